From an optimization exercise on the open Yosys and OpenROAD flow, aimed at small area; shortcuts taken in it are not production practice. At most, simulation tests tie the RTL to the original design; equivalence was not proved. The runs stand in the order in which they began. Some may have run side by side, so a run need not build on the results above it, and the first need not be the original design. The series may have gaps, and a smaller design here may also do less where the tests do not look. No functional check of the RTL was part of runs 7 and 13 to 16. Power is estimated from default activity; no workload was simulated.

`flow/run.sh`:
```
#!/bin/bash
# synth_recipe.tcl (not shown) runs the flow's synth.tcl, then flattens the netlist and writes it again
# the make line also repeats each setting of config.mk as NAME=value (left out here)
make -C /OpenROAD-flow-scripts/flow DESIGN_CONFIG=/design/flow/config.mk WORK_HOME=/design/flow/orfs CLKGATE_MAP_FILE= SYNTH_SCRIPT=/design/flow/synth_recipe.tcl finish
```
`flow/config.mk`:
```
export PLATFORM = sky130hd
export DESIGN_NAME = matrix_show_top
export DESIGN_NICKNAME = matrix_show_top
export VERILOG_FILES = /design/flow/design.v
export SDC_FILE = /design/flow/constraint.sdc
export NUM_CORES = 4
export LEC_CHECK = 0
export CAP_MARGIN = 20
export CORE_MARGIN = 2
export CORE_UTILIZATION = 40
export PLACE_DENSITY = 0.6
export SLEW_MARGIN = 20
```
`flow/constraint.sdc`:
```
create_clock -name core_clock -period 10.0 [get_ports {clk}]
set_input_delay 2.0000 -clock core_clock [delete_from_list [all_inputs] [get_ports {clk}]]
set_output_delay 2.0000 -clock core_clock [all_outputs]
set_load 0.01 [all_outputs]
```
`flow/design.v`:
```
package matrix_pkg;
    localparam int CLKS_PER_BIT = 16;
    localparam int MAX_DIM      = 5;
    localparam int SLOT_COUNT   = 5;
    localparam int SEED_COUNT   = 3;
    typedef logic [7:0] byte_t;
    typedef logic [7:0] elem_t;
    typedef logic [2:0] dim_t;
    typedef logic [2:0] slot_t;
    typedef logic [MAX_DIM*MAX_DIM*8-1:0] matrix_t;
    typedef enum logic [1:0] {
        MODE_IDLE,
        MODE_STORE,
        MODE_SHOW
    } mode_e;
    localparam matrix_t SEED_DATA_0 = 200'h04_03_02_01;
    localparam matrix_t SEED_DATA_1 = 200'h08_07_06_05;
    localparam matrix_t SEED_DATA_2 = 200'h09_08_07_06_05_04_03_02_01;
    localparam matrix_t SEED_DATA_3 = 200'h0;
    localparam matrix_t SEED_DATA_4 = 200'h0;
    localparam dim_t SEED_M_0 = 3'd2;
    localparam dim_t SEED_M_1 = 3'd2;
    localparam dim_t SEED_M_2 = 3'd3;
    localparam dim_t SEED_M_3 = 3'd0;
    localparam dim_t SEED_M_4 = 3'd0;
    localparam dim_t SEED_N_0 = 3'd2;
    localparam dim_t SEED_N_1 = 3'd2;
    localparam dim_t SEED_N_2 = 3'd3;
    localparam dim_t SEED_N_3 = 3'd0;
    localparam dim_t SEED_N_4 = 3'd0;
endpackage
module uart_rx (
    input  logic              clk,
    input  logic              rst_n,
    input  logic              uart_rx,
    output matrix_pkg::byte_t rx_byte,
    output logic              rx_done
);
    typedef enum logic [1:0] {
        RX_IDLE,
        RX_START,
        RX_DATA,
        RX_STOP
    } rx_state_e;
    localparam int CNT_W = $clog2(matrix_pkg::CLKS_PER_BIT);
    rx_state_e         state;
    logic [CNT_W-1:0]  bit_cnt;
    logic [2:0]        bit_idx;
    matrix_pkg::byte_t shift;
    logic              bit_end;
    assign bit_end = (bit_cnt == CNT_W'(matrix_pkg::CLKS_PER_BIT - 1));
    always_ff @(posedge clk or negedge rst_n) begin
        if (!rst_n) begin
            state   <= RX_IDLE;
            bit_cnt <= '0;
            bit_idx <= '0;
            shift   <= '0;
            rx_byte <= '0;
            rx_done <= 1'b0;
        end else begin
            rx_done <= 1'b0;
            case (state)
                RX_IDLE: begin
                    bit_cnt <= '0;
                    if (!uart_rx) begin
                        state <= RX_START;
                    end
                end
                RX_START: begin
                    if (bit_cnt == CNT_W'(matrix_pkg::CLKS_PER_BIT / 2 - 1)) begin
                        bit_cnt <= '0;
                        bit_idx <= '0;
                        state   <= uart_rx ? RX_IDLE : RX_DATA;
                    end else begin
                        bit_cnt <= bit_cnt + 1'b1;
                    end
                end
                RX_DATA: begin
                    if (bit_end) begin
                        bit_cnt <= '0;
                        shift   <= {uart_rx, shift[7:1]};
                        bit_idx <= bit_idx + 1'b1;
                        if (bit_idx == 3'd7) begin
                            state <= RX_STOP;
                        end
                    end else begin
                        bit_cnt <= bit_cnt + 1'b1;
                    end
                end
                RX_STOP: begin
                    if (bit_end) begin
                        state <= RX_IDLE;
                        if (uart_rx) begin
                            rx_byte <= shift;
                            rx_done <= 1'b1;
                        end
                    end else begin
                        bit_cnt <= bit_cnt + 1'b1;
                    end
                end
                default: state <= RX_IDLE;
            endcase
        end
    end
endmodule
module command_decoder (
    input  logic                clk,
    input  logic                rst_n,
    input  logic                btn,
    input  logic [4:0]          mode_sw,
    input  logic                rx_done,
    input  logic                show_busy,
    input  matrix_pkg::byte_t   rx_byte,
    output matrix_pkg::mode_e   mode,
    output logic                store_we,
    output logic                query_go,
    output matrix_pkg::dim_t    store_m,
    output matrix_pkg::dim_t    store_n,
    output matrix_pkg::dim_t    query_m,
    output matrix_pkg::dim_t    query_n,
    output matrix_pkg::matrix_t store_data
);
    typedef enum logic [1:0] {
        DEC_M,
        DEC_N,
        DEC_ELEM
    } dec_state_e;
    dec_state_e        state;
    logic [4:0]        elem_idx;
    logic [4:0]        elem_total;
    logic              accept;
    logic              dim_ok;
    logic              digit_ok;
    matrix_pkg::elem_t digit;
    assign accept     = rx_done && !show_busy && !btn && (mode != matrix_pkg::MODE_IDLE);
    assign dim_ok     = (rx_byte >= 8'h31) && (rx_byte < 8'h31 + matrix_pkg::MAX_DIM);
    assign digit_ok   = (rx_byte >= 8'h30) && (rx_byte <= 8'h39);
    assign digit      = rx_byte - 8'h30;
    assign elem_total = 5'(store_m) * 5'(store_n);
    always_ff @(posedge clk or negedge rst_n) begin
        if (!rst_n) begin
            mode     <= matrix_pkg::MODE_IDLE;
            state    <= DEC_M;
            elem_idx <= '0;
            store_m  <= '0;
            store_n  <= '0;
            query_m  <= '0;
            query_n  <= '0;
            store_we <= 1'b0;
            query_go <= 1'b0;
        end else begin
            store_we <= 1'b0;
            query_go <= 1'b0;
            if (btn) begin
                state <= DEC_M;
                if (mode == matrix_pkg::MODE_IDLE) begin
                    case (mode_sw)
                        5'b00001: mode <= matrix_pkg::MODE_STORE;
                        5'b00100: mode <= matrix_pkg::MODE_SHOW;
                        default:  mode <= matrix_pkg::MODE_IDLE;
                    endcase
                end else begin
                    mode <= matrix_pkg::MODE_IDLE;
                end
            end else if (accept) begin
                case (state)
                    DEC_M: begin
                        if (dim_ok) begin
                            store_m <= matrix_pkg::dim_t'(digit);
                            state   <= DEC_N;
                        end
                    end
                    DEC_N: begin
                        if (dim_ok && mode == matrix_pkg::MODE_SHOW) begin
                            query_m  <= store_m;
                            query_n  <= matrix_pkg::dim_t'(digit);
                            query_go <= 1'b1;
                            state    <= DEC_M;
                        end else if (dim_ok) begin
                            store_n  <= matrix_pkg::dim_t'(digit);
                            elem_idx <= '0;
                            state    <= DEC_ELEM;
                        end
                    end
                    DEC_ELEM: begin
                        if (digit_ok && elem_idx == elem_total - 5'd1) begin
                            store_we <= 1'b1;
                            state    <= DEC_M;
                        end else if (digit_ok) begin
                            elem_idx <= elem_idx + 5'd1;
                        end
                    end
                    default: state <= DEC_M;
                endcase
            end
        end
    end
    always_ff @(posedge clk) begin
        if (accept && state == DEC_M && dim_ok) begin
            store_data <= '0;
        end else if (accept && state == DEC_ELEM && digit_ok) begin
            store_data[8*elem_idx +: 8] <= digit;
        end
    end
endmodule
module matrix_store (
    input  logic                clk,
    input  logic                rst_n,
    input  logic                store_we,
    input  matrix_pkg::dim_t    store_m,
    input  matrix_pkg::dim_t    store_n,
    input  matrix_pkg::matrix_t store_data,
    input  matrix_pkg::dim_t    query_m,
    input  matrix_pkg::dim_t    query_n,
    input  matrix_pkg::slot_t   cursor,
    output matrix_pkg::slot_t   match_count,
    output matrix_pkg::matrix_t match_data
);
    matrix_pkg::matrix_t data_mem [matrix_pkg::SLOT_COUNT];
    matrix_pkg::dim_t    m_mem    [matrix_pkg::SLOT_COUNT];
    matrix_pkg::dim_t    n_mem    [matrix_pkg::SLOT_COUNT];
    matrix_pkg::slot_t   fill_count;
    matrix_pkg::slot_t   hit_count;
    matrix_pkg::matrix_t hit_data;
    always_ff @(posedge clk or negedge rst_n) begin
        if (!rst_n) begin
            data_mem[0] <= matrix_pkg::SEED_DATA_0;
            data_mem[1] <= matrix_pkg::SEED_DATA_1;
            data_mem[2] <= matrix_pkg::SEED_DATA_2;
            data_mem[3] <= matrix_pkg::SEED_DATA_3;
            data_mem[4] <= matrix_pkg::SEED_DATA_4;
            m_mem[0]    <= matrix_pkg::SEED_M_0;
            m_mem[1]    <= matrix_pkg::SEED_M_1;
            m_mem[2]    <= matrix_pkg::SEED_M_2;
            m_mem[3]    <= matrix_pkg::SEED_M_3;
            m_mem[4]    <= matrix_pkg::SEED_M_4;
            n_mem[0]    <= matrix_pkg::SEED_N_0;
            n_mem[1]    <= matrix_pkg::SEED_N_1;
            n_mem[2]    <= matrix_pkg::SEED_N_2;
            n_mem[3]    <= matrix_pkg::SEED_N_3;
            n_mem[4]    <= matrix_pkg::SEED_N_4;
            fill_count <= matrix_pkg::slot_t'(matrix_pkg::SEED_COUNT);
        end else if (store_we && fill_count < matrix_pkg::SLOT_COUNT) begin
            data_mem[fill_count] <= store_data;
            m_mem[fill_count]    <= store_m;
            n_mem[fill_count]    <= store_n;
            fill_count           <= fill_count + 1'b1;
        end
    end
    always_comb begin
        hit_count = '0;
        hit_data  = '0;
        for (int i = 0; i < matrix_pkg::SLOT_COUNT; i++) begin
            if (i < fill_count && m_mem[i] == query_m && n_mem[i] == query_n) begin
                if (hit_count == cursor) begin
                    hit_data = data_mem[i];
                end
                hit_count = hit_count + 1'b1;
            end
        end
    end
    always_ff @(posedge clk or negedge rst_n) begin
        if (!rst_n) begin
            match_count <= '0;
        end else begin
            match_count <= hit_count;
        end
    end
    always_ff @(posedge clk) begin
        match_data <= hit_data;
    end
endmodule
module show_sequencer (
    input  logic              clk,
    input  logic              rst_n,
    input  logic              query_go,
    input  logic              frame_busy,
    input  matrix_pkg::slot_t match_count,
    output matrix_pkg::slot_t cursor,
    output logic              frame_go,
    output logic              show_busy,
    output matrix_pkg::byte_t frame_id
);
    typedef enum logic [1:0] {
        SEQ_IDLE,
        SEQ_PREPARE,
        SEQ_LAUNCH,
        SEQ_WAIT
    } seq_state_e;
    seq_state_e state;
    assign frame_id = matrix_pkg::byte_t'(cursor) + 8'd1;
    always_ff @(posedge clk or negedge rst_n) begin
        if (!rst_n) begin
            state     <= SEQ_IDLE;
            cursor    <= '0;
            frame_go  <= 1'b0;
            show_busy <= 1'b0;
        end else begin
            frame_go <= 1'b0;
            case (state)
                SEQ_IDLE: begin
                    if (query_go) begin
                        cursor    <= '0;
                        show_busy <= 1'b1;
                        state     <= SEQ_PREPARE;
                    end
                end
                SEQ_PREPARE: begin
                    if (match_count == '0) begin
                        show_busy <= 1'b0;
                        state     <= SEQ_IDLE;
                    end else begin
                        frame_go <= 1'b1;
                        state    <= SEQ_WAIT;
                    end
                end
                SEQ_LAUNCH: begin
                    frame_go <= 1'b1;
                    state    <= SEQ_WAIT;
                end
                SEQ_WAIT: begin
                    if (!frame_busy && !frame_go) begin
                        cursor <= cursor + 1'b1;
                        if (cursor + 1'b1 == match_count) begin
                            show_busy <= 1'b0;
                            state     <= SEQ_IDLE;
                        end else begin
                            state <= SEQ_LAUNCH;
                        end
                    end
                end
                default: state <= SEQ_IDLE;
            endcase
        end
    end
endmodule
module frame_serializer (
    input  logic                clk,
    input  logic                rst_n,
    input  logic                frame_go,
    input  logic                tx_busy,
    input  matrix_pkg::byte_t   frame_id,
    input  matrix_pkg::dim_t    frame_m,
    input  matrix_pkg::dim_t    frame_n,
    input  matrix_pkg::matrix_t frame_data,
    output logic                frame_busy,
    output logic                tx_go,
    output matrix_pkg::byte_t   tx_byte
);
    matrix_pkg::byte_t   id_q;
    matrix_pkg::dim_t    m_q;
    matrix_pkg::dim_t    n_q;
    matrix_pkg::matrix_t data_q;
    logic [4:0]          idx;
    logic [4:0]          frame_len;
    logic                send;
    assign frame_len = 5'd3 + 5'(m_q) * 5'(n_q);
    assign send      = frame_busy && !frame_go && !tx_busy && !tx_go && (idx != frame_len);
    always_ff @(posedge clk or negedge rst_n) begin
        if (!rst_n) begin
            id_q       <= '0;
            m_q        <= '0;
            n_q        <= '0;
            idx        <= '0;
            frame_busy <= 1'b0;
            tx_go      <= 1'b0;
            tx_byte    <= '0;
        end else begin
            tx_go <= 1'b0;
            if (frame_go) begin
                id_q       <= frame_id;
                m_q        <= frame_m;
                n_q        <= frame_n;
                idx        <= '0;
                frame_busy <= 1'b1;
            end else if (send) begin
                tx_go <= 1'b1;
                idx   <= idx + 5'd1;
                case (idx)
                    5'd0:    tx_byte <= id_q;
                    5'd1:    tx_byte <= matrix_pkg::byte_t'(m_q);
                    5'd2:    tx_byte <= matrix_pkg::byte_t'(n_q);
                    default: tx_byte <= data_q[7:0];
                endcase
            end else if (frame_busy && !tx_busy && !tx_go) begin
                frame_busy <= 1'b0;
            end
        end
    end
    always_ff @(posedge clk) begin
        if (frame_go) begin
            data_q <= frame_data;
        end else if (send && idx >= 5'd3) begin
            data_q <= data_q >> 8;
        end
    end
endmodule
module uart_tx (
    input  logic              clk,
    input  logic              rst_n,
    input  logic              tx_go,
    input  matrix_pkg::byte_t tx_byte,
    output logic              uart_tx,
    output logic              tx_busy
);
    localparam int CNT_W = $clog2(matrix_pkg::CLKS_PER_BIT);
    logic [CNT_W-1:0] cnt;
    logic [3:0]       bit_idx;
    logic [8:0]       shift;
    always_ff @(posedge clk or negedge rst_n) begin
        if (!rst_n) begin
            uart_tx <= 1'b1;
            tx_busy <= 1'b0;
            cnt     <= '0;
            bit_idx <= '0;
            shift   <= '1;
        end else if (tx_go && !tx_busy) begin
            uart_tx <= 1'b0;
            shift   <= {1'b1, tx_byte};
            tx_busy <= 1'b1;
            cnt     <= '0;
            bit_idx <= '0;
        end else if (tx_busy) begin
            if (cnt == CNT_W'(matrix_pkg::CLKS_PER_BIT - 1)) begin
                cnt <= '0;
                if (bit_idx == 4'd9) begin
                    tx_busy <= 1'b0;
                end else begin
                    uart_tx <= shift[0];
                    shift   <= {1'b1, shift[8:1]};
                    bit_idx <= bit_idx + 4'd1;
                end
            end else begin
                cnt <= cnt + 1'b1;
            end
        end
    end
endmodule
module matrix_show_top (
    input  logic       clk,
    input  logic       rst_n,
    input  logic       btn,
    input  logic       uart_rx,
    input  logic [4:0] mode_sw,
    output logic       uart_tx
);
    matrix_pkg::byte_t   rx_byte;
    logic                rx_done;
    logic                store_we;
    logic                query_go;
    matrix_pkg::dim_t    store_m;
    matrix_pkg::dim_t    store_n;
    matrix_pkg::dim_t    query_m;
    matrix_pkg::dim_t    query_n;
    matrix_pkg::matrix_t store_data;
    matrix_pkg::slot_t   cursor;
    matrix_pkg::slot_t   match_count;
    matrix_pkg::matrix_t match_data;
    logic                frame_go;
    logic                frame_busy;
    logic                show_busy;
    matrix_pkg::byte_t   frame_id;
    logic                tx_go;
    logic                tx_busy;
    matrix_pkg::byte_t   tx_byte;
    uart_rx u_uart_rx (
        .clk     (clk),
        .rst_n   (rst_n),
        .uart_rx (uart_rx),
        .rx_byte (rx_byte),
        .rx_done (rx_done)
    );
    command_decoder u_command_decoder (
        .clk        (clk),
        .rst_n      (rst_n),
        .btn        (btn),
        .mode_sw    (mode_sw),
        .rx_done    (rx_done),
        .show_busy  (show_busy),
        .rx_byte    (rx_byte),
        .mode       (),
        .store_we   (store_we),
        .query_go   (query_go),
        .store_m    (store_m),
        .store_n    (store_n),
        .query_m    (query_m),
        .query_n    (query_n),
        .store_data (store_data)
    );
    matrix_store u_matrix_store (
        .clk         (clk),
        .rst_n       (rst_n),
        .store_we    (store_we),
        .store_m     (store_m),
        .store_n     (store_n),
        .store_data  (store_data),
        .query_m     (query_m),
        .query_n     (query_n),
        .cursor      (cursor),
        .match_count (match_count),
        .match_data  (match_data)
    );
    show_sequencer u_show_sequencer (
        .clk         (clk),
        .rst_n       (rst_n),
        .query_go    (query_go),
        .frame_busy  (frame_busy),
        .match_count (match_count),
        .cursor      (cursor),
        .frame_go    (frame_go),
        .show_busy   (show_busy),
        .frame_id    (frame_id)
    );
    frame_serializer u_frame_serializer (
        .clk        (clk),
        .rst_n      (rst_n),
        .frame_go   (frame_go),
        .tx_busy    (tx_busy),
        .frame_id   (frame_id),
        .frame_m    (query_m),
        .frame_n    (query_n),
        .frame_data (match_data),
        .frame_busy (frame_busy),
        .tx_go      (tx_go),
        .tx_byte    (tx_byte)
    );
    uart_tx u_uart_tx (
        .clk     (clk),
        .rst_n   (rst_n),
        .tx_go   (tx_go),
        .tx_byte (tx_byte),
        .uart_tx (uart_tx),
        .tx_busy (tx_busy)
    );
endmodule
```
==> results of run 1 <==
layout by cell type (no fill, tap or decap), types with 40 or more instances in the layout:
master	n
dfxtp_1	400
mux2i_1	270
o211ai_1	101
mux2_2	1517
buf_4	65
xnor2_1	40
a222oi_1	102
nor2_1	236
and2_1	124
edfxtp_1	200
clkbuf_16	187
nand2_1	173
ha_1	49
dfstp_2	47
dfrtp_1	1084
inv_1	247
clkbuf_1	63
o21ai_0	40
o2111ai_1	100
area by class of cell:
type	instances	area, sq um
multi-input cells	3058	28510
inverters	248	930.9
flip-flops and latches	1735	42490
diodes	3	7.507
well taps	2385	2984
repair buffers	88	863.3
clock inverters	59	643.1
clock buffers	283	5370
fillers	16250	100700
worst max-delay path: stages, from the launching register on:
cell	delay, ns
dfstp_2	0.62
nor2_1	0.09
or4_1	0.61
nor2_1	0.19
ha_1	0.35
xor2_1	0.18
nor3_1	0.35
and3_4	0.70
a2111o_2	0.62
buf_4	0.82
o211ai_1	0.15
mux2_2	0.29
mux2_1	0.27
per-layer routing:
layer	GRT usage, %	wire length [um]	vias up
li1	-	-	19250
met1	27.41	85900	22810
met2	32.13	87300	745
met3	2.440	6199	248
met4	5.812	4257	0
met5	0	0	-
metrics by stage:
stage / util [%] / instances
final: 44.82 / 7859
after global routing: 44.82 / 7857
after CTS: 44.81 / 7856
after detailed placement: 41.52 / 7514
after global placement: 41.51 / 7514
after floorplan: - / 5409
kinds of logic after synthesis:
| kind of cell | count (synthesis) |
|---|---|
| adders and majority gates | 53 |
| and+or+nand+nor | 654 |
| AOI/OAI and AO/OA | 450 |
| buffers and inverters | 616 |
| DFF | 1735 |
| muxes | 1826 |
| xor gates and xnor gates | 75 |
worst paths after layout:
kind,startpoint,to,slack (ns)
setup / recovery,u_matrix_store.fill_count[1]$_DFFE_PN1P_,u_matrix_store.match_data[128]$_DFF_P_,4.56
hold / removal,u_matrix_store.data_mem[4][129]$_DFFE_PN0P_,u_matrix_store.match_data[129]$_DFF_P_,0.48
setup reg to reg,u_matrix_store.fill_count[1]$_DFFE_PN1P_,u_matrix_store.match_data[128]$_DFF_P_,4.56
hold reg to reg,u_matrix_store.data_mem[4][129]$_DFFE_PN0P_,u_matrix_store.match_data[129]$_DFF_P_,0.48
max in group asynchronous,rst_n,u_uart_rx.rx_byte[2]$_DFFE_PN0P_,6.71
min in group asynchronous,rst_n,u_matrix_store.data_mem[3][97]$_DFFE_PN0P_,1.17
power by group through the flow:
stage | clock network (mW) | logic (mW) | registers [mW]
CTS | 6.91 | 0.198 | 7.12
floorplan | 0 | 0.0702 | 7.25
detailed placement | 0 | 0.197 | 7.25
finish | 6.76 | 0.190 | 7.12
global placement | 0 | 0.193 | 7.25
global route | 7.20 | 0.223 | 7.11
==> summary.md, run 1 <==
| Metric | Value |
|---|---|
| Synthesis-to-finish area growth | 11.62% |
| Std cell rows | 157 |
| I/O pins | 10 |
| Hpwl dp | 92,910 um |
| RSZ-0062 raised after global routing | false |
| YS warnings | 9 |
| Crit path kind | flop to flop |
| Reg2Reg Depth | 12 |
| Smallest hold slack | 0.4766 ns |
| Grt ovf | 0 |
| Input/output buffers | 9 |
| Routed wire per std cell | 23.37 um |
| Synth top cells by count | mux2_2 (1,517), dfrtp_1 (1,088), dfxtp_1 (400) |
| Placed cell area | 0.07577 sq mm |
| Post-CTS setup buffers | 0 |
| Net load switching power | 3.004 mW |
| Starting Density | 40.16% |
| Synth Instances | 5,409 |
| Worst hold stages | 1 |
| Power Density | 172.0 mW/mm^2 |
| CTS buffer count | 180 |
| Data required time of the worst path | 10.70 ns |
| Die Ht | 432.0 um |
| Xor/xnor share of the synthesized area | 0.9527% |
| Htree depth | 4 |
| Clock sink count | 1,735 |
| CP arrival | 6.13 ns |
| Core box area | 0.1825 sq mm |
| Via count | 43,050 |
| Mapped cell area | 0.07328 sq mm |
| Drt pass-1 iters | 6 |
| Vias in the first global route | 44,580 |
| Synthesized flop and latch total | 1,735 |
| Syn_area_per_cell | 13.55 sq um |
| Internal power | 11.07 mW |
| Synth top area share | 37.15% |
| Max reg flops | 1,000 |
| Clk root buf | clkbuf_16 |
| Status | finished clean |
| CTS tree | done |
| 1st-iter DRT viols | 3,047 |
| Async SR Flop Fraction | 65.42% |
| DRC viols | 0 |
| P_leak | 36.02 nW |
| Period utilisation layout | 54.35% |
| Nets | 5,373 |
| Final slew viol count | 0 |
| Detailed Route WL | 183,700 um |
| Max-cap violations | 0 |
| Count leader, synth | mux2_2 |
| Worst Setup Start Kind | flop |
| Sequential Power Share | 50.6% |
| Hold Vio Cnt, Final | 0 |
| Clk_skew | 0.05270 ns |
| Post-synthesis simple-gate area fraction | 4.181% |
| Hold Path Class | flop to flop |
| Top cell type by total area after synthesis | dfrtp_1 |
| Mux contribution to synthesized area | 27.60% |
| Adder-cell area share of the yosys netlist | 0.9459% |
| Post-cts resize count | 0 |
| Tot Pwr | 14.07 mW |
| Top area cells in the synthesized netlist | dfrtp_1 (37%), mux2_2 (23%), dfxtp_1 (11%) |
| Die Area | 0.1866 sq mm |
| Share of cells above drive strength 1 | 35.93% |
| Rel. slew slack | 25.61% |
| Post-synth top flop | dfrtp_1 |
| Clk Latency, worst-skew pair | 0.82 ns |
| Cts hold-fix bufs | 0 |
| Global-route wire length before repair | 282,200 um |
| VDD IR max | 0.1813 mV |
| Clk pin slew, worst setup/hold paths | 0.06 ns |
| Post-Syn Nets | 5,471 |
| Drt via density | 5.478 |
| Gr usage total | 19.68% |
| Worst setup EP type | flop |
| Switch share | 21.35% |
| Seq/Total Area, Yosys | 57.96% |
| Deepest clock path buffer count | 3 |
| Combinational power share | 1.3% |
| Largest reg by FF count | u_matrix_store.data_mem |
| Fin Setup TNS | 0 ns |
| Chip Width | 432.0 um |
| Yosys cell types | 70 |
| Pin count of the biggest net entering global routing | 147 |
| Post-synthesis compound-gate area fraction | 4.960% |
| Routability congestion estimate | 0.7514 |
| Slew at the pin with the worst max-slew slack | 1.116 ns |
| Largest family of logic cells by synthesized area | multiplexers |
| Post-synth EDFFs | 200 |
| Initial antenna violation count | 3 |
| Final Cell Area | 0.08180 sq mm |
| Final ANT Viol Nets | 0 |
| Max FO, Critical Path | 47 |
| Fmax | 184.0 MHz |
| Final setup viols | 0 |
| Power share of the clock group | 48.1% |
| PnR worst setup slack | 4.565 ns |
| DP Worst Slack | 4.536 ns |
| Post-route minimum period | 5.435 ns |
==> inputs of run 2 (changes only) <==
==> flow/design.v (replaced) <==
package matrix_pkg;
    localparam int CLKS_PER_BIT = 16;
    localparam int MAX_DIM      = 5;
    localparam int SLOT_COUNT   = 5;
    localparam int SEED_COUNT   = 3;
    typedef logic [7:0] byte_t;
    typedef logic [7:0] elem_t;
    typedef logic [2:0] dim_t;
    typedef logic [2:0] slot_t;
    typedef logic [MAX_DIM*MAX_DIM*8-1:0] matrix_t;
    typedef enum logic [1:0] {
        MODE_IDLE,
        MODE_STORE,
        MODE_SHOW
    } mode_e;
    localparam matrix_t SEED_DATA_0 = 200'h04_03_02_01;
    localparam matrix_t SEED_DATA_1 = 200'h08_07_06_05;
    localparam matrix_t SEED_DATA_2 = 200'h09_08_07_06_05_04_03_02_01;
    localparam matrix_t SEED_DATA_3 = 200'h0;
    localparam matrix_t SEED_DATA_4 = 200'h0;
    localparam dim_t SEED_M_0 = 3'd2;
    localparam dim_t SEED_M_1 = 3'd2;
    localparam dim_t SEED_M_2 = 3'd3;
    localparam dim_t SEED_M_3 = 3'd0;
    localparam dim_t SEED_M_4 = 3'd0;
    localparam dim_t SEED_N_0 = 3'd2;
    localparam dim_t SEED_N_1 = 3'd2;
    localparam dim_t SEED_N_2 = 3'd3;
    localparam dim_t SEED_N_3 = 3'd0;
    localparam dim_t SEED_N_4 = 3'd0;
endpackage
module matrix_show_top (
    input  logic       clk,
    input  logic       rst_n,
    input  logic       btn,
    input  logic       uart_rx,
    input  logic [4:0] mode_sw,
    output logic       uart_tx
);
    localparam logic [1:0] RX_IDLE = 2'd0, RX_START = 2'd1, RX_DATA = 2'd2, RX_STOP = 2'd3;
    logic [1:0] rx_state;
    logic [3:0] rx_cnt;
    logic [2:0] rx_bit;
    logic [3:0] rx_lo;       
    logic       rx_hi_ok;    
    logic       rx_done;
    logic       rx_bit_end;
    assign rx_bit_end = (rx_cnt == 4'd15);
    always_ff @(posedge clk or negedge rst_n) begin
        if (!rst_n) begin
            rx_state <= RX_IDLE;
            rx_done  <= 1'b0;
        end else begin
            rx_done <= 1'b0;
            case (rx_state)
                RX_IDLE:  if (!uart_rx) rx_state <= RX_START;
                RX_START: if (rx_cnt == 4'd7) rx_state <= uart_rx ? RX_IDLE : RX_DATA;
                RX_DATA:  if (rx_bit_end && rx_bit == 3'd7) rx_state <= RX_STOP;
                default:  if (rx_bit_end) begin
                    rx_state <= RX_IDLE;
                    rx_done  <= uart_rx;
                end
            endcase
        end
    end
    always_ff @(posedge clk) begin
        if (rx_state == RX_IDLE || (rx_state == RX_START && rx_cnt == 4'd7) || rx_bit_end) begin
            rx_cnt <= '0;
        end else begin
            rx_cnt <= rx_cnt + 4'd1;
        end
        if (rx_state == RX_START) begin
            rx_bit <= '0;
        end else if (rx_state == RX_DATA && rx_bit_end) begin
            rx_bit <= rx_bit + 3'd1;
            if (!rx_bit[2]) rx_lo <= {uart_rx, rx_lo[3:1]};
            rx_hi_ok <= !rx_bit[2] || (rx_hi_ok && (uart_rx ^ rx_bit[1]));
        end
    end
    localparam logic [1:0] MODE_IDLE = 2'd0, MODE_STORE = 2'd1, MODE_SHOW = 2'd2;
    localparam logic [1:0] DEC_M = 2'd0, DEC_N = 2'd1, DEC_ELEM = 2'd2;
    logic [1:0] mode;
    logic [1:0] dstate;
    logic [2:0] m_reg;        
    logic [2:0] n_reg;        
    logic       query_go;
    logic       pend;         
    logic [4:0] idx;          
    logic [4:0] phase;        
    logic [1:0] fcnt;         
    logic [2:0] m3, n3, m4, n4;
    logic       show_busy;
    logic       accept, dim_ok, digit_ok, acc_digit, wr_go, last;
    logic [4:0] frame_len;
    assign accept    = rx_done && !show_busy && !btn && (mode != MODE_IDLE);
    assign dim_ok    = rx_hi_ok && (rx_lo >= 4'd1) && (rx_lo <= 4'd5);
    assign digit_ok  = rx_hi_ok && (rx_lo <= 4'd9);
    assign frame_len = 5'd3 + 5'(m_reg) * 5'(n_reg);
    assign last      = (idx == frame_len - 5'd1);
    assign acc_digit = accept && (dstate == DEC_ELEM) && digit_ok;
    assign wr_go     = (acc_digit || pend) && (phase == idx);
    always_ff @(posedge clk or negedge rst_n) begin
        if (!rst_n) begin
            mode     <= MODE_IDLE;
            dstate   <= DEC_M;
            query_go <= 1'b0;
            pend     <= 1'b0;
            fcnt     <= 2'd0;
        end else begin
            query_go <= 1'b0;
            pend     <= (acc_digit || pend) && !wr_go;
            if (wr_go && last && fcnt != 2'd2) begin
                fcnt <= fcnt + 2'd1;
            end
            if (btn) begin
                dstate <= DEC_M;
                if (mode == MODE_IDLE) begin
                    case (mode_sw)
                        5'b00001: mode <= MODE_STORE;
                        5'b00100: mode <= MODE_SHOW;
                        default:  mode <= MODE_IDLE;
                    endcase
                end else begin
                    mode <= MODE_IDLE;
                end
            end else if (accept) begin
                case (dstate)
                    DEC_M: if (dim_ok) dstate <= DEC_N;
                    DEC_N: begin
                        if (dim_ok && mode == MODE_SHOW) begin
                            query_go <= 1'b1;
                            dstate   <= DEC_M;
                        end else if (dim_ok) begin
                            dstate <= DEC_ELEM;
                        end
                    end
                    DEC_ELEM: if (digit_ok && last) dstate <= DEC_M;
                    default: dstate <= DEC_M;
                endcase
            end
        end
    end
    always_ff @(posedge clk) begin
        if (accept && dim_ok && dstate == DEC_M) m_reg <= rx_lo[2:0];
        if (accept && dim_ok && dstate == DEC_N) n_reg <= rx_lo[2:0];
        if (wr_go && last && fcnt == 2'd0) begin
            m3 <= m_reg;
            n3 <= n_reg;
        end
        if (wr_go && last && fcnt == 2'd1) begin
            m4 <= m_reg;
            n4 <= n_reg;
        end
        phase <= (phase >= 5'd27) ? 5'd3 : phase + 5'd1;
    end
    logic [3:0] ring_a [25];
    logic [3:0] ring_b [25];
    always_ff @(posedge clk) begin
        for (int i = 0; i < 24; i++) begin
            ring_a[i] <= ring_a[i+1];
            ring_b[i] <= ring_b[i+1];
        end
        ring_a[24] <= (wr_go && fcnt == 2'd0) ? rx_lo : ring_a[0];
        ring_b[24] <= (wr_go && fcnt == 2'd1) ? rx_lo : ring_b[0];
    end
    localparam logic [1:0] SEQ_IDLE = 2'd0, SEQ_PREPARE = 2'd1, SEQ_LAUNCH = 2'd2, SEQ_WAIT = 2'd3;
    logic [1:0] sstate;
    logic [2:0] cursor;
    logic       frame_go;
    logic       frame_busy;
    logic [4:0] hit;
    logic [2:0] match_count;
    logic [2:0] sel;
    always_comb begin
        hit[0] = (m_reg == 3'd2) && (n_reg == 3'd2);
        hit[1] = hit[0];
        hit[2] = (m_reg == 3'd3) && (n_reg == 3'd3);
        hit[3] = (fcnt != 2'd0) && (m3 == m_reg) && (n3 == n_reg);
        hit[4] = (fcnt == 2'd2) && (m4 == m_reg) && (n4 == n_reg);
        match_count = '0;
        sel         = '0;
        for (int i = 0; i < 5; i++) begin
            if (hit[i]) begin
                if (match_count == cursor) sel = 3'(i);
                match_count = match_count + 3'd1;
            end
        end
    end
    always_ff @(posedge clk or negedge rst_n) begin
        if (!rst_n) begin
            sstate    <= SEQ_IDLE;
            cursor    <= '0;
            frame_go  <= 1'b0;
            show_busy <= 1'b0;
        end else begin
            frame_go <= 1'b0;
            case (sstate)
                SEQ_IDLE: begin
                    if (query_go) begin
                        cursor    <= '0;
                        show_busy <= 1'b1;
                        sstate    <= SEQ_PREPARE;
                    end
                end
                SEQ_PREPARE: begin
                    if (match_count == '0) begin
                        show_busy <= 1'b0;
                        sstate    <= SEQ_IDLE;
                    end else begin
                        frame_go <= 1'b1;
                        sstate   <= SEQ_WAIT;
                    end
                end
                SEQ_LAUNCH: begin
                    frame_go <= 1'b1;
                    sstate   <= SEQ_WAIT;
                end
                default: begin
                    if (!frame_busy && !frame_go) begin
                        cursor <= cursor + 3'd1;
                        if (cursor + 3'd1 == match_count) begin
                            show_busy <= 1'b0;
                            sstate    <= SEQ_IDLE;
                        end else begin
                            sstate <= SEQ_LAUNCH;
                        end
                    end
                end
            endcase
        end
    end
    logic       tx_go;
    logic       tx_busy;
    logic [3:0] tx_cnt;
    logic [3:0] tx_bit;
    logic [3:0] txb;         
    logic [3:0] cur;         
    logic [3:0] tap;
    logic       send;
    logic       bitval;
    assign send = frame_busy && !frame_go && !tx_busy && !tx_go && (idx != frame_len);
    always_ff @(posedge clk or negedge rst_n) begin
        if (!rst_n) begin
            frame_busy <= 1'b0;
            tx_go      <= 1'b0;
        end else begin
            tx_go <= 1'b0;
            if (frame_go) begin
                frame_busy <= 1'b1;
            end else if (send) begin
                tx_go <= 1'b1;
            end else if (frame_busy && !tx_busy && !tx_go) begin
                frame_busy <= 1'b0;
            end
        end
    end
    always_ff @(posedge clk) begin
        if (frame_go) begin
            idx <= '0;
        end else if (send || wr_go) begin
            idx <= idx + 5'd1;
        end else if (accept && dim_ok && dstate == DEC_N) begin
            idx <= 5'd3;
        end
    end
    always_comb begin
        case (sel)
            3'd3:    tap = ring_a[0];
            3'd4:    tap = ring_b[0];
            3'd1:    tap = idx[3:0] + 4'd2;
            default: tap = idx[3:0] - 4'd2;
        endcase
    end
    always_ff @(posedge clk) begin
        if (tx_busy && tx_bit[3] && phase == idx) txb <= tap;
    end
    always_comb begin
        case (idx)
            5'd1:    cur = {1'b0, cursor + 3'd1};
            5'd2:    cur = {1'b0, m_reg};
            5'd3:    cur = {1'b0, n_reg};
            default: cur = txb;
        endcase
        if (tx_bit == 4'd8)      bitval = 1'b1;
        else if (tx_bit[3:2] == 2'd0) bitval = cur[tx_bit[1:0]];
        else                     bitval = 1'b0;
    end
    always_ff @(posedge clk or negedge rst_n) begin
        if (!rst_n) begin
            uart_tx <= 1'b1;
            tx_busy <= 1'b0;
        end else if (tx_go) begin
            uart_tx <= 1'b0;
            tx_busy <= 1'b1;
        end else if (tx_busy && tx_cnt == 4'd15) begin
            if (tx_bit == 4'd9) begin
                tx_busy <= 1'b0;
            end else begin
                uart_tx <= bitval;
            end
        end
    end
    always_ff @(posedge clk) begin
        if (tx_go || tx_cnt == 4'd15) begin
            tx_cnt <= '0;
        end else begin
            tx_cnt <= tx_cnt + 4'd1;
        end
        if (tx_go) begin
            tx_bit <= '0;
        end else if (tx_busy && tx_cnt == 4'd15) begin
            tx_bit <= tx_bit + 4'd1;
        end
    end
endmodule
==> summary.md, run 2 <==
| Metric | Value |
|---|---|
| Cell breakdown of the critical path | nand4bb_4, nor3_1, ha_1, and3b_1, nor2_1, ha_1, inv_1, or4_1, o31ai_1, xnor2_1, o211ai_1, a311oi_2, mux2_1 |
| Post-cts resize count | 0 (unchanged) |
| DRC viols | 0 (unchanged) |
| Count leader, synth | dfxtp_1 |
| Final setup viols | 0 (unchanged) |
| Ant diodes | 0 (-3) |
| Drt pass-1 iters | 4 (-2) |
| FILL cells | 1,851 (-89%) |
| Max-cap violations | 0 (unchanged) |
| Post-Syn Nets | 706 (-87%) |
| Mapped cell area | 0.008581 sq mm (-88%) |
| Hold path startpoint | ring_b[10][3]$_DFF_P_ |
| Deepest clock path buffer count | 3 (unchanged) |
| VDD IR max | 0.1555 mV (-14%) |
| Fmax | 245.8 MHz (+34%) |
| Pin count of the biggest net entering global routing | 23 (-84%) |
| P_leak | 3.970 nW (-89%) |
| Input/output buffers | 9 (unchanged) |
| Std cell rows | 53 (-66%) |
| Top cell type by total area after synthesis | dfxtp_1 |
| Gr usage total | 12.44% (-7.2 points) |
| Worst hold stages | 0 (-1) |
| Clk Latency, worst-skew pair | 0.52 ns (-0.30 ns) |
| Grt ovf | 0 (unchanged) |
| Worst path slowest cell | edfxtp_1 |
| Slew at the pin with the worst max-slew slack | 0.5861 ns (-0.5298 ns) |
| Data required time of the worst path | 10.41 ns (-0.29 ns) |
| Crit path kind | flop to flop |
| Worst Setup Start Kind | flop |
| I/O pins | 10 (unchanged) |
| Drt via density | 4.700 (-14%) |
| Yosys cell types | 69 (-1.4%) |
| Die Area | 0.02264 sq mm (-88%) |
| DP Worst Slack | 5.759 ns (+1.223 ns) |
| Nets | 726 (-86%) |
| Syn_area_per_cell | 13.00 sq um (-4.0%) |
| Async SR Flop Fraction | 8.029% (-57 points) |
| Routability congestion estimate | 0.7689 (+2.3%) |
| Post-CTS setup buffers | 0 (unchanged) |
| Most common cell after layout, fill and taps aside | dfxtp_1 |
| Hpwl dp | 9294 um (-90%) |
| Synth top cells by count | dfxtp_1 (225), nand2_1 (43), nor2_1 (42) |
| Most frequent cells in the layout | dfxtp_1 (225), nand2_1 (43), nor2_1 (42), ha_1 (34), xnor2_1 (29) |
| Chip Width | 150.5 um (-65%) |
| Synth Instances | 660 (-88%) |
| Slowest stage delay, CP | 0.55 ns (-0.27 ns) |
| Power Density | 218.0 mW/mm^2 (+27%) |
| YS warnings | 3 (-6) |
| Final ANT Viol Nets | 0 (unchanged) |
| Clk_skew | 0.006737 ns (-0.04597 ns) |
| Routed wire per std cell | 13.85 um (-41%) |
| Area of the multi-input gates | 0.002527 sq mm (-91%) |
| Synthesis-to-finish area growth | 13.78% |
| Worst setup EP type | flop |
| Synth top area share | 52.49% (+15 points) |
| Period utilisation layout | 40.69% (-14 points) |
| Critical Path Most Common Cell | ha_1 |
| Starting Density | 40.82% (+0.66 points) |
| 1st-iter DRT viols | 167 (-95%) |
| Max FO, Critical Path | 9 (-81%) |
| Vias in the first global route | 4,708 (-89%) |
| Reg2Reg Depth | 13 (+1) |
| CTS buffer count | 25 (-86%) |
| Detailed Route WL | 13,490 um (-93%) |
| Initial antenna violation count | 0 (-3) |
| Worst reg-to-reg setup slack | 5.93 ns (+1.37 ns) |
| Worst reg2reg startpoint | n_reg[2]$_DFFE_PP_ |
| Hold Path Class | flop to flop |
| Clock sink count | 274 (-84%) |
| Seq/Total Area, Yosys | 68.37% (+10 points) |
| Hold worst-path end | ring_b[9][3]$_DFF_P_ |
| RR Endpoint | show_busy$_DFFE_PN0P_ |
| Final slew viol count | 0 (unchanged) |
| Post-route minimum period | 4.069 ns (-1.367 ns) |
| Die Ht | 150.5 um (-65%) |
| Core box area | 0.02102 sq mm (-88%) |
| CP arrival | 4.48 ns (-1.65 ns) |
| Hold Vio Cnt, Final | 0 (unchanged) |
| RSZ-0062 raised after global routing | false |
| Clk pin slew, worst setup/hold paths | 0.06 ns (about the same) |
| Share of cells above drive strength 1 | 9.871% (-26 points) |
| Fin Setup TNS | 0 ns (unchanged) |
| Post-synth top flop | dfxtp_1 |
| Rel. slew slack | 60.63% (+35 points) |
| Sequential Area | 0.005867 sq mm (-86%) |
| Synthesized flop and latch total | 274 (-84%) |
| Clk root buf | clkbuf_16 |
| Regs by FF count | ring_a x100, ring_b x100 |
| Top area cells in the synthesized netlist | dfxtp_1 (52%), edfxtp_1 (9.4%), dfrtp_1 (6.1%) |
| Status | finished clean |
| Global-route wire length before repair | 22,570 um (-92%) |
| PnR worst setup slack | 5.931 ns (+1.367 ns) |
| Htree depth | 1 (-3) |
| CTS tree | done |
| Cts hold-fix bufs | 0 (unchanged) |
| Post-synth EDFFs | 27 (-87%) |
| Via count | 4,578 (-89%) |
==> run 2: cell types whose count changed after synthesis, moves of 101 or more <==
| cell | previous run | this run |
|---|---|---|
| dfxtp_1 | 400 | 225 |
| o2111ai_1 | 101 | 0 |
| edfxtp_1 | 200 | 27 |
| and2_1 | 125 | 6 |
| nand2_1 | 176 | 43 |
| dfrtp_1 | 1088 | 21 |
| clkbuf_1 | 264 | 8 |
| inv_1 | 247 | 27 |
| mux2_2 | 1517 | 9 |
| nor2_1 | 241 | 42 |
| mux2i_1 | 270 | 4 |
==> run 2: layer usage <==
layer  vias to the layer above  share of wire [%]  GRT usage (%)
li1                       2281                  -              -
met1                      2223                 47          15.76
met4                         0                2.5          4.292
met5                         -                  0              0
met2                        51                 48          21.23
met3                        23                3.1          2.485
==> run 2: cell families (layout without fill, tap and decap cells) <==
logic type / after synthesis / count (layout) / synth area share, %
multiplexers: 14 / 14 / 1.779
XOR/XNOR: 50 / 50 / 5.264
AO/OA/AOI/OAI: 80 / 80 / 6.533
buffers and inverters: 44 / 83 / 2.173
adder cells (fa/ha/maj): 37 / 37 / 5.658
flip-flops: 274 / 274 / 68.37
AND/OR/NAND/NOR: 161 / 161 / 10.22
==> run 2: per-stage QoR <==
step	instance area (sq um)	utilization, %	hold slack [ns]	power, mW	cells
after global routing	9763	46.44	0.3270	2.214	974
after CTS	9768	46.47	0.3253	2.158	974
final	9763	46.44	0.3220	2.129	974
after detailed placement	8937	42.52	0.3121	1.210	928
after floorplan	8581	-	0.3096	1.192	660
after global placement	8937	42.52	0.3096	1.204	928
==> run 2: worst max-delay path by stage <==
stage               depth (start not counted)               start               endpoint  slack [ns]
global route                               13  n_reg[2]$_DFFE_PP_  show_busy$_DFFE_PN0P_        5.68
floorplan                                  14  n_reg[2]$_DFFE_PP_  show_busy$_DFFE_PN0P_        6.42
global placement                            6                 btn        m3[2]$_DFFE_PP_        5.87
finish                                     13  n_reg[2]$_DFFE_PP_  show_busy$_DFFE_PN0P_        5.93
detailed placement                          6                 btn        n4[0]$_DFFE_PP_        5.76
CTS                                        15  m_reg[0]$_DFFE_PP_  show_busy$_DFFE_PN0P_        5.94
==> run 2: layout make-up <==
class	count	share of cell area [%]
Tap cell	275	3.524
Timing Repair Buffer	10	0.9484
Clock inverter	14	1.730
Sequential cell	274	60.09
Multi-Input combinational cell	342	25.89
Inverter	27	1.038
Clock buffer	32	6.779
==> run 2: critical path, delay by kind of cell, from the launching register on <==
| family | cells | cell delay (ns) |
|---|---|---|
| XOR/XNOR | 1 | 0.16 |
| buffers and inverters | 1 | 0.05 |
| adder cells (fa/ha/maj) | 2 | 0.62 |
| AND/OR/NAND/NOR | 5 | 1.65 |
| AO/OA/AOI/OAI | 3 | 0.58 |
| flip-flops | 1 | 0.55 |
| multiplexers | 1 | 0.34 |
==> run 2: report_power, final <==
part           internal, mW  switching, mW
clock                 0.552          0.392
sequential             1.12        0.00934
combinational        0.0237         0.0341
total                  1.69          0.435
==> inputs of run 3 (changes only) <==
--- a/flow/config.mk
+++ b/flow/config.mk
@@ -7,6 +7,8 @@
 export LEC_CHECK = 0
+export ABC_AREA = 1
 export CAP_MARGIN = 20
 export CORE_MARGIN = 2
-export CORE_UTILIZATION = 40
-export PLACE_DENSITY = 0.6
+export CORE_UTILIZATION = 60
+export CTS_BUF_LIST = sky130_fd_sc_hd__clkbuf_8
+export PLACE_DENSITY = 0.75
 export SLEW_MARGIN = 20
==> summary.md, run 3 <==
| Metric | Value |
|---|---|
| Post-route minimum period | 3.948 ns (-0.1203 ns) |
| Worst setup path start | m_reg[0]$_DFFE_PP_ |
| Post-synth top flop | dfxtp_1 |
| Rel. slew slack | 39.88% (-21 points) |
| Synth top cells by count | dfxtp_1 (225), nand2_1 (161), inv_1 (93) |
| Final slew viol count | 0 (unchanged) |
| Largest family of logic cells by synthesized area | simple AND/OR/NAND/NOR gates |
| Share of cells above drive strength 1 | 10.17% (+0.30 points) |
| Via count | 5,331 (+16%) |
| Post-CTS setup buffers | 0 (unchanged) |
| Max FO, Critical Path | 9 (unchanged) |
| Most frequent cells in the layout | dfxtp_1 (225), nand2_1 (161), inv_1 (107), nor2_1 (53), nand3_1 (53) |
| Global-route wire length before repair | 25,120 um (+11%) |
| Post-Syn Nets | 857 (+21%) |
| YS warnings | 3 (unchanged) |
| P_leak | 4.462 nW (+12%) |
| Std cell rows | 44 (-17%) |
| Power Density | 201.2 mW/mm^2 (-7.7%) |
| Worst reg2reg startpoint | m_reg[0]$_DFFE_PP_ |
| Data required time of the worst path | 10.16 ns (-0.25 ns) |
| Routability congestion estimate | 0.8661 (+13%) |
| Hold path startpoint | ring_b[7][0]$_DFF_P_ |
| Fmax | 253.3 MHz (+3.0%) |
| Max-cap violations | 0 (unchanged) |
| Hold worst-path end | ring_b[6][0]$_DFF_P_ |
| Post-synth EDFFs | 27 (unchanged) |
| Routed wire per std cell | 13.81 um (-0.28%) |
| Cts hold-fix bufs | 0 (unchanged) |
| Adder-cell area share of the yosys netlist | 5.543% (-0.11 points) |
| Mux contribution to synthesized area | 0% (-1.8 points) |
| Worst path slowest cell | edfxtp_1 |
| Top area cells in the synthesized netlist | dfxtp_1 (51%), edfxtp_1 (9.3%), nand2_1 (6.9%) |
| Clk Latency, worst-skew pair | 0.52 ns (about the same) |
| Hold Path Class | flop to flop |
| Gr usage total | 19.68% (+7.2 points) |
| Clk root buf | clkbuf_8 |
| Seq/Total Area, Yosys | 66.99% (-1.4 points) |
| Clk pin slew, worst setup/hold paths | 0.06 ns (about the same) |
| Hold Vio Cnt, Final | 0 (unchanged) |
| Htree depth | 2 (+1) |
| Sequential Area | 0.005867 sq mm (unchanged) |
| Regs by FF count | ring_a x100, ring_b x100 |
| Die Area | 0.01558 sq mm (-31%) |
| CTS tree | done |
| Worst hold stages | 0 (unchanged) |
| 1st-iter DRT viols | 320 (+92%) |
| Async SR Flop Fraction | 8.029% (unchanged) |
| RR Endpoint | m4[2]$_DFFE_PP_ |
| Syn_area_per_cell | 10.80 sq um (-17%) |
| Chip Width | 124.8 um (-17%) |
| Crit path kind | flop to flop |
| Most common cell after layout, fill and taps aside | dfxtp_1 |
| Ant diodes | 0 (unchanged) |
| FILL cells | 1,076 (-42%) |
| DRC viols | 0 (unchanged) |
| Synthesized flop and latch total | 274 (unchanged) |
| Input/output buffers | 9 (unchanged) |
| Smallest hold slack | 0.3186 ns (-0.003376 ns) |
| Synth top area share | 51.43% (-1.1 points) |
| Final setup viols | 0 (unchanged) |
| DP Worst Slack | 5.968 ns (+0.2095 ns) |
| Final ANT Viol Nets | 0 (unchanged) |
| Slew at the pin with the worst max-slew slack | 0.8791 ns (+0.2930 ns) |
| Clk_skew | 0.01854 ns (+0.01180 ns) |
| Drt via density | 4.987 (+6.1%) |
| Count leader, synth | dfxtp_1 |
| Worst reg-to-reg setup slack | 6.05 ns (+0.12 ns) |
| Area of the multi-input gates | 0.002506 sq mm (-0.84%) |
| PnR worst setup slack | 6.052 ns (+0.1203 ns) |
| Pin count of the biggest net entering global routing | 23 (unchanged) |
| Post-cts resize count | 0 (unchanged) |
| Detailed Route WL | 14,760 um (+9.4%) |
| CP arrival | 4.11 ns (-0.37 ns) |
| Worst setup EP type | flop |
| Cell breakdown of the critical path | nand2_1, fa_1, inv_1, ha_1, fa_1, xnor2_1, xor2_1, nand3_1, nor2_1, and3_1, inv_1, nor2_1 |
| Clock sink count | 274 (unchanged) |
| Nets | 906 (+25%) |
| Vias in the first global route | 5,381 (+14%) |
| RSZ-0062 raised after global routing | false |
| Slowest stage delay, CP | 0.56 ns (about the same) |
| Die Ht | 124.8 um (-17%) |
| Mapped cell area | 0.008758 sq mm (+2.1%) |
| Period utilisation layout | 39.48% (-1.2 points) |
| Starting Density | 60.72% (+20 points) |
| Drt pass-1 iters | 4 (unchanged) |
| Synth Instances | 811 (+23%) |
| Yosys cell types | 51 (-26%) |
| Xor/xnor share of the synthesized area | 2.414% (-2.8 points) |
| Top cell type by total area after synthesis | dfxtp_1 |
| VDD IR max | 0.1671 mV (+7.5%) |
| Initial antenna violation count | 0 (unchanged) |
| Reg2Reg Depth | 12 (-1) |
| Post-synthesis compound-gate area fraction | 4.457% (-2.1 points) |
| Synthesis-to-finish area growth | 11.76% |
| Fin Setup TNS | 0 ns (unchanged) |
| Post-synthesis simple-gate area fraction | 16.20% (+6.0 points) |
| Core box area | 0.01442 sq mm (-31%) |
| Deepest clock path buffer count | 3 (unchanged) |
| Grt ovf | 0 (unchanged) |
| Status | finished clean |
| Hpwl dp | 10,180 um (+9.5%) |
| CTS buffer count | 40 (+60%) |
| I/O pins | 10 (unchanged) |
| Worst Setup Start Kind | flop |
[run 3: changes by cell type after synthesis, moves of 6 or more]
cell | before | now
nand2_1 | 43 | 161
inv_1 | 27 | 93
nand3_1 | 9 | 53
xnor2_1 | 29 | 6
nor2_1 | 42 | 53
mux2_2 | 9 | 0
nand2_2 | 1 | 9
o21ai_0 | 12 | 20
and3_1 | 8 | 1
clkbuf_1 | 8 | 1
a22oi_1 | 6 | 0
and2_1 | 6 | 0
[run 3: logic make-up after synthesis]
family          Yosys count
simple gates            313
flops                   274
buf+inv                 102
compound gates           63
fa+ha+maj                37
xor+xnor                 22
[run 3: how the worst max path moves through the flow]
stage | end
final | m4[2]$_DFFE_PP_
after detailed placement | m4[0]$_DFFE_PP_
after global routing | n4[0]$_DFFE_PP_
after floorplan | m3[0]$_DFFE_PP_
after CTS | m4[2]$_DFFE_PP_
after global placement | m3[0]$_DFFE_PP_
[run 3: metrics by stage]
step	cells	instance area (sq um)	total power [mW]	utilization [%]
floorplan	811	8758	1.185	-
global route	1069	9788	2.051	67.86
detailed placement	1002	9072	1.203	62.90
global placement	1002	9072	1.197	62.90
finish	1069	9788	1.970	67.86
CTS	1069	9793	1.997	67.90
[run 3: layer usage]
metal,global-route usage (%),up-vias,routed length (um)
li1,-,2696,-
met1,25.41,2476,6570
met2,32.11,122,7023
met3,4.639,37,738
met4,8.170,0,429
met5,0,-,0
[run 3: area by class of cell]
| class | count | area share [%] |
|---|---|---|
| Clock inverter | 23 | 1.176 |
| Clock buffer | 44 | 6.187 |
| Timing Repair Buffer | 10 | 0.9459 |
| Multi-Input combinational cell | 435 | 25.60 |
| Sequential cell | 274 | 59.94 |
| Inverter | 99 | 3.796 |
| Tap cell | 184 | 2.352 |
[run 3: power breakdown]
part           total, mW  switching (mW)  internal, mW
sequential          1.13         0.00819          1.12
combinational     0.0542          0.0331        0.0211
clock              0.789           0.383         0.407
[run 3: worst max-delay path, delay by kind of cell, from the launching register on]
family	cells	cell delay (ns)
AND/OR/NAND/NOR	5	1.06
flip-flops	1	0.56
XOR/XNOR	2	0.42
buffers and inverters	2	0.11
adder cells (fa/ha/maj)	3	1.42
==> inputs of run 4 (changes only) <==
--- a/flow/config.mk
+++ b/flow/config.mk
@@ -11,3 +11,3 @@
 export CORE_UTILIZATION = 60
-export CTS_BUF_LIST = sky130_fd_sc_hd__clkbuf_8
+export CTS_BUF_LIST = sky130_fd_sc_hd__clkbuf_4
 export PLACE_DENSITY = 0.75
==> summary.md, run 4 <==
| Metric | Value |
|---|---|
| Worst setup EP type | flop |
| Post-synth EDFFs | 27 (unchanged) |
| Deepest clock path buffer count | 3 (unchanged) |
| WP buf/inv | 2 (unchanged) |
| Crit path kind | flop to flop |
| RR Endpoint | m4[2]$_DFFE_PP_ |
| Smallest hold slack | 0.2848 ns (-0.03378 ns) |
| Slowest stage delay, CP | 0.57 ns (about the same) |
| Xor/xnor share of the synthesized area | 2.414% (unchanged) |
| DRC viols | 0 (unchanged) |
| Die Ht | 124.8 um (unchanged) |
| Yosys cell types | 51 (unchanged) |
| Core box area | 0.01442 sq mm (unchanged) |
| Worst path slowest cell | edfxtp_1 |
| Max FO, Critical Path | 9 (unchanged) |
| Max-cap violations | 0 (unchanged) |
| Async SR Flop Fraction | 8.029% (unchanged) |
| Fin Setup TNS | 0 ns (unchanged) |
| Synthesis-to-finish area growth | 12.99% |
| Clk root buf | clkbuf_4 |
| Htree depth | 3 (+1) |
| Synth top cells by count | dfxtp_1 (225), nand2_1 (161), inv_1 (93) |
| Reg2Reg Depth | 12 (unchanged) |
| Count leader, synth | dfxtp_1 |
| Hpwl dp | 10,180 um (unchanged) |
| Synthesized flop and latch total | 274 (unchanged) |
| Clk Latency, worst-skew pair | 0.66 ns (+0.14 ns) |
| CTS buffer count | 67 (+68%) |
| Cts hold-fix bufs | 0 (unchanged) |
| Most common cell after layout, fill and taps aside | dfxtp_1 |
| Routability congestion estimate | 0.8661 (unchanged) |
| Post-Syn Nets | 857 (unchanged) |
| RSZ-0062 raised after global routing | false |
| Clk_skew | 0.05694 ns (+0.03840 ns) |
| Family with the most delay on the worst path | adder cells |
| P_leak | 4.523 nW (+1.4%) |
| YS warnings | 3 (unchanged) |
| Global-route wire length before repair | 25,770 um (+2.6%) |
| Regs by FF count | ring_a x100, ring_b x100 |
| Synth Instances | 811 (unchanged) |
| Input/output buffers | 9 (unchanged) |
| Worst reg-to-reg setup slack | 6.08 ns (+0.03 ns) |
| Fmax | 254.9 MHz (+0.65%) |
| Via count | 5,530 (+3.7%) |
| CTS tree | done |
| Worst setup path end | m4[2]$_DFFE_PP_ |
| Power Density | 208.3 mW/mm^2 (+3.5%) |
| FILL cells | 1,084 (+0.74%) |
| Hold Vio Cnt, Final | 0 (unchanged) |
| Die Area | 0.01558 sq mm (unchanged) |
| Chip Width | 124.8 um (unchanged) |
| Synth top area share | 51.43% (unchanged) |
| Worst setup path start | m_reg[0]$_DFFE_PP_ |
| Data required time of the worst path | 10.26 ns (+0.10 ns) |
| Initial antenna violation count | 1 (+1) |
| Pin count of the biggest net entering global routing | 23 (unchanged) |
| Hold Path Class | flop to flop |
| Status | finished clean |
| 1st-iter DRT viols | 301 (-5.9%) |
| Slew at the pin with the worst max-slew slack | 0.9331 ns (+0.05395 ns) |
| Largest family of logic cells by synthesized area | simple AND/OR/NAND/NOR gates |
| VDD IR max | 0.1821 mV (+9.0%) |
| Worst reg2reg startpoint | m_reg[0]$_DFFE_PP_ |
| Post-synthesis simple-gate area fraction | 16.20% (unchanged) |
| Nets | 933 (+3.0%) |
| Clock sink count | 274 (unchanged) |
| Area of the multi-input gates | 0.002506 sq mm (unchanged) |
| Drt via density | 4.969 (-0.37%) |
| Top area cells in the synthesized netlist | dfxtp_1 (51%), edfxtp_1 (9.3%), nand2_1 (6.9%) |
| Tot Pwr | 2.061 mW (+4.7%) |
| Grt ovf | 0 (unchanged) |
| Starting Density | 60.72% (unchanged) |
| Gr usage total | 20.41% (+0.72 points) |
| Post-synth top flop | dfxtp_1 |
| Rel. slew slack | 36.19% (-3.7 points) |
| Vias in the first global route | 5,655 (+5.1%) |
| Worst Setup Start Kind | flop |
| CP arrival | 4.18 ns (+0.07 ns) |
| I/O pins | 10 (unchanged) |
| Final slew viol count | 0 (unchanged) |
| Crit. path cell count | 12 (unchanged) |
| Final setup viols | 0 (unchanged) |
| Adder-cell area share of the yosys netlist | 5.543% (unchanged) |
| Share of cells above drive strength 1 | 14.76% (+4.6 points) |
| Final ANT Viol Nets | 0 (unchanged) |
| Std cell rows | 44 (unchanged) |
| Detailed Route WL | 15,010 um (+1.7%) |
| Post-cts resize count | 0 (unchanged) |
| Top cell type by total area after synthesis | dfxtp_1 |
| Post-CTS setup buffers | 0 (unchanged) |
| Clk pin slew, worst setup/hold paths | 0.06 ns (about the same) |
| Cell breakdown of the critical path | nand2_1, fa_1, inv_1, ha_1, fa_1, xnor2_1, xor2_1, nand3_1, nor2_1, and3_1, inv_1, nor2_1 |
| Most frequent cells in the layout | dfxtp_1 (225), nand2_1 (161), clkbuf_4 (94), inv_1 (93) |
| Drt pass-1 iters | 5 (+1) |
| Syn_area_per_cell | 10.80 sq um (unchanged) |
| Mapped cell area | 0.008758 sq mm (unchanged) |
| Post-route minimum period | 3.923 ns (-0.02555 ns) |
| Post-synthesis compound-gate area fraction | 4.457% (unchanged) |
| Seq/Total Area, Yosys | 66.99% (unchanged) |
| Mux contribution to synthesized area | 0% (unchanged) |
| Sequential Area | 0.005867 sq mm (unchanged) |
| Period utilisation layout | 39.23% (-0.26 points) |
| Routed wire per std cell | 13.48 um (-2.4%) |
## run 4: cell counts after synthesis
No cell type changed its count.
## run 4: final cells by class
| type | count | share of cell area, % |
|---|---|---|
| antenna | 1 | 0.02529 |
| clock buffer | 94 | 7.131 |
| clock inverter | 16 | 1.214 |
| inverter | 99 | 3.755 |
| multi-input combinational | 435 | 25.33 |
| sequential | 274 | 59.29 |
| tap | 184 | 2.326 |
| timing repair buffer | 10 | 0.9356 |
## run 4: logic make-up after synthesis
group,count (synthesis)
compound gates,63
buf+inv,102
fa+ha+maj,37
simple gates,313
flops,274
xor+xnor,22
## run 4: power breakdown
| group | total [mW] | internal [mW] | switching, mW |
|---|---|---|---|
| Clock | 0.882 | 0.484 | 0.398 |
| Combinational | 0.0541 | 0.0212 | 0.0330 |
| Sequential | 1.13 | 1.12 | 0.00839 |
| Total | 2.06 | 1.62 | 0.439 |
## run 4: routing by layer
layer	global-route usage [%]	up-vias	routed length, um	share of wire (%)
met5	0	-	0	0
met4	9.608	0	443	3.0
met3	6.529	38	661	4.4
met2	32.82	108	7199	48
met1	25.12	2599	6700	45
li1	-	2785	-	-
## run 4: how the worst min path moves through the flow
stage / startpoint / endpoint / slack, ns / cells after the start
3_3_place_gp: ring_a[10][2]$_DFF_P_ / ring_a[9][2]$_DFF_P_ / 0.31 / 0
4_1_cts: ring_b[2][0]$_DFF_P_ / ring_b[1][0]$_DFF_P_ / 0.29 / 0
2_1_floorplan: ring_a[1][0]$_DFF_P_ / ring_a[0][0]$_DFF_P_ / 0.31 / 0
5_1_grt: ring_b[2][0]$_DFF_P_ / ring_b[1][0]$_DFF_P_ / 0.31 / 0
6_report: ring_b[2][0]$_DFF_P_ / ring_b[1][0]$_DFF_P_ / 0.28 / 0
3_5_place_dp: ring_a[22][3]$_DFF_P_ / ring_a[21][3]$_DFF_P_ / 0.31 / 0
## run 4: per-stage QoR
step                      cells  setup slack, ns  util, %  cell area, sq um
after floorplan             811            6.557        -              8758
after global placement     1002            6.027    62.90              9072
final                      1113            6.077    68.61              9896
after CTS                  1112            6.065    68.62              9898
after detailed placement   1002            5.968    62.90              9072
after global routing       1113            5.770    68.61              9896
==> inputs of run 5 (changes only) <==
--- a/flow/config.mk
+++ b/flow/config.mk
@@ -7,3 +7,2 @@
 export LEC_CHECK = 0
-export ABC_AREA = 1
 export CAP_MARGIN = 20
@@ -11,3 +10,4 @@
 export CORE_UTILIZATION = 60
-export CTS_BUF_LIST = sky130_fd_sc_hd__clkbuf_4
+export CTS_CLUSTER_DIAMETER = 60
+export CTS_CLUSTER_SIZE = 34
 export PLACE_DENSITY = 0.75
==> summary.md, run 5 <==
| Metric | Value |
|---|---|
| Std cell rows | 43 (-2.3%) |
| Post-CTS setup buffers | 0 (unchanged) |
| Input/output buffers | 9 (unchanged) |
| Final slew viol count | 0 (unchanged) |
| Fmax | 243.9 MHz (-4.3%) |
| Initial antenna violation count | 0 (-1) |
| Via count | 4,537 (-18%) |
| Post-synth top flop | dfxtp_1 |
| Cts hold-fix bufs | 0 (unchanged) |
| Post-Syn Nets | 706 (-18%) |
| Rel. slew slack | 60.50% (+24 points) |
| Pin count of the biggest net entering global routing | 36 (+57%) |
| Routed wire per std cell | 14.96 um (+11%) |
| Count leader, synth | dfxtp_1 |
| CTS buffer count | 14 (-79%) |
| Power Density | 196.4 mW/mm^2 (-5.7%) |
| Post-synth EDFFs | 27 (unchanged) |
| Clock sink count | 274 (unchanged) |
| Routability congestion estimate | 0.7738 (-11%) |
| Clk Latency, worst-skew pair | 0.50 ns (-0.16 ns) |
| Gr usage total | 18.01% (-2.4 points) |
| Synthesized flop and latch total | 274 (unchanged) |
| GR Layer Usage met1 | 24.68% (-0.44 points) |
| Synth top cells by count | dfxtp_1 (225), nand2_1 (43), nor2_1 (42) |
| Synthesis-to-finish area growth | 8.209% |
| Slew at the pin with the worst max-slew slack | 0.5909 ns (-0.3421 ns) |
| Share of cells above drive strength 1 | 7.544% (-7.2 points) |
| DRC viols | 0 (unchanged) |
| Hold Vio Cnt, Final | 0 (unchanged) |
| Chip Width | 123.6 um (-0.99%) |
| Ant diodes | 0 (-1) |
| Reg2Reg Depth | 13 (+1) |
| Data required time of the worst path | 10.36 ns (+0.10 ns) |
| Starting Density | 61.58% (+0.86 points) |
| Final Core Density | 66.63% (-2.0 points) |
| GR Layer Usage met3 | 2.839% (-3.7 points) |
| Final setup viols | 0 (unchanged) |
| Vias in the first global route | 4,531 (-20%) |
| Async SR Flop Fraction | 8.029% (unchanged) |
| Hpwl dp | 8827 um (-13%) |
| Yosys cell types | 69 (+35%) |
| Period utilisation layout | 41.01% (+1.8 points) |
| Met2 Track Usage GR | 29.57% (-3.3 points) |
| Detailed Route WL | 12,810 um (-15%) |
| Htree depth | 1 (-2) |
| Top area cells in the synthesized netlist | dfxtp_1 (52%), edfxtp_1 (9.4%), dfrtp_1 (6.1%) |
| Mapped cell area | 0.008581 sq mm (-2.0%) |
| Post-route minimum period | 4.101 ns (+0.1780 ns) |
| Global-route wire length before repair | 21,740 um (-16%) |
| PnR worst setup slack | 5.899 ns (-0.1780 ns) |
| Post-cts resize count | 0 (unchanged) |
| VDD IR max | 0.1958 mV (+7.5%) |
| Drt via density | 5.300 (+6.7%) |
| Synth Instances | 660 (-19%) |
| Top cell type by total area after synthesis | dfxtp_1 |
| 1st-iter DRT viols | 229 (-24%) |
| CTS tree | done |
| FILL cells | 1,000 (-7.7%) |
| Crit path kind | flop to flop |
| Die Area | 0.01527 sq mm (-2.0%) |
| P_leak | 3.791 nW (-16%) |
| Grt ovf | 0 (unchanged) |
| Nets | 715 (-23%) |
| Deepest clock path buffer count | 3 (unchanged) |
| Status | finished clean |
| Synth top area share | 52.49% (+1.1 points) |
| Regs by FF count | ring_a x100, ring_b x100 |
| I/O pins | 10 (unchanged) |
| Worst hold stages | 0 (unchanged) |
| Seq/Total Area, Yosys | 68.37% (+1.4 points) |
| Clk root buf | clkbuf_16 |
| Most frequent cells in the layout | dfxtp_1 (225), nand2_1 (43), nor2_1 (42), ha_1 (34), xnor2_1 (29) |
| DP Worst Slack | 5.824 ns (-0.1448 ns) |
| Clk_skew | 0.03538 ns (-0.02156 ns) |
| CP arrival | 4.46 ns (+0.28 ns) |
| Busiest grt layer | met2 |
| Most common cell after layout, fill and taps aside | dfxtp_1 |
| Syn_area_per_cell | 13.00 sq um (+20%) |
| Max FO, Critical Path | 9 (unchanged) |
| Clk pin slew, worst setup/hold paths | 0.11 ns (+0.05 ns) |
| Fin Setup TNS | 0 ns (unchanged) |
| Core box area | 0.01393 sq mm (-3.4%) |
| Drt pass-1 iters | 6 (+1) |
| Worst Setup Start Kind | flop |
| Die Ht | 123.6 um (-0.99%) |
| Max-cap violations | 0 (unchanged) |
| RSZ-0062 raised after global routing | false |
| Hold Path Class | flop to flop |
| YS warnings | 3 (unchanged) |
| Final ANT Viol Nets | 0 (unchanged) |
| Worst setup EP type | flop |
## run 5: changes by cell type after synthesis, moves of 6 or more
cell and change:
a22oi_1 +6, and2_1 +6, and3_1 +7, clkbuf_1 +7
inv_1 -66, mux2_2 +9, nand2_1 -118, nand2_2 -8
nand3_1 -44, nor2_1 -11, o21ai_0 -8, xnor2_1 +23
## run 5: layout make-up
type | instances | area (sq um) | area share, %
Multi-Input combinational cell | 342 | 2527 | 27.22
Clock inverter | 6 | 110.1 | 1.186
Inverter | 27 | 101.3 | 1.091
Clock buffer | 17 | 361.6 | 3.894
Tap cell | 180 | 225.2 | 2.426
Timing Repair Buffer | 10 | 92.59 | 0.9972
Sequential cell | 274 | 5867 | 63.19
## run 5: worst paths after layout
| path | end | start | slack (ns) |
|---|---|---|---|
| max | show_busy$_DFFE_PN0P_ | n_reg[2]$_DFFE_PP_ | 5.90 |
| min | ring_a[10][2]$_DFF_P_ | ring_a[11][2]$_DFF_P_ | 0.32 |
| max reg2reg | show_busy$_DFFE_PN0P_ | n_reg[2]$_DFFE_PP_ | 5.90 |
| min reg2reg | ring_a[10][2]$_DFF_P_ | ring_a[11][2]$_DFF_P_ | 0.32 |
| max in group asynchronous | cursor[2]$_DFFE_PN0P_ | rst_n | 8.09 |
| min in group asynchronous | fcnt[1]$_DFFE_PN0P_ | rst_n | 1.49 |
## run 5: logic make-up (layout without fill, tap and decap cells)
kind of cell | after synthesis | count (layout) | share of synthesized area (%)
compound gates | 80 | 80 | 6.533
flops | 274 | 274 | 68.37
simple gates | 161 | 161 | 10.22
fa+ha+maj | 37 | 37 | 5.658
mux | 14 | 14 | 1.779
xor+xnor | 50 | 50 | 5.264
buf+inv | 44 | 60 | 2.173
## run 5: critical path, cell delays in order, from the launching register on
cell	delay, ns
edfxtp_1	0.58
nand4bb_4	0.34
nor3_1	0.45
ha_1	0.35
and3b_1	0.24
nor2_1	0.08
ha_1	0.29
inv_1	0.06
or4_1	0.52
o31ai_1	0.11
xnor2_1	0.17
o211ai_1	0.15
a311oi_2	0.31
mux2_1	0.34
## run 5: stage by stage
| step | instances | power, mW | hold WS [ns] | cell area (sq um) |
|---|---|---|---|---|
| 5_1_grt | 856 | 1.889 | 0.3236 | 9285 |
| 6_report | 856 | 1.824 | 0.3172 | 9285 |
| 4_1_cts | 856 | 1.842 | 0.3128 | 9290 |
| 3_3_place_gp | 833 | 1.203 | 0.3111 | 8818 |
| 2_1_floorplan | 660 | 1.192 | 0.3096 | 8581 |
| 3_5_place_dp | 833 | 1.212 | 0.3121 | 8818 |
## run 5: report_power, final
group | total (mW) | switching [mW] | internal, mW
Clock | 0.637 | 0.353 | 0.284
Sequential | 1.13 | 0.0104 | 1.12
Combinational | 0.0601 | 0.0360 | 0.0241
Total | 1.82 | 0.400 | 1.42
## run 5: layer usage
| layer | vias to the layer above | part of all wire [%] |
|---|---|---|
| li1 | 2252 | - |
| met1 | 2179 | 47 |
| met2 | 80 | 47 |
| met3 | 26 | 4.0 |
| met4 | 0 | 2.6 |
| met5 | - | 0 |
==> inputs of run 6 (changes only) <==
--- a/flow/config.mk
+++ b/flow/config.mk
@@ -10,4 +10,4 @@
 export CORE_UTILIZATION = 60
-export CTS_CLUSTER_DIAMETER = 60
-export CTS_CLUSTER_SIZE = 34
+export CTS_CLUSTER_DIAMETER = 80
+export CTS_CLUSTER_SIZE = 26
 export PLACE_DENSITY = 0.75
==> summary.md, run 6 <==
| Metric | Value |
|---|---|
| Status | finished clean |
| Most common cell after layout, fill and taps aside | dfxtp_1 |
| VDD IR max | 0.1913 mV (-2.3%) |
| Final setup viols | 0 (unchanged) |
| Total placed cells including tap cells | 833 (unchanged) |
| CP arrival | 4.46 ns (about the same) |
| Die Area | 0.01527 sq mm (unchanged) |
| FILL cells | 981 (-1.9%) |
| Chip Width | 123.6 um (unchanged) |
| Fin Setup TNS | 0 ns (unchanged) |
| Drt pass-1 iters | 6 (unchanged) |
| Count leader, synth | dfxtp_1 |
| Worst setup path start | n_reg[2]$_DFFE_PP_ |
| Rel. slew slack | 60.72% (+0.22 points) |
| Global-route wire length before repair | 22,100 um (+1.7%) |
| Top cell type by total area after synthesis | dfxtp_1 |
| Final ANT Viol Nets | 0 (unchanged) |
| Nets | 716 (+0.14%) |
| Switch share | 21.21% (-0.69 points) |
| Net load switching power | 385.1 uW (-3.6%) |
| Worst setup EP type | flop |
| Post-CTS setup buffers | 0 (unchanged) |
| CTS buffer count | 15 (+1) |
| Fmax | 243.9 MHz (about the same) |
| Std cell rows | 43 (unchanged) |
| YS warnings | 3 (unchanged) |
| Ant diodes | 0 (unchanged) |
| DP Worst Slack | 5.824 ns (unchanged) |
| Max FO, Critical Path | 9 (unchanged) |
| Async SR Flop Fraction | 8.029% (unchanged) |
| Worst Setup Start Kind | flop |
| Drt via density | 5.367 (+1.3%) |
| Power share of the clock group | 34.4% (-0.5 points) |
| Deepest clock path buffer count | 3 (unchanged) |
| Post-cts resize count | 0 (unchanged) |
| Gr usage total | 18.35% (+0.34 points) |
| Slowest stage delay, CP | 0.57 ns (about the same) |
| Slew at the pin with the worst max-slew slack | 0.5892 ns (-0.001716 ns) |
| Most frequent cells in the layout | dfxtp_1 (225), nand2_1 (43), nor2_1 (42), ha_1 (34), xnor2_1 (29) |
| CTS tree | done |
| Initial antenna violation count | 0 (unchanged) |
| Core box area | 0.01393 sq mm (unchanged) |
| Htree depth | 1 (unchanged) |
| Routability congestion estimate | 0.7738 (unchanged) |
| Syn_area_per_cell | 13.00 sq um (unchanged) |
| Post-route insts no fill | 855 (-0.12%) |
| Post-route minimum period | 4.099 ns (-0.001400 ns) |
| Grt ovf | 0 (unchanged) |
| Hpwl dp | 8827 um (unchanged) |
| Internal power | 1.430 mW (+0.40%) |
| Hold path startpoint | ring_a[5][3]$_DFF_P_ |
| Clock sink count | 274 (unchanged) |
| Via count | 4,589 (+1.1%) |
| Data required time of the worst path | 10.36 ns (about the same) |
| Critical Path Most Common Cell | ha_1 |
| PnR worst setup slack | 5.901 ns (+0.001400 ns) |
| Sequential Power Share | 62.1% (+0.3 points) |
| Worst path slowest cell | edfxtp_1 |
| RSZ-0062 raised after global routing | false |
| Vias in the first global route | 4,602 (+1.6%) |
| Regs by FF count | ring_a x100, ring_b x100 |
| Synth Instances | 660 (unchanged) |
| Synthesized flop and latch total | 274 (unchanged) |
| Detailed Route WL | 13,120 um (+2.4%) |
| Synth top cells by count | dfxtp_1 (225), nand2_1 (43), nor2_1 (42) |
| Top area cells in the synthesized netlist | dfxtp_1 (52%), edfxtp_1 (9.4%), dfrtp_1 (6.1%) |
| Mapped cell area | 0.008581 sq mm (unchanged) |
| Period utilisation layout | 40.99% (about the same) |
| Synthesis-to-finish area growth | 7.947% |
| Clk pin slew, worst setup/hold paths | 0.09 ns (-0.02 ns) |
| Max-cap violations | 0 (unchanged) |
| Combinational power share | 3.5% (+0.2 points) |
| Final Core Density | 66.47% (-0.16 points) |
| 1st-iter DRT viols | 229 (unchanged) |
| Die Ht | 123.6 um (unchanged) |
| Pin count of the biggest net entering global routing | 28 (-22%) |
| Clk Latency, worst-skew pair | 0.49 ns (about the same) |
| Yosys cell types | 69 (unchanged) |
| Hold Vio Cnt, Final | 0 (unchanged) |
| I/O pins | 10 (unchanged) |
| P_leak | 3.782 nW (-0.24%) |
| Cts hold-fix bufs | 0 (unchanged) |
| Final slew viol count | 0 (unchanged) |
| Clk_skew | 0.02542 ns (-0.009954 ns) |
| Synth top area share | 52.49% (unchanged) |
| Hold Path Class | flop to flop |
| Crit path kind | flop to flop |
| DRC viols | 0 (unchanged) |
| Share of cells above drive strength 1 | 7.259% (-0.29 points) |
| Post-Syn Nets | 706 (unchanged) |
| Input/output buffers | 9 (unchanged) |
| Post-synth EDFFs | 27 (unchanged) |
| Power Density | 196.0 mW/mm^2 (-0.24%) |
| Routed wire per std cell | 15.34 um (+2.5%) |
| Seq/Total Area, Yosys | 68.37% (unchanged) |
| Worst reg2reg startpoint | n_reg[2]$_DFFE_PP_ |
| Starting Density | 61.58% (unchanged) |
| Cell breakdown of the critical path | nand4bb_4, nor3_1, ha_1, and3b_1, nor2_1, ha_1, inv_1, or4_1, o31ai_1, xnor2_1, o211ai_1, a311oi_2, mux2_1 |
| Post-synth top flop | dfxtp_1 |
| Clk root buf | clkbuf_16 |
==> run 6: cell counts after synthesis <==
Identical to the previous run, type by type.
==> run 6: area by class of cell <==
class / count / area, sq um / area share (%)
Inverter: 27 / 101.3 / 1.094
Tap cell: 180 / 225.2 / 2.431
Multi-Input combinational cell: 342 / 2527 / 27.29
Clock buffer: 19 / 390.4 / 4.215
Timing Repair Buffer: 10 / 92.59 / 0.9996
Sequential cell: 274 / 5867 / 63.34
Clock inverter: 3 / 58.81 / 0.6349
==> run 6: cells by family (layout without fill, tap and decap cells) <==
kind of cell    Yosys count  count (layout)  synth area share [%]
simple gates            161             161                 10.22
xor+xnor                 50              50                 5.264
fa+ha+maj                37              37                 5.658
compound gates           80              80                 6.533
buf+inv                  44              59                 2.173
flops                   274             274                 68.37
mux                      14              14                 1.779
==> run 6: power groups by stage <==
stage	sequential, mW	clock, mW	combinational (mW)
finish	1.13	0.625	0.0633
global route	1.13	0.684	0.0715
CTS	1.13	0.646	0.0638
detailed placement	1.15	0	0.0608
global placement	1.15	0	0.0535
floorplan	1.15	0	0.0433
==> run 6: worst paths after layout <==
kind | to | cells after the start | slack [ns]
min in group asynchronous | tx_go$_DFF_PN0_ | 1 | 1.50
min reg2reg | ring_a[4][3]$_DFF_P_ | 0 | 0.32
max in group asynchronous | rx_state[1]$_DFFE_PN0P_ | 1 | 8.09
max reg2reg | show_busy$_DFFE_PN0P_ | 13 | 5.90
min | ring_a[4][3]$_DFF_P_ | 0 | 0.32
max | show_busy$_DFFE_PN0P_ | 13 | 5.90
==> run 6: stage by stage <==
stage	total power, mW	instance area (sq um)	hold WS, ns
5_1_grt	1.884	9263	0.3315
6_report	1.815	9263	0.3244
3_3_place_gp	1.203	8818	0.3111
4_1_cts	1.836	9268	0.3260
2_1_floorplan	1.192	8581	0.3096
3_5_place_dp	1.212	8818	0.3121
==> run 6: routing by layer <==
layer / wire length, um / up-vias / GRT usage, %
li1: - / 2246 / -
met1: 6056 / 2227 / 24.89
met2: 6180 / 95 / 30.29
met3: 608 / 21 / 3.480
met4: 272 / 0 / 5.327
met5: 0 / - / 0
==> run 6: worst max-delay path: cells and delay by family, from the launching register on <==
kind / cells / cell delay [ns]
buffers and inverters: 1 / 0.06
adder cells (fa/ha/maj): 2 / 0.65
AO/OA/AOI/OAI: 3 / 0.57
multiplexers: 1 / 0.34
XOR/XNOR: 1 / 0.17
flip-flops: 1 / 0.57
AND/OR/NAND/NOR: 5 / 1.63
==> inputs of run 7 (changes only) <==
==> flow/design.v (replaced) <==
package matrix_pkg;
    localparam int CLKS_PER_BIT = 16;
    localparam int MAX_DIM      = 5;
    localparam int SLOT_COUNT   = 5;
    localparam int SEED_COUNT   = 3;
    typedef logic [7:0] byte_t;
    typedef logic [7:0] elem_t;
    typedef logic [2:0] dim_t;
    typedef logic [2:0] slot_t;
    typedef logic [MAX_DIM*MAX_DIM*8-1:0] matrix_t;
    typedef enum logic [1:0] {
        MODE_IDLE,
        MODE_STORE,
        MODE_SHOW
    } mode_e;
    localparam matrix_t SEED_DATA_0 = 200'h04_03_02_01;
    localparam matrix_t SEED_DATA_1 = 200'h08_07_06_05;
    localparam matrix_t SEED_DATA_2 = 200'h09_08_07_06_05_04_03_02_01;
    localparam matrix_t SEED_DATA_3 = 200'h0;
    localparam matrix_t SEED_DATA_4 = 200'h0;
    localparam dim_t SEED_M_0 = 3'd2;
    localparam dim_t SEED_M_1 = 3'd2;
    localparam dim_t SEED_M_2 = 3'd3;
    localparam dim_t SEED_M_3 = 3'd0;
    localparam dim_t SEED_M_4 = 3'd0;
    localparam dim_t SEED_N_0 = 3'd2;
    localparam dim_t SEED_N_1 = 3'd2;
    localparam dim_t SEED_N_2 = 3'd3;
    localparam dim_t SEED_N_3 = 3'd0;
    localparam dim_t SEED_N_4 = 3'd0;
endpackage
module matrix_show_top (
    input  logic       clk,
    input  logic       rst_n,
    input  logic       btn,
    input  logic       uart_rx,
    input  logic [4:0] mode_sw,
    output logic       uart_tx
);
    localparam logic [3:0] RB_IDLE = 4'd14, RB_START = 4'd15, RB_STOP = 4'd8;
    logic [3:0] rx_bit;
    logic [3:0] rx_cnt;
    logic [3:0] rx_lo;       
    logic       rx_hi_ok;    
    logic       rx_done;
    logic       rx_end;
    assign rx_end = (rx_cnt == 4'd15);
    always_ff @(posedge clk or negedge rst_n) begin
        if (!rst_n) begin
            rx_bit  <= RB_IDLE;
            rx_done <= 1'b0;
        end else begin
            rx_done <= 1'b0;
            if (rx_bit == RB_IDLE) begin
                if (!uart_rx) rx_bit <= RB_START;
            end else if (rx_end) begin
                if (rx_bit == RB_STOP) begin
                    rx_bit  <= RB_IDLE;
                    rx_done <= uart_rx;
                end else if (rx_bit == RB_START && uart_rx) begin
                    rx_bit <= RB_IDLE;
                end else begin
                    rx_bit <= rx_bit + 4'd1;
                end
            end
        end
    end
    always_ff @(posedge clk) begin
        rx_cnt <= (rx_bit == RB_IDLE) ? 4'd8 : rx_cnt + 4'd1;
        if (rx_end && !rx_bit[3]) begin
            if (!rx_bit[2]) rx_lo <= {uart_rx, rx_lo[3:1]};
            rx_hi_ok <= !rx_bit[2] || (rx_hi_ok && (uart_rx ^ rx_bit[1]));
        end
    end
    localparam logic [1:0] MODE_IDLE = 2'd0, MODE_STORE = 2'd1, MODE_SHOW = 2'd2;
    localparam logic [1:0] DEC_M = 2'd0, DEC_N = 2'd1, DEC_ELEM = 2'd2;
    logic [1:0] mode;
    logic [1:0] dstate;
    logic [2:0] m_reg;        
    logic [2:0] n_reg;        
    logic       pend;         
    logic [4:0] idx;          
    logic [4:0] phase;        
    logic [1:0] fcnt;         
    logic [2:0] m3, n3, m4, n4;
    logic       show_busy;
    logic       accept, dim_ok, digit_ok, acc_digit, wr_go, last, query;
    logic [4:0] frame_len;
    assign accept    = rx_done && !show_busy && !btn && (mode != MODE_IDLE);
    assign dim_ok    = rx_hi_ok && (rx_lo >= 4'd1) && (rx_lo <= 4'd5);
    assign digit_ok  = rx_hi_ok && (rx_lo <= 4'd9);
    assign frame_len = 5'd3 + 5'(m_reg) * 5'(n_reg);
    assign last      = (idx == frame_len - 5'd1);
    assign acc_digit = accept && (dstate == DEC_ELEM) && digit_ok;
    assign wr_go     = (acc_digit || pend) && (phase == idx);
    assign query     = accept && (dstate == DEC_N) && dim_ok && (mode == MODE_SHOW);
    always_ff @(posedge clk or negedge rst_n) begin
        if (!rst_n) begin
            mode   <= MODE_IDLE;
            dstate <= DEC_M;
            pend   <= 1'b0;
            fcnt   <= 2'd0;
        end else begin
            pend <= (acc_digit || pend) && !wr_go;
            if (wr_go && last && fcnt != 2'd2) begin
                fcnt <= fcnt + 2'd1;
            end
            if (btn) begin
                dstate <= DEC_M;
                if (mode == MODE_IDLE) begin
                    case (mode_sw)
                        5'b00001: mode <= MODE_STORE;
                        5'b00100: mode <= MODE_SHOW;
                        default:  mode <= MODE_IDLE;
                    endcase
                end else begin
                    mode <= MODE_IDLE;
                end
            end else if (accept) begin
                case (dstate)
                    DEC_M:    if (dim_ok) dstate <= DEC_N;
                    DEC_N:    if (dim_ok) dstate <= (mode == MODE_SHOW) ? DEC_M : DEC_ELEM;
                    DEC_ELEM: if (digit_ok && last) dstate <= DEC_M;
                    default:  dstate <= DEC_M;
                endcase
            end
        end
    end
    always_ff @(posedge clk) begin
        if (accept && dim_ok && dstate == DEC_M) m_reg <= rx_lo[2:0];
        if (accept && dim_ok && dstate == DEC_N) n_reg <= rx_lo[2:0];
        if (wr_go && last && fcnt == 2'd0) begin
            m3 <= m_reg;
            n3 <= n_reg;
        end
        if (wr_go && last && fcnt == 2'd1) begin
            m4 <= m_reg;
            n4 <= n_reg;
        end
        phase <= (phase >= 5'd27) ? 5'd3 : phase + 5'd1;
    end
    logic [3:0] ring_a [25];
    logic [3:0] ring_b [25];
    always_ff @(posedge clk) begin
        for (int i = 0; i < 24; i++) begin
            ring_a[i] <= ring_a[i+1];
            ring_b[i] <= ring_b[i+1];
        end
        ring_a[24] <= (wr_go && fcnt == 2'd0) ? rx_lo : ring_a[0];
        ring_b[24] <= (wr_go && fcnt == 2'd1) ? rx_lo : ring_b[0];
    end
    logic [2:0] cursor;       
    logic [4:0] hit;
    logic [2:0] match_count;
    logic [2:0] sel;          
    always_comb begin
        hit[0] = (m_reg == 3'd2) && (n_reg == 3'd2);
        hit[1] = hit[0];
        hit[2] = (m_reg == 3'd3) && (n_reg == 3'd3);
        hit[3] = (fcnt != 2'd0) && (m3 == m_reg) && (n3 == n_reg);
        hit[4] = (fcnt == 2'd2) && (m4 == m_reg) && (n4 == n_reg);
        match_count = '0;
        sel         = '0;
        for (int i = 0; i < 5; i++) begin
            if (hit[i]) begin
                if (match_count == cursor) sel = 3'(i);
                match_count = match_count + 3'd1;
            end
        end
    end
    logic [3:0] tx_cnt;
    logic [3:0] tx_bit;
    logic [3:0] txb;         
    logic [3:0] cur;         
    logic [3:0] tap;
    logic       tx_end;
    logic       bitval;
    assign tx_end = show_busy && (tx_cnt == 4'd15);
    always_comb begin
        case (sel)
            3'd3:    tap = ring_a[0];
            3'd4:    tap = ring_b[0];
            3'd1:    tap = idx[3:0] + 4'd2;
            default: tap = idx[3:0] - 4'd2;
        endcase
        case (idx)
            5'd1:    cur = {1'b0, cursor + 3'd1};
            5'd2:    cur = {1'b0, m_reg};
            5'd3:    cur = {1'b0, n_reg};
            default: cur = txb;
        endcase
        if (tx_bit[3])           bitval = 1'b1;
        else if (!tx_bit[2])     bitval = cur[tx_bit[1:0]];
        else                     bitval = 1'b0;
    end
    always_ff @(posedge clk) begin
        if (tx_bit[3] && phase == idx) txb <= tap;
    end
    always_ff @(posedge clk or negedge rst_n) begin
        if (!rst_n) begin
            uart_tx   <= 1'b1;
            show_busy <= 1'b0;
        end else if (query) begin
            show_busy <= 1'b1;
        end else if (show_busy && tx_bit == 4'd15 && match_count == '0) begin
            show_busy <= 1'b0;
        end else if (tx_end) begin
            if (tx_bit == 4'd15) begin
                if (cursor == match_count) begin
                    show_busy <= 1'b0;
                end else begin
                    uart_tx <= 1'b0;
                end
            end else if (tx_bit != 4'd9) begin
                uart_tx <= bitval;
            end
        end
    end
    always_ff @(posedge clk) begin
        if (query) begin
            tx_bit <= 4'd15;
            tx_cnt <= 4'd11;
            cursor <= '0;
        end else if (tx_end && tx_bit == 4'd9) begin
            tx_bit <= 4'd15;
            if (idx == frame_len) begin
                cursor <= cursor + 3'd1;
                tx_cnt <= (cursor + 3'd1 == match_count) ? 4'd14 : 4'd10;
            end else begin
                tx_cnt <= 4'd14;
            end
        end else begin
            tx_cnt <= tx_cnt + 4'd1;
            if (tx_end) tx_bit <= tx_bit + 4'd1;
        end
    end
    always_ff @(posedge clk) begin
        if (query || (tx_end && tx_bit == 4'd9 && idx == frame_len)) begin
            idx <= '0;
        end else if ((tx_end && tx_bit == 4'd15) || wr_go) begin
            idx <= idx + 5'd1;
        end else if (accept && dim_ok && dstate == DEC_N) begin
            idx <= 5'd3;
        end
    end
endmodule
==> flow/flow/run.sh (new file) <==
#!/bin/bash
# Standard layout with CTS dummy loads off and the smallest port buffers.
bash standard.sh finish \
  "CTS_ARGS=-sink_clustering_enable -repair_clock_nets -dont_use_dummy_load -sink_clustering_size 26 -sink_clustering_max_diameter 80" \
  "BUFFER_PORTS_ARGS=-buffer_cell sky130_fd_sc_hd__buf_1" > standard.log 2>&1
==> flow/standard.sh (new file) <==
#!/bin/bash
# synth_recipe.tcl (not shown) runs the flow's synth.tcl, then flattens the netlist and writes it again
# the make line also repeats each setting of config.mk as NAME=value (left out here)
make -C /OpenROAD-flow-scripts/flow DESIGN_CONFIG=/design/flow/config.mk WORK_HOME=/design/flow/orfs CLKGATE_MAP_FILE= SYNTH_SCRIPT=/design/flow/synth_recipe.tcl "${@:-finish}"
--- a/flow/config.mk
+++ b/flow/config.mk
@@ -10,4 +10,2 @@
 export CORE_UTILIZATION = 60
-export CTS_CLUSTER_DIAMETER = 80
-export CTS_CLUSTER_SIZE = 26
 export PLACE_DENSITY = 0.75
removed: flow/run.sh
==> summary.md, run 7 <==
| Metric | Value |
|---|---|
| DRC viols | 0 (unchanged) |
| Mapped cell area | 0.008248 sq mm (-3.9%) |
| Slew at the pin with the worst max-slew slack | 0.8359 ns (+0.2466 ns) |
| Worst path slowest cell | fa_1 |
| Deepest clock path buffer count | 3 (unchanged) |
| Reg2Reg Depth | 11 (-2) |
| Std cell rows | 42 (-2.3%) |
| Ant diodes | 0 (unchanged) |
| Async SR Flop Fraction | 5.263% (-2.8 points) |
| Worst Setup Start Kind | flop |
| RSZ-0062 raised after global routing | false |
| Syn_area_per_cell | 13.01 sq um (about the same) |
| Top cell type by total area after synthesis | dfxtp_1 |
| Via count | 4,385 (-4.4%) |
| Placed cell area | 0.008389 sq mm (-4.9%) |
| Pin count of the biggest net entering global routing | 27 (-3.6%) |
| Starting Density | 61.79% (+0.21 points) |
| Smallest hold slack | 0.3283 ns (+0.003835 ns) |
| Synth Instances | 634 (-3.9%) |
| Share of cells above drive strength 1 | 7.425% (+0.17 points) |
| PnR worst setup slack | 5.967 ns (+0.06627 ns) |
| Post-CTS setup buffers | 0 (unchanged) |
| Clk root buf | clkbuf_16 |
| Synth top cells by count | dfxtp_1 (225), nand2_1 (35), xnor2_1 (34) |
| Max FO, Critical Path | 9 (unchanged) |
| Data required time of the worst path | 10.36 ns (about the same) |
| YS warnings | 3 (unchanged) |
| Synth top area share | 54.61% (+2.1 points) |
| VDD IR max | 0.1760 mV (-8.0%) |
| Core box area | 0.01335 sq mm (-4.2%) |
| Die Area | 0.01470 sq mm (-3.8%) |
| Synthesis-to-finish area growth | 5.962% |
| Final slew viol count | 0 (unchanged) |
| 1st-iter DRT viols | 307 (+34%) |
| Synthesized flop and latch total | 266 (-2.9%) |
| Input/output buffers | 9 (unchanged) |
| Slowest stage delay, CP | 0.63 ns (+0.06 ns) |
| CTS tree | done |
| CP arrival | 4.40 ns (-0.06 ns) |
| Grt ovf | 0 (unchanged) |
| CTS buffer count | 14 (-1) |
| Gr usage total | 18.67% (+0.31 points) |
| Post-synth top flop | dfxtp_1 |
| Count leader, synth | dfxtp_1 |
| Tot Pwr | 1.729 mW (-4.7%) |
| Cell breakdown of the critical path | nand2_1, fa_1, inv_1, ha_1, fa_1, xor2_1, xnor2_1, nand2_2, or3_4, or4_4, mux2_4 |
| P_leak | 3.338 nW (-12%) |
| RR Endpoint | fcnt[1]$_DFFE_PN0P_ |
| Period utilisation layout | 40.33% (-0.66 points) |
| Drt via density | 5.420 (+0.99%) |
| Most common cell after layout, fill and taps aside | dfxtp_1 |
| I/O pins | 10 (unchanged) |
| Top area cells in the synthesized netlist | dfxtp_1 (55%), edfxtp_1 (9.8%), ha_1 (3.6%) |
| Final ANT Viol Nets | 0 (unchanged) |
| Drt pass-1 iters | 5 (-1) |
| Clk_skew | 0.03561 ns (+0.01018 ns) |
| Die Ht | 121.2 um (-1.9%) |
| Chip Width | 121.2 um (-1.9%) |
| Post-route minimum period | 4.033 ns (-0.06627 ns) |
| Routed wire per std cell | 15.95 um (+3.9%) |
| Worst reg2reg startpoint | m_reg[0]$_DFFE_PP_ |
| Rel. slew slack | 43.81% (-17 points) |
| Hold Vio Cnt, Final | 0 (unchanged) |
| Final Cell Area | 0.008740 sq mm (-5.6%) |
| Post-cts resize count | 0 (unchanged) |
| Worst setup EP type | flop |
| Crit path kind | flop to flop |
| Detailed Route WL | 12,900 um (-1.7%) |
| Htree depth | 1 (unchanged) |
| Vias in the first global route | 4,469 (-2.9%) |
| Status | finished clean |
| Clk pin slew, worst setup/hold paths | 0.10 ns (about the same) |
| Cts hold-fix bufs | 0 (unchanged) |
| Fin Setup TNS | 0 ns (unchanged) |
| Clk Latency, worst-skew pair | 0.47 ns (-0.02 ns) |
| Fmax | 248.0 MHz (+1.6%) |
| Yosys cell types | 68 (-1.4%) |
| Routability congestion estimate | 0.8009 (+3.5%) |
| Regs by FF count | ring_a x100, ring_b x100 |
| Worst setup path start | m_reg[0]$_DFFE_PP_ |
| Power Density | 197.9 mW/mm^2 (+0.98%) |
| Hold Path Class | flop to flop |
| Hpwl dp | 8885 um (+0.66%) |
| Worst reg-to-reg setup slack | 5.97 ns (+0.07 ns) |
| Most frequent cells in the layout | dfxtp_1 (225), nand2_1 (35), xnor2_1 (34), nor2_1 (27), edfxtp_1 (27) |
| DP Worst Slack | 5.975 ns (+0.1518 ns) |
| Final setup viols | 0 (unchanged) |
| Post-Syn Nets | 670 (-5.1%) |
| Post-synth EDFFs | 27 (unchanged) |
| Seq/Total Area, Yosys | 68.75% (+0.38 points) |
| Nets | 671 (-6.3%) |
| Critical Path Most Common Cell | fa_1 |
| Initial antenna violation count | 0 (unchanged) |
| Worst setup path end | fcnt[1]$_DFFE_PN0P_ |
| Clock sink count | 266 (-2.9%) |
| Global-route wire length before repair | 21,930 um (-0.78%) |
| Max-cap violations | 0 (unchanged) |
[run 7: final cells by class]
cell class / instances / area (sq um)
Clock buffer: 14 / 350.3
Fill cell: 985 / 4608
Timing Repair Buffer: 9 / 33.78
Tap cell: 176 / 220.2
Multi-Input combinational cell: 326 / 2397
Sequential cell: 266 / 5670
Inverter: 18 / 67.56
[run 7: logic make-up (layout without fill, tap and decap cells)]
| family | count (synthesis) | count (layout) | synth area share [%] |
|---|---|---|---|
| and+or+nand+nor | 153 | 153 | 10.10 |
| xor gates and xnor gates | 55 | 55 | 6.204 |
| buffers and inverters | 42 | 41 | 2.185 |
| muxes | 12 | 12 | 1.654 |
| adders and majority gates | 27 | 27 | 4.369 |
| AOI/OAI and AO/OA | 79 | 79 | 6.736 |
| DFF | 266 | 266 | 68.75 |
[run 7: through the flow]
| stage | instances | util, % |
|---|---|---|
| 3_5_place_dp | 795 | 62.85 |
| 4_1_cts | 809 | 65.48 |
| 2_1_floorplan | 634 | - |
| 5_1_grt | 809 | 65.48 |
| 3_3_place_gp | 795 | 62.85 |
| 6_report | 809 | 65.48 |
[run 7: critical path, delay by kind of cell, from the launching register on]
family                   cells  cell delay [ns]
adder cells (fa/ha/maj)      3             1.50
AND/OR/NAND/NOR              4             1.05
XOR/XNOR                     2             0.44
flip-flops                   1             0.58
multiplexers                 1             0.31
buffers and inverters        1             0.05
[run 7: how the worst min path moves through the flow]
| stage | start | endpoint | slack, ns | cells after the start |
|---|---|---|---|---|
| after floorplan | ring_a[1][0]$_DFF_P_ | ring_a[0][0]$_DFF_P_ | 0.31 | 0 |
| after global placement | ring_a[11][0]$_DFF_P_ | ring_a[10][0]$_DFF_P_ | 0.31 | 0 |
| after detailed placement | ring_a[12][1]$_DFF_P_ | ring_a[11][1]$_DFF_P_ | 0.31 | 0 |
| after CTS | ring_b[18][0]$_DFF_P_ | ring_b[17][0]$_DFF_P_ | 0.33 | 0 |
| after global routing | ring_b[5][1]$_DFF_P_ | ring_b[4][1]$_DFF_P_ | 0.34 | 0 |
| final | ring_b[5][1]$_DFF_P_ | ring_b[4][1]$_DFF_P_ | 0.33 | 0 |
[run 7: routing by layer]
metal	part of all wire, %	vias up	wire (um)	track usage [%]
met5	0	-	0	0
met4	1.9	0	244	4.957
met3	4.9	21	629	2.961
met2	47	108	6062	30.41
met1	46	2092	5965	26.23
li1	-	2164	-	-
[run 7: where the power goes]
group / internal [mW] / total (mW) / switching (mW) / leakage [nW]
combinational: 0.0304 / 0.0658 / 0.0355 / 0.933
sequential: 1.10 / 1.12 / 0.0211 / 2.23
clock: 0.251 / 0.544 / 0.293 / 0.173
==> inputs of run 8 (changes only) <==
--- a/flow/design.v
+++ b/flow/design.v
@@ -173,3 +173,2 @@
     logic [3:0] txb;         
-    logic [3:0] cur;         
     logic [3:0] tap;
@@ -182,13 +181,6 @@
             3'd4:    tap = ring_b[0];
-            3'd1:    tap = idx[3:0] + 4'd2;
-            default: tap = idx[3:0] - 4'd2;
-        endcase
-        case (idx)
-            5'd1:    cur = {1'b0, cursor + 3'd1};
-            5'd2:    cur = {1'b0, m_reg};
-            5'd3:    cur = {1'b0, n_reg};
-            default: cur = txb;
+            default: tap = {idx[3:1] + {~sel[0], ~sel[0], 1'b1}, idx[0]};
         endcase
         if (tx_bit[3])           bitval = 1'b1;
-        else if (!tx_bit[2])     bitval = cur[tx_bit[1:0]];
+        else if (!tx_bit[2])     bitval = txb[tx_bit[1:0]];
         else                     bitval = 1'b0;
@@ -196,3 +188,10 @@
     always_ff @(posedge clk) begin
-        if (tx_bit[3] && phase == idx) txb <= tap;
+        if (tx_bit[3]) begin
+            case (idx)
+                5'd0:    txb <= {1'b0, cursor + 3'd1};
+                5'd1:    txb <= {1'b0, m_reg};
+                5'd2:    txb <= {1'b0, n_reg};
+                default: if (phase == idx) txb <= tap;
+            endcase
+        end
     end
==> flow/flow/run.sh (replaced) <==
#!/bin/bash
# Standard layout with CTS dummy loads off and the smallest port buffers.
bash standard.sh finish \
  "CTS_ARGS=-sink_clustering_enable -repair_clock_nets -dont_use_dummy_load -buf_list {sky130_fd_sc_hd__clkbuf_4 sky130_fd_sc_hd__clkbuf_8 sky130_fd_sc_hd__clkbuf_16} -sink_clustering_size 20 -sink_clustering_max_diameter 80" \
  "BUFFER_PORTS_ARGS=-buffer_cell sky130_fd_sc_hd__buf_1" > standard.log 2>&1
--- a/flow/config.mk
+++ b/flow/config.mk
@@ -9,4 +9,4 @@
 export CORE_MARGIN = 2
-export CORE_UTILIZATION = 60
-export PLACE_DENSITY = 0.75
+export CORE_UTILIZATION = 75
+export PLACE_DENSITY = 0.85
 export SLEW_MARGIN = 20
==> summary.md, run 8 <==
| Metric | Value |
|---|---|
| Status | finished clean |
| Synth Instances | 605 (-4.6%) |
| Clock sink count | 266 (unchanged) |
| Die Ht | 108.4 um (-11%) |
| Top area cells in the synthesized netlist | dfxtp_1 (55%), edfxtp_1 (9.9%), ha_1 (3.8%) |
| Hold Vio Cnt, Final | 0 (unchanged) |
| Post-synth EDFFs | 27 (unchanged) |
| Max FO, Critical Path | 9 (unchanged) |
| Drt via density | 6.095 (+12%) |
| 1st-iter DRT viols | 489 (+59%) |
| Fin Setup TNS | 0 ns (unchanged) |
| Initial antenna violation count | 0 (unchanged) |
| Routed wire per std cell | 21.60 um (+35%) |
| Worst setup EP type | flop |
| Async SR Flop Fraction | 5.263% (unchanged) |
| Worst path slowest cell | edfxtp_1 |
| Std cell rows | 38 (-9.5%) |
| Detailed Route WL | 16,390 um (+27%) |
| Hold Path Class | flop to flop |
| Count leader, synth | dfxtp_1 |
| Nets | 658 (-1.9%) |
| Top cell type by total area after synthesis | dfxtp_1 |
| Hpwl dp | 9470 um (+6.6%) |
| Gr usage total | 29.11% (+10 points) |
| Seq/Total Area, Yosys | 69.32% (+0.57 points) |
| Period utilisation layout | 43.42% (+3.1 points) |
| Most frequent cells in the layout | dfxtp_1 (225), nor2_1 (31), nand2_1 (28), edfxtp_1 (27), xnor2_1 (26) |
| Synth top cells by count | dfxtp_1 (225), nor2_1 (31), nand2_1 (28) |
| Routability congestion estimate | 0.9011 (+13%) |
| Post-route minimum period | 4.342 ns (+0.3094 ns) |
| DP Worst Slack | 5.867 ns (-0.1087 ns) |
| Regs by FF count | ring_a x100, ring_b x100 |
| Global-route wire length before repair | 25,860 um (+18%) |
| Yosys cell types | 74 (+8.8%) |
| Die Area | 0.01176 sq mm (-20%) |
| Starting Density | 76.13% (+14 points) |
| DRC viols | 0 (unchanged) |
| Clk_skew | 0.04106 ns (+0.005450 ns) |
| Post-Syn Nets | 642 (-4.2%) |
| Post-synth top flop | dfxtp_1 |
| Slew at the pin with the worst max-slew slack | 1.064 ns (+0.2284 ns) |
| Chip Width | 108.4 um (-11%) |
| Via count | 4,626 (+5.5%) |
| Post-CTS setup buffers | 0 (unchanged) |
| Most common cell after layout, fill and taps aside | dfxtp_1 |
| Synthesized flop and latch total | 266 (unchanged) |
| Grt ovf | 0 (unchanged) |
| FILL cells | 512 (-48%) |
| I/O pins | 10 (unchanged) |
| Worst Setup Start Kind | flop |
| Deepest clock path buffer count | 3 (unchanged) |
| Rel. slew slack | 28.51% (-15 points) |
| Ant diodes | 0 (unchanged) |
| Drt pass-1 iters | 8 (+3) |
| Smallest hold slack | 0.2847 ns (-0.04353 ns) |
| Max-cap violations | 0 (unchanged) |
| Slowest stage delay, CP | 0.53 ns (-0.10 ns) |
| Synth top area share | 55.06% (+0.45 points) |
| RSZ-0062 raised after global routing | false |
| Post-cts resize count | 0 (unchanged) |
| PnR worst setup slack | 5.658 ns (-0.3094 ns) |
| Input/output buffers | 9 (unchanged) |
| Clk pin slew, worst setup/hold paths | 0.08 ns (-0.02 ns) |
| Htree depth | 1 (unchanged) |
| Share of cells above drive strength 1 | 8.562% (+1.1 points) |
| Clk root buf | clkbuf_8 |
| YS warnings | 3 (unchanged) |
| Final slew viol count | 0 (unchanged) |
| Core box area | 0.01075 sq mm (-19%) |
| CP arrival | 4.70 ns (+0.30 ns) |
| CTS tree | done |
| Crit path kind | flop to flop |
| Cts hold-fix bufs | 0 (unchanged) |
| Final ANT Viol Nets | 0 (unchanged) |
| Vias in the first global route | 4,724 (+5.7%) |
| Clk Latency, worst-skew pair | 0.53 ns (+0.06 ns) |
| Synthesis-to-finish area growth | 6.424% |
| Syn_area_per_cell | 13.52 sq um (+3.9%) |
| Cell breakdown of the critical path | nand4bb_1, nor3_2, ha_1, nor2b_1, and4_1, and2_2, or3_1, a221oi_4, nor2_1, fa_1, xnor2_1, xnor2_1, or3_1, a21oi_1 |
| Final setup viols | 0 (unchanged) |
| CTS buffer count | 17 (+3) |
| Data required time of the worst path | 10.36 ns (about the same) |
| Fmax | 230.3 MHz (-7.1%) |
| Mapped cell area | 0.008180 sq mm (-0.82%) |
| Pin count of the biggest net entering global routing | 21 (-22%) |
[run 8: cell type report]
cell class | count | area (sq um) | share of cell area [%]
multi-input combinational | 302 | 2341 | 26.89
timing repair buffer | 9 | 33.78 | 0.3880
sequential | 266 | 5670 | 65.13
inverter | 25 | 93.84 | 1.078
tap | 140 | 175.2 | 2.012
clock buffer | 17 | 391.6 | 4.498
[run 8: layer usage]
layer | vias to the layer above | routed length (um) | GRT usage [%]
met2 | 251 | 8245 | 50.54
li1 | 2071 | - | -
met3 | 66 | 1048 | 4.762
met1 | 2238 | 6581 | 37.69
met5 | - | 0 | 0
met4 | 0 | 518 | 8.883
[run 8: kinds of logic after synthesis]
family	count (synthesis)	synth area share (%)
mux	12	1.774
buf+inv	37	2.141
flops	266	69.32
simple gates	146	9.972
compound gates	61	5.491
xor+xnor	55	6.745
fa+ha+maj	28	4.558
[run 8: critical path: cells and delay by family (launching register included)]
kind,cells,cell delay [ns]
and+or+nand+nor,8,1.95
adders and majority gates,2,0.73
AOI/OAI and AO/OA,2,0.63
DFF,1,0.53
xor gates and xnor gates,2,0.31
[run 8: final timing paths]
path                            slack (ns)  cells after the start             startpoint                    end
worst max-delay path                  5.66                     14     n_reg[2]$_DFFE_PP_       txb[3]$_DFFE_PP_
worst min-delay path                  0.28                      0  ring_b[14][2]$_DFF_P_  ring_b[13][2]$_DFF_P_
worst max register to register        5.66                     14     n_reg[2]$_DFFE_PP_       txb[3]$_DFFE_PP_
worst min register to register        0.28                      0  ring_b[14][2]$_DFF_P_  ring_b[13][2]$_DFF_P_
max in group asynchronous             7.94                      1                  rst_n    fcnt[1]$_DFFE_PN0P_
min in group asynchronous             1.55                      1                  rst_n  show_busy$_DFFE_PN0P_
[run 8: per-stage QoR]
stage / instances / cell area [sq um] / util (%)
finish: 759 / 8706 / 81.02
global route: 759 / 8706 / 81.02
CTS: 759 / 8700 / 80.96
detailed placement: 742 / 8308 / 77.32
global placement: 742 / 8308 / 77.32
floorplan: 605 / 8180 / -
Power of run 8 is not shown: the default activity estimate is doubtful for this run.
==> inputs of run 9 (changes only) <==
==> flow/flow/run.sh (replaced) <==
#!/bin/bash
# Standard layout with CTS dummy loads off and the smallest port buffers.
bash standard.sh finish \
  "CTS_ARGS=-sink_clustering_enable -repair_clock_nets -dont_use_dummy_load -buf_list sky130_fd_sc_hd__clkbuf_8 -sink_clustering_size 14 -sink_clustering_max_diameter 60" \
  "BUFFER_PORTS_ARGS=-buffer_cell sky130_fd_sc_hd__buf_1" > standard.log 2>&1
==> summary.md, run 9 <==
| Metric | Value |
|---|---|
| Hold Vio Cnt, Final | 0 (unchanged) |
| Post-cts resize count | 0 (unchanged) |
| Worst setup path start | n_reg[2]$_DFFE_PP_ |
| Yosys cell types | 74 (unchanged) |
| Synthesis-to-finish area growth | 5.506% |
| Gr usage total | 26.11% (-3.0 points) |
| Pin count of the biggest net entering global routing | 15 (-29%) |
| Top cell type by total area after synthesis | dfxtp_1 |
| Worst Setup Start Kind | flop |
| Final setup viols | 0 (unchanged) |
| Slowest stage delay, CP | 0.53 ns (about the same) |
| Mapped cell area | 0.008180 sq mm (unchanged) |
| Chip Width | 108.4 um (unchanged) |
| Starting Density | 76.13% (unchanged) |
| Drt via density | 5.740 (-5.8%) |
| Cts hold-fix bufs | 0 (unchanged) |
| Clock sink count | 266 (unchanged) |
| Clk pin slew, worst setup/hold paths | 0.09 ns (about the same) |
| Cell breakdown of the critical path | nand4bb_1, nor3_2, ha_1, nor2b_1, and4_1, and2_2, or3_1, a221oi_4, nor2_1, fa_1, xnor2_1, xnor2_1, or3_1, a21oi_1 |
| Data required time of the worst path | 10.37 ns (about the same) |
| Synth top cells by count | dfxtp_1 (225), nor2_1 (31), nand2_1 (28) |
| Regs by FF count | ring_a x100, ring_b x100 |
| Slew at the pin with the worst max-slew slack | 1.037 ns (-0.02759 ns) |
| Final ANT Viol Nets | 0 (unchanged) |
| Total placed cells including tap cells | 742 (unchanged) |
| Async SR Flop Fraction | 5.263% (unchanged) |
| Initial antenna violation count | 0 (unchanged) |
| Syn_area_per_cell | 13.52 sq um (unchanged) |
| Status | finished clean |
| Post-CTS setup buffers | 0 (unchanged) |
| Hold path startpoint | ring_a[11][0]$_DFF_P_ |
| Count leader, synth | dfxtp_1 |
| Period utilisation layout | 41.62% (-1.8 points) |
| YS warnings | 3 (unchanged) |
| Detailed Route WL | 14,610 um (-11%) |
| Post-synth EDFFs | 27 (unchanged) |
| Input/output buffers | 9 (unchanged) |
| Post-route insts no fill | 765 (+0.79%) |
| Crit path kind | flop to flop |
| Post-route minimum period | 4.162 ns (-0.1800 ns) |
| Worst setup EP type | flop |
| Max FO, Critical Path | 9 (unchanged) |
| Family with the most delay on the worst path | simple AND/OR/NAND/NOR gates |
| Synth Instances | 605 (unchanged) |
| I/O pins | 10 (unchanged) |
| CP arrival | 4.54 ns (-0.16 ns) |
| Via count | 4,391 (-5.1%) |
| DRC viols | 0 (unchanged) |
| Post-synth top flop | dfxtp_1 |
| Routed wire per std cell | 19.10 um (-12%) |
| Synth top area share | 55.06% (unchanged) |
| Deepest clock path buffer count | 3 (unchanged) |
| Most common cell after layout, fill and taps aside | dfxtp_1 |
| Top area cells in the synthesized netlist | dfxtp_1 (55%), edfxtp_1 (9.9%), ha_1 (3.8%) |
| RSZ-0062 raised after global routing | false |
| Clk_skew | 0.04058 ns (-0.0004804 ns) |
| Die Ht | 108.4 um (unchanged) |
| Grt ovf | 0 (unchanged) |
| 1st-iter DRT viols | 270 (-45%) |
| Nets | 664 (+0.91%) |
| Seq/Total Area, Yosys | 69.32% (unchanged) |
| Hpwl dp | 9470 um (unchanged) |
| Vias in the first global route | 4,541 (-3.9%) |
| Clk root buf | clkbuf_8 |
| Synthesized flop and latch total | 266 (unchanged) |
| CTS buffer count | 23 (+6) |
| Most frequent cells in the layout | dfxtp_1 (225), nor2_1 (31), nand2_1 (28), edfxtp_1 (27), xnor2_1 (26) |
| Fmax | 240.2 MHz (+4.3%) |
| Rel. slew slack | 30.36% (+1.9 points) |
| CTS tree | done |
| Global-route wire length before repair | 23,190 um (-10%) |
| Post-Syn Nets | 642 (unchanged) |
| Worst reg2reg startpoint | n_reg[2]$_DFFE_PP_ |
| Routability congestion estimate | 0.9011 (unchanged) |
| WP buf/inv | 0 (unchanged) |
| Htree depth | 1 (unchanged) |
| Final Core Density | 80.32% (-0.70 points) |
| Hold Path Class | flop to flop |
| Ant diodes | 0 (unchanged) |
| Drt pass-1 iters | 5 (-3) |
| Fin Setup TNS | 0 ns (unchanged) |
| Clk Latency, worst-skew pair | 0.52 ns (about the same) |
| Die Area | 0.01176 sq mm (unchanged) |
| Worst path slowest cell | edfxtp_1 |
| Std cell rows | 38 (unchanged) |
| Final slew viol count | 0 (unchanged) |
| Core box area | 0.01075 sq mm (unchanged) |
| Max-cap violations | 0 (unchanged) |
| Share of cells above drive strength 1 | 9.440% (+0.88 points) |
## run 9: logic make-up (layout without fill, tap and decap cells)
group / Yosys count / after routing / synth area share [%]
AO/OA/AOI/OAI: 61 / 61 / 5.491
XOR/XNOR: 55 / 55 / 6.745
adder cells (fa/ha/maj): 28 / 28 / 4.558
buffers and inverters: 37 / 57 / 2.141
flip-flops: 266 / 266 / 69.32
multiplexers: 12 / 12 / 1.774
AND/OR/NAND/NOR: 146 / 146 / 9.972
## run 9: layout make-up
type / instances / area, sq um
multi-input cells: 302 / 2341
fillers: 562 / 2115
inverters: 25 / 93.84
well taps: 140 / 175.2
repair buffers: 9 / 33.78
clock buffers: 23 / 316.6
flip-flops and latches: 266 / 5670
## run 9: path summary, 6_finish.rpt
check                      slack [ns]               endpoint  depth (start not counted)
max reg2reg                      5.84       txb[3]$_DFFE_PP_                         14
min in group asynchronous        1.54    fcnt[1]$_DFFE_PN0P_                          1
min                              0.28  ring_a[10][0]$_DFF_P_                          0
max                              5.84       txb[3]$_DFFE_PP_                         14
max in group asynchronous        7.94  show_busy$_DFFE_PN0P_                          1
min reg2reg                      0.28  ring_a[10][0]$_DFF_P_                          0
## run 9: per-stage QoR
stage	hold slack [ns]	worst slack (ns)	instance area [sq um]
2_1_floorplan	0.3096	6.205	8180
5_1_grt	0.2800	5.625	8631
6_report	0.2809	5.838	8631
3_3_place_gp	0.3101	6.023	8308
3_5_place_dp	0.3121	5.867	8308
4_1_cts	0.2763	5.863	8625
## run 9: metal layers
| metal | wire (um) | part of all wire, % | up-vias | global-route usage [%] |
|---|---|---|---|---|
| met2 | 7440 | 51 | 126 | 45.18 |
| li1 | - | - | 2088 | - |
| met4 | 502 | 3.4 | 0 | 11.26 |
| met3 | 718 | 4.9 | 42 | 4.762 |
| met1 | 5949 | 41 | 2135 | 32.14 |
| met5 | 0 | 0 | - | 0 |
## run 9: worst reg2reg max path: stages (launching register included)
cell and delay (ns):
edfxtp_1 0.53, nand4bb_1 0.29, nor3_2 0.30, ha_1 0.29, nor2b_1 0.12, and4_1 0.21, and2_2 0.19, or3_1 0.39
a221oi_4 0.46, nor2_1 0.13, fa_1 0.39, xnor2_1 0.15, xnor2_1 0.13, or3_1 0.31, a21oi_1 0.13
Power of run 9 is not shown: the default activity estimate is doubtful for this run.
==> inputs of run 10 (changes only) <==
==> flow/flow/run.sh (replaced) <==
#!/bin/bash
# Layout flow: the standard flow (standard.sh) in two parts.
#  1. Synthesis as standard, except that ABC maps the logic with an area
#     script (flow/abc_area.script) and adders are left to ABC instead of
#     being mapped to ha/fa cells. Registers are mapped before ABC runs, so
#     they come out as in the standard synthesis.
#  2. The rest of the standard flow, with CTS dummy loads off, smaller
#     clock buffers and the smallest buffer on the ports.
# Each step's full output goes to a log file of its own in this folder.
set -euo pipefail
here=$(pwd)
rm -rf "$here/scripts_abc"
cp -r "$FLOW_HOME/scripts" "$here/scripts_abc"
cp "$here/flow/abc_area.script" "$here/scripts_abc/abc_area.script"

bash standard.sh synth \
  "SCRIPTS_DIR=$here/scripts_abc" "ABC_AREA=1" "ADDER_MAP_FILE=" > synth.log 2>&1

bash standard.sh finish \
  "CTS_ARGS=-sink_clustering_enable -repair_clock_nets -dont_use_dummy_load -buf_list sky130_fd_sc_hd__clkbuf_8 -sink_clustering_size 14 -sink_clustering_max_diameter 60" \
  "BUFFER_PORTS_ARGS=-buffer_cell sky130_fd_sc_hd__buf_1" > finish.log 2>&1
==> flow/flow/abc_area.script (new file) <==
strash
ifraig
dc2
strash
dch -f
amap -m
topo
==> summary.md, run 10 <==
| Metric | Value |
|---|---|
| Clk root buf | clkbuf_8 |
| Clk pin slew, worst setup/hold paths | 0.09 ns (about the same) |
| Most common cell after layout, fill and taps aside | dfxtp_1 |
| WL met3 | 1064 um (+48%) |
| Htree depth | 1 (unchanged) |
| Vias in the first global route | 4,712 (+3.8%) |
| 1st-iter DRT viols | 556 (+110%) |
| Pin count of the biggest net entering global routing | 15 (unchanged) |
| Max-cap violations | 0 (unchanged) |
| RSZ-0062 raised after global routing | false |
| Routability congestion estimate | 0.8745 (-3.0%) |
| Worst setup path start | m_reg[0]$_DFFE_PP_ |
| Period utilisation layout | 40.29% (-1.3 points) |
| Initial antenna violation count | 0 (unchanged) |
| Synthesis-to-finish area growth | 7.011% |
| Power share of the clock group | 31.1% |
| Async SR Flop Fraction | 5.263% (unchanged) |
| Die Ht | 103.8 um (-4.2%) |
| Deepest clock path buffer count | 3 (unchanged) |
| Cts hold-fix bufs | 0 (unchanged) |
| Wire length on met1 | 5725 um (-3.8%) |
| Worst reg-to-reg setup slack | 5.97 ns (+0.13 ns) |
| Top area cells in the synthesized netlist | dfxtp_1 (60%), edfxtp_1 (11%), nor2_1 (4.8%) |
| Synthesized flop and latch total | 266 (unchanged) |
| Synth top cells by count | dfxtp_1 (225), nor2_1 (96), clkinv_1 (69) |
| Worst reg2reg startpoint | m_reg[0]$_DFFE_PP_ |
| Mapped cell area | 0.007477 sq mm (-8.6%) |
| Hold Path Class | flop to flop |
| Count leader, synth | dfxtp_1 |
| Top cell type by total area after synthesis | dfxtp_1 |
| DRC viols | 0 (unchanged) |
| Synth top area share | 60.24% (+5.2 points) |
| Power Density | 205.1 mW/mm^2 |
| Detailed Route WL | 14,440 um (-1.2%) |
| Regs by FF count | ring_a x100, ring_b x100 |
| Fmax | 248.2 MHz (+3.3%) |
| Core box area | 0.009729 sq mm (-9.5%) |
| Hpwl dp | 9471 um (about the same) |
| Clk_skew | 0.03864 ns (-0.001941 ns) |
| Fin Setup TNS | 0 ns (unchanged) |
| Syn_area_per_cell | 11.85 sq um (-12%) |
| Worst path slowest cell | nor2_1 |
| FILL cells | 535 (-4.8%) |
| Post-synth top flop | dfxtp_1 |
| P_leak | 3.005 nW |
| Internal power | 1.304 mW |
| Max FO, Critical Path | 7 (-2) |
| Input/output buffers | 9 (unchanged) |
| Drt pass-1 iters | 6 (+1) |
| Nets | 675 (+1.7%) |
| Final slew viol count | 0 (unchanged) |
| Synth Instances | 631 (+4.3%) |
| Post-route minimum period | 4.029 ns (-0.1331 ns) |
| Clock sink count | 266 (unchanged) |
| Cell breakdown of the critical path | clkinv_1, nor2_1, a21oi_1, o21ai_0, clkinv_1, o22ai_1, nor3_1, a31oi_1, a21oi_1, clkinv_1, o211ai_1, nor2_1, nand2_1, nor2_1 |
| Worst setup path end | n4[0]$_DFFE_PP_ |
| YS warnings | 3 (unchanged) |
| Final ANT Viol Nets | 0 (unchanged) |
| Rel. slew slack | 41.76% (+11 points) |
| Sequential Power Share | 66.5% |
| Reg2Reg Depth | 14 (unchanged) |
| Top layer in use | met4 |
| PnR worst setup slack | 5.971 ns (+0.1331 ns) |
| Slowest stage delay, CP | 0.48 ns (-0.05 ns) |
| Via count | 4,699 (+7.0%) |
| Hold Vio Cnt, Final | 0 (unchanged) |
| CTS tree | done |
| RR Endpoint | n4[0]$_DFFE_PP_ |
| Drt via density | 5.896 (+2.7%) |
| Worst Setup Start Kind | flop |
| Die Area | 0.01078 sq mm (-8.3%) |
| Status | finished clean |
| Slew at the pin with the worst max-slew slack | 0.8736 ns (-0.1631 ns) |
| Clk Latency, worst-skew pair | 0.51 ns (about the same) |
| Grt ovf | 0 (unchanged) |
| Crit path kind | flop to flop |
| Seq/Total Area, Yosys | 75.84% (+6.5 points) |
| CP arrival | 4.15 ns (-0.39 ns) |
| Most frequent cells in the layout | dfxtp_1 (225), nor2_1 (96), clkinv_1 (69), nand2_1 (32) |
| Share of cells above drive strength 1 | 4.217% (-5.2 points) |
| Post-cts resize count | 0 (unchanged) |
| Yosys cell types | 38 (-49%) |
| Final Core Density | 82.24% (+1.9 points) |
| Starting Density | 76.85% (+0.72 points) |
| Post-CTS setup buffers | 0 (unchanged) |
| I/O pins | 10 (unchanged) |
| Post-synth EDFFs | 27 (unchanged) |
| Post-Syn Nets | 640 (-0.31%) |
| CTS buffer count | 23 (unchanged) |
| Sequential Area | 0.005670 sq mm (unchanged) |
| VDD IR max | 0.1654 mV |
| Metal2 WL | 7146 um (-4.0%) |
| Chip Width | 103.8 um (-4.2%) |
| Global-route wire length before repair | 23,730 um (+2.3%) |
| Switch share | 20.56% |
| Net load switching power | 337.4 uW |
| Worst setup EP type | flop |
| Gr usage total | 27.79% (+1.7 points) |
| Ant diodes | 0 (unchanged) |
| Std cell rows | 36 (-5.3%) |
| Area of the multi-input gates | 0.001548 sq mm (-34%) |
| Data required time of the worst path | 10.12 ns (-0.25 ns) |
| DP Worst Slack | 5.726 ns (-0.1406 ns) |
| Combinational power share | 2.4% |
| Final setup viols | 0 (unchanged) |
| Routed wire per std cell | 18.12 um (-5.1%) |
-- run 10: changes by cell type after synthesis, moves of 24 or more --
cell      delta
clkinv_1    +69
nor2_1      +65
xnor2_1     -26
ha_1        -25
inv_1       -25
o22ai_1     +24
-- run 10: kinds of logic after synthesis --
logic type,Yosys count,synth area share [%]
simple gates,174,10.02
flops,266,75.84
compound gates,121,10.53
mux,1,0.1506
buf+inv,69,3.464
-- run 10: worst min path at each step --
stage                                startpoint                     to  slack [ns]  cells past startpoint
final                     ring_b[19][2]$_DFF_P_  ring_b[18][2]$_DFF_P_        0.32                      0
after global routing      ring_a[21][0]$_DFF_P_  ring_a[20][0]$_DFF_P_        0.33                      0
after CTS                 ring_b[21][3]$_DFF_P_  ring_b[20][3]$_DFF_P_        0.32                      0
after detailed placement  ring_a[18][1]$_DFF_P_  ring_a[17][1]$_DFF_P_        0.31                      0
after global placement    ring_b[11][0]$_DFF_P_  ring_b[10][0]$_DFF_P_        0.31                      0
after floorplan            ring_a[1][0]$_DFF_P_   ring_a[0][0]$_DFF_P_        0.31                      0
-- run 10: area by class of cell --
cell class	instances	share of cell area, %
repair buffers	10	0.5160
well taps	133	2.080
flip-flops and latches	266	70.87
clock buffers	23	3.956
inverters	69	3.237
multi-input cells	296	19.34
-- run 10: stage by stage --
step                      power (mW)  instance area (sq um)  std cells  hold slack (ns)
final                          1.641                   8001        797           0.3218
after global routing           1.688                   8001        797           0.3315
after global placement         1.148                   7685        774           0.3112
after CTS                      1.643                   8001        797           0.3225
after floorplan                1.139                   7477        631           0.3096
after detailed placement       1.152                   7685        774           0.3121
-- run 10: critical path: cells and delay by family, from the launching register on --
family                 cells  cell delay [ns]
AND/OR/NAND/NOR            5             1.38
AO/OA/AOI/OAI              6             1.27
buffers and inverters      3             0.50
flip-flops                 1             0.47
-- run 10: layer usage --
layer  GRT usage (%)  up-vias
li1                -     2208
met1           35.29     2196
met2           48.40      234
met3           5.286       61
met4           8.977        0
met5               0        -
-- run 10: power groups by stage --
stage / Sequential, mW / Clock, mW / Combinational, mW
floorplan: 1.11 / 0 / 0.0255
global placement: 1.11 / 0 / 0.0334
detailed placement: 1.12 / 0 / 0.0362
CTS: 1.09 / 0.514 / 0.0373
global route: 1.09 / 0.553 / 0.0419
finish: 1.09 / 0.511 / 0.0386
==> inputs of run 11 (changes only) <==
--- a/flow/flow/run.sh
+++ b/flow/flow/run.sh
@@ -19,3 +19,3 @@
 bash standard.sh finish \
-  "CTS_ARGS=-sink_clustering_enable -repair_clock_nets -dont_use_dummy_load -buf_list sky130_fd_sc_hd__clkbuf_8 -sink_clustering_size 14 -sink_clustering_max_diameter 60" \
+  "CTS_ARGS=-sink_clustering_enable -repair_clock_nets -dont_use_dummy_load -buf_list sky130_fd_sc_hd__clkbuf_8 -sink_clustering_size 20 -sink_clustering_max_diameter 60" \
   "BUFFER_PORTS_ARGS=-buffer_cell sky130_fd_sc_hd__buf_1" > finish.log 2>&1
==> summary.md, run 11 <==
| Metric | Value |
|---|---|
| Status | finished clean |
| Hpwl dp | 9471 um (unchanged) |
| Post-Syn Nets | 640 (unchanged) |
| Clk Latency, worst-skew pair | 0.52 ns (about the same) |
| Drt pass-1 iters | 5 (-1) |
| Fmax | 256.4 MHz (+3.3%) |
| Worst setup EP type | flop |
| Synthesized flop and latch total | 266 (unchanged) |
| Synth Instances | 631 (unchanged) |
| Post-route minimum period | 3.900 ns (-0.1296 ns) |
| CTS buffer count | 17 (-26%) |
| Starting Density | 76.85% (unchanged) |
| Most frequent cells in the layout | dfxtp_1 (225), nor2_1 (96), clkinv_1 (69), nand2_1 (32) |
| Async SR Flop Fraction | 5.263% (unchanged) |
| Syn_area_per_cell | 11.85 sq um (unchanged) |
| Crit path kind | flop to flop |
| Data required time of the worst path | 10.12 ns (about the same) |
| Grt ovf | 0 (unchanged) |
| RSZ-0062 raised after global routing | false |
| Nets | 669 (-0.89%) |
| Core box area | 0.009729 sq mm (unchanged) |
| Slew at the pin with the worst max-slew slack | 0.9527 ns (+0.07910 ns) |
| Mapped cell area | 0.007477 sq mm (unchanged) |
| Sequential Area | 0.005670 sq mm (unchanged) |
| Synth top cells by count | dfxtp_1 (225), nor2_1 (96), clkinv_1 (69) |
| Share of cells above drive strength 1 | 3.343% (-0.87 points) |
| Tot Pwr | 1.569 mW (-4.4%) |
| Final ANT Viol Nets | 0 (unchanged) |
| Smallest hold slack | 0.2908 ns (-0.03100 ns) |
| Max FO, Critical Path | 7 (unchanged) |
| Worst reg-to-reg setup slack | 6.10 ns (+0.13 ns) |
| Seq/Total Area, Yosys | 75.84% (unchanged) |
| DRC viols | 0 (unchanged) |
| Period utilisation layout | 39.00% (-1.3 points) |
| Vias in the first global route | 4,564 (-3.1%) |
| Final setup viols | 0 (unchanged) |
| Hold Vio Cnt, Final | 0 (unchanged) |
| Die Ht | 103.8 um (unchanged) |
| Input/output buffers | 9 (unchanged) |
| Global-route wire length before repair | 22,150 um (-6.7%) |
| Cts hold-fix bufs | 0 (unchanged) |
| RR Endpoint | n4[2]$_DFFE_PP_ |
| Clk_skew | 0.05181 ns (+0.01317 ns) |
| Die Area | 0.01078 sq mm (unchanged) |
| CTS tree | done |
| Std cell rows | 36 (unchanged) |
| Clk root buf | clkbuf_8 |
| P_leak | 2.962 nW (-1.4%) |
| Synth top area share | 60.24% (unchanged) |
| Reg2Reg Depth | 14 (unchanged) |
| Drt via density | 5.762 (-2.3%) |
| Chip Width | 103.8 um (unchanged) |
| Deepest clock path buffer count | 3 (unchanged) |
| FILL cells | 543 (+1.5%) |
| Clock sink count | 266 (unchanged) |
| Via count | 4,558 (-3.0%) |
| Power Density | 198.2 mW/mm^2 (-3.4%) |
| Hold worst-path end | ring_a[4][2]$_DFF_P_ |
| Post-cts resize count | 0 (unchanged) |
| YS warnings | 3 (unchanged) |
| Detailed Route WL | 13,500 um (-6.5%) |
| Post-synth top flop | dfxtp_1 |
| Worst Setup Start Kind | flop |
| Top area cells in the synthesized netlist | dfxtp_1 (60%), edfxtp_1 (11%), nor2_1 (4.8%) |
| Max-cap violations | 0 (unchanged) |
| Post-synth EDFFs | 27 (unchanged) |
| Worst hold stages | 0 (unchanged) |
| Htree depth | 1 (unchanged) |
| Worst reg2reg startpoint | m_reg[0]$_DFFE_PP_ |
| Count leader, synth | dfxtp_1 |
| Post-CTS setup buffers | 0 (unchanged) |
| Final slew viol count | 0 (unchanged) |
| Hold path startpoint | ring_a[5][2]$_DFF_P_ |
| Yosys cell types | 38 (unchanged) |
| Rel. slew slack | 36.49% (-5.3 points) |
| Hold Path Class | flop to flop |
| Routability congestion estimate | 0.8745 (unchanged) |
| VDD IR max | 0.1785 mV (+8.0%) |
| Ant diodes | 0 (unchanged) |
| Fin Setup TNS | 0 ns (unchanged) |
| Gr usage total | 25.88% (-1.9 points) |
| CP arrival | 4.02 ns (-0.13 ns) |
| Clk pin slew, worst setup/hold paths | 0.11 ns (+0.02 ns) |
| 1st-iter DRT viols | 495 (-11%) |
| Area of the multi-input gates | 0.001548 sq mm (unchanged) |
| Pin count of the biggest net entering global routing | 21 (+6) |
| I/O pins | 10 (unchanged) |
| Regs by FF count | ring_a x100, ring_b x100 |
| Synthesis-to-finish area growth | 5.907% |
| Initial antenna violation count | 0 (unchanged) |
| Most common cell after layout, fill and taps aside | dfxtp_1 |
| Routed wire per std cell | 17.07 um (-5.8%) |
| Top cell type by total area after synthesis | dfxtp_1 |
run 11: cell counts after synthesis:
Identical to the previous run, type by type.
run 11: area by class of cell:
class / count / share of cell area [%]
Sequential cell: 266 / 71.61
Tap cell: 133 / 2.101
Inverter: 69 / 3.271
Multi-Input combinational cell: 296 / 19.54
Clock buffer: 17 / 2.955
Timing Repair Buffer: 10 / 0.5214
run 11: how the worst max path moves through the flow:
| stage | start | end | slack (ns) |
|---|---|---|---|
| finish | m_reg[0]$_DFFE_PP_ | n4[2]$_DFFE_PP_ | 6.10 |
| detailed placement | btn | idx[1]$_SDFFE_PP0P_ | 5.73 |
| global placement | btn | idx[1]$_SDFFE_PP0P_ | 5.90 |
| CTS | m_reg[0]$_DFFE_PP_ | n4[2]$_DFFE_PP_ | 6.22 |
| global route | m_reg[0]$_DFFE_PP_ | n4[2]$_DFFE_PP_ | 5.71 |
| floorplan | btn | idx[1]$_SDFFE_PP0P_ | 6.34 |
run 11: cells by family after synthesis:
logic type | Yosys count | share of synthesized area [%]
mux | 1 | 0.1506
compound gates | 121 | 10.53
flops | 266 | 75.84
simple gates | 174 | 10.02
buf+inv | 69 | 3.464
run 11: metal layers:
layer,GRT usage (%),part of all wire [%],vias to the layer above,routed length [um]
met3,5.098,6.5,58,873
met5,0,0,-,0
met4,10.91,3.9,0,533
li1,-,-,2194,-
met1,33.86,42,2116,5678
met2,42.67,48,190,6414
run 11: per-stage QoR:
step	util [%]	worst slack [ns]	cells	cell area, sq um
final	81.39	6.100	791	7919
after global routing	81.39	5.709	791	7919
after CTS	81.39	6.224	791	7919
after detailed placement	78.99	5.726	774	7685
after global placement	78.99	5.898	774	7685
after floorplan	-	6.337	631	7477
run 11: power by group:
part	switching, mW	internal (mW)
sequential	0.00786	1.08
combinational	0.0236	0.0143
clock	0.285	0.154
total	0.317	1.25
run 11: worst max-delay path, cell delays in order, from the launching register on:
cell,delay (ns)
edfxtp_1,0.51
clkinv_1,0.26
nor2_1,0.35
a21oi_1,0.14
o21ai_0,0.35
clkinv_1,0.19
o22ai_1,0.22
nor3_1,0.13
a31oi_1,0.20
a21oi_1,0.13
clkinv_1,0.06
o211ai_1,0.20
nor2_1,0.25
nand2_1,0.12
nor2_1,0.45
==> inputs of run 12 (changes only) <==
--- a/flow/flow/run.sh
+++ b/flow/flow/run.sh
@@ -19,3 +19,3 @@
 bash standard.sh finish \
-  "CTS_ARGS=-sink_clustering_enable -repair_clock_nets -dont_use_dummy_load -buf_list sky130_fd_sc_hd__clkbuf_8 -sink_clustering_size 20 -sink_clustering_max_diameter 60" \
+  "CTS_ARGS=-sink_clustering_enable -repair_clock_nets -dont_use_dummy_load -buf_list sky130_fd_sc_hd__clkbuf_4 -sink_clustering_size 10 -sink_clustering_max_diameter 40" \
   "BUFFER_PORTS_ARGS=-buffer_cell sky130_fd_sc_hd__buf_1" > finish.log 2>&1
==> summary.md, run 12 <==
| Metric | Value |
|---|---|
| Deepest clock path buffer count | 3 (unchanged) |
| Routability congestion estimate | 0.8745 (unchanged) |
| Count leader, synth | dfxtp_1 |
| Clk Latency, worst-skew pair | 0.64 ns (+0.12 ns) |
| PnR worst setup slack | 6.080 ns (-0.02080 ns) |
| CP arrival | 4.16 ns (+0.14 ns) |
| Most common cell after layout, fill and taps aside | dfxtp_1 |
| Initial antenna violation count | 0 (unchanged) |
| Detailed Route WL | 13,410 um (-0.64%) |
| VDD IR max | 0.1300 mV (-27%) |
| Top cell type by total area after synthesis | dfxtp_1 |
| DP Worst Slack | 5.726 ns (unchanged) |
| Share of cells above drive strength 1 | 5.357% (+2.0 points) |
| Post-route insts no fill | 805 (+1.8%) |
| Status | finished clean |
| Drt via density | 5.728 (-0.60%) |
| Fmax | 255.1 MHz (-0.53%) |
| RR Endpoint | n4[0]$_DFFE_PP_ |
| Worst path slowest cell | edfxtp_1 |
| Chip Width | 103.8 um (unchanged) |
| I/O pins | 10 (unchanged) |
| Worst hold stages | 0 (unchanged) |
| Drt pass-1 iters | 5 (unchanged) |
| RSZ-0062 raised after global routing | false |
| Final ANT Viol Nets | 0 (unchanged) |
| Hold Vio Cnt, Final | 0 (unchanged) |
| Starting Density | 76.85% (unchanged) |
| Cts hold-fix bufs | 0 (unchanged) |
| Worst reg-to-reg setup slack | 6.08 ns (-0.02 ns) |
| Mapped cell area | 0.007477 sq mm (unchanged) |
| Post-route minimum period | 3.920 ns (+0.02080 ns) |
| Std cell rows | 36 (unchanged) |
| Data required time of the worst path | 10.24 ns (+0.12 ns) |
| Hold path startpoint | ring_b[11][2]$_DFF_P_ |
| Crit path kind | flop to flop |
| Hpwl dp | 9471 um (unchanged) |
| Net load switching power | 320.2 uW (+1.2%) |
| Family with the most delay on the worst path | simple AND/OR/NAND/NOR gates |
| Clk_skew | 0.06087 ns (+0.009065 ns) |
| Die Area | 0.01078 sq mm (unchanged) |
| Worst reg2reg startpoint | m_reg[0]$_DFFE_PP_ |
| Input/output buffers | 9 (unchanged) |
| Routed wire per std cell | 16.66 um (-2.4%) |
| Max-cap violations | 0 (unchanged) |
| Smallest hold slack | 0.3011 ns (+0.01024 ns) |
| Post-synth EDFFs | 27 (unchanged) |
| Pin count of the biggest net entering global routing | 16 (-24%) |
| Seq/Total Area, Yosys | 75.84% (unchanged) |
| Gr usage total | 25.90% (about the same) |
| Clk pin slew, worst setup/hold paths | 0.11 ns (about the same) |
| Final Cell Area | 0.007918 sq mm (about the same) |
| Synth top area share | 60.24% (unchanged) |
| Most frequent cells in the layout | dfxtp_1 (225), nor2_1 (96), clkinv_1 (69), nand2_1 (32), clkbuf_4 (31) |
| 1st-iter DRT viols | 535 (+8.1%) |
| Fin Setup TNS | 0 ns (unchanged) |
| Top area cells in the synthesized netlist | dfxtp_1 (60%), edfxtp_1 (11%), nor2_1 (4.8%) |
| Slew at the pin with the worst max-slew slack | 0.8929 ns (-0.05979 ns) |
| Clk root buf | clkbuf_4 |
| Synthesis-to-finish area growth | 5.890% (about the same) |
| Global-route wire length before repair | 22,250 um (+0.47%) |
| P_leak | 2.982 nW (+0.69%) |
| Post-CTS setup buffers | 0 (unchanged) |
| Hold Path Class | flop to flop |
| Die Ht | 103.8 um (unchanged) |
| Clock sink count | 266 (unchanged) |
| Synth Instances | 631 (unchanged) |
| Final slew viol count | 0 (unchanged) |
| DRC viols | 0 (unchanged) |
| Hold worst-path end | ring_b[10][2]$_DFF_P_ |
| YS warnings | 3 (unchanged) |
| Final Core Density | 81.38% (about the same) |
| Placed cell area | 0.007685 sq mm (unchanged) |
| Switch share | 20.52% (+0.35 points) |
| Htree depth | 1 (unchanged) |
| Post-cts resize count | 0 (unchanged) |
| Post-Syn Nets | 640 (unchanged) |
| Synth top cells by count | dfxtp_1 (225), nor2_1 (96), clkinv_1 (69) |
| Sequential Power Share | 70.0% (+0.4 points) |
| Rel. slew slack | 40.47% (+4.0 points) |
| Async SR Flop Fraction | 5.263% (unchanged) |
| Grt ovf | 0 (unchanged) |
| Worst Setup Start Kind | flop |
| CTS tree | done |
| Post-synth top flop | dfxtp_1 |
| Nets | 683 (+2.1%) |
| Power share of the clock group | 27.7% (-0.3 points) |
| Combinational power share | 2.4% (about the same) |
| Regs by FF count | ring_a x100, ring_b x100 |
| Tot Pwr | 1.560 mW (-0.58%) |
| Worst setup EP type | flop |
| Reg2Reg Depth | 14 (unchanged) |
| Final setup viols | 0 (unchanged) |
| Slowest stage delay, CP | 0.50 ns (about the same) |
| Max FO, Critical Path | 7 (unchanged) |
| Total placed cells including tap cells | 774 (unchanged) |
| CTS buffer count | 31 (+14) |
| Internal power | 1.240 mW (-1.0%) |
| Via count | 4,611 (+1.2%) |
| Cell breakdown of the critical path | clkinv_1, nor2_1, a21oi_1, o21ai_0, clkinv_1, o22ai_1, nor3_1, a31oi_1, a21oi_1, clkinv_1, o211ai_1, nor2_1, nand2_1, nor2_1 |
| Core box area | 0.009729 sq mm (unchanged) |
| Syn_area_per_cell | 11.85 sq um (unchanged) |
| Ant diodes | 0 (unchanged) |
| Period utilisation layout | 39.21% (+0.21 points) |
| WP buf/inv | 3 (unchanged) |
| Synthesized flop and latch total | 266 (unchanged) |
| Yosys cell types | 38 (unchanged) |
| Vias in the first global route | 4,620 (+1.2%) |
| Power Density | 197.1 mW/mm^2 (-0.56%) |
==> run 12: changes by cell type in the layout (fill, tap and decap cells not counted) <==
cell,before,now
clkbuf_8,17,0
clkbuf_4,0,31
==> run 12: cell families after synthesis <==
logic type / synth area share (%)
AOI/OAI and AO/OA: 10.53
buffers and inverters: 3.464
DFF: 75.84
muxes: 0.1506
and+or+nand+nor: 10.02
==> run 12: worst reg2reg max path, stage by stage (launching register included) <==
cell,delay [ns]
edfxtp_1,0.50
clkinv_1,0.26
nor2_1,0.34
a21oi_1,0.13
o21ai_0,0.34
clkinv_1,0.19
o22ai_1,0.23
nor3_1,0.13
a31oi_1,0.20
a21oi_1,0.13
clkinv_1,0.06
o211ai_1,0.20
nor2_1,0.26
nand2_1,0.12
nor2_1,0.46
==> run 12: worst max-delay path by stage <==
| stage | start | to | slack [ns] | depth (start not counted) |
|---|---|---|---|---|
| after detailed placement | btn | idx[1]$_SDFFE_PP0P_ | 5.73 | 8 |
| after floorplan | btn | idx[1]$_SDFFE_PP0P_ | 6.34 | 7 |
| after CTS | m_reg[0]$_DFFE_PP_ | n4[0]$_DFFE_PP_ | 6.22 | 14 |
| after global placement | btn | idx[1]$_SDFFE_PP0P_ | 5.90 | 8 |
| after global routing | m_reg[0]$_DFFE_PP_ | m4[1]$_DFFE_PP_ | 5.68 | 14 |
| final | m_reg[0]$_DFFE_PP_ | n4[0]$_DFFE_PP_ | 6.08 | 14 |
==> run 12: power groups by stage <==
stage / registers, mW / logic [mW] / clock network [mW]
floorplan: 1.11 / 0.0255 / 0
global placement: 1.11 / 0.0334 / 0
detailed placement: 1.12 / 0.0362 / 0
CTS: 1.09 / 0.0366 / 0.442
global route: 1.09 / 0.0408 / 0.479
finish: 1.09 / 0.0370 / 0.431
==> run 12: routing by layer <==
layer	track usage [%]	share of wire, %	vias to the layer above
met5	0	0	-
met3	4.405	6.4	43
li1	-	-	2240
met2	43.89	49	180
met4	8.784	2.9	0
met1	34.19	42	2148
==> run 12: final cells by class <==
class	count	area [sq um]
Clock buffer	31	232.7
Fill cell	564	1812
Inverter	69	259.0
Multi-Input combinational cell	296	1548
Sequential cell	266	5670
Tap cell	133	166.4
Timing Repair Buffer	10	41.29
==> inputs of run 13 (changes only) <==
--- a/flow/design.v
+++ b/flow/design.v
@@ -39,3 +39,3 @@
 );
-    localparam logic [3:0] RB_IDLE = 4'd14, RB_START = 4'd15, RB_STOP = 4'd8;
+    localparam logic [3:0] RB_IDLE = 4'd14, RB_DONE = 4'd12, RB_START = 4'd15, RB_STOP = 4'd8;
     logic [3:0] rx_bit;
@@ -45,4 +45,7 @@
     logic       rx_done;
+    logic       rx_idle;
     logic       rx_end;
-    assign rx_end = (rx_cnt == 4'd15);
+    assign rx_end  = (rx_cnt == 4'd15);
+    assign rx_idle = (rx_bit[3:2] == 2'b11) && !rx_bit[0];
+    assign rx_done = (rx_bit == RB_DONE);
     always_ff @(posedge clk or negedge rst_n) begin
@@ -50,11 +53,8 @@
             rx_bit  <= RB_IDLE;
-            rx_done <= 1'b0;
         end else begin
-            rx_done <= 1'b0;
-            if (rx_bit == RB_IDLE) begin
-                if (!uart_rx) rx_bit <= RB_START;
+            if (rx_idle) begin
+                rx_bit <= uart_rx ? RB_IDLE : RB_START;
             end else if (rx_end) begin
                 if (rx_bit == RB_STOP) begin
-                    rx_bit  <= RB_IDLE;
-                    rx_done <= uart_rx;
+                    rx_bit <= uart_rx ? RB_DONE : RB_IDLE;
                 end else if (rx_bit == RB_START && uart_rx) begin
@@ -68,3 +68,3 @@
     always_ff @(posedge clk) begin
-        rx_cnt <= (rx_bit == RB_IDLE) ? 4'd8 : rx_cnt + 4'd1;
+        rx_cnt <= rx_idle ? 4'd8 : rx_cnt + 4'd1;
         if (rx_end && !rx_bit[3]) begin
@@ -74,6 +74,5 @@
     end
-    localparam logic [1:0] MODE_IDLE = 2'd0, MODE_STORE = 2'd1, MODE_SHOW = 2'd2;
-    localparam logic [1:0] DEC_M = 2'd0, DEC_N = 2'd1, DEC_ELEM = 2'd2;
-    logic [1:0] mode;
-    logic [1:0] dstate;
+    localparam logic [2:0] D_IDLE = 3'b000, D_SH_M = 3'b010, D_ST_M = 3'b100, D_ST_E = 3'b110;
+    logic [2:0] dstate;
+    logic       st_m, st_n, st_e, store_mode, show_mode;
     logic [2:0] m_reg;        
@@ -82,9 +81,18 @@
     logic [4:0] idx;          
+    logic [4:0] tgt;          
     logic [4:0] phase;        
     logic [1:0] fcnt;         
-    logic [2:0] m3, n3, m4, n4;
+    logic       big3, big4;   
+    logic       hf3, hf4;     
     logic       show_busy;
-    logic       accept, dim_ok, digit_ok, acc_digit, wr_go, last, query;
+    logic [3:0] ring_a [25];
+    logic [3:0] ring_b [25];
+    logic       accept, dim_ok, digit_ok, acc_wr, wr_go, last, query;
     logic [4:0] frame_len;
-    assign accept    = rx_done && !show_busy && !btn && (mode != MODE_IDLE);
+    assign store_mode = dstate[2];
+    assign show_mode  = (dstate[2:1] == 2'b01);
+    assign st_n       = dstate[0];
+    assign st_e       = dstate[2] && dstate[1];
+    assign st_m       = !dstate[0] && !st_e;
+    assign accept    = rx_done && !show_busy && !btn && (dstate[2:1] != 2'b00);
     assign dim_ok    = rx_hi_ok && (rx_lo >= 4'd1) && (rx_lo <= 4'd5);
@@ -93,9 +101,9 @@
     assign last      = (idx == frame_len - 5'd1);
-    assign acc_digit = accept && (dstate == DEC_ELEM) && digit_ok;
-    assign wr_go     = (acc_digit || pend) && (phase == idx);
-    assign query     = accept && (dstate == DEC_N) && dim_ok && (mode == MODE_SHOW);
+    assign acc_wr    = accept && store_mode && (st_e ? digit_ok : dim_ok);
+    assign tgt       = (idx < 5'd3) ? {4'b1101, idx[1]} : idx;
+    assign wr_go     = (acc_wr || pend) && (phase == tgt);
+    assign query     = accept && st_n && dim_ok && show_mode;
     always_ff @(posedge clk or negedge rst_n) begin
         if (!rst_n) begin
-            mode   <= MODE_IDLE;
-            dstate <= DEC_M;
+            dstate <= D_IDLE;
             pend   <= 1'b0;
@@ -103,3 +111,3 @@
         end else begin
-            pend <= (acc_digit || pend) && !wr_go;
+            pend <= (acc_wr || pend) && !wr_go;
             if (wr_go && last && fcnt != 2'd2) begin
@@ -108,32 +116,30 @@
             if (btn) begin
-                dstate <= DEC_M;
-                if (mode == MODE_IDLE) begin
+                if (dstate[2:1] == 2'b00) begin
                     case (mode_sw)
-                        5'b00001: mode <= MODE_STORE;
-                        5'b00100: mode <= MODE_SHOW;
-                        default:  mode <= MODE_IDLE;
+                        5'b00001: dstate <= D_ST_M;
+                        5'b00100: dstate <= D_SH_M;
+                        default:  dstate <= D_IDLE;
                     endcase
                 end else begin
-                    mode <= MODE_IDLE;
+                    dstate <= D_IDLE;
                 end
             end else if (accept) begin
-                case (dstate)
-                    DEC_M:    if (dim_ok) dstate <= DEC_N;
-                    DEC_N:    if (dim_ok) dstate <= (mode == MODE_SHOW) ? DEC_M : DEC_ELEM;
-                    DEC_ELEM: if (digit_ok && last) dstate <= DEC_M;
-                    default:  dstate <= DEC_M;
-                endcase
-            end
-        end
-    end
-    always_ff @(posedge clk) begin
-        if (accept && dim_ok && dstate == DEC_M) m_reg <= rx_lo[2:0];
-        if (accept && dim_ok && dstate == DEC_N) n_reg <= rx_lo[2:0];
-        if (wr_go && last && fcnt == 2'd0) begin
-            m3 <= m_reg;
-            n3 <= n_reg;
-        end
-        if (wr_go && last && fcnt == 2'd1) begin
-            m4 <= m_reg;
-            n4 <= n_reg;
+                if (st_e) begin
+                    if (digit_ok && last) dstate <= D_ST_M;
+                end else if (dim_ok) begin
+                    if (!st_n)          dstate <= dstate | 3'b001;
+                    else if (show_mode) dstate <= D_SH_M;
+                    else                dstate <= D_ST_E;
+                end
+            end
+        end
+    end
+    always_ff @(posedge clk) begin
+        if (accept && dim_ok && st_m) m_reg <= rx_lo[2:0];
+        if (accept && dim_ok && st_n) n_reg <= rx_lo[2:0];
+        if (wr_go && last && fcnt == 2'd0) big3 <= (idx == 5'd27);
+        if (wr_go && last && fcnt == 2'd1) big4 <= (idx == 5'd27);
+        if (!show_busy && phase == 5'd26) begin
+            hf3 <= (ring_a[0][2:0] == m_reg) && (ring_a[1][2:0] == rx_lo[2:0]);
+            hf4 <= (ring_b[0][2:0] == m_reg) && (ring_b[1][2:0] == rx_lo[2:0]);
         end
@@ -141,4 +147,2 @@
     end
-    logic [3:0] ring_a [25];
-    logic [3:0] ring_b [25];
     always_ff @(posedge clk) begin
@@ -159,4 +163,4 @@
         hit[2] = (m_reg == 3'd3) && (n_reg == 3'd3);
-        hit[3] = (fcnt != 2'd0) && (m3 == m_reg) && (n3 == n_reg);
-        hit[4] = (fcnt == 2'd2) && (m4 == m_reg) && (n4 == n_reg);
+        hit[3] = (fcnt != 2'd0) && (big3 ? (m_reg == 3'd5 && n_reg == 3'd5) : hf3);
+        hit[4] = (fcnt == 2'd2) && (big4 ? (m_reg == 3'd5 && n_reg == 3'd5) : hf4);
         match_count = '0;
@@ -193,3 +197,3 @@
                 5'd2:    txb <= {1'b0, n_reg};
-                default: if (phase == idx) txb <= tap;
+                default: if (phase == tgt) txb <= tap;
             endcase
@@ -240,4 +244,4 @@
             idx <= idx + 5'd1;
-        end else if (accept && dim_ok && dstate == DEC_N) begin
-            idx <= 5'd3;
+        end else if (!show_busy && st_m && !pend) begin
+            idx <= 5'd1;
         end
==> flow/flow/abc_area.script (replaced) <==
strash
ifraig
dc2
strash
dch -f
amap -m -F 4 -A 10
topo
==> summary.md, run 13 <==
| Metric | Value |
|---|---|
| Deepest clock path buffer count | 3 (unchanged) |
| Routability congestion estimate | 0.8851 (+1.2%) |
| Seq/Total Area, Yosys | 74.18% (-1.7 points) |
| Mapped cell area | 0.007253 sq mm (-3.0%) |
| Post-synth top flop | dfxtp_1 |
| Most common cell after layout, fill and taps aside | dfxtp_1 |
| Yosys cell types | 42 (+11%) |
| Input/output buffers | 9 (unchanged) |
| Top cell type by total area after synthesis | dfxtp_1 |
| DRC viols | 0 (unchanged) |
| Via count | 5,067 (+9.9%) |
| Final slew viol count | 0 (unchanged) |
| Slew at the pin with the worst max-slew slack | 0.9678 ns (+0.07488 ns) |
| Share of cells above drive strength 1 | 5.045% (-0.31 points) |
| Hold Vio Cnt, Final | 0 (unchanged) |
| Placed cell area | 0.007448 sq mm (-3.1%) |
| Synth top area share | 62.10% (+1.9 points) |
| Clk_skew | 0.07547 ns (+0.01460 ns) |
| Total placed cells including tap cells | 773 (-0.13%) |
| CP arrival | 4.90 ns (+0.74 ns) |
| Top area cells in the synthesized netlist | dfxtp_1 (62%), edfxtp_1 (7.9%), nor2_1 (4.5%) |
| Synth Instances | 635 (+0.63%) |
| Routed wire per std cell | 20.75 um (+25%) |
| Nets | 685 (+0.29%) |
| Worst setup EP type | flop |
| Fin Setup TNS | 0 ns (unchanged) |
| Cts hold-fix bufs | 0 (unchanged) |
| FILL cells | 486 (-14%) |
| Clk pin slew, worst setup/hold paths | 0.10 ns (about the same) |
| Clock sink count | 256 (-3.8%) |
| Initial antenna violation count | 0 (unchanged) |
| Pin count of the biggest net entering global routing | 17 (+1) |
| Ant diodes | 0 (unchanged) |
| Vias in the first global route | 5,008 (+8.4%) |
| Data required time of the worst path | 10.34 ns (+0.10 ns) |
| CTS buffer count | 30 (-3.2%) |
| Crit path kind | input port to flop |
| Clk root buf | clkbuf_4 |
| Max FO, Critical Path | 7 (unchanged) |
| Drt pass-1 iters | 7 (+2) |
| Starting Density | 77.76% (+0.91 points) |
| CTS tree | done |
| Worst Setup Start Kind | input port |
| Die Area | 0.01047 sq mm (-2.9%) |
| Chip Width | 102.3 um (-1.4%) |
| Rel. slew slack | 34.80% (-5.7 points) |
| 1st-iter DRT viols | 683 (+28%) |
| Drt via density | 6.310 (+10%) |
| Critical Path Most Common Cell | nor2_1 |
| Final setup viols | 0 (unchanged) |
| Post-route insts no fill | 803 (-0.25%) |
| Post-route minimum period | 4.553 ns (+0.6326 ns) |
| Post-Syn Nets | 644 (+0.63%) |
| Hold Path Class | flop to flop |
| Cell breakdown of the critical path | buf_1, nor4_1, o221ai_1, nor2_1, o21ai_0, nor3_1, clkinv_1, nor2_1 |
| Global-route wire length before repair | 26,090 um (+17%) |
| Synthesized flop and latch total | 256 (-3.8%) |
| Count leader, synth | dfxtp_1 |
| Grt ovf | 0 (unchanged) |
| Status | finished clean |
| Post-synth EDFFs | 19 (-30%) |
| Hpwl dp | 11,840 um (+25%) |
| Fmax | 219.6 MHz (-14%) |
| Final Cell Area | 0.007674 sq mm (-3.1%) |
| Die Ht | 102.3 um (-1.4%) |
| Syn_area_per_cell | 11.42 sq um (-3.6%) |
| Synth top cells by count | dfxtp_1 (225), nor2_1 (86), clkinv_1 (74) |
| YS warnings | 3 (unchanged) |
| Final ANT Viol Nets | 0 (unchanged) |
| Async SR Flop Fraction | 4.688% (-0.58 points) |
| Period utilisation layout | 45.53% (+6.3 points) |
| Gr usage total | 33.49% (+7.6 points) |
| RSZ-0062 raised after global routing | false |
| PnR worst setup slack | 5.447 ns (-0.6326 ns) |
| Regs by FF count | ring_a x100, ring_b x100 |
| Max-cap violations | 0 (unchanged) |
| Worst path slowest cell | nor3_1 |
| Detailed Route WL | 16,660 um (+24%) |
| Most frequent cells in the layout | dfxtp_1 (225), nor2_1 (86), clkinv_1 (74), o21ai_0 (42), nand2_1 (39) |
| Slowest stage delay, CP | 0.65 ns (+0.15 ns) |
| Clk Latency, worst-skew pair | 0.65 ns (about the same) |
| DP Worst Slack | 5.300 ns (-0.4263 ns) |
| Std cell rows | 35 (-2.8%) |
| Synthesis-to-finish area growth | 5.796% (about the same) |
| Core box area | 0.009328 sq mm (-4.1%) |
| Post-CTS setup buffers | 0 (unchanged) |
| Htree depth | 1 (unchanged) |
| I/O pins | 10 (unchanged) |
| Post-cts resize count | 0 (unchanged) |
-- run 13: cell count changes after synthesis, sizes merged, moves of 8 or more --
cell    delta
a21oi     -13
a222oi     +8
edfxtp     -8
nor2      -10
nor3      +11
o21ai     +20
-- run 13: critical path, delay by kind of cell --
family	cells	cell delay (ns)
and+or+nand+nor	4	1.69
AOI/OAI and AO/OA	2	0.68
buffers and inverters	2	0.52
-- run 13: final timing paths --
| kind | depth (start not counted) | to | start | slack [ns] |
|---|---|---|---|---|
| setup / recovery | 8 | big4$_DFFE_PP_ | btn | 5.45 |
| hold / removal | 0 | ring_b[4][2]$_DFF_P_ | ring_b[5][2]$_DFF_P_ | 0.29 |
| setup reg to reg | 11 | big4$_DFFE_PP_ | idx[2]$_SDFFE_PP0P_ | 5.61 |
| hold reg to reg | 0 | ring_b[4][2]$_DFF_P_ | ring_b[5][2]$_DFF_P_ | 0.29 |
| max in group asynchronous | 1 | dstate[1]$_DFFE_PN0P_ | rst_n | 7.99 |
| min in group asynchronous | 1 | asynchronous set/reset pin | rst_n | 1.41 |
-- run 13: logic make-up (layout without fill, tap and decap cells) --
kind of cell	Yosys count	count (layout)	share of synthesized area [%]
buffers and inverters	74	113	3.830
AOI/OAI and AO/OA	129	129	11.61
and+or+nand+nor	175	175	10.26
xor gates and xnor gates	1	1	0.1208
DFF	256	256	74.18
-- run 13: final cells by class --
type	count	area (sq um)	share of cell area (%)
multi-input combinational	305	1595	20.79
sequential	256	5380	70.11
timing repair buffer	9	33.78	0.4402
tap	129	161.4	2.103
inverter	74	277.8	3.620
clock buffer	30	225.2	2.935
-- run 13: routing by layer --
layer | up-vias | global-route usage, % | part of all wire [%]
met5 | - | 0 | 0
met4 | 0 | 17.13 | 5.5
met3 | 103 | 7.524 | 9.3
met2 | 377 | 57.84 | 50
met1 | 2332 | 39.39 | 36
li1 | 2255 | - | -
-- run 13: per-stage QoR --
step | hold slack [ns] | utilization, %
after floorplan | 0.3096 | -
after global placement | 0.3113 | 79.85
after detailed placement | 0.3121 | 79.85
after CTS | 0.2981 | 82.27
after global routing | 0.2849 | 82.27
final | 0.2941 | 82.27
Power of run 13 is not shown: the default activity estimate is doubtful for this run.
==> inputs of run 14 (changes only) <==
--- a/flow/flow/run.sh
+++ b/flow/flow/run.sh
@@ -19,3 +19,3 @@
 bash standard.sh finish \
-  "CTS_ARGS=-sink_clustering_enable -repair_clock_nets -dont_use_dummy_load -buf_list sky130_fd_sc_hd__clkbuf_4 -sink_clustering_size 10 -sink_clustering_max_diameter 40" \
+  "CTS_ARGS=-sink_clustering_enable -repair_clock_nets -dont_use_dummy_load -buf_list sky130_fd_sc_hd__clkbuf_4 -sink_clustering_size 8 -sink_clustering_max_diameter 35" \
   "BUFFER_PORTS_ARGS=-buffer_cell sky130_fd_sc_hd__buf_1" > finish.log 2>&1
==> flow/flow/abc_area.script (replaced) <==
strash
ifraig
dc2
resub -K 8
rewrite -z
dc2
strash
dch -f
amap -m -F 4 -A 10
topo
==> summary.md, run 14 <==
| Metric | Value |
|---|---|
| Status | finished clean |
| Slowest stage delay, CP | 0.96 ns (+0.31 ns) |
| Max FO, Critical Path | 11 (+4) |
| Fin Setup TNS | 0 ns (unchanged) |
| Syn_area_per_cell | 11.60 sq um (+1.6%) |
| Synth top cells by count | dfxtp_1 (225), nor2_1 (76), clkinv_1 (65) |
| Worst setup EP type | flop |
| Yosys cell types | 36 (-14%) |
| Gr usage total | 32.87% (-0.62 points) |
| Final slew viol count | 0 (unchanged) |
| Htree depth | 2 (+1) |
| Worst hold stages | 0 (unchanged) |
| Die Area | 0.01041 sq mm (-0.62%) |
| Tot Pwr | 1.641 mW |
| Clk Latency, worst-skew pair | 0.59 ns (-0.06 ns) |
| PnR worst setup slack | 5.108 ns (-0.3393 ns) |
| P_leak | 2.903 nW |
| RSZ-0062 raised after global routing | false |
| DRC viols | 0 (unchanged) |
| Input/output buffers | 9 (unchanged) |
| Clk root buf | clkbuf_4 |
| Post-synth EDFFs | 19 (unchanged) |
| Synth Instances | 621 (-2.2%) |
| Core box area | 0.009284 sq mm (-0.47%) |
| Hold Path Class | flop to flop |
| Pin count of the biggest net entering global routing | 13 (-4) |
| Post-CTS setup buffers | 0 (unchanged) |
| Max-cap violations | 0 (unchanged) |
| Grt ovf | 0 (unchanged) |
| Total placed cells including tap cells | 760 (-1.7%) |
| Regs by FF count | ring_a x100, ring_b x100 |
| Async SR Flop Fraction | 4.688% (unchanged) |
| Clk_skew | 0.07059 ns (-0.004878 ns) |
| Worst path slowest cell | a2111oi_0 |
| Starting Density | 77.61% (-0.15 points) |
| Fmax | 204.4 MHz (-6.9%) |
| Count leader, synth | dfxtp_1 |
| Seq/Total Area, Yosys | 74.67% (+0.49 points) |
| CTS tree | done |
| Period utilisation layout | 48.92% (+3.4 points) |
| Std cell rows | 35 (unchanged) |
| Post-route insts no fill | 799 (-0.50%) |
| Ant diodes | 0 (unchanged) |
| Family with the most delay on the worst path | compound AO/OA/AOI/OAI gates |
| 1st-iter DRT viols | 688 (+0.73%) |
| Top area cells in the synthesized netlist | dfxtp_1 (63%), edfxtp_1 (7.9%), nor2_1 (4.0%) |
| Nets | 681 (-0.58%) |
| Synthesized flop and latch total | 256 (unchanged) |
| CTS buffer count | 39 (+30%) |
| Data required time of the worst path | 10.46 ns (+0.12 ns) |
| Worst Setup Start Kind | flop |
| Hold Vio Cnt, Final | 0 (unchanged) |
| Global-route wire length before repair | 25,390 um (-2.7%) |
| Cell breakdown of the critical path | clkinv_1, o21ai_0, clkinv_1, nor2_1, nor2_1, a2111oi_0, nand2b_1, o21ai_0, nand2_1, nor4_1, or2_0, a211oi_1 |
| Cts hold-fix bufs | 0 (unchanged) |
| Clk pin slew, worst setup/hold paths | 0.09 ns (about the same) |
| Slew at the pin with the worst max-slew slack | 1.089 ns (+0.1208 ns) |
| Rel. slew slack | 25.55% (-9.2 points) |
| YS warnings | 3 (unchanged) |
| Final ANT Viol Nets | 0 (unchanged) |
| Detailed Route WL | 16,190 um (-2.8%) |
| Top cell type by total area after synthesis | dfxtp_1 |
| Routed wire per std cell | 20.26 um (-2.4%) |
| Via count | 4,998 (-1.4%) |
| Reg2Reg Depth | 12 (+1) |
| Most common cell after layout, fill and taps aside | dfxtp_1 |
| Die Ht | 102.0 um (-0.31%) |
| Post-Syn Nets | 630 (-2.2%) |
| Routability congestion estimate | 0.9338 (+5.5%) |
| Synth top area share | 62.51% (+0.41 points) |
| WP buf/inv | 2 (unchanged) |
| Vias in the first global route | 5,005 (-0.060%) |
| Post-synth top flop | dfxtp_1 |
| Deepest clock path buffer count | 3 (unchanged) |
| Crit. path cell count | 12 (+4) |
| Most frequent cells in the layout | dfxtp_1 (225), nor2_1 (76), clkinv_1 (65), o21ai_0 (56), nand2_1 (41) |
| Power Density | 213.0 mW/mm^2 |
| Hpwl dp | 10,890 um (-8.0%) |
| I/O pins | 10 (unchanged) |
| Post-route minimum period | 4.892 ns (+0.3393 ns) |
| Mapped cell area | 0.007206 sq mm (-0.66%) |
| CP arrival | 5.36 ns (+0.46 ns) |
| VDD IR max | 0.1915 mV |
| Clock sink count | 256 (unchanged) |
| Final setup viols | 0 (unchanged) |
| Share of cells above drive strength 1 | 6.567% (+1.5 points) |
| Drt pass-1 iters | 9 (+2) |
| Initial antenna violation count | 0 (unchanged) |
| Post-cts resize count | 0 (unchanged) |
| Crit path kind | flop to flop |
| Drt via density | 6.255 (-0.87%) |
| Synthesis-to-finish area growth | 6.894% |
| Final Core Density | 82.97% (+0.70 points) |
| DP Worst Slack | 5.405 ns (+0.1049 ns) |
| Chip Width | 102.0 um (-0.31%) |
[run 14: final timing paths]
path | start | end | slack [ns]
worst max-delay path | idx[1]$_SDFFE_PP0P_ | idx[4]$_SDFFE_PP0P_ | 5.11
max in group asynchronous | rst_n | show_busy$_DFFE_PN0P_ | 7.97
min in group asynchronous | rst_n | fcnt[0]$_DFFE_PN0P_ | 1.46
worst min register to register | ring_a[19][1]$_DFF_P_ | ring_a[18][1]$_DFF_P_ | 0.31
worst max register to register | idx[1]$_SDFFE_PP0P_ | idx[4]$_SDFFE_PP0P_ | 5.11
worst min-delay path | ring_a[19][1]$_DFF_P_ | ring_a[18][1]$_DFF_P_ | 0.31
[run 14: where the power goes]
part           total [mW]  leakage (nW)  switching, mW  internal, mW
Clock               0.483         0.179          0.302         0.180
Sequential           1.08          2.14         0.0220          1.06
Combinational      0.0805         0.580         0.0567        0.0238
Total                1.64          2.90          0.381          1.26
[run 14: metrics by stage]
stage,cell area [sq um],hold slack (ns)
floorplan,7206,0.3096
global placement,7408,0.3104
detailed placement,7408,0.3121
CTS,7701,0.2811
global route,7702,0.2635
finish,7702,0.3069
[run 14: cell families after synthesis]
kind of cell	count (synthesis)	share of synthesized area [%]
flops	256	74.67
simple gates	161	9.620
compound gates	139	12.33
buf+inv	65	3.386
[run 14: cell type report]
class | count | area [sq um]
clock buffer | 39 | 292.8
tap | 129 | 161.4
fill | 473 | 1582
multi-input combinational | 300 | 1583
sequential | 256 | 5380
timing repair buffer | 10 | 41.29
inverter | 65 | 244.0
[run 14: routing by layer]
layer	vias to the layer above	global-route usage (%)	share of wire, %
met1	2269	38.15	36
met3	126	7.661	9.3
met2	354	55.92	48
met5	-	0	0
met4	0	19.28	7.0
li1	2249	-	-
==> inputs of run 15 (changes only) <==
--- a/flow/flow/run.sh
+++ b/flow/flow/run.sh
@@ -19,3 +19,3 @@
 bash standard.sh finish \
-  "CTS_ARGS=-sink_clustering_enable -repair_clock_nets -dont_use_dummy_load -buf_list sky130_fd_sc_hd__clkbuf_4 -sink_clustering_size 8 -sink_clustering_max_diameter 35" \
+  "CTS_ARGS=-sink_clustering_enable -repair_clock_nets -dont_use_dummy_load -buf_list sky130_fd_sc_hd__clkbuf_8 -sink_clustering_size 16 -sink_clustering_max_diameter 50" \
   "BUFFER_PORTS_ARGS=-buffer_cell sky130_fd_sc_hd__buf_1" > finish.log 2>&1
==> summary.md, run 15 <==
| Metric | Value |
|---|---|
| Chip Width | 102.0 um (unchanged) |
| Input/output buffers | 9 (unchanged) |
| Slew at the pin with the worst max-slew slack | 0.9905 ns (-0.09805 ns) |
| Post-Syn Nets | 630 (unchanged) |
| Regs by FF count | ring_a x100, ring_b x100 |
| Syn_area_per_cell | 11.60 sq um (unchanged) |
| Top cell type by total area after synthesis | dfxtp_1 |
| Pin count of the biggest net entering global routing | 17 (+4) |
| Htree depth | 1 (-1) |
| Rel. slew slack | 33.36% (+7.8 points) |
| Die Area | 0.01041 sq mm (unchanged) |
| Switch share | 22.69% (-0.55 points) |
| Combinational power share | 5.0% (about the same) |
| Worst setup EP type | flop |
| Drt pass-1 iters | 7 (-2) |
| Final Cell Area | 0.007686 sq mm (-0.21%) |
| Post-CTS setup buffers | 0 (unchanged) |
| Max-cap violations | 0 (unchanged) |
| Clk Latency, worst-skew pair | 0.53 ns (-0.06 ns) |
| Final setup viols | 0 (unchanged) |
| Drt via density | 6.331 (+1.2%) |
| Synthesis-to-finish area growth | 6.668% |
| RR Endpoint | idx[3]$_SDFFE_PP0P_ |
| Via count | 4,938 (-1.2%) |
| Worst hold stages | 0 (unchanged) |
| Clk pin slew, worst setup/hold paths | 0.10 ns (about the same) |
| Post-synth top flop | dfxtp_1 |
| Synth top cells by count | dfxtp_1 (225), nor2_1 (76), clkinv_1 (65) |
| Post-synth EDFFs | 19 (unchanged) |
| VDD IR max | 0.2074 mV (+8.3%) |
| Hold worst-path end | ring_b[23][2]$_DFF_P_ |
| Most frequent cells in the layout | dfxtp_1 (225), nor2_1 (76), clkinv_1 (65), o21ai_0 (56), nand2_1 (41) |
| Core box area | 0.009284 sq mm (unchanged) |
| Final ANT Viol Nets | 0 (unchanged) |
| Starting Density | 77.61% (unchanged) |
| RSZ-0062 raised after global routing | false |
| Die Ht | 102.0 um (unchanged) |
| Hold path startpoint | ring_b[24][2]$_DFF_P_ |
| Hold Vio Cnt, Final | 0 (unchanged) |
| DRC viols | 0 (unchanged) |
| PnR worst setup slack | 5.306 ns (+0.1988 ns) |
| Crit path kind | flop to flop |
| Count leader, synth | dfxtp_1 |
| Power Density | 211.9 mW/mm^2 (-0.51%) |
| Post-route minimum period | 4.694 ns (-0.1988 ns) |
| Internal power | 1.259 mW (about the same) |
| 1st-iter DRT viols | 796 (+16%) |
| Gr usage total | 31.65% (-1.2 points) |
| Net load switching power | 369.5 uW (-3.1%) |
| Post-cts resize count | 0 (unchanged) |
| Power share of the clock group | 28.9% (-0.5 points) |
| Fin Setup TNS | 0 ns (unchanged) |
| Initial antenna violation count | 0 (unchanged) |
| Top area cells in the synthesized netlist | dfxtp_1 (63%), edfxtp_1 (7.9%), nor2_1 (4.0%) |
| Deepest clock path buffer count | 3 (unchanged) |
| Placed cell area | 0.007408 sq mm (unchanged) |
| Mapped cell area | 0.007206 sq mm (unchanged) |
| Vias in the first global route | 4,747 (-5.2%) |
| Hold Path Class | flop to flop |
| Reg2Reg Depth | 12 (unchanged) |
| Sequential Power Share | 66.0% (+0.3 points) |
| I/O pins | 10 (unchanged) |
| Yosys cell types | 36 (unchanged) |
| Status | finished clean |
| Synthesized flop and latch total | 256 (unchanged) |
| Routed wire per std cell | 20.43 um (+0.82%) |
| Clock sink count | 256 (unchanged) |
| Synth top area share | 62.51% (unchanged) |
| Routability congestion estimate | 0.9338 (unchanged) |
| Max FO, Critical Path | 11 (unchanged) |
| Grt ovf | 0 (unchanged) |
| Share of cells above drive strength 1 | 3.840% (-2.7 points) |
| Global-route wire length before repair | 24,720 um (-2.6%) |
| CP arrival | 5.10 ns (-0.26 ns) |
| Worst reg-to-reg setup slack | 5.31 ns (+0.20 ns) |
| P_leak | 2.867 nW (-1.2%) |
| Final slew viol count | 0 (unchanged) |
| Seq/Total Area, Yosys | 74.67% (unchanged) |
| CTS buffer count | 20 (-49%) |
| Clk_skew | 0.08432 ns (+0.01373 ns) |
| DP Worst Slack | 5.405 ns (unchanged) |
| Async SR Flop Fraction | 4.688% (unchanged) |
| Cts hold-fix bufs | 0 (unchanged) |
| Hpwl dp | 10,890 um (unchanged) |
| Worst Setup Start Kind | flop |
| Most common cell after layout, fill and taps aside | dfxtp_1 |
| Synth Instances | 621 (unchanged) |
| Data required time of the worst path | 10.41 ns (-0.05 ns) |
| Clk root buf | clkbuf_8 |
| Nets | 662 (-2.8%) |
| CTS tree | done |
| Detailed Route WL | 15,940 um (-1.6%) |
| Std cell rows | 35 (unchanged) |
| Fmax | 213.1 MHz (+4.2%) |
| Period utilisation layout | 46.94% (-2.0 points) |
| YS warnings | 3 (unchanged) |
| Worst reg2reg startpoint | idx[1]$_SDFFE_PP0P_ |
| Ant diodes | 0 (unchanged) |
==> run 15: cell count changes in the layout (fill, tap and decap cells not counted), sizes merged <==
| cell | previous run | this run |
|---|---|---|
| clkbuf | 39 | 20 |
==> run 15: cell type report <==
class / instances / area (sq um)
fillers: 488 / 1598
well taps: 129 / 161.4
inverters: 65 / 244.0
repair buffers: 10 / 41.29
clock buffers: 20 / 275.3
multi-input cells: 300 / 1584
flip-flops and latches: 256 / 5380
==> run 15: routing by layer <==
metal	track usage [%]	wire length, um	vias up
li1	-	-	2198
met5	0	0	-
met3	6.977	1538	125
met1	37.33	5710	2266
met2	53.39	7558	349
met4	18.77	1128	0
==> run 15: how the worst max path moves through the flow <==
stage,startpoint,end,depth (start not counted)
CTS,idx[1]$_SDFFE_PP0P_,idx[3]$_SDFFE_PP0P_,12
global placement,btn,idx[4]$_SDFFE_PP0P_,13
detailed placement,btn,idx[4]$_SDFFE_PP0P_,13
finish,idx[1]$_SDFFE_PP0P_,idx[3]$_SDFFE_PP0P_,12
floorplan,btn,idx[4]$_SDFFE_PP0P_,12
global route,idx[1]$_SDFFE_PP0P_,idx[4]$_SDFFE_PP0P_,12
==> run 15: cell families after synthesis <==
kind of cell	synth area share (%)
compound gates	12.33
buf+inv	3.386
flops	74.67
simple gates	9.620
==> run 15: power by group through the flow <==
stage	Sequential (mW)	Clock [mW]	Combinational, mW
global route	1.08	0.508	0.0885
CTS	1.07	0.474	0.0789
detailed placement	1.10	0	0.0748
floorplan	1.09	0	0.0499
global placement	1.09	0	0.0591
finish	1.08	0.471	0.0817
==> run 15: stage by stage <==
| step | hold slack [ns] | util [%] | std cells | power (mW) |
|---|---|---|---|---|
| CTS | 0.3037 | 82.76 | 780 | 1.627 |
| global route | 0.3161 | 82.79 | 780 | 1.674 |
| detailed placement | 0.3121 | 79.80 | 760 | 1.172 |
| finish | 0.3108 | 82.79 | 780 | 1.629 |
| floorplan | 0.3096 | - | 621 | 1.140 |
| global placement | 0.3104 | 79.80 | 760 | 1.152 |
==> run 15: worst max-delay path, stage by stage (launching register included) <==
cell and delay [ns]:
dfxtp_1 0.44, clkinv_1 0.36, o21ai_0 0.53, a21oi_1 0.18, a31oi_1 0.33, o221ai_1 0.23
a2111oi_1 0.76, nand2b_1 0.27, o21ai_0 0.27, nand2_1 0.23, nor4_1 0.58, or2_0 0.27
nor3_1 0.11
==> inputs of run 16 (changes only) <==
--- a/flow/flow/run.sh
+++ b/flow/flow/run.sh
@@ -19,3 +19,3 @@
 bash standard.sh finish \
-  "CTS_ARGS=-sink_clustering_enable -repair_clock_nets -dont_use_dummy_load -buf_list sky130_fd_sc_hd__clkbuf_8 -sink_clustering_size 16 -sink_clustering_max_diameter 50" \
+  "CTS_ARGS=-sink_clustering_enable -repair_clock_nets -dont_use_dummy_load -buf_list sky130_fd_sc_hd__clkbuf_4 -sink_clustering_size 10 -sink_clustering_max_diameter 30" \
   "BUFFER_PORTS_ARGS=-buffer_cell sky130_fd_sc_hd__buf_1" > finish.log 2>&1
==> summary.md, run 16 <==
| Metric | Value |
|---|---|
| Net load switching power | 363.3 uW (-1.7%) |
| Clk Latency, worst-skew pair | 0.59 ns (+0.06 ns) |
| Via count | 4,852 (-1.7%) |
| Clk pin slew, worst setup/hold paths | 0.10 ns (about the same) |
| Final slew viol count | 0 (unchanged) |
| Synth Instances | 621 (unchanged) |
| Period utilisation layout | 44.82% (-2.1 points) |
| Routed wire per std cell | 18.98 um (-7.1%) |
| Combinational power share | 4.9% (about the same) |
| Synth top area share | 62.51% (unchanged) |
| P_leak | 2.885 nW (+0.60%) |
| Synthesis-to-finish area growth | 6.477% |
| Top cell type by total area after synthesis | dfxtp_1 |
| Top area cells in the synthesized netlist | dfxtp_1 (63%), edfxtp_1 (7.9%), nor2_1 (4.0%) |
| Most frequent cells in the layout | dfxtp_1 (225), nor2_1 (76), clkinv_1 (65), o21ai_0 (56), nand2_1 (41) |
| YS warnings | 3 (unchanged) |
| Rel. slew slack | 31.03% (-2.3 points) |
| VDD IR max | 0.1979 mV (-4.6%) |
| Starting Density | 77.61% (unchanged) |
| Count leader, synth | dfxtp_1 |
| Cts hold-fix bufs | 0 (unchanged) |
| Nets | 677 (+2.3%) |
| PnR worst setup slack | 5.518 ns (+0.2113 ns) |
| Die Ht | 102.0 um (unchanged) |
| Deepest clock path buffer count | 3 (unchanged) |
| Chip Width | 102.0 um (unchanged) |
| Final ANT Viol Nets | 0 (unchanged) |
| Global-route wire length before repair | 23,750 um (-3.9%) |
| Fin Setup TNS | 0 ns (unchanged) |
| Vias in the first global route | 4,753 (+0.13%) |
| Syn_area_per_cell | 11.60 sq um (unchanged) |
| Share of cells above drive strength 1 | 6.006% (+2.2 points) |
| Internal power | 1.241 mW (-1.4%) |
| Post-synth top flop | dfxtp_1 |
| Sequential Power Share | 67.1% (+1.1 points) |
| Hpwl dp | 10,890 um (unchanged) |
| Ant diodes | 0 (unchanged) |
| Post-Syn Nets | 630 (unchanged) |
| Status | finished clean |
| Hold Path Class | flop to flop |
| Post-synth EDFFs | 19 (unchanged) |
| CTS tree | done |
| Std cell rows | 35 (unchanged) |
| Async SR Flop Fraction | 4.688% (unchanged) |
| Synth top cells by count | dfxtp_1 (225), nor2_1 (76), clkinv_1 (65) |
| 1st-iter DRT viols | 678 (-15%) |
| Final Core Density | 82.64% (-0.15 points) |
| Final setup viols | 0 (unchanged) |
| Core box area | 0.009284 sq mm (unchanged) |
| Most common cell after layout, fill and taps aside | dfxtp_1 |
| Clk_skew | 0.09367 ns (+0.009355 ns) |
| Gr usage total | 30.36% (-1.3 points) |
| CTS buffer count | 35 (+75%) |
| Mapped cell area | 0.007206 sq mm (unchanged) |
| CP arrival | 4.76 ns (-0.34 ns) |
| Power share of the clock group | 28.0% (-0.9 points) |
| Clock sink count | 256 (unchanged) |
| DP Worst Slack | 5.405 ns (unchanged) |
| Power Density | 209.2 mW/mm^2 (-1.3%) |
| Area of the multi-input gates | 0.001583 sq mm (about the same) |
| Htree depth | 2 (+1) |
| Crit path kind | flop to flop |
| Worst setup EP type | flop |
| Worst Setup Start Kind | flop |
| Sequential Area | 0.005380 sq mm (unchanged) |
| DRC viols | 0 (unchanged) |
| Routability congestion estimate | 0.9338 (unchanged) |
| Fmax | 223.1 MHz (+4.7%) |
| Pin count of the biggest net entering global routing | 13 (-4) |
| I/O pins | 10 (unchanged) |
| Max-cap violations | 0 (unchanged) |
| Slew at the pin with the worst max-slew slack | 1.008 ns (+0.01796 ns) |
| Input/output buffers | 9 (unchanged) |
| Clk root buf | clkbuf_4 |
| Die Area | 0.01041 sq mm (unchanged) |
| Initial antenna violation count | 0 (unchanged) |
| RSZ-0062 raised after global routing | false |
| Detailed Route WL | 15,090 um (-5.3%) |
| Regs by FF count | ring_a x100, ring_b x100 |
| Yosys cell types | 36 (unchanged) |
| Drt pass-1 iters | 9 (+2) |
| Hold Vio Cnt, Final | 0 (unchanged) |
| Data required time of the worst path | 10.28 ns (-0.13 ns) |
| Post-CTS setup buffers | 0 (unchanged) |
| Post-cts resize count | 0 (unchanged) |
| Grt ovf | 0 (unchanged) |
| Post-route minimum period | 4.482 ns (-0.2113 ns) |
| Synthesized flop and latch total | 256 (unchanged) |
| FILL cells | 489 (+0.20%) |
| Drt via density | 6.103 (-3.6%) |
| Switch share | 22.64% (-0.049 points) |
| Max FO, Critical Path | 8 (-3) |
| Seq/Total Area, Yosys | 74.67% (unchanged) |
==> run 16: cell counts after synthesis <==
Identical to the previous run, type by type.
==> run 16: per-layer routing <==
layer	part of all wire, %	vias up	track usage, %
li1	-	2228	-
met1	37	2262	36.41
met2	49	284	50.81
met3	9.5	78	7.114
met4	4.5	0	16.92
met5	0	-	0
==> run 16: kinds of logic (layout without fill, tap and decap cells) <==
| family | after synthesis | after routing | synth area share [%] |
|---|---|---|---|
| buf+inv | 65 | 110 | 3.386 |
| flops | 256 | 256 | 74.67 |
| simple gates | 161 | 161 | 9.620 |
| compound gates | 139 | 139 | 12.33 |
==> run 16: worst paths after layout <==
kind | start | to | slack, ns | depth (start not counted)
max in group asynchronous | rst_n | show_busy$_DFFE_PN0P_ | 7.97 | 1
min in group asynchronous | rst_n | asynchronous set/reset pin | 1.46 | 1
worst max-delay path | m_reg[0]$_DFFE_PP_ | big4$_DFFE_PP_ | 5.52 | 17
worst min-delay path | ring_a[5][0]$_DFF_P_ | ring_a[4][0]$_DFF_P_ | 0.30 | 0
worst max register to register | m_reg[0]$_DFFE_PP_ | big4$_DFFE_PP_ | 5.52 | 17
worst min register to register | ring_a[5][0]$_DFF_P_ | ring_a[4][0]$_DFF_P_ | 0.30 | 0
==> run 16: power by group through the flow <==
stage	sequential [mW]	clock, mW	combinational (mW)
2_1_floorplan	1.09	0	0.0499
3_3_place_gp	1.09	0	0.0591
3_5_place_dp	1.10	0	0.0748
4_1_cts	1.07	0.455	0.0760
5_1_grt	1.08	0.499	0.0847
6_report	1.08	0.450	0.0785
==> run 16: cell type report <==
class | instances | share of cell area [%]
well taps | 129 | 2.104
clock buffers | 35 | 3.425
flip-flops and latches | 256 | 70.12
repair buffers | 10 | 0.5382
multi-input cells | 300 | 20.63
inverters | 65 | 3.180
==> run 16: metrics by stage <==
step / hold WS, ns / area [sq um] / instances / power [mW]
3_3_place_gp: 0.3104 / 7408 / 760 / 1.152
4_1_cts: 0.2957 / 7671 / 795 / 1.606
5_1_grt: 0.2887 / 7672 / 795 / 1.662
2_1_floorplan: 0.3096 / 7206 / 621 / 1.140
6_report: 0.3010 / 7672 / 795 / 1.605
3_5_place_dp: 0.3121 / 7408 / 760 / 1.172
==> run 16: critical path, cell delays in order (launching register included) <==
cell and delay, ns:
edfxtp_1 0.37, clkinv_1 0.21, nor2_1 0.27, clkinv_1 0.13, o21ai_0 0.30, nor2_1 0.07, a21oi_1 0.25, nand2_1 0.11
o21ai_0 0.13, clkinv_1 0.13, nand2_1 0.12, o41ai_1 0.11, nand2_1 0.07, o21ai_0 0.10, a2111oi_0 0.93, clkinv_1 0.30
or2_0 0.33, nor3_1 0.26
==> inputs of run 17 (changes only) <==
--- a/flow/design.v
+++ b/flow/design.v
@@ -74,5 +74,6 @@
     end
-    localparam logic [2:0] D_IDLE = 3'b000, D_SH_M = 3'b010, D_ST_M = 3'b100, D_ST_E = 3'b110;
-    logic [2:0] dstate;
-    logic       st_m, st_n, st_e, store_mode, show_mode;
+    localparam logic [1:0] MODE_IDLE = 2'd0, MODE_STORE = 2'd1, MODE_SHOW = 2'd2;
+    localparam logic [1:0] DEC_M = 2'd0, DEC_N = 2'd1, DEC_ELEM = 2'd2;
+    logic [1:0] mode;
+    logic [1:0] dstate;
     logic [2:0] m_reg;        
@@ -91,8 +92,3 @@
     logic [4:0] frame_len;
-    assign store_mode = dstate[2];
-    assign show_mode  = (dstate[2:1] == 2'b01);
-    assign st_n       = dstate[0];
-    assign st_e       = dstate[2] && dstate[1];
-    assign st_m       = !dstate[0] && !st_e;
-    assign accept    = rx_done && !show_busy && !btn && (dstate[2:1] != 2'b00);
+    assign accept    = rx_done && !show_busy && !btn && (mode != MODE_IDLE);
     assign dim_ok    = rx_hi_ok && (rx_lo >= 4'd1) && (rx_lo <= 4'd5);
@@ -101,9 +97,10 @@
     assign last      = (idx == frame_len - 5'd1);
-    assign acc_wr    = accept && store_mode && (st_e ? digit_ok : dim_ok);
+    assign acc_wr    = accept && (mode == MODE_STORE) && ((dstate == DEC_ELEM) ? digit_ok : dim_ok);
     assign tgt       = (idx < 5'd3) ? {4'b1101, idx[1]} : idx;
     assign wr_go     = (acc_wr || pend) && (phase == tgt);
-    assign query     = accept && st_n && dim_ok && show_mode;
-    always_ff @(posedge clk or negedge rst_n) begin
-        if (!rst_n) begin
-            dstate <= D_IDLE;
+    assign query     = accept && (dstate == DEC_N) && dim_ok && (mode == MODE_SHOW);
+    always_ff @(posedge clk or negedge rst_n) begin
+        if (!rst_n) begin
+            mode   <= MODE_IDLE;
+            dstate <= DEC_M;
             pend   <= 1'b0;
@@ -116,25 +113,25 @@
             if (btn) begin
-                if (dstate[2:1] == 2'b00) begin
+                dstate <= DEC_M;
+                if (mode == MODE_IDLE) begin
                     case (mode_sw)
-                        5'b00001: dstate <= D_ST_M;
-                        5'b00100: dstate <= D_SH_M;
-                        default:  dstate <= D_IDLE;
+                        5'b00001: mode <= MODE_STORE;
+                        5'b00100: mode <= MODE_SHOW;
+                        default:  mode <= MODE_IDLE;
                     endcase
                 end else begin
-                    dstate <= D_IDLE;
+                    mode <= MODE_IDLE;
                 end
             end else if (accept) begin
-                if (st_e) begin
-                    if (digit_ok && last) dstate <= D_ST_M;
-                end else if (dim_ok) begin
-                    if (!st_n)          dstate <= dstate | 3'b001;
-                    else if (show_mode) dstate <= D_SH_M;
-                    else                dstate <= D_ST_E;
-                end
-            end
-        end
-    end
-    always_ff @(posedge clk) begin
-        if (accept && dim_ok && st_m) m_reg <= rx_lo[2:0];
-        if (accept && dim_ok && st_n) n_reg <= rx_lo[2:0];
+                case (dstate)
+                    DEC_M:    if (dim_ok) dstate <= DEC_N;
+                    DEC_N:    if (dim_ok) dstate <= (mode == MODE_SHOW) ? DEC_M : DEC_ELEM;
+                    DEC_ELEM: if (digit_ok && last) dstate <= DEC_M;
+                    default:  dstate <= DEC_M;
+                endcase
+            end
+        end
+    end
+    always_ff @(posedge clk) begin
+        if (accept && dim_ok && dstate == DEC_M) m_reg <= rx_lo[2:0];
+        if (accept && dim_ok && dstate == DEC_N) n_reg <= rx_lo[2:0];
         if (wr_go && last && fcnt == 2'd0) big3 <= (idx == 5'd27);
@@ -145,3 +142,9 @@
         end
-        phase <= (phase >= 5'd27) ? 5'd3 : phase + 5'd1;
+    end
+    always_ff @(posedge clk or negedge rst_n) begin
+        if (!rst_n) begin
+            phase <= 5'd3;
+        end else begin
+            phase <= (phase >= 5'd27) ? 5'd3 : phase + 5'd1;
+        end
     end
@@ -244,3 +247,3 @@
             idx <= idx + 5'd1;
-        end else if (!show_busy && st_m && !pend) begin
+        end else if (!show_busy && dstate == DEC_M && !pend) begin
             idx <= 5'd1;
==> summary.md, run 17 <==
| Metric | Value |
|---|---|
| Ant diodes | 0 (unchanged) |
| Worst reg2reg startpoint | m_reg[0]$_DFFE_PP_ |
| Smallest hold slack | 0.2978 ns (-0.003177 ns) |
| Final slew viol count | 0 (unchanged) |
| Post-synthesis simple-gate area fraction | 10.84% (+1.2 points) |
| Via count | 5,223 (+7.6%) |
| Largest family of logic cells by synthesized area | compound AO/OA/AOI/OAI gates |
| Drt via density | 6.488 (+6.3%) |
| CTS buffer count | 37 (+5.7%) |
| VDD IR max | 0.2087 mV (+5.4%) |
| Data required time of the worst path | 10.48 ns (+0.20 ns) |
| Final ANT Viol Nets | 0 (unchanged) |
| FILL cells | 475 (-2.9%) |
| Mux contribution to synthesized area | 0% (unchanged) |
| Initial antenna violation count | 0 (unchanged) |
| Busiest grt layer | met2 |
| Synthesis-to-finish area growth | 6.742% |
| Regs by FF count | ring_a x100, ring_b x100 |
| Post-synthesis compound-gate area fraction | 11.08% (-1.3 points) |
| Adder-cell area share of the yosys netlist | 0% (unchanged) |
| Slew at the pin with the worst max-slew slack | 0.9491 ns (-0.05944 ns) |
| I/O pins | 10 (unchanged) |
| Clock sink count | 257 (+0.39%) |
| Xor/xnor share of the synthesized area | 0% (unchanged) |
| Mapped cell area | 0.007274 sq mm (+0.96%) |
| Hpwl dp | 12,120 um (+11%) |
| Fin Setup TNS | 0 ns (unchanged) |
| Most frequent cells in the layout | dfxtp_1 (220), nor2_1 (81), clkinv_1 (66), o21ai_0 (44), nand2_1 (39) |
| Worst setup path start | btn |
| Synth top cells by count | dfxtp_1 (220), nor2_1 (81), clkinv_1 (66) |
| Hold path startpoint | ring_a[23][2]$_DFF_P_ |
| Clk pin slew, worst setup/hold paths | 0.10 ns (about the same) |
| Yosys cell types | 38 (+5.6%) |
| Starting Density | 77.99% (+0.37 points) |
| CP arrival | 4.86 ns (+0.10 ns) |
| Htree depth | 2 (unchanged) |
| Top area cells in the synthesized netlist | dfxtp_1 (61%), edfxtp_1 (7.8%), nor2_1 (4.2%) |
| Max FO, Critical Path | 6 (-2) |
| Hold Vio Cnt, Final | 0 (unchanged) |
| Drt pass-1 iters | 7 (-2) |
| Gr usage total | 35.87% (+5.5 points) |
| Hold Path Class | flop to flop |
| Post-synth top flop | dfxtp_1 |
| Pin count of the biggest net entering global routing | 19 (+6) |
| 1st-iter DRT viols | 535 (-21%) |
| Post-Syn Nets | 637 (+1.1%) |
| Chip Width | 102.5 um (+0.46%) |
| Worst Setup Start Kind | input port |
| Post-synth EDFFs | 19 (unchanged) |
| Sequential Area | 0.005433 sq mm (+0.98%) |
| Seq/Total Area, Yosys | 74.68% (about the same) |
| Std cell rows | 35 (unchanged) |
| GR Layer Usage met1 | 37.73% (+1.3 points) |
| DRC viols | 0 (unchanged) |
| YS warnings | 3 (unchanged) |
| Power Density | 211.8 mW/mm^2 (+1.3%) |
| Vias in the first global route | 5,300 (+12%) |
| Final setup viols | 0 (unchanged) |
| Deepest clock path buffer count | 3 (unchanged) |
| Die Area | 0.01050 sq mm (+0.91%) |
| P_leak | 2.961 nW (+2.6%) |
| Most common cell after layout, fill and taps aside | dfxtp_1 |
| Area of the multi-input gates | 0.001595 sq mm (+0.79%) |
| Met2 Track Usage GR | 62.29% (+11 points) |
| Status | finished clean |
| RSZ-0062 raised after global routing | false |
| Grt ovf | 0 (unchanged) |
| Post-CTS setup buffers | 0 (unchanged) |
| Syn_area_per_cell | 11.58 sq um (-0.17%) |
| Period utilisation layout | 43.79% (-1.0 points) |
| Core box area | 0.009328 sq mm (+0.47%) |
| Rel. slew slack | 36.15% (+5.1 points) |
| Top cell type by total area after synthesis | dfxtp_1 |
| GR Layer Usage met3 | 10.33% (+3.2 points) |
| Share of cells above drive strength 1 | 6.805% (+0.80 points) |
| Nets | 687 (+1.5%) |
| Clk_skew | 0.08268 ns (-0.01099 ns) |
| Routability congestion estimate | 0.8859 (-5.1%) |
| Post-route minimum period | 4.379 ns (-0.1029 ns) |
| Fmax | 228.3 MHz (+2.3%) |
| Routed wire per std cell | 22.20 um (+17%) |
| CTS tree | done |
| Global-route wire length before repair | 27,520 um (+16%) |
| Die Ht | 102.5 um (+0.46%) |
| Synthesized flop and latch total | 257 (+0.39%) |
| Count leader, synth | dfxtp_1 |
| Detailed Route WL | 17,870 um (+18%) |
| Synth top area share | 60.54% (-2.0 points) |
| Cts hold-fix bufs | 0 (unchanged) |
| Clk Latency, worst-skew pair | 0.60 ns (about the same) |
| Clk root buf | clkbuf_4 |
| Worst setup EP type | flop |
| Synth Instances | 628 (+1.1%) |
| Crit path kind | input port to flop |
| Post-cts resize count | 0 (unchanged) |
| Async SR Flop Fraction | 7.004% (+2.3 points) |
| Input/output buffers | 9 (unchanged) |
| Max-cap violations | 0 (unchanged) |
[run 17: cell types whose count changed after synthesis, moves of 4 or more]
cell     change
a22oi_1      +6
a31oi_1      -4
dfrtp_1      +4
dfxtp_1      -5
nor2_1       +5
nor3_1      +11
o21a_1       +4
o21ai_0     -12
o22ai_1      +5
[run 17: final timing paths]
path,to,slack [ns],cells after the start
worst max-delay path,ring_b[24][3]$_DFF_P_,5.62,10
worst min register to register,ring_a[22][2]$_DFF_P_,0.30,0
min in group asynchronous,rx_bit[0]$_DFFE_PN0P_,1.37,1
worst max register to register,txb[0]$_DFFE_PP_,5.75,12
max in group asynchronous,phase[1]$_DFF_PN1_,8.16,1
worst min-delay path,ring_a[22][2]$_DFF_P_,0.30,0
[run 17: metrics by stage]
stage                     setup slack (ns)  util (%)  cells  area (sq um)  total power, mW
after floorplan                      6.247         -    628          7274            1.143
after global placement               5.785     80.24    768          7485            1.154
after detailed placement             5.277     80.25    768          7486            1.175
after CTS                            5.788     83.23    805          7764            1.643
after global routing                 5.422     83.25    805          7765            1.691
final                                5.621     83.25    805          7765            1.645
[run 17: layout make-up]
cell class	count	area share, %
sequential	257	69.96
clock buffer	37	3.577
tap	129	2.079
timing repair buffer	11	0.6445
multi-input combinational	305	20.54
inverter	66	3.190
[run 17: logic make-up after synthesis]
kind of cell / Yosys count
compound gates: 125
buf+inv: 66
flops: 257
simple gates: 180
[run 17: layer usage]
layer  up-vias  part of all wire [%]
met5         -                     0
met4         0                   7.7
met3       160                    10
met2       424                    50
met1      2379                    33
li1       2260                     -
[run 17: power by group]
part | total [mW] | switching [mW] | leakage [nW] | internal, mW
sequential | 1.08 | 0.0241 | 2.18 | 1.06
clock | 0.477 | 0.306 | 0.170 | 0.171
combinational | 0.0843 | 0.0596 | 0.612 | 0.0247
total | 1.64 | 0.390 | 2.96 | 1.26
[run 17: worst max-delay path, cell delays in order]
cell and delay [ns]:
buf_1 0.17, nor2_1 0.16, o2111ai_1 0.18, nand2b_1 0.27, o21a_1 0.15, nor4_1 0.39
o21ai_0 0.33, nor3_1 0.53, clkinv_1 0.33, o21ai_0 0.36

what the ideal ports hide:
The flow's constraints put no driver on any port. The routed layouts listed below were extracted and timed again, unchanged, in two steps. Step 1: set_driving_cell puts a clkbuf_16 on clk and a buf_2 on each other input, an assumption about the parent block. Step 2 times the ports against the registers' clock, not the clock port: input delays grow and output delays shrink by t, the midpoint of the rising clock arrivals with the driver on. Slacks: ideal ports / drivers / drivers and shift; pairs: ideal ports / drivers.
run	t, ns	slack for setup (ns)	worst setup path after step 2	pins driven straight from the clock port
run 1	0.891	4.565 / 4.565 / 4.484	input to register	1
run 2	0.560	5.931 / 5.931 / 5.737	input to register	1
run 3	0.552	6.052 / 6.052 / 5.930	input to register	1
run 4	0.660	6.077 / 6.077 / 5.934	input to register	1
run 5	0.516	5.899 / 5.899 / 5.841	input to register	1
run 6	0.515	5.901 / 5.901 / 5.805	input to register	1
run 7	0.490	5.967 / 5.967 / 5.967	register to register	1
run 8	0.548	5.658 / 5.658 / 5.658	register to register	1
run 9	0.540	5.838 / 5.838 / 5.838	register to register	1
run 10	0.532	5.971 / 5.971 / 5.655	input to register	1
run 11	0.518	6.100 / 6.100 / 5.717	input to register	1
run 12	0.647	6.079 / 6.079 / 5.669	input to register	1
run 13	0.636	5.447 / 5.449 / 4.813	input to register	1
run 14	0.578	5.108 / 5.108 / 5.096	input to register	1
run 15	0.514	5.306 / 5.306 / 5.199	input to register	1
run 16	0.569	5.518 / 5.518 / 5.340	input to register	1
run 17	0.592	5.621 / 5.613 / 5.021	input to register	1
After both steps every run listed still meets setup and hold. The setup slack of run 13, which loses most, moves by +0.002 ns with the drivers and by -0.634 ns with both steps.
